Context: an optimization exercise on an open-source flow, tuned for small area, a short achievable clock period and few clock cycles per item. The choices shown serve that exercise and are no tape-out recipe. At most, simulation tests tie the RTL to the original design; equivalence was not proved. The runs stand in the order in which they began. Some may have run side by side, so a run need not build on the results above it, and the first need not be the original design. Not every run is shown, and edits may drop behaviour that the tests do not exercise. Function not checked in runs 3 to 6, 8, 12, 13 and 15 to 17: the RTL went through the layout flow alone. No activity file was given, so power comes from the tool's default toggle rates.

<file path="flow/design.v">
package snn_pkg;
  typedef enum logic [2:0] {
    IDLE  = 3'd0,
    READ  = 3'd1,
    TAIL  = 3'd2,
    FIRE  = 3'd3,
    DRAIN = 3'd4
  } state_e;
  localparam int SNN_N_NEURONS  = 16;
  localparam int SNN_N_INPUTS   = 16;
  localparam int SNN_W_WIDTH    = 8;
  localparam int SNN_POT_WIDTH  = 16;
  localparam int SNN_LEAK_SHIFT = 3;
  function automatic logic signed [63:0] sat_add(input logic signed [63:0] a,
                                                 input logic signed [63:0] b,
                                                 input int width);
    logic signed [63:0] s;
    logic signed [63:0] hi;
    logic signed [63:0] lo;
    s  = a + b;
    hi = (64'sd1 <<< (width - 1)) - 64'sd1;
    lo = -hi - 64'sd1;
    if (s > hi) begin
      sat_add = hi;
    end else if (s < lo) begin
      sat_add = lo;
    end else begin
      sat_add = s;
    end
  endfunction
endpackage
module snn_weight_ram #(
  parameter int ADDR_W = 8,
  parameter int DATA_W = 8
) (
  input  logic              clock,
  input  logic              wr_en,
  input  logic [ADDR_W-1:0] wr_addr,
  input  logic [DATA_W-1:0] wr_data,
  input  logic [ADDR_W-1:0] rd_addr,
  output logic [DATA_W-1:0] rd_data
);
  logic [DATA_W-1:0] mem_q [2**ADDR_W];
  logic [DATA_W-1:0] rd_data_q;
  always_ff @(posedge clock) begin
    if (wr_en) begin
      mem_q[wr_addr] <= wr_data;
    end
    rd_data_q <= mem_q[rd_addr];
  end
  assign rd_data = rd_data_q;
endmodule
module snn_layer #(
  parameter int N_NEURONS  = snn_pkg::SNN_N_NEURONS,
  parameter int N_INPUTS   = snn_pkg::SNN_N_INPUTS,
  parameter int W_WIDTH    = snn_pkg::SNN_W_WIDTH,
  parameter int POT_WIDTH  = snn_pkg::SNN_POT_WIDTH,
  parameter int LEAK_SHIFT = snn_pkg::SNN_LEAK_SHIFT
) (
  input  logic                                   clock,
  input  logic                                   reset_n,
  input  logic                                   in_valid,
  output logic                                   in_ready,
  input  logic [$clog2(N_INPUTS)-1:0]            in_addr,
  input  logic                                   wr_en,
  input  logic [$clog2(N_INPUTS*N_NEURONS)-1:0]  wr_addr,
  input  logic [W_WIDTH-1:0]                     wr_data,
  input  logic [POT_WIDTH-1:0]                   threshold,
  input  logic                                   leak_tick,
  output logic                                   out_valid,
  input  logic                                   out_ready,
  output logic [$clog2(N_NEURONS)-1:0]           out_addr,
  output logic                                   busy
);
  localparam int AW_N  = $clog2(N_NEURONS);
  localparam int AW_IN = $clog2(N_INPUTS);
  snn_pkg::state_e                      state_q, state_d;
  logic [AW_IN-1:0]            addr_q, addr_d;
  logic [AW_N-1:0]             k_q, k_d;
  logic [N_NEURONS-1:0]        pend_q, pend_d;
  logic signed [POT_WIDTH-1:0] pot_q [N_NEURONS];
  logic signed [POT_WIDTH-1:0] pot_d [N_NEURONS];
  logic                        in_ready_q, in_ready_d;
  logic                        out_valid_q, out_valid_d;
  logic [AW_N-1:0]             out_addr_q, out_addr_d;
  logic                        busy_q, busy_d;
  logic [W_WIDTH-1:0]          rd_data_s;
  logic [AW_N-1:0]             acc_idx_s;
  logic                        leak_block_s;
  function automatic logic [AW_N-1:0] lowest_set(input logic [N_NEURONS-1:0] v);
    lowest_set = '0;
    for (int i = N_NEURONS - 1; i >= 0; i--) begin
      if (v[i]) begin
        lowest_set = AW_N'(i);
      end else begin
        lowest_set = lowest_set;
      end
    end
  endfunction
  snn_weight_ram #(
    .ADDR_W(AW_IN + AW_N),
    .DATA_W(W_WIDTH)
  ) u_ram (
    .clock   (clock),
    .wr_en   (wr_en),
    .wr_addr (wr_addr),
    .wr_data (wr_data),
    .rd_addr ({addr_q, k_q}),
    .rd_data (rd_data_s)
  );
  assign acc_idx_s = k_q - AW_N'(1);
  logic leak_pend_q, leak_pend_d;
  assign leak_block_s = leak_pend_d;
  always_comb begin
    state_d     = state_q;
    addr_d      = addr_q;
    k_d         = k_q;
    pend_d      = pend_q;
    out_valid_d = out_valid_q;
    out_addr_d  = out_addr_q;
    for (int i = 0; i < N_NEURONS; i++) begin
      pot_d[i] = pot_q[i];
    end
    leak_pend_d = leak_pend_q | leak_tick;
    case (state_q)
      snn_pkg::IDLE: begin
        if (leak_pend_q) begin
          for (int i = 0; i < N_NEURONS; i++) begin
            pot_d[i] = pot_q[i] - (pot_q[i] >>> LEAK_SHIFT);
          end
          leak_pend_d = leak_tick;
        end else
        if (in_valid && in_ready_q) begin
          addr_d  = in_addr;
          k_d     = '0;
          state_d = snn_pkg::READ;
        end else begin
          state_d = snn_pkg::IDLE;
        end
      end
      snn_pkg::READ: begin
        k_d = k_q + AW_N'(1);
        if (k_q != '0) begin
          pot_d[acc_idx_s] = POT_WIDTH'(snn_pkg::sat_add(64'(pot_q[acc_idx_s]),
                                                64'($signed(rd_data_s)), POT_WIDTH));
        end else begin
          pot_d[acc_idx_s] = pot_q[acc_idx_s];
        end
        if (k_q == AW_N'(N_NEURONS - 1)) begin
          state_d = snn_pkg::TAIL;
        end else begin
          state_d = snn_pkg::READ;
        end
      end
      snn_pkg::TAIL: begin
        pot_d[acc_idx_s] = POT_WIDTH'(snn_pkg::sat_add(64'(pot_q[acc_idx_s]),
                                              64'($signed(rd_data_s)), POT_WIDTH));
        state_d = snn_pkg::FIRE;
      end
      snn_pkg::FIRE: begin
        for (int i = 0; i < N_NEURONS; i++) begin
          if (pot_q[i] >= $signed(threshold)) begin
            pend_d[i] = 1'b1;
            pot_d[i]  = '0;
          end else begin
            pend_d[i] = 1'b0;
          end
        end
        if (pend_d != '0) begin
          state_d     = snn_pkg::DRAIN;
          out_valid_d = 1'b1;
          out_addr_d  = lowest_set(pend_d);
        end else begin
          state_d = snn_pkg::IDLE;
        end
      end
      snn_pkg::DRAIN: begin
        if (out_ready) begin
          pend_d[out_addr_q] = 1'b0;
          if (pend_d == '0) begin
            state_d     = snn_pkg::IDLE;
            out_valid_d = 1'b0;
          end else begin
            out_addr_d = lowest_set(pend_d);
          end
        end else begin
          state_d = snn_pkg::DRAIN;
        end
      end
      default: begin
        state_d     = snn_pkg::IDLE;
        out_valid_d = 1'b0;
      end
    endcase
    in_ready_d = (state_d == snn_pkg::IDLE) && !leak_block_s;
    busy_d     = (state_d != snn_pkg::IDLE);
  end
  always_ff @(posedge clock or negedge reset_n) begin
    if (!reset_n) begin
      state_q     <= snn_pkg::IDLE;
      addr_q      <= '0;
      k_q         <= '0;
      pend_q      <= '0;
      in_ready_q  <= 1'b1;
      out_valid_q <= 1'b0;
      out_addr_q  <= '0;
      busy_q      <= 1'b0;
      for (int i = 0; i < N_NEURONS; i++) begin
        pot_q[i] <= '0;
      end
    end else begin
      state_q     <= state_d;
      addr_q      <= addr_d;
      k_q         <= k_d;
      pend_q      <= pend_d;
      in_ready_q  <= in_ready_d;
      out_valid_q <= out_valid_d;
      out_addr_q  <= out_addr_d;
      busy_q      <= busy_d;
      for (int i = 0; i < N_NEURONS; i++) begin
        pot_q[i] <= pot_d[i];
      end
    end
  end
  always_ff @(posedge clock or negedge reset_n) begin
    if (!reset_n) begin
      leak_pend_q <= 1'b0;
    end else begin
      leak_pend_q <= leak_pend_d;
    end
  end
  assign in_ready  = in_ready_q;
  assign out_valid = out_valid_q;
  assign out_addr  = out_addr_q;
  assign busy      = busy_q;
endmodule
</file>
<file path="flow/run.sh">
#!/bin/bash
# synth_recipe.tcl (not shown) runs the flow's synth.tcl, then flattens the netlist and writes it again
# the make line also repeats each setting of config.mk as NAME=value (left out here)
make -C /OpenROAD-flow-scripts/flow DESIGN_CONFIG=/design/flow/config.mk WORK_HOME=/design/flow/orfs CLKGATE_MAP_FILE= SYNTH_SCRIPT=/design/flow/synth_recipe.tcl finish
</file>
<file path="flow/config.mk">
export PLATFORM = sky130hd
export DESIGN_NAME = snn_layer
export DESIGN_NICKNAME = snn_layer
export VERILOG_FILES = /design/flow/design.v
export SDC_FILE = /design/flow/constraint.sdc
export NUM_CORES = 4
export LEC_CHECK = 0
export CAP_MARGIN = 20
export CORE_MARGIN = 2
export CORE_UTILIZATION = 30
export PLACE_DENSITY = 0.5
export SLEW_MARGIN = 20
</file>
<file path="flow/constraint.sdc">
create_clock -name core_clock -period 10.0 [get_ports {clock}]
set_input_delay 2.0000 -clock core_clock [delete_from_list [all_inputs] [get_ports {clock}]]
set_output_delay 2.0000 -clock core_clock [all_outputs]
set_load 0.01 [all_outputs]
</file>
==> summary.txt, run 1 <==
PostCTS Resize Cnt 0; clock latency at the later pin of the worst-skew pair 0.90 ns; Rel. slew slack 20.3%; Post-CTS Setup Inserts 0; R2R Path End pot_q[8][7]$_DFFE_PN0P_; Startpoint Class register; # setup viols final 0; all-layer global routing usage 18.2%; flop2flop setup slack 2.06 ns; sequential share of power 31.8%; HP Class reg2reg; Root Buffer clkbuf_16; most frequent cells in the layout edfxtp_1 (2,048), mux4_2 (680), nor2_1 (565); initial antenna violation count 14; Netlist Area Pre-Place 111,000 sq um; Crit-path slowest cell o21ai_4; H-tree levels 5; worst vdd ir 0.293 mV; Comb power frac 45.5%; die height 613 um; nets@finish 7,933; Detail Placement HPWL 229 mm; FF+latch count, synth 2,347; hold path startpoint pend_q[1]$_DFFE_PN0P_; most common cell after layout, fill and taps aside edfxtp_1; Die ar. 376,000 sq um; Final period util 79.4%; hold-critical path endpoint pend_q[1]$_DFFE_PN0P_; core area 369,000 sq um; largest net degree at the start of global routing 170; Yosys top cell by area edfxtp_1; worst reg2reg path depth 22; vias per cell 5.34; Pwr per Cell Area 327 nW/um^2; die width 613 um; number of flops mapped to enable cells by yosys 2,048; RSZ-0062 raised after global routing no; port bufs 48; Placement Rows 223; TNS Setup 0 ns; sinks on the clock net 2,347; Pint 24.9 mW; Hold Path Cell Cnt 2; post-route cell area 126,000 sq um; worst path cell trace inv_1 > ha_1 > nor2b_1 > a21boi_0 > o21a_1 > a22oi_1 > nand3_1 > nor2_1 > a21oi_1 > ha_1 > inv_1 > fa_1 > nor2b_1 > o31ai_2 > a211oi_1 > or3_1 > nand3_1 > a2bb2oi_1 > a21oi_1 > o21ai_4 > o21ai_0 > o21ai_0; Worst path max stage delay 0.97 ns; clock-pin slew of the registers on the worst-case setup and hold paths 0.06 ns; Detail Route Antenna Nets 0; P&R area growth vs syn 13.3%; Synthesized Nets 7,831; top cell type's share of synthesized area 55.3%; # IOs 49; YS warnings 4; Distinct cells, synth 94; initial core utilization 30.2%; fmax 126 MHz; Congestion Overflow GR 0; WS Path Type reg2reg; Seq/Total Area, Yosys 62.0%; CP top delay family compound AO/OA/AOI/OAI gates; max_cap viols 0; critical path required time 10.75 ns; routability cong. 0.940; fill cell count 35,300; top cells by area, synth edfxtp_1 (55%), mux4_2 (14%), dfrtp_1 (6.5%); Routed WL per cell 27.7 um; CTS tree done; vias in the first global route 66,700; syn avg cell area 15.3 sq um; Placed Area 118,000 sq um; Clock Tree Buf Depth 4; Synth Flop Type edfxtp_1; TritonCTS buffer count 262; Psw 16.3 mW; share of cells above drive strength 1 17.2%; WP buf/inv 2; worst r2r src k_q[1]$_DFFE_PN0P_; Hold-fix buffers, CTS 0; final-report hold violation count 0; Clk network pwr share 22.7%; switch share 39.6%; asr flop ratio synth 12.4%; Critical Path Fanout Max 50; Pre-antenna DRT Iters 7; Pleak 42.7 nW; global-route wire length before repair 496 mm; detailed router's first-iteration violation count 6,462; minimum clock period after layout 7.94 ns; Worst setup EP type register; status finished clean; final WL 346 mm; cell count after synthesis 7,250; Final Power 41.2 mW; drt drc 0; worst-margin pin slew 1.19 ns; Post-Route Skew 0.0782 ns; max-slew violation count 0; DR vias 66,800; Worst Path Arrival 8.69 ns
-- worst max-delay path by stage --
stage / startpoint / endpoint / slack [ns] / depth (start not counted)
floorplan: k_q[1]$_DFFE_PN0P_ / pot_q[12][0]$_DFFE_PN0P_ / 3.58 / 28
global placement: k_q[0]$_DFFE_PN0P_ / pot_q[15][1]$_DFFE_PN0P_ / 2.26 / 21
detailed placement: k_q[1]$_DFFE_PN0P_ / pot_q[6][7]$_DFFE_PN0P_ / 2.22 / 20
CTS: k_q[1]$_DFFE_PN0P_ / pot_q[6][7]$_DFFE_PN0P_ / 2.18 / 20
global route: k_q[1]$_DFFE_PN0P_ / pot_q[9][7]$_DFFE_PN0P_ / 1.63 / 19
finish: k_q[1]$_DFFE_PN0P_ / pot_q[8][7]$_DFFE_PN0P_ / 2.06 / 22
-- power groups by stage --
| stage | logic, mW | clock network, mW | registers (mW) |
|---|---|---|---|
| 3_3_place_gp | 18.5 | 0 | 13.3 |
| 5_1_grt | 20.5 | 9.91 | 13.1 |
| 3_5_place_dp | 18.7 | 0 | 13.3 |
| 2_1_floorplan | 13.7 | 0 | 12.0 |
| 4_1_cts | 18.8 | 9.54 | 13.1 |
| 6_report | 18.7 | 9.34 | 13.1 |
-- metrics by stage --
stage | std cells | hold WS, ns | utilization [%] | setup slack, ns
2_1_floorplan | 7250 | 0.444 | - | 3.58
3_3_place_gp | 12000 | 0.464 | 31.9 | 2.26
3_5_place_dp | 12000 | 0.467 | 31.9 | 2.22
4_1_cts | 12500 | 0.481 | 34.1 | 2.18
5_1_grt | 12500 | 0.505 | 34.2 | 1.63
6_report | 12500 | 0.476 | 34.2 | 2.06
-- cell type report --
| class | instances | area, sq um | share of cell area [%] |
|---|---|---|---|
| flip-flops and latches | 2347 | 69000 | 54.7 |
| multi-input cells | 4266 | 40000 | 31.7 |
| clock buffers | 349 | 7190 | 5.70 |
| well taps | 4950 | 6190 | 4.92 |
| repair buffers | 175 | 1590 | 1.26 |
| inverters | 300 | 1130 | 0.894 |
| clock inverters | 115 | 961 | 0.763 |
| diodes | 5 | 12.5 | 0.00993 |
-- worst reg2reg max path, delay by kind of cell (launching register included) --
family,cells,cell delay [ns]
AO/OA/AOI/OAI,11,4.64
adder cells (fa/ha/maj),3,1.07
buffers and inverters,2,0.34
flip-flops,1,0.75
AND/OR/NAND/NOR,6,1.07
-- cells by family after synthesis --
| family | share of synthesized area (%) |
|---|---|
| compound gates | 7.78 |
| simple gates | 6.12 |
| fa+ha+maj | 6.18 |
| xor+xnor | 1.44 |
| mux | 14.2 |
| flops | 62.0 |
| buf+inv | 2.26 |
-- layer usage --
layer | track usage (%) | wire length (um)
met5 | 0 | 48
met4 | 6.64 | 14200
met3 | 2.44 | 17600
met2 | 29.9 | 166000
met1 | 24.4 | 148000
-- state kept, by name, indices dropped and copies added (netlist names) --
name	flops
addr_q	4
pot_q	256
busy_q	1
out_addr_q	4
k_q	4
in_ready_q	1
state_q	3
out_valid_q	1
u_ram.mem_q	2048
leak_pend_q	1
u_ram.rd_data_q	8
pend_q	16
-- cells in the mapped netlist (62+ instances only) --
master    number
a21oi_1      363
a22oi_1       75
a31oi_1      118
buf_2         64
clkbuf_1     218
dfrtp_1      290
edfxtp_1    2048
ha_1         522
inv_1        296
mux4_2       680
nand2_1      313
nand2b_1      77
nand3_1      145
nor2_1       568
nor2b_1       62
nor3_1        72
o21a_1        66
o21ai_0      318
xnor2_1       88
xor2_1        95
Testbench counts, summed over its fixed seeds: cycles 38,523, events 1,920.
==> run 2, diff against run 1 <==
==> flow/design.v (replaced) <==
package snn_pkg;
  localparam int SNN_N_NEURONS  = 16;
  localparam int SNN_N_INPUTS   = 16;
  localparam int SNN_W_WIDTH    = 8;
  localparam int SNN_POT_WIDTH  = 16;
  localparam int SNN_LEAK_SHIFT = 3;
endpackage
module snn_weight_ram #(
  parameter int N_ROWS = 16,
  parameter int N_COLS = 16,
  parameter int ADDR_W = 8,
  parameter int DATA_W = 8
) (
  input  logic                       clock,
  input  logic                       wr_en,
  input  logic [ADDR_W-1:0]          wr_addr,
  input  logic [DATA_W-1:0]          wr_data,
  input  logic [N_ROWS-1:0]          rd_sel,
  output logic [N_COLS*DATA_W-1:0]   rd_row
);
  localparam int N_WORDS = N_ROWS * N_COLS;
  logic [N_WORDS*DATA_W-1:0] mem_s;
  for (genvar e = 0; e < N_WORDS; e++) begin : g_word
    logic [DATA_W-1:0] w_q;
    always_ff @(posedge clock) begin
      if (wr_en && (wr_addr == ADDR_W'(e))) begin
        w_q <= wr_data;
      end
    end
    assign mem_s[e*DATA_W +: DATA_W] = w_q;
  end
  always_comb begin
    rd_row = '0;
    for (int r = 0; r < N_ROWS; r++) begin
      for (int c = 0; c < N_COLS; c++) begin
        rd_row[c*DATA_W +: DATA_W] = rd_row[c*DATA_W +: DATA_W]
                                   | ({DATA_W{rd_sel[r]}} & mem_s[(r*N_COLS+c)*DATA_W +: DATA_W]);
      end
    end
  end
endmodule
module snn_layer #(
  parameter int N_NEURONS  = snn_pkg::SNN_N_NEURONS,
  parameter int N_INPUTS   = snn_pkg::SNN_N_INPUTS,
  parameter int W_WIDTH    = snn_pkg::SNN_W_WIDTH,
  parameter int POT_WIDTH  = snn_pkg::SNN_POT_WIDTH,
  parameter int LEAK_SHIFT = snn_pkg::SNN_LEAK_SHIFT
) (
  input  logic                                   clock,
  input  logic                                   reset_n,
  input  logic                                   in_valid,
  output logic                                   in_ready,
  input  logic [$clog2(N_INPUTS)-1:0]            in_addr,
  input  logic                                   wr_en,
  input  logic [$clog2(N_INPUTS*N_NEURONS)-1:0]  wr_addr,
  input  logic [W_WIDTH-1:0]                     wr_data,
  input  logic [POT_WIDTH-1:0]                   threshold,
  input  logic                                   leak_tick,
  output logic                                   out_valid,
  input  logic                                   out_ready,
  output logic [$clog2(N_NEURONS)-1:0]           out_addr,
  output logic                                   busy
);
  localparam int AW_N  = $clog2(N_NEURONS);
  localparam int AW_IN = $clog2(N_INPUTS);
  localparam int AW_WR = $clog2(N_INPUTS*N_NEURONS);
  localparam int P     = POT_WIDTH;
  localparam int W     = W_WIDTH;
  localparam int S     = LEAK_SHIFT;
  localparam int QD    = 5;                   
  localparam int CW    = $clog2(QD + 4);      
  localparam logic [P-1:0] SAT_MIN  = {1'b1, {(P-1){1'b0}}};
  localparam logic [P-1:0] LEAK_MIN = SAT_MIN - {{S{1'b1}}, SAT_MIN[P-1:S]};
  function automatic logic [AW_N-1:0] lowest_set(input logic [N_NEURONS-1:0] v);
    lowest_set = '0;
    for (int i = N_NEURONS - 1; i >= 0; i--) begin
      if (v[i]) begin
        lowest_set = AW_N'(i);
      end
    end
  endfunction
  logic                 in_ready_q, out_valid_q, busy_q;
  logic [AW_N-1:0]      out_addr_q;
  logic [N_INPUTS-1:0]  s0_sel_q;
  logic                 s0_v_q, s0_lk_q;
  logic                 we0_q;
  logic [AW_WR-1:0]     wa0_q;
  logic [W-1:0]         wd0_q;
  logic [P-1:0]         thr_q;
  logic [P-1:0]         pot_q [N_NEURONS];
  logic [N_NEURONS-1:0] fm_q;
  logic                 fm_v_q;
  logic [N_NEURONS-1:0] q_q [QD];
  logic [QD-1:0]        wp_q, rp_q;           
  logic [CW-1:0]        qn_q;                 
  logic [N_NEURONS-1:0] h_q;                  
  logic                 acc_s, hold_s, lk_in_s;
  logic [N_INPUTS-1:0]  sel_in_s;
  logic [N_INPUTS-1:0]  s0_sel_d;
  logic                 s0_v_d, s0_lk_d;
  assign lk_in_s = leak_tick;
  assign acc_s  = in_valid && in_ready_q;
  assign hold_s = s0_v_q && we0_q;
  always_comb begin
    sel_in_s = '0;
    sel_in_s[in_addr] = acc_s;
  end
  assign s0_sel_d = hold_s ? s0_sel_q : sel_in_s;
  assign s0_v_d   = hold_s ? 1'b1     : acc_s;
  assign s0_lk_d  = hold_s ? s0_lk_q  : lk_in_s;
  logic [N_INPUTS-1:0]    rd_sel_s;
  logic [N_NEURONS*W-1:0] row_s;
  logic                   ev_s, lk_s, thr_min_s;
  logic [N_NEURONS-1:0]   fire_s;
  logic [P-1:0]           pot_d [N_NEURONS];
  assign rd_sel_s  = s0_sel_q & {N_INPUTS{!we0_q}};
  assign ev_s      = s0_v_q && !we0_q;
  assign lk_s      = s0_lk_q && !hold_s;
  assign thr_min_s = (thr_q == SAT_MIN);
  snn_weight_ram #(
    .N_ROWS (N_INPUTS),
    .N_COLS (N_NEURONS),
    .ADDR_W (AW_WR),
    .DATA_W (W)
  ) u_ram (
    .clock   (clock),
    .wr_en   (we0_q),
    .wr_addr (wa0_q),
    .wr_data (wd0_q),
    .rd_sel  (rd_sel_s),
    .rd_row  (row_s)
  );
  for (genvar k = 0; k < N_NEURONS; k++) begin : g_n
    logic [W-1:0]   w_s;
    logic [P:0]     u_s;      
    logic [P+1:0]   d_s;      
    logic [S:0]     lo_s;     
    logic [P-1:0]   lu_s;     
    logic           ovn_s;
    assign w_s   = row_s[k*W +: W];
    assign u_s   = {pot_q[k][P-1], pot_q[k]} + {{(P+1-W){w_s[W-1]}}, w_s};
    assign d_s   = {u_s[P], u_s} - {{2{thr_q[P-1]}}, thr_q};
    assign ovn_s = u_s[P] && !u_s[P-1];
    assign lo_s  = {1'b0, pot_q[k][S-1:0]} + {1'b0, w_s[S-1:0]};
    assign lu_s  = pot_q[k] - {{S{pot_q[k][P-1]}}, pot_q[k][P-1:S]}
                 + {{(P-W){w_s[W-1]}}, w_s} - {{(P-W+S){w_s[W-1]}}, w_s[W-1:S]}
                 - P'(lo_s[S]);
    assign fire_s[k] = ev_s && (!d_s[P+1] || thr_min_s);
    always_comb begin
      if (fire_s[k]) begin
        pot_d[k] = '0;
      end else if (ovn_s) begin
        pot_d[k] = lk_s ? LEAK_MIN : SAT_MIN;
      end else begin
        pot_d[k] = lk_s ? lu_s : u_s[P-1:0];
      end
    end
  end
  logic                 q_ne_s, avail_s;
  logic [N_NEURONS-1:0] q_head_s, src_s, hr_s, h_d;
  logic [AW_N-1:0]      src_idx_s, hr_idx_s, out_addr_d;
  logic                 out_valid_d, pop_s, fm_v_d;
  logic [QD-1:0]        wp_d, rp_d;
  logic [CW-1:0]        qn_d;
  logic                 busy_d, in_ready_d;
  logic [N_NEURONS-1:0] h_c   [2];
  logic [AW_N-1:0]      oa_c  [2];
  logic                 ov_c  [2];
  logic                 pop_c [2];
  assign q_ne_s  = (qn_q != '0);
  assign avail_s = q_ne_s || fm_v_q;
  always_comb begin
    q_head_s = '0;
    for (int i = 0; i < QD; i++) begin
      q_head_s = q_head_s | (q_q[i] & {N_NEURONS{rp_q[i]}});
    end
  end
  assign src_s     = q_ne_s ? q_head_s : fm_q;
  assign src_idx_s = lowest_set(src_s);
  always_comb begin
    hr_s = h_q;
    hr_s[out_addr_q] = 1'b0;
  end
  assign hr_idx_s = lowest_set(hr_s);
  logic free0, free1;
  always_comb begin
    free0 = !out_valid_q;
    free1 = !out_valid_q || (hr_s == '0);
    h_c[0]   = free0 ? (avail_s ? src_s : '0) : h_q;
    oa_c[0]  = free0 ? src_idx_s : out_addr_q;
    ov_c[0]  = free0 ? avail_s : 1'b1;
    pop_c[0] = free0 && avail_s;
    h_c[1]   = free1 ? (avail_s ? src_s : '0) : hr_s;
    oa_c[1]  = free1 ? src_idx_s : hr_idx_s;
    ov_c[1]  = free1 ? avail_s : 1'b1;
    pop_c[1] = free1 && avail_s;
  end
  assign h_d         = out_ready ? h_c[1]   : h_c[0];
  assign out_addr_d  = out_ready ? oa_c[1]  : oa_c[0];
  assign out_valid_d = out_ready ? ov_c[1]  : ov_c[0];
  assign pop_s       = out_ready ? pop_c[1] : pop_c[0];
  assign wp_d   = fm_v_q ? {wp_q[QD-2:0], wp_q[QD-1]} : wp_q;
  assign rp_d   = pop_s  ? {rp_q[QD-2:0], rp_q[QD-1]} : rp_q;
  assign qn_d   = qn_q + CW'(fm_v_q) - CW'(pop_s);
  assign fm_v_d = (fire_s != '0);
  assign in_ready_d = ((qn_d + CW'(s0_v_d) + CW'(ev_s)) < CW'(QD)) && !wr_en;
  assign busy_d     = s0_v_d || fm_v_d || (qn_d != '0) || out_valid_d;
  always_ff @(posedge clock or negedge reset_n) begin
    if (!reset_n) begin
      in_ready_q  <= 1'b1;
      out_valid_q <= 1'b0;
      out_addr_q  <= '0;
      busy_q      <= 1'b0;
      s0_sel_q    <= '0;
      s0_v_q      <= 1'b0;
      s0_lk_q     <= 1'b0;
      fm_v_q      <= 1'b0;
      wp_q        <= QD'(1);
      rp_q        <= QD'(1);
      qn_q        <= '0;
      h_q         <= '0;
      for (int i = 0; i < N_NEURONS; i++) begin
        pot_q[i] <= '0;
      end
    end else begin
      in_ready_q  <= in_ready_d;
      out_valid_q <= out_valid_d;
      out_addr_q  <= out_addr_d;
      busy_q      <= busy_d;
      s0_sel_q    <= s0_sel_d;
      s0_v_q      <= s0_v_d;
      s0_lk_q     <= s0_lk_d;
      fm_v_q      <= fm_v_d;
      wp_q        <= wp_d;
      rp_q        <= rp_d;
      qn_q        <= qn_d;
      h_q         <= h_d;
      for (int i = 0; i < N_NEURONS; i++) begin
        pot_q[i] <= pot_d[i];
      end
    end
  end
  always_ff @(posedge clock) begin
    we0_q <= wr_en;
    wa0_q <= wr_addr;
    wd0_q <= wr_data;
    thr_q <= threshold;
    fm_q  <= fire_s;
    for (int i = 0; i < QD; i++) begin
      if (fm_v_q && wp_q[i]) begin
        q_q[i] <= fm_q;
      end
    end
  end
  assign in_ready  = in_ready_q;
  assign out_valid = out_valid_q;
  assign out_addr  = out_addr_q;
  assign busy      = busy_q;
endmodule
==> run 2 against run 1 <==
Net effect: still clean on timing, DRC and antenna; first-iteration DRC count grew 32%; sequential power is essentially flat; total power grew 18%; non-clock buffer count increased by 54; cell count rose by 32%; design area grew 18%; die area up 18%; hold slack improved by 0.021 ns; critical path depth is 2 higher; routed wire length increased by 25%; count of clock-buffer cells in the layout rose by 1; critical path type unchanged; critical endpoint is now busy_q$_DFF_PN0_; largest power group unchanged.
==> summary.txt, run 2 <==
Worst Path Arrival 9.34 ns (+0.65 ns); Regs by FF count u_ram.g_word.w_q (2048), pot_q (256), q_q (80); Seq/Total Area, Yosys 55.2% (-6.7 points); Pleak 56.2 nW (+31%); drt drc 0 (unchanged); HP Class reg2reg; # IOs 49 (unchanged); routability cong. 0.851 (-9.5%); count leader, synth edfxtp_1; top post-synthesis cells by count edfxtp_1 (2,128), ha_1 (1,017), nor2_1 (827), nand2_1 (606), a21oi_1 (538); nets@finish 11,900 (+49%); Final period util 86.3% (+6.9 points); CTS tree done; syn avg cell area 12.7 sq um (-17%); Die ar. 444,000 sq um (+18%); WS Path Type reg2reg; top cell type's share of synthesized area 48.6% (-6.7 points); most common cell after layout, fill and taps aside edfxtp_1; detailed router's first-iteration violation count 8,515 (+32%); flop2flop setup slack 1.37 ns (-0.69 ns); max-slew violation count 0 (unchanged); worst reg2reg path depth 24 (+9.1%); final-report hold violation count 0 (unchanged); share of cells above drive strength 1 7.49% (-9.7 points); WHS 0.497 ns (+0.0214 ns); busiest layer in global routing met2; critical path required time 10.71 ns (-0.04 ns); number of flops mapped to enable cells by yosys 2,128 (+3.9%); global routing usage on met1 25.8% (+1.4 points); Pre-antenna DRT Iters 7 (unchanged); Detail Route Antenna Nets 0 (unchanged); top cells by area, synth edfxtp_1 (49%), ha_1 (9.7%), dfrtp_1 (5.9%); RSZ-0062 raised after global routing no; initial core utilization 30.1% (-0.077 points); TritonCTS buffer count 290 (+11%); asr flop ratio synth 12.5% (+0.14 points); max reg flops 2,048 (unchanged); Placement Rows 243 (+9.0%); H-tree levels 5 (unchanged); CP Launch Point we0_q$_DFF_P_; FF+latch count, synth 2,489 (+6.1%); met2 Usage GRT 31.4% (+1.5 points); largest net degree at the start of global routing 149 (-12%); largest register by flop count u_ram.g_word.w_q; Congestion Overflow GR 0 (unchanged); Pwr per Cell Area 326 nW/um^2 (-0.19%); Synth Flop Type edfxtp_1; status finished clean; Synthesized Nets 11,700 (+50%); Worst setup EP type register; worst r2r src we0_q$_DFF_P_; Root Buffer clkbuf_16; Detail Placement HPWL 282 mm (+23%); TNS Setup 0 ns (unchanged); cell count after synthesis 10,300 (+43%); fin util 34.1% (-0.11 points); Post-CTS Setup Inserts 0 (unchanged); DR vias 89,000 (+33%); initial antenna violation count 24 (+10); fmax 116 MHz (-8.0%); crit path capture busy_q$_DFF_PN0_; max_cap viols 0 (unchanged); sinks on the clock net 2,489 (+6.1%); clock-pin slew of the registers on the worst-case setup and hold paths 0.06 ns (about the same); Rel. slew slack 16.3% (-4.0 points); global-route wire length before repair 627 mm (+27%); PostCTS Resize Cnt 0 (unchanged); die width 666 um (+8.7%); clock latency at the later pin of the worst-skew pair 0.92 ns (+0.02 ns); M3 GR Usage 2.86% (+0.42 points); Hold-fix buffers, CTS 0 (unchanged); Distinct cells, synth 106 (+13%); vias per cell 5.41 (+1.3%); core area 438,000 sq um (+19%); most frequent cells in the layout edfxtp_1 (2,128), ha_1 (1,017), nor2_1 (778); worst vdd ir 0.205 mV (-30%); all-layer global routing usage 18.9% (+0.76 points); Final Power 48.6 mW (+18%); Yosys top cell by area edfxtp_1; Startpoint Class register; R2R Path End busy_q$_DFF_PN0_; # setup viols final 0 (unchanged); Routed WL per cell 26.2 um (-5.2%); YS warnings 9 (+5); vias in the first global route 90,100 (+35%); die height 666 um (+8.7%); final WL 432 mm (+25%); minimum clock period after layout 8.63 ns (+0.689 ns); P&R area growth vs syn 13.2% (about the same); port bufs 48 (unchanged); worst-margin pin slew 1.25 ns (+0.0603 ns); Netlist Area Pre-Place 132,000 sq um (+18%); Clock Tree Buf Depth 4 (unchanged); fill cell count 42,300 (+20%); Critical Path Fanout Max 31 (-38%); Post-Route Skew 0.0713 ns (-0.00698 ns)
run 2: logic make-up (layout without fill, tap and decap cells):
kind of cell | count (synthesis) | in the layout | synth area share [%]
adder cells (fa/ha/maj) | 1355 | 1355 | 14.8
AND/OR/NAND/NOR | 2284 | 2284 | 8.00
multiplexers | 125 | 125 | 0.965
other | 0 | 12 | 0
XOR/XNOR | 598 | 598 | 3.98
flip-flops | 2489 | 2489 | 55.2
AO/OA/AOI/OAI | 2673 | 2673 | 14.6
buffers and inverters | 813 | 1167 | 2.35
run 2: worst min-delay path by stage:
stage / startpoint / endpoint / slack, ns / cells past startpoint
after detailed placement: s0_sel_q[6]$_DFFE_PN0N_ / s0_sel_q[6]$_DFFE_PN0N_ / 0.48 / 2
after global routing: s0_sel_q[6]$_DFFE_PN0N_ / s0_sel_q[6]$_DFFE_PN0N_ / 0.52 / 2
after CTS: s0_sel_q[6]$_DFFE_PN0N_ / s0_sel_q[6]$_DFFE_PN0N_ / 0.50 / 2
after floorplan: s0_sel_q[7]$_DFFE_PN0N_ / s0_sel_q[7]$_DFFE_PN0N_ / 0.44 / 2
final: s0_sel_q[6]$_DFFE_PN0N_ / s0_sel_q[6]$_DFFE_PN0N_ / 0.50 / 2
after global placement: s0_sel_q[6]$_DFFE_PN0N_ / s0_sel_q[6]$_DFFE_PN0N_ / 0.47 / 2
run 2: critical path: stages, from the launching register on:
cell       delay (ns)
dfxtp_2          1.11
nor2b_4          0.32
buf_4            0.42
a22o_1           0.30
a221oi_1         0.51
nand4_1          0.27
ha_1             0.30
fa_1             0.44
a21o_1           0.22
a211oi_1         0.42
a21oi_1          0.26
a211oi_1         0.37
inv_1            0.08
a21oi_1          0.22
nand2b_1         0.14
a31o_2           0.15
ha_1             0.23
nand2b_1         0.16
a221o_1          0.38
a2111oi_0        0.49
o22ai_1          0.35
and4bb_2         0.38
nand4_1          0.30
nor4_1           0.45
nand3b_1         0.12
run 2: power breakdown:
part           leakage (nW)  internal [mW]  switching, mW
Clock                  4.50           5.97           4.56
Sequential             23.4           12.0          0.937
Combinational          28.2           10.8           14.3
run 2: metal layers:
layer	share of wire (%)	vias to the layer above	routed length [um]
met5	0.0079	-	34
met3	6.5	545	28000
li1	-	39800	-
met2	47	3031	203000
met4	2.4	6	10400
met1	44	45700	190000
run 2: metrics by stage:
stage                     worst slack (ns)  cells  instance area (sq um)
final                                 1.37  16500                 149000
after global routing                 0.897  16500                 149000
after CTS                             1.45  16400                 149000
after detailed placement              1.51  15900                 140000
after global placement                1.54  15900                 140000
after floorplan                       3.48  10300                 132000
run 2: cell type report:
| class | count | area (sq um) | share of cell area (%) |
|---|---|---|---|
| inverter | 416 | 1570 | 1.05 |
| clock buffer | 350 | 7630 | 5.12 |
| timing repair buffer | 229 | 2040 | 1.37 |
| multi-input combinational | 7035 | 56100 | 37.7 |
| antenna | 12 | 30.0 | 0.0202 |
| sequential | 2489 | 72700 | 48.8 |
| clock inverter | 172 | 1650 | 1.11 |
| tap | 5757 | 7200 | 4.84 |
Testbench counts for the RTL of run 2, summed over its fixed seeds: cycles 2,109, events 1,920.
==> run 3, diff against run 2 <==
--- a/flow/design.v
+++ b/flow/design.v
@@ -63,13 +63,11 @@
 );
   localparam int AW_N  = $clog2(N_NEURONS);
-  localparam int AW_IN = $clog2(N_INPUTS);
   localparam int AW_WR = $clog2(N_INPUTS*N_NEURONS);
   localparam int P     = POT_WIDTH;
   localparam int W     = W_WIDTH;
   localparam int S     = LEAK_SHIFT;
-  localparam int QD    = 5;                   
+  localparam int QD    = 6;                   
   localparam int CW    = $clog2(QD + 4);      
-  localparam logic [P-1:0] SAT_MIN  = {1'b1, {(P-1){1'b0}}};
-  localparam logic [P-1:0] LEAK_MIN = SAT_MIN - {{S{1'b1}}, SAT_MIN[P-1:S]};
+  localparam logic [P-1:0] SAT_MIN = {1'b1, {(P-1){1'b0}}};
   function automatic logic [AW_N-1:0] lowest_set(input logic [N_NEURONS-1:0] v);
     lowest_set = '0;
@@ -80,23 +78,26 @@
     end
   endfunction
-  logic                 in_ready_q, out_valid_q, busy_q;
-  logic [AW_N-1:0]      out_addr_q;
-  logic [N_INPUTS-1:0]  s0_sel_q;
-  logic                 s0_v_q, s0_lk_q;
-  logic                 we0_q;
-  logic [AW_WR-1:0]     wa0_q;
-  logic [W-1:0]         wd0_q;
-  logic [P-1:0]         thr_q;
-  logic [P-1:0]         pot_q [N_NEURONS];
-  logic [N_NEURONS-1:0] fm_q;
-  logic                 fm_v_q;
-  logic [N_NEURONS-1:0] q_q [QD];
-  logic [QD-1:0]        wp_q, rp_q;           
-  logic [CW-1:0]        qn_q;                 
-  logic [N_NEURONS-1:0] h_q;                  
-  logic                 acc_s, hold_s, lk_in_s;
-  logic [N_INPUTS-1:0]  sel_in_s;
-  logic [N_INPUTS-1:0]  s0_sel_d;
-  logic                 s0_v_d, s0_lk_d;
+  logic                   in_ready_q, out_valid_q, busy_q;
+  logic [AW_N-1:0]        out_addr_q;
+  logic [N_INPUTS-1:0]    s0_sel_q;
+  logic                   s0_v_q, s0_lk_q;
+  logic                   we0_q;
+  logic [AW_WR-1:0]       wa0_q;
+  logic [W-1:0]           wd0_q;
+  logic [P-1:0]           thr_q;
+  logic [N_NEURONS*W-1:0] r_w_q;
+  logic                   r_v_q, r_lk_q;
+  logic                   lp_q;                 
+  logic [P-1:0]           pot_q [N_NEURONS];
+  logic [N_NEURONS-1:0]   fm_q;
+  logic                   fm_v_q;
+  logic [N_NEURONS-1:0]   q_q [QD];
+  logic [QD-1:0]          wp_q, rp_q;           
+  logic [CW-1:0]          qn_q;                 
+  logic [N_NEURONS-1:0]   h_q;                  
+  logic                   acc_s, hold_s, lk_in_s;
+  logic [N_INPUTS-1:0]    sel_in_s;
+  logic [N_INPUTS-1:0]    s0_sel_d;
+  logic                   s0_v_d, s0_lk_d;
   assign lk_in_s = leak_tick;
   assign acc_s  = in_valid && in_ready_q;
@@ -111,11 +112,8 @@
   logic [N_INPUTS-1:0]    rd_sel_s;
   logic [N_NEURONS*W-1:0] row_s;
-  logic                   ev_s, lk_s, thr_min_s;
-  logic [N_NEURONS-1:0]   fire_s;
-  logic [P-1:0]           pot_d [N_NEURONS];
-  assign rd_sel_s  = s0_sel_q & {N_INPUTS{!we0_q}};
-  assign ev_s      = s0_v_q && !we0_q;
-  assign lk_s      = s0_lk_q && !hold_s;
-  assign thr_min_s = (thr_q == SAT_MIN);
+  logic                   r_v_d, r_lk_d;
+  assign rd_sel_s = s0_sel_q & {N_INPUTS{!we0_q}};
+  assign r_v_d    = s0_v_q && !we0_q;
+  assign r_lk_d   = s0_lk_q && !hold_s;
   snn_weight_ram #(
     .N_ROWS (N_INPUTS),
@@ -131,31 +129,42 @@
     .rd_row  (row_s)
   );
+  logic                   thr_min_s;
+  logic [N_NEURONS-1:0]   fire_s;
+  logic [P-1:0]           pot_d [N_NEURONS];
+  assign thr_min_s = (thr_q == SAT_MIN);
   for (genvar k = 0; k < N_NEURONS; k++) begin : g_n
-    logic [W-1:0]   w_s;
-    logic [P:0]     u_s;      
-    logic [P+1:0]   d_s;      
-    logic [S:0]     lo_s;     
-    logic [P-1:0]   lu_s;     
-    logic           ovn_s;
-    assign w_s   = row_s[k*W +: W];
-    assign u_s   = {pot_q[k][P-1], pot_q[k]} + {{(P+1-W){w_s[W-1]}}, w_s};
-    assign d_s   = {u_s[P], u_s} - {{2{thr_q[P-1]}}, thr_q};
+    logic [W-1:0] w_s;
+    logic [P+1:0] a_s;      
+    logic [P+1:0] x_s;      
+    logic [P+1:0] wx_s;     
+    logic [P+1:0] t_s;      
+    logic [P+1:0] s1_s, c1_s, s2_s, c2_s;
+    logic [P:0]   u_s;      
+    logic [P+1:0] d_s;      
+    logic         ovn_s;
+    assign w_s  = r_w_q[k*W +: W];
+    assign a_s  = {{2{pot_q[k][P-1]}}, pot_q[k]};
+    assign x_s  = {(P+2){lp_q}} & ~{{(S+2){pot_q[k][P-1]}}, pot_q[k][P-1:S]};
+    assign wx_s = {{(P+2-W){w_s[W-1]}}, w_s};
+    assign t_s  = ~{{2{thr_q[P-1]}}, thr_q};
+    assign s1_s = a_s ^ x_s ^ wx_s;
+    assign c1_s = {((a_s & x_s) | (a_s & wx_s) | (x_s & wx_s)), lp_q};
+    assign u_s  = s1_s[P:0] + c1_s[P:0];
+    assign s2_s = s1_s ^ c1_s ^ t_s;
+    assign c2_s = {((s1_s & c1_s) | (s1_s & t_s) | (c1_s & t_s)), 1'b1};
+    assign d_s  = s2_s + c2_s;
     assign ovn_s = u_s[P] && !u_s[P-1];
-    assign lo_s  = {1'b0, pot_q[k][S-1:0]} + {1'b0, w_s[S-1:0]};
-    assign lu_s  = pot_q[k] - {{S{pot_q[k][P-1]}}, pot_q[k][P-1:S]}
-                 + {{(P-W){w_s[W-1]}}, w_s} - {{(P-W+S){w_s[W-1]}}, w_s[W-1:S]}
-                 - P'(lo_s[S]);
-    assign fire_s[k] = ev_s && (!d_s[P+1] || thr_min_s);
+    assign fire_s[k] = r_v_q && (!d_s[P+1] || thr_min_s);
     always_comb begin
       if (fire_s[k]) begin
         pot_d[k] = '0;
       end else if (ovn_s) begin
-        pot_d[k] = lk_s ? LEAK_MIN : SAT_MIN;
+        pot_d[k] = SAT_MIN;
       end else begin
-        pot_d[k] = lk_s ? lu_s : u_s[P-1:0];
-      end
-    end
-  end
-  logic                 q_ne_s, avail_s;
+        pot_d[k] = u_s[P-1:0];
+      end
+    end
+  end
+  logic                 q_ne_s, fm_ne_s, push_s, avail_s;
   logic [N_NEURONS-1:0] q_head_s, src_s, hr_s, h_d;
   logic [AW_N-1:0]      src_idx_s, hr_idx_s, out_addr_d;
@@ -164,4 +173,5 @@
   logic [CW-1:0]        qn_d;
   logic                 busy_d, in_ready_d;
+  logic                 free0_s, free1_s;
   logic [N_NEURONS-1:0] h_c   [2];
   logic [AW_N-1:0]      oa_c  [2];
@@ -169,5 +179,6 @@
   logic                 pop_c [2];
   assign q_ne_s  = (qn_q != '0);
-  assign avail_s = q_ne_s || fm_v_q;
+  assign fm_ne_s = fm_v_q && (fm_q != '0);
+  assign avail_s = q_ne_s || fm_ne_s;
   always_comb begin
     q_head_s = '0;
@@ -183,16 +194,15 @@
   end
   assign hr_idx_s = lowest_set(hr_s);
-  logic free0, free1;
-  always_comb begin
-    free0 = !out_valid_q;
-    free1 = !out_valid_q || (hr_s == '0);
-    h_c[0]   = free0 ? (avail_s ? src_s : '0) : h_q;
-    oa_c[0]  = free0 ? src_idx_s : out_addr_q;
-    ov_c[0]  = free0 ? avail_s : 1'b1;
-    pop_c[0] = free0 && avail_s;
-    h_c[1]   = free1 ? (avail_s ? src_s : '0) : hr_s;
-    oa_c[1]  = free1 ? src_idx_s : hr_idx_s;
-    ov_c[1]  = free1 ? avail_s : 1'b1;
-    pop_c[1] = free1 && avail_s;
+  assign free0_s = !out_valid_q;
+  assign free1_s = !out_valid_q || (hr_s == '0);
+  always_comb begin
+    h_c[0]   = free0_s ? (avail_s ? src_s : '0) : h_q;
+    oa_c[0]  = free0_s ? src_idx_s : out_addr_q;
+    ov_c[0]  = free0_s ? avail_s : 1'b1;
+    pop_c[0] = free0_s && avail_s;
+    h_c[1]   = free1_s ? (avail_s ? src_s : '0) : hr_s;
+    oa_c[1]  = free1_s ? src_idx_s : hr_idx_s;
+    ov_c[1]  = free1_s ? avail_s : 1'b1;
+    pop_c[1] = free1_s && avail_s;
   end
   assign h_d         = out_ready ? h_c[1]   : h_c[0];
@@ -200,10 +210,11 @@
   assign out_valid_d = out_ready ? ov_c[1]  : ov_c[0];
   assign pop_s       = out_ready ? pop_c[1] : pop_c[0];
-  assign wp_d   = fm_v_q ? {wp_q[QD-2:0], wp_q[QD-1]} : wp_q;
+  assign push_s = fm_ne_s;
+  assign wp_d   = push_s ? {wp_q[QD-2:0], wp_q[QD-1]} : wp_q;
   assign rp_d   = pop_s  ? {rp_q[QD-2:0], rp_q[QD-1]} : rp_q;
-  assign qn_d   = qn_q + CW'(fm_v_q) - CW'(pop_s);
-  assign fm_v_d = (fire_s != '0);
-  assign in_ready_d = ((qn_d + CW'(s0_v_d) + CW'(ev_s)) < CW'(QD)) && !wr_en;
-  assign busy_d     = s0_v_d || fm_v_d || (qn_d != '0) || out_valid_d;
+  assign qn_d   = qn_q + CW'(push_s) - CW'(pop_s);
+  assign fm_v_d = r_v_q;
+  assign in_ready_d = ((qn_d + CW'(s0_v_d) + CW'(r_v_d) + CW'(r_v_q)) < CW'(QD)) && !wr_en;
+  assign busy_d     = s0_v_d || r_v_d || fm_v_d || (qn_d != '0) || out_valid_d;
   always_ff @(posedge clock or negedge reset_n) begin
     if (!reset_n) begin
@@ -215,4 +226,8 @@
       s0_v_q      <= 1'b0;
       s0_lk_q     <= 1'b0;
+      r_w_q       <= '0;
+      r_v_q       <= 1'b0;
+      r_lk_q      <= 1'b0;
+      lp_q        <= 1'b0;
       fm_v_q      <= 1'b0;
       wp_q        <= QD'(1);
@@ -231,4 +246,8 @@
       s0_v_q      <= s0_v_d;
       s0_lk_q     <= s0_lk_d;
+      r_w_q       <= row_s;
+      r_v_q       <= r_v_d;
+      r_lk_q      <= r_lk_d;
+      lp_q        <= r_lk_q;
       fm_v_q      <= fm_v_d;
       wp_q        <= wp_d;
@@ -248,5 +267,5 @@
     fm_q  <= fire_s;
     for (int i = 0; i < QD; i++) begin
-      if (fm_v_q && wp_q[i]) begin
+      if (push_s && wp_q[i]) begin
         q_q[i] <= fm_q;
       end
--- a/flow/config.mk
+++ b/flow/config.mk
@@ -10,3 +10,4 @@
 export CORE_UTILIZATION = 30
 export PLACE_DENSITY = 0.5
+export SETUP_SLACK_MARGIN = 5
 export SLEW_MARGIN = 20
==> run 3 against run 2 <==
Net effect: total power down 19%; first-iteration DRC count down 14%; sequential cell count up 149; count of clock-buffer cells in the layout up 31; sequential share of layout area up 4.5 points; synthesized cell count down 11%; register-to-register slack better by 3.9 ns; sequential power about the same; clock skew up 0.0062 ns; synthesized area down 4.1%; critical path type unchanged; critical endpoint is now pot_q[0][4]$_DFF_PN0_; largest power group unchanged.
==> summary.txt, run 3 <==
status finished clean; critical path required time 10.77 ns (+0.06 ns); Pwr per Cell Area 272 nW/um^2 (-17%); count leader, synth edfxtp_1; max reg flops 2,048 (unchanged); worst-margin pin slew 1.25 ns (-0.00352 ns); initial core utilization 30.1% (about the same); Psw 13.8 mW (-30%); Pint 25.3 mW (-12%); Final period util 47.4% (-39 points); Synthesized Nets 10,300 (-12%); Congestion Overflow GR 0 (unchanged); HP Class reg2reg; Comb power frac 38.0% (-14 points); detailed router's first-iteration violation count 7,299 (-14%); switch share 35.3% (-5.3 points); Critical Path Fanout Max 71 (+130%); nets@finish 10,400 (-12%); most frequent cells in the layout edfxtp_1 (2,144), inv_1 (1,121), nor2_1 (589); asr flop ratio synth 16.9% (+4.3 points); Worst setup EP type register; top cell type's share of synthesized area 51.0% (+2.5 points); largest net degree at the start of global routing 181 (+21%); top post-synthesis cells by count edfxtp_1 (2,144), inv_1 (1,122), nor2_1 (624), ha_1 (539); die height 652 um (-2.1%); Seq/Total Area, Yosys 60.6% (+5.4 points); clock latency at the later pin of the worst-skew pair 0.93 ns (about the same); sinks on the clock net 2,638 (+6.0%); H-tree levels 5 (unchanged); Post-Route Skew 0.0774 ns (+0.00615 ns); max-slew violation count 0 (unchanged); share of cells above drive strength 1 7.90% (+0.41 points); global routing usage on met1 23.9% (-1.9 points); drt drc 0 (unchanged); Yosys top cell by area edfxtp_1; TNS Setup 0 ns (unchanged); most common cell after layout, fill and taps aside edfxtp_1; Netlist Area Pre-Place 126,000 sq um (-4.1%); syn avg cell area 13.7 sq um (+7.8%); YS warnings 9 (unchanged); fmax 211 MHz (+82%); Root Buffer clkbuf_16; vias in the first global route 80,200 (-11%); Regs by FF count u_ram.g_word.w_q (2048), pot_q (256), r_w_q (128); Die ar. 426,000 sq um (-4.1%); Synth Flop Type edfxtp_1; Routed WL per cell 25.4 um (-3.1%); Inst Count DP 14,500 (-8.7%); WS Path Type reg2reg; Clk network pwr share 27.9% (+6.3 points); worst vdd ir 0.148 mV (-28%); all-layer global routing usage 17.6% (-1.3 points); Pre-antenna DRT Iters 9 (+2); M3 GR Usage 2.76% (-0.099 points); max_cap viols 0 (unchanged); final WL 384 mm (-11%); Startpoint Class register; FF+latch count, synth 2,638 (+6.0%); Pleak 54.2 nW (-3.5%); Placed Area 134,000 sq um (-4.3%); RSZ-0062 raised after global routing yes; Placement Rows 238 (-2.1%); die width 652 um (-2.1%); Distinct cells, synth 98 (-7.5%); number of flops mapped to enable cells by yosys 2,144 (+0.75%); vias per cell 5.20 (-3.9%); port bufs 48 (unchanged); CTS tree done; post-route cell area 144,000 sq um (-3.5%); TritonCTS buffer count 296 (+2.1%); minimum clock period after layout 4.74 ns (-3.89 ns); cell count after synthesis 9,190 (-11%); sequential share of power 34.1% (+7.4 points); met2 Usage GRT 29.6% (-1.8 points); Clock Tree Buf Depth 4 (unchanged); clock-pin slew of the registers on the worst-case setup and hold paths 0.06 ns (about the same); # IOs 49 (unchanged); Detail Route Antenna Nets 0 (unchanged); busiest layer in global routing met2; Final Power 39.1 mW (-19%); top cells by area, synth edfxtp_1 (51%), dfrtp_1 (8.8%), fa_1 (8.4%); DR vias 78,500 (-12%); routability cong. 0.841 (-1.2%); Post-Layout Cell Count 15,100 (-8.2%); # setup viols final 0 (unchanged); core area 420,000 sq um (-4.1%); final-report hold violation count 0 (unchanged); global-route wire length before repair 557 mm (-11%); Worst Path Arrival 5.51 ns (-3.83 ns); initial antenna violation count 24 (unchanged); Detail Placement HPWL 240 mm (-15%); largest register by flop count u_ram.g_word.w_q; Rel. slew slack 16.5% (+0.24 points); P&R area growth vs syn 13.9%
run 3: cell types whose count changed in the layout (fill, tap and decap cells not counted), sizes merged, moves of 238 or more:
cell,delta
a22oi,-292
inv,+706
nand2,-403
a21oi,-296
xnor2,-238
ha,-478
run 3: kinds of logic after synthesis:
| logic type | count (synthesis) | share of synthesized area (%) |
|---|---|---|
| mux | 10 | 0.0803 |
| buf+inv | 1468 | 4.41 |
| flops | 2638 | 60.6 |
| xor+xnor | 209 | 1.45 |
| simple gates | 1699 | 6.79 |
| compound gates | 2096 | 12.9 |
| fa+ha+maj | 1070 | 13.8 |
run 3: final timing paths:
kind,start,to,slack (ns),cells after the start
worst min-delay path,r_lk_q$_DFF_PN0_,lp_q$_DFF_PN0_,0.35,0
worst max register to register,lp_q$_DFF_PN0_,pot_q[0][4]$_DFF_PN0_,5.26,15
worst min register to register,r_lk_q$_DFF_PN0_,lp_q$_DFF_PN0_,0.35,0
worst max-delay path,lp_q$_DFF_PN0_,pot_q[0][4]$_DFF_PN0_,5.26,15
max in group asynchronous,reset_n,r_w_q[124]$_DFF_PN0_,6.77,3
min in group asynchronous,reset_n,pot_q[6][7]$_DFF_PN0_,1.21,1
run 3: metrics by stage:
stage               setup WS, ns  util, %  hold WS [ns]
global route                4.91     34.2         0.367
detailed placement          4.42     31.9         0.337
global placement            4.44     31.8         0.336
floorplan                   5.14        -         0.331
CTS                         5.00     34.2         0.350
finish                      5.26     34.3         0.348
run 3: area by class of cell:
cell class / instances / area, sq um
Tap cell: 5520 / 6910
Clock buffer: 381 / 8070
Clock inverter: 164 / 1570
Multi-Input combinational cell: 5084 / 44500
Inverter: 1124 / 4220
Fill cell: 40400 / 276000
Sequential cell: 2638 / 76600
Timing Repair Buffer: 188 / 1840
Antenna cell: 9 / 22.5
run 3: power groups by stage:
stage / clock network, mW / registers, mW / logic (mW)
2_1_floorplan: 0 / 13.4 / 11.3
3_3_place_gp: 0 / 13.6 / 14.4
3_5_place_dp: 0 / 13.6 / 14.7
4_1_cts: 11.1 / 13.4 / 14.9
5_1_grt: 11.5 / 13.4 / 17.2
6_report: 10.9 / 13.3 / 14.9
run 3: what timing repair did:
action                                  CTS  global route
gates resized for setup                  12            21
setup buffers                             5             5
pin swaps                                 0             2
cloned                                    1             0
hold buffers                              0             0
hold endpoints to repair                  0             0
endpoints found under the setup margin  200           108
run 3: critical path, cell delays in order (launching register included):
cell,delay (ns)
dfrtp_4,0.56
buf_16,0.25
nor2b_1,0.22
fa_1,0.57
inv_1,0.09
fa_1,0.52
inv_1,0.04
ha_1,0.28
a21oi_1,0.14
o21ai_0,0.11
a311o_1,0.42
a41o_1,0.28
a2111o_1,0.37
and3_1,0.19
o21bai_4,0.29
a211oi_1,0.25
run 3: per-layer routing:
metal / vias up / wire (um)
met2: 2495 / 184000
met1: 40900 / 167000
met4: 6 / 9160
met5: - / 41
met3: 489 / 24600
li1: 34600 / -
==> run 4, diff against run 3 <==
==> flow/flow/run.sh (new file) <==
#!/bin/bash
set -euo pipefail
bash standard.sh SETUP_SLACK_MARGIN=6.5 finish > standard_flow.log 2>&1
==> flow/standard.sh (new file) <==
#!/bin/bash
# synth_recipe.tcl (not shown) runs the flow's synth.tcl, then flattens the netlist and writes it again
# the make line also repeats each setting of config.mk as NAME=value (left out here)
make -C /OpenROAD-flow-scripts/flow DESIGN_CONFIG=/design/flow/config.mk WORK_HOME=/design/flow/orfs CLKGATE_MAP_FILE= SYNTH_SCRIPT=/design/flow/synth_recipe.tcl "${@:-finish}"
--- a/flow/config.mk
+++ b/flow/config.mk
@@ -10,4 +10,3 @@
 export CORE_UTILIZATION = 30
 export PLACE_DENSITY = 0.5
-export SETUP_SLACK_MARGIN = 5
 export SLEW_MARGIN = 20
removed: flow/run.sh
==> run 4 against run 3 <==
Net effect: worst setup slack better by 0.28 ns; design area up 4.8%; largest power group unchanged; utilization up 1.6 points; still clean; routed wire length up 3.3%; count of clock-buffer cells in the layout down 4; global-route usage up 0.31 points; non-clock buffer count up 247; register-to-register slack better by 0.28 ns.
==> summary.txt, run 4 <==
Yosys top cell by area edfxtp_1; die height 652 um (unchanged); routability cong. 0.823 (-2.1%); vias in the first global route 81,400 (+1.4%); Hold Path Cell Cnt 0 (unchanged); share of cells above drive strength 1 16.7% (+8.8 points); Regs by FF count u_ram.g_word.w_q (2048), pot_q (256), r_w_q (128); worst vdd ir 0.159 mV (+7.3%); Synthesized Nets 10,300 (unchanged); Routed WL per cell 25.8 um (+1.6%); count leader, synth edfxtp_1; Distinct cells, synth 98 (unchanged); cell count after synthesis 9,190 (unchanged); vias per cell 5.22 (+0.52%); hold path startpoint r_lk_q$_DFF_PN0_; all-layer global routing usage 17.9% (+0.31 points); detailed router's first-iteration violation count 7,325 (+0.36%); flop2flop setup slack 5.54 ns (+0.28 ns); sinks on the clock net 2,638 (unchanged); FF+latch count, synth 2,638 (unchanged); CP top delay family compound AO/OA/AOI/OAI gates; Crit-path slowest cell dfrtp_4; fin util 35.9% (+1.6 points); fill cell count 39,800 (-1.4%); Startpoint Class register; Netlist Area Pre-Place 126,000 sq um (unchanged); port bufs 48 (unchanged); H-tree levels 5 (unchanged); DR vias 80,200 (+2.1%); Multi-input gate area 48,300 sq um (+8.5%); initial core utilization 30.1% (unchanged); clock latency at the later pin of the worst-skew pair 0.95 ns (+0.02 ns); most common cell after layout, fill and taps aside edfxtp_1; Final WS setup 5.54 ns (+0.277 ns); number of flops mapped to enable cells by yosys 2,144 (unchanged); Pwr per Cell Area 289 nW/um^2 (+6.2%); CTS tree done; Congestion Overflow GR 0 (unchanged); final WL 396 mm (+3.3%); core area 420,000 sq um (unchanged); top post-synthesis cells by count edfxtp_1 (2,144), inv_1 (1,122), nor2_1 (624), ha_1 (539); # IOs 49 (unchanged); largest register by flop count u_ram.g_word.w_q; Die ar. 426,000 sq um (unchanged); Worst Path Arrival 5.24 ns (-0.27 ns); hold-critical path endpoint lp_q$_DFF_PN0_; Worst setup EP type register; Synth Flop Type edfxtp_1; HP Class reg2reg; Post-Layout Cell Count 15,300 (+1.6%); asr flop ratio synth 16.9% (unchanged); Critical Path Fanout Max 8 (-89%); Clock Tree Buf Depth 4 (unchanged); die width 652 um (unchanged); initial antenna violation count 30 (+25%); Post-Route Skew 0.0982 ns (+0.0208 ns); status finished clean; final-report hold violation count 0 (unchanged); fmax 224 MHz (+6.2%); WS Path Type reg2reg; clock-pin slew of the registers on the worst-case setup and hold paths 0.06 ns (about the same); # setup viols final 0 (unchanged); worst reg2reg path depth 18 (+3); WP buf/inv 6 (+3); top cells by area, synth edfxtp_1 (51%), dfrtp_1 (8.8%), fa_1 (8.4%); Pre-antenna DRT Iters 7 (-2); Root Buffer clkbuf_16; YS warnings 9 (unchanged); largest net degree at the start of global routing 194 (+7.2%); max reg flops 2,048 (unchanged); Pleak 56.5 nW (+4.1%); Detail Placement HPWL 235 mm (-2.1%); syn avg cell area 13.7 sq um (unchanged); worst path cell trace buf_12 > buf_16 > nor2b_4 > fa_1 > inv_1 > fa_1 > inv_1 > ha_1 > a21o_1 > a21o_1 > a2111oi_4 > o31a_1 > o2111a_1 > nor4_4 > buf_4 > o21bai_4 > buf_12 > nor3_2; max-slew violation count 0 (unchanged); Inst Count DP 14,500 (-0.12%); Placement Rows 238 (unchanged); Seq/Total Area, Yosys 60.6% (unchanged); Rel. slew slack 14.7% (-1.9 points); R2R Path End pot_q[14][4]$_DFF_PN0_; max_cap viols 0 (unchanged); Reg area 76,600 sq um (about the same); P&R area growth vs syn 19.3%; global-route wire length before repair 567 mm (+1.7%); Hold-fix buffers, CTS 0 (unchanged); Detail Route Antenna Nets 0 (unchanged); RSZ-0062 raised after global routing yes; most frequent cells in the layout edfxtp_1 (2,144), inv_1 (1,033), a22o_1 (531); TritonCTS buffer count 299 (+1.0%); minimum clock period after layout 4.46 ns (-0.277 ns); drt drc 0 (unchanged); TNS Setup 0 ns (unchanged); worst-margin pin slew 1.28 ns (+0.0277 ns); nets@finish 10,700 (+2.5%); worst r2r src lp_q$_DFF_PN0_; top cell type's share of synthesized area 51.0% (unchanged); critical path required time 10.78 ns (about the same); Final period util 44.6% (-2.8 points); Worst path max stage delay 0.51 ns (-0.06 ns); Final Power 43.6 mW (+11%); dpl ws 4.21 ns (-0.210 ns)
-- run 4: cell counts after synthesis --
No cell type changed its count.
-- run 4: final cells by class --
class	count	area share, %
Antenna cell	4	0.00665
Sequential cell	2638	50.9
Clock inverter	156	1.09
Multi-Input combinational cell	5094	32.1
Timing Repair Buffer	435	3.19
Tap cell	5520	4.59
Inverter	1124	2.82
Clock buffer	377	5.36
-- run 4: where the power goes --
group / internal [mW] / switching (mW)
clock network: 6.42 / 4.59
registers: 12.7 / 0.722
logic: 8.85 / 10.3
-- run 4: how the worst max path moves through the flow --
| stage | start | end | slack (ns) | cells after the start |
|---|---|---|---|---|
| after floorplan | lp_q$_DFF_PN0_ | pot_q[6][10]$_DFF_PN0_ | 5.60 | 15 |
| after global placement | out_ready | in_ready_q$_DFF_PN1_ | 4.22 | 15 |
| after detailed placement | lp_q$_DFF_PN0_ | pot_q[5][9]$_DFF_PN0_ | 4.21 | 16 |
| after CTS | lp_q$_DFF_PN0_ | pot_q[0][7]$_DFF_PN0_ | 5.55 | 16 |
| after global routing | lp_q$_DFF_PN0_ | pot_q[14][4]$_DFF_PN0_ | 5.42 | 18 |
| final | lp_q$_DFF_PN0_ | pot_q[14][4]$_DFF_PN0_ | 5.54 | 18 |
-- run 4: kinds of logic (layout without fill, tap and decap cells) --
family / Yosys count / after routing / share of synthesized area [%]
DFF: 2638 / 2638 / 60.6
AOI/OAI and AO/OA: 2096 / 2103 / 12.9
and+or+nand+nor: 1699 / 1702 / 6.79
buffers and inverters: 1468 / 2092 / 4.41
adders and majority gates: 1070 / 1070 / 13.8
xor gates and xnor gates: 209 / 209 / 1.45
muxes: 10 / 10 / 0.0803
other: 0 / 4 / 0
-- run 4: stage by stage --
| stage | hold slack (ns) | area (sq um) |
|---|---|---|
| after floorplan | 0.331 | 127000 |
| after global placement | 0.356 | 134000 |
| after detailed placement | 0.349 | 134000 |
| after CTS | 0.361 | 147000 |
| after global routing | 0.368 | 151000 |
| final | 0.373 | 151000 |
-- run 4: metal layers --
layer	part of all wire [%]	vias to the layer above	GRT usage [%]
li1	-	35100	-
met5	0.018	-	0
met2	47	2644	29.3
met3	6.4	571	2.53
met1	44	41800	25.0
met4	2.7	10	4.43
-- run 4: worst reg2reg max path, delay by kind of cell (launching register included) --
family          cells  cell delay, ns
buf+inv             6            0.88
fa+ha+maj           3            1.28
simple gates        3            0.30
flops               1            0.51
compound gates      6            1.40
-- run 4: what timing repair did --
action                                  in CTS  in global routing
endpoints found under the setup margin     383                285
resized for setup                          337                599
pin swaps                                  147                369
cloned                                      25                 13
setup buffers                              136                116
==> run 5, diff against run 4 <==
--- a/flow/design.v
+++ b/flow/design.v
@@ -95,5 +95,5 @@
   logic [QD-1:0]          wp_q, rp_q;           
   logic [CW-1:0]          qn_q;                 
-  logic [N_NEURONS-1:0]   h_q;                  
+  logic [N_NEURONS-1:0]   rest_q;               
   logic                   acc_s, hold_s, lk_in_s;
   logic [N_INPUTS-1:0]    sel_in_s;
@@ -167,15 +167,24 @@
   end
   logic                 q_ne_s, fm_ne_s, push_s, avail_s;
-  logic [N_NEURONS-1:0] q_head_s, src_s, hr_s, h_d;
-  logic [AW_N-1:0]      src_idx_s, hr_idx_s, out_addr_d;
+  logic [N_NEURONS-1:0] q_head_s, src_s, src_rest_s, rest_rest_s, rest_d;
+  logic [AW_N-1:0]      src_idx_s, rest_idx_s, out_addr_d;
   logic                 out_valid_d, pop_s, fm_v_d;
   logic [QD-1:0]        wp_d, rp_d;
-  logic [CW-1:0]        qn_d;
+  logic [CW-1:0]        qn_d, m_s, k_s;
   logic                 busy_d, in_ready_d;
   logic                 free0_s, free1_s;
-  logic [N_NEURONS-1:0] h_c   [2];
-  logic [AW_N-1:0]      oa_c  [2];
-  logic                 ov_c  [2];
-  logic                 pop_c [2];
+  logic [N_NEURONS-1:0] rest_c [2];
+  logic [AW_N-1:0]      oa_c   [2];
+  logic                 ov_c   [2];
+  logic                 pop_c  [2];
+  logic                 ir_c   [2][2];
+  function automatic logic [N_NEURONS-1:0] clear_lowest(input logic [N_NEURONS-1:0] v);
+    logic below;
+    below = 1'b0;
+    for (int i = 0; i < N_NEURONS; i++) begin
+      clear_lowest[i] = v[i] && below;
+      below = below || v[i];
+    end
+  endfunction
   assign q_ne_s  = (qn_q != '0);
   assign fm_ne_s = fm_v_q && (fm_q != '0);
@@ -187,34 +196,39 @@
     end
   end
-  assign src_s     = q_ne_s ? q_head_s : fm_q;
-  assign src_idx_s = lowest_set(src_s);
-  always_comb begin
-    hr_s = h_q;
-    hr_s[out_addr_q] = 1'b0;
-  end
-  assign hr_idx_s = lowest_set(hr_s);
+  assign src_s       = q_ne_s ? q_head_s : fm_q;
+  assign src_idx_s   = lowest_set(src_s);
+  assign src_rest_s  = clear_lowest(src_s);
+  assign rest_idx_s  = lowest_set(rest_q);
+  assign rest_rest_s = clear_lowest(rest_q);
   assign free0_s = !out_valid_q;
-  assign free1_s = !out_valid_q || (hr_s == '0);
-  always_comb begin
-    h_c[0]   = free0_s ? (avail_s ? src_s : '0) : h_q;
-    oa_c[0]  = free0_s ? src_idx_s : out_addr_q;
-    ov_c[0]  = free0_s ? avail_s : 1'b1;
-    pop_c[0] = free0_s && avail_s;
-    h_c[1]   = free1_s ? (avail_s ? src_s : '0) : hr_s;
-    oa_c[1]  = free1_s ? src_idx_s : hr_idx_s;
-    ov_c[1]  = free1_s ? avail_s : 1'b1;
-    pop_c[1] = free1_s && avail_s;
-  end
-  assign h_d         = out_ready ? h_c[1]   : h_c[0];
-  assign out_addr_d  = out_ready ? oa_c[1]  : oa_c[0];
-  assign out_valid_d = out_ready ? ov_c[1]  : ov_c[0];
-  assign pop_s       = out_ready ? pop_c[1] : pop_c[0];
+  assign free1_s = !out_valid_q || (rest_q == '0);
+  always_comb begin
+    rest_c[0] = free0_s ? src_rest_s : rest_q;
+    oa_c[0]   = free0_s ? src_idx_s  : out_addr_q;
+    ov_c[0]   = free0_s ? avail_s    : 1'b1;
+    pop_c[0]  = free0_s && avail_s;
+    rest_c[1] = free1_s ? src_rest_s : rest_rest_s;
+    oa_c[1]   = free1_s ? src_idx_s  : rest_idx_s;
+    ov_c[1]   = free1_s ? avail_s    : 1'b1;
+    pop_c[1]  = free1_s && avail_s;
+  end
+  assign rest_d      = out_ready ? rest_c[1] : rest_c[0];
+  assign out_addr_d  = out_ready ? oa_c[1]   : oa_c[0];
+  assign out_valid_d = out_ready ? ov_c[1]   : ov_c[0];
+  assign pop_s       = out_ready ? pop_c[1]  : pop_c[0];
   assign push_s = fm_ne_s;
   assign wp_d   = push_s ? {wp_q[QD-2:0], wp_q[QD-1]} : wp_q;
   assign rp_d   = pop_s  ? {rp_q[QD-2:0], rp_q[QD-1]} : rp_q;
-  assign qn_d   = qn_q + CW'(push_s) - CW'(pop_s);
+  assign m_s    = qn_q + CW'(push_s);
+  assign qn_d   = m_s - CW'(pop_s);
   assign fm_v_d = r_v_q;
-  assign in_ready_d = ((qn_d + CW'(s0_v_d) + CW'(r_v_d) + CW'(r_v_q)) < CW'(QD)) && !wr_en;
-  assign busy_d     = s0_v_d || r_v_d || fm_v_d || (qn_d != '0) || out_valid_d;
+  assign k_s = m_s + CW'(r_v_d) + CW'(r_v_q);
+  assign ir_c[0][0] = (k_s < CW'(QD));
+  assign ir_c[0][1] = (k_s < CW'(QD + 1));
+  assign ir_c[1][0] = (k_s < CW'(QD - 1));
+  assign ir_c[1][1] = (k_s < CW'(QD));
+  assign in_ready_d = ir_c[s0_v_d][pop_s] && !wr_en;
+  assign busy_d     = s0_v_d || r_v_d || fm_v_d || out_valid_d
+                   || (pop_s ? (m_s > CW'(1)) : (m_s != '0));
   always_ff @(posedge clock or negedge reset_n) begin
     if (!reset_n) begin
@@ -234,5 +248,5 @@
       rp_q        <= QD'(1);
       qn_q        <= '0;
-      h_q         <= '0;
+      rest_q      <= '0;
       for (int i = 0; i < N_NEURONS; i++) begin
         pot_q[i] <= '0;
@@ -254,5 +268,5 @@
       rp_q        <= rp_d;
       qn_q        <= qn_d;
-      h_q         <= h_d;
+      rest_q      <= rest_d;
       for (int i = 0; i < N_NEURONS; i++) begin
         pot_q[i] <= pot_d[i];
==> flow/flow/run.sh (replaced) <==
#!/bin/bash
set -euo pipefail
bash standard.sh SETUP_SLACK_MARGIN=6.5 MATCH_CELL_FOOTPRINT=0 finish > standard_flow.log 2>&1
==> run 5 against run 4 <==
Net effect: still clean; maximum frequency up 1.4%; global-route usage increased by 0.60 points; clock power about the same; worst setup slack better by 0.061 ns; die area increased by 0.17%; hold slack improved by 0.054 ns; critical endpoint is now pot_q[14][2]$_DFF_PN0_; largest power group unchanged.
==> summary.txt, run 5 <==
all-layer global routing usage 18.5% (+0.60 points); Final WS setup 5.60 ns (+0.0605 ns); # setup viols final 0 (unchanged); max-slew violation count 0 (unchanged); top cell type's share of synthesized area 50.9% (-0.088 points); WHS 0.428 ns (+0.0545 ns); post-synthesis adder-cell area fraction 13.7% (-0.085 points); minimum clock period after layout 4.40 ns (-0.0605 ns); count leader, synth edfxtp_1; critical path required time 10.82 ns (+0.04 ns); Root Buffer clkbuf_16; core area 420,000 sq um (about the same); Detail Route Antenna Nets 0 (unchanged); syn avg cell area 13.5 sq um (-1.4%); die width 653 um (about the same); post-route cell area 151,000 sq um (+0.21%); Synthesized Nets 10,400 (+1.4%); final WL 405 mm (+2.2%); final-report hold violation count 0 (unchanged); top cells by area, synth edfxtp_1 (51%), dfrtp_1 (8.7%), fa_1 (8.4%); Pre-antenna DRT Iters 6 (-1); TritonCTS buffer count 301 (+0.67%); asr flop ratio synth 16.8% (-0.032 points); number of flops mapped to enable cells by yosys 2,144 (unchanged); H-tree levels 5 (unchanged); Congestion Overflow GR 0 (unchanged); die height 653 um (about the same); top post-synthesis cells by count edfxtp_1 (2,144), inv_1 (1,216), nor2_1 (622), ha_1 (536), fa_1 (529); CTS tree done; max reg flops 2,048 (unchanged); worst-margin pin slew 1.21 ns (-0.0622 ns); worst vdd ir 0.121 mV (-24%); clock-pin slew of the registers on the worst-case setup and hold paths 0.06 ns (about the same); most common cell after layout, fill and taps aside edfxtp_1; Startpoint Class register; post-synthesis compound-gate area fraction 12.5% (-0.32 points); simple-gate share of the synthesized area 7.23% (+0.45 points); Clock Tree Buf Depth 4 (unchanged); Placement Rows 238 (unchanged); Detail Placement HPWL 244 mm (+3.8%); Pleak 56.9 nW (+0.76%); sinks on the clock net 2,637 (-0.038%); Distinct cells, synth 90 (-8.2%); Die ar. 426,000 sq um (+0.17%); DR vias 81,300 (+1.4%); Netlist Area Pre-Place 126,000 sq um (+0.17%); status finished clean; initial core utilization 30.1% (+0.031 points); combinational family with the most area after synthesis adder cells; vias in the first global route 83,000 (+2.0%); Yosys top cell by area edfxtp_1; Critical Path Fanout Max 6 (-2); HP Class reg2reg; P&R area growth vs syn 19.4% (about the same); largest register by flop count u_ram.g_word.w_q; Post-Route Skew 0.0509 ns (-0.0474 ns); Worst setup EP type register; WS Path Type reg2reg; # IOs 49 (unchanged); clock latency at the later pin of the worst-skew pair 0.95 ns (about the same); RSZ-0062 raised after global routing yes; cell count after synthesis 9,336 (+1.6%); vias per cell 5.22 (about the same); Placed Area 134,000 sq um (+0.38%); dpl ws 4.34 ns (+0.133 ns); TNS Setup 0 ns (unchanged); Regs by FF count u_ram.g_word.w_q (2048), pot_q (256), r_w_q (128); max_cap viols 0 (unchanged); nets@finish 10,900 (+1.9%); detailed router's first-iteration violation count 7,614 (+3.9%); routability cong. 0.828 (+0.60%); fmax 227 MHz (+1.4%); Worst Path Arrival 5.22 ns (-0.02 ns); YS warnings 10 (+1); initial antenna violation count 35 (+17%); port bufs 48 (unchanged); multiplexer area fraction after synthesis 0.148% (+0.067 points); most frequent cells in the layout edfxtp_1 (2,144), inv_1 (1,168), a22o_1 (527); share of cells above drive strength 1 16.6% (-0.072 points); largest net degree at the start of global routing 167 (-14%); XOR/XNOR share of the synthesized area 1.22% (-0.23 points); Routed WL per cell 26.0 um (+0.78%); Rel. slew slack 18.8% (+4.2 points); drt drc 0 (unchanged); Seq/Total Area, Yosys 60.5% (-0.12 points); Hold-fix buffers, CTS 0 (unchanged); global-route wire length before repair 585 mm (+3.1%); Synth Flop Type edfxtp_1; FF+latch count, synth 2,637 (-0.038%); Final period util 44.0% (-0.61 points); Pwr per Cell Area 281 nW/um^2 (-2.8%)
## run 5: power by group
group / switching (mW) / internal [mW]
sequential: 0.544 / 12.6
combinational: 10.1 / 8.29
clock: 4.65 / 6.20
## run 5: per-layer routing
layer / share of wire, % / routed length (um) / vias to the layer above / global-route usage [%]
li1: - / - / 35600 / -
met1: 43 / 175000 / 42400 / 25.3
met2: 48 / 193000 / 2674 / 30.8
met3: 6.0 / 24200 / 603 / 2.44
met4: 3.2 / 12900 / 10 / 5.33
met5: 0.019 / 76 / - / 0
## run 5: layout make-up
class	instances	area (sq um)
antenna	6	15.0
clock buffer	400	8310
clock inverter	145	1250
fill	40100	269000
inverter	1216	4560
multi-input combinational	5151	48100
sequential	2637	76500
tap	5520	6910
timing repair buffer	492	5160
## run 5: worst max-delay path, cell delays in order, from the launching register on
cell and delay [ns]:
dfrtp_4 0.52, buf_12 0.17, buf_16 0.15, nor2b_4 0.12, fa_1 0.56, inv_2 0.05
fa_1 0.50, inv_2 0.05, ha_4 0.21, a21o_1 0.15, a21o_1 0.18, a2111oi_4 0.36
o31ai_2 0.10, or4b_4 0.51, nand3_4 0.13, nand3_4 0.19, buf_12 0.20, nor4_4 0.13
## run 5: logic make-up after synthesis
kind of cell,Yosys count
mux,17
xor+xnor,176
fa+ha+maj,1065
buf+inv,1560
flops,2637
compound gates,2059
simple gates,1822
## run 5: metrics by stage
stage	power, mW	cells	utilization (%)
global placement	27.9	14700	32.0
CTS	41.0	15500	35.3
global route	45.4	15600	35.9
detailed placement	28.2	14700	32.0
finish	42.4	15600	35.9
floorplan	24.7	9336	-
## run 5: path summary, 6_finish.rpt
check	startpoint	end	slack [ns]	cells past startpoint
worst max-delay path	lp_q$_DFF_PN0_	pot_q[14][2]$_DFF_PN0_	5.60	17
worst min-delay path	r_lk_q$_DFF_PN0_	lp_q$_DFF_PN0_	0.43	0
worst max register to register	lp_q$_DFF_PN0_	pot_q[14][2]$_DFF_PN0_	5.60	17
worst min register to register	r_lk_q$_DFF_PN0_	lp_q$_DFF_PN0_	0.43	0
max in group asynchronous	reset_n	r_w_q[39]$_DFF_PN0_	6.79	3
min in group asynchronous	reset_n	pot_q[3][14]$_DFF_PN0_	1.06	1
## run 5: what timing repair did
action / 4_1_cts / 5_1_grt
cloned: 34 / 3
setup buffers: 170 / 101
setup endpoints to repair: 369 / 366
pin swaps: 184 / 273
resized for setup: 466 / 408
==> run 6, diff against run 5 <==
--- a/flow/design.v
+++ b/flow/design.v
@@ -12,31 +12,54 @@
   parameter int DATA_W = 8
 ) (
-  input  logic                       clock,
-  input  logic                       wr_en,
-  input  logic [ADDR_W-1:0]          wr_addr,
-  input  logic [DATA_W-1:0]          wr_data,
-  input  logic [N_ROWS-1:0]          rd_sel,
-  output logic [N_COLS*DATA_W-1:0]   rd_row
+  input  logic                         clock,
+  input  logic                         wr_en,
+  input  logic [ADDR_W-1:0]            wr_addr,
+  input  logic [DATA_W-1:0]            wr_data,
+  input  logic [N_ROWS-1:0]            rd_sel,
+  output logic [N_COLS*DATA_W-1:0]     rd_row,
+  output logic [$clog2(N_ROWS)-1:0]    base,
+  output logic                         wr_pend,
+  output logic                         wr_pend_next
 );
-  localparam int N_WORDS = N_ROWS * N_COLS;
-  logic [N_WORDS*DATA_W-1:0] mem_s;
-  for (genvar e = 0; e < N_WORDS; e++) begin : g_word
-    logic [DATA_W-1:0] w_q;
-    always_ff @(posedge clock) begin
-      if (wr_en && (wr_addr == ADDR_W'(e))) begin
-        w_q <= wr_data;
+  localparam int RW = $clog2(N_ROWS);
+  localparam int CW = $clog2(N_COLS);
+  localparam int RB = N_COLS * DATA_W;
+  logic [RW-1:0]     base_q;
+  logic              wb_v_q;
+  logic [ADDR_W-1:0] wb_a_q;
+  logic [DATA_W-1:0] wb_d_q;
+  logic [RB-1:0]     pos_q [N_ROWS];
+  logic              land_s;
+  logic [RB-1:0]     wrap_s;
+  assign land_s = wb_v_q && (wb_a_q[ADDR_W-1 -: RW] == base_q);
+  always_comb begin
+    wrap_s = pos_q[0];
+    for (int c = 0; c < N_COLS; c++) begin
+      if (land_s && (wb_a_q[CW-1:0] == CW'(c))) begin
+        wrap_s[c*DATA_W +: DATA_W] = wb_d_q;
       end
     end
-    assign mem_s[e*DATA_W +: DATA_W] = w_q;
+  end
+  always_ff @(posedge clock) begin
+    base_q <= base_q + RW'(1);
+    wb_v_q <= wr_en || (wb_v_q && !land_s);
+    if (wr_en) begin
+      wb_a_q <= wr_addr;
+      wb_d_q <= wr_data;
+    end
+    for (int p = 0; p < N_ROWS - 1; p++) begin
+      pos_q[p] <= pos_q[p+1];
+    end
+    pos_q[N_ROWS-1] <= wrap_s;
   end
   always_comb begin
     rd_row = '0;
-    for (int r = 0; r < N_ROWS; r++) begin
-      for (int c = 0; c < N_COLS; c++) begin
-        rd_row[c*DATA_W +: DATA_W] = rd_row[c*DATA_W +: DATA_W]
-                                   | ({DATA_W{rd_sel[r]}} & mem_s[(r*N_COLS+c)*DATA_W +: DATA_W]);
-      end
+    for (int p = 0; p < N_ROWS; p++) begin
+      rd_row = rd_row | ({RB{rd_sel[p]}} & pos_q[p]);
     end
   end
+  assign base         = base_q;
+  assign wr_pend      = wb_v_q;
+  assign wr_pend_next = wr_en || (wb_v_q && !land_s);
 endmodule
 module snn_layer #(
@@ -63,4 +86,5 @@
 );
   localparam int AW_N  = $clog2(N_NEURONS);
+  localparam int AW_IN = $clog2(N_INPUTS);
   localparam int AW_WR = $clog2(N_INPUTS*N_NEURONS);
   localparam int P     = POT_WIDTH;
@@ -82,13 +106,10 @@
   logic [N_INPUTS-1:0]    s0_sel_q;
   logic                   s0_v_q, s0_lk_q;
-  logic                   we0_q;
-  logic [AW_WR-1:0]       wa0_q;
-  logic [W-1:0]           wd0_q;
-  logic [P-1:0]           thr_q;
+  logic [P-1:0]           thr_q;                  
   logic [N_NEURONS*W-1:0] r_w_q;
   logic                   r_v_q, r_lk_q;
   logic                   lp_q;                 
-  logic [P-1:0]           pot_q [N_NEURONS];
-  logic [N_NEURONS-1:0]   fm_q;
+  logic [P-1:0]           pr_q [N_NEURONS];       
+  logic [N_NEURONS-1:0]   fm_q;                   
   logic                   fm_v_q;
   logic [N_NEURONS-1:0]   q_q [QD];
@@ -97,4 +118,6 @@
   logic [N_NEURONS-1:0]   rest_q;               
   logic                   acc_s, hold_s, lk_in_s;
+  logic [AW_IN-1:0]       base_s, pos_in_s;
+  logic                   wr_pend_s, wr_pend_d;
   logic [N_INPUTS-1:0]    sel_in_s;
   logic [N_INPUTS-1:0]    s0_sel_d;
@@ -102,10 +125,11 @@
   assign lk_in_s = leak_tick;
   assign acc_s  = in_valid && in_ready_q;
-  assign hold_s = s0_v_q && we0_q;
+  assign hold_s = s0_v_q && wr_pend_s;
+  assign pos_in_s = in_addr - base_s - AW_IN'(1);
   always_comb begin
     sel_in_s = '0;
-    sel_in_s[in_addr] = acc_s;
+    sel_in_s[pos_in_s] = acc_s;
   end
-  assign s0_sel_d = hold_s ? s0_sel_q : sel_in_s;
+  assign s0_sel_d = hold_s ? {s0_sel_q[0], s0_sel_q[N_INPUTS-1:1]} : sel_in_s;
   assign s0_v_d   = hold_s ? 1'b1     : acc_s;
   assign s0_lk_d  = hold_s ? s0_lk_q  : lk_in_s;
@@ -113,6 +137,6 @@
   logic [N_NEURONS*W-1:0] row_s;
   logic                   r_v_d, r_lk_d;
-  assign rd_sel_s = s0_sel_q & {N_INPUTS{!we0_q}};
-  assign r_v_d    = s0_v_q && !we0_q;
+  assign rd_sel_s = s0_sel_q & {N_INPUTS{!wr_pend_s}};
+  assign r_v_d    = s0_v_q && !wr_pend_s;
   assign r_lk_d   = s0_lk_q && !hold_s;
   snn_weight_ram #(
@@ -122,47 +146,46 @@
     .DATA_W (W)
   ) u_ram (
-    .clock   (clock),
-    .wr_en   (we0_q),
-    .wr_addr (wa0_q),
-    .wr_data (wd0_q),
-    .rd_sel  (rd_sel_s),
-    .rd_row  (row_s)
+    .clock        (clock),
+    .wr_en        (wr_en),
+    .wr_addr      (wr_addr),
+    .wr_data      (wr_data),
+    .rd_sel       (rd_sel_s),
+    .rd_row       (row_s),
+    .base         (base_s),
+    .wr_pend      (wr_pend_s),
+    .wr_pend_next (wr_pend_d)
   );
   logic                   thr_min_s;
   logic [N_NEURONS-1:0]   fire_s;
-  logic [P-1:0]           pot_d [N_NEURONS];
-  assign thr_min_s = (thr_q == SAT_MIN);
+  logic [P-1:0]           pr_d [N_NEURONS];
+  assign thr_min_s = (thr_q == ~SAT_MIN);
   for (genvar k = 0; k < N_NEURONS; k++) begin : g_n
     logic [W-1:0] w_s;
+    logic [P-1:0] pot_s;    
     logic [P+1:0] a_s;      
     logic [P+1:0] x_s;      
     logic [P+1:0] wx_s;     
     logic [P+1:0] t_s;      
-    logic [P+1:0] s1_s, c1_s, s2_s, c2_s;
+    logic [P+1:0] s1_s, c1_s, s2_s, c2_s, s3_s, c3_s;
     logic [P:0]   u_s;      
     logic [P+1:0] d_s;      
     logic         ovn_s;
-    assign w_s  = r_w_q[k*W +: W];
-    assign a_s  = {{2{pot_q[k][P-1]}}, pot_q[k]};
-    assign x_s  = {(P+2){lp_q}} & ~{{(S+2){pot_q[k][P-1]}}, pot_q[k][P-1:S]};
-    assign wx_s = {{(P+2-W){w_s[W-1]}}, w_s};
-    assign t_s  = ~{{2{thr_q[P-1]}}, thr_q};
-    assign s1_s = a_s ^ x_s ^ wx_s;
-    assign c1_s = {((a_s & x_s) | (a_s & wx_s) | (x_s & wx_s)), lp_q};
-    assign u_s  = s1_s[P:0] + c1_s[P:0];
-    assign s2_s = s1_s ^ c1_s ^ t_s;
-    assign c2_s = {((s1_s & c1_s) | (s1_s & t_s) | (c1_s & t_s)), 1'b1};
-    assign d_s  = s2_s + c2_s;
+    assign w_s   = r_w_q[k*W +: W];
+    assign pot_s = pr_q[k] & {P{!fm_q[k]}};
+    assign a_s   = {{2{pot_s[P-1]}}, pot_s};
+    assign x_s   = {(P+2){lp_q}} & ~{{(S+2){pot_s[P-1]}}, pot_s[P-1:S]};
+    assign wx_s  = {{(P+2-W){w_s[W-1]}}, w_s};
+    assign t_s   = {{2{thr_q[P-1]}}, thr_q};
+    assign s1_s  = a_s ^ x_s ^ wx_s;
+    assign c1_s  = {((a_s & x_s) | (a_s & wx_s) | (x_s & wx_s)), lp_q};
+    assign u_s   = s1_s[P:0] + c1_s[P:0];
     assign ovn_s = u_s[P] && !u_s[P-1];
+    assign s2_s  = a_s ^ wx_s ^ t_s;
+    assign c2_s  = {((a_s & wx_s) | (a_s & t_s) | (wx_s & t_s)), 1'b1};
+    assign s3_s  = s2_s ^ c2_s ^ x_s;
+    assign c3_s  = {((s2_s & c2_s) | (s2_s & x_s) | (c2_s & x_s)), lp_q};
+    assign d_s   = s3_s + c3_s;
     assign fire_s[k] = r_v_q && (!d_s[P+1] || thr_min_s);
-    always_comb begin
-      if (fire_s[k]) begin
-        pot_d[k] = '0;
-      end else if (ovn_s) begin
-        pot_d[k] = SAT_MIN;
-      end else begin
-        pot_d[k] = u_s[P-1:0];
-      end
-    end
+    assign pr_d[k]   = ovn_s ? SAT_MIN : u_s[P-1:0];
   end
   logic                 q_ne_s, fm_ne_s, push_s, avail_s;
@@ -228,6 +251,6 @@
   assign ir_c[1][0] = (k_s < CW'(QD - 1));
   assign ir_c[1][1] = (k_s < CW'(QD));
-  assign in_ready_d = ir_c[s0_v_d][pop_s] && !wr_en;
-  assign busy_d     = s0_v_d || r_v_d || fm_v_d || out_valid_d
+  assign in_ready_d = ir_c[s0_v_d][pop_s] && !wr_pend_d;
+  assign busy_d     = wr_pend_d || s0_v_d || r_v_d || fm_v_d || out_valid_d
                    || (pop_s ? (m_s > CW'(1)) : (m_s != '0));
   always_ff @(posedge clock or negedge reset_n) begin
@@ -236,5 +259,4 @@
       out_valid_q <= 1'b0;
       out_addr_q  <= '0;
-      busy_q      <= 1'b0;
       s0_sel_q    <= '0;
       s0_v_q      <= 1'b0;
@@ -245,4 +267,5 @@
       lp_q        <= 1'b0;
       fm_v_q      <= 1'b0;
+      fm_q        <= '0;
       wp_q        <= QD'(1);
       rp_q        <= QD'(1);
@@ -250,5 +273,5 @@
       rest_q      <= '0;
       for (int i = 0; i < N_NEURONS; i++) begin
-        pot_q[i] <= '0;
+        pr_q[i] <= '0;
       end
     end else begin
@@ -256,5 +279,4 @@
       out_valid_q <= out_valid_d;
       out_addr_q  <= out_addr_d;
-      busy_q      <= busy_d;
       s0_sel_q    <= s0_sel_d;
       s0_v_q      <= s0_v_d;
@@ -265,4 +287,5 @@
       lp_q        <= r_lk_q;
       fm_v_q      <= fm_v_d;
+      fm_q        <= fire_s;
       wp_q        <= wp_d;
       rp_q        <= rp_d;
@@ -270,14 +293,11 @@
       rest_q      <= rest_d;
       for (int i = 0; i < N_NEURONS; i++) begin
-        pot_q[i] <= pot_d[i];
+        pr_q[i] <= pr_d[i];
       end
     end
   end
   always_ff @(posedge clock) begin
-    we0_q <= wr_en;
-    wa0_q <= wr_addr;
-    wd0_q <= wr_data;
-    thr_q <= threshold;
-    fm_q  <= fire_s;
+    busy_q <= busy_d;
+    thr_q <= ~threshold;
     for (int i = 0; i < QD; i++) begin
       if (push_s && wp_q[i]) begin
==> flow/flow/run.sh (replaced) <==
#!/bin/bash
set -euo pipefail
bash standard.sh SETUP_SLACK_MARGIN=7 TNS_END_PERCENT=0 MATCH_CELL_FOOTPRINT=0 finish > standard_flow.log 2>&1
==> run 6 against run 5 <==
Net effect: still clean; hold slack worse by 0.11 ns; via count down 13%; register-to-register slack better by 0.15 ns; critical path depth down 2; maximum frequency up 3.6%; global-route usage down 1.4 points; critical path type unchanged; largest power group unchanged.
==> summary.txt, run 6 <==
Synth Flop Type dfxtp_1; Detail Placement HPWL 196 mm (-20%); die width 607 um (-7.0%); Multi-input gate area 52,100 sq um (+8.3%); Detail Route Antenna Nets 0 (unchanged); CTS tree done; TNS Setup 0 ns (unchanged); initial antenna violation count 29 (-17%); all-layer global routing usage 17.2% (-1.4 points); Hold-fix buffers, CTS 0 (unchanged); max reg flops 2,048 (unchanged); die height 607 um (-7.0%); Root Buffer clkbuf_16; Final WS setup 5.75 ns (+0.155 ns); Congestion Overflow GR 0 (unchanged); TritonCTS buffer count 283 (-6.0%); YS warnings 11 (+1); final-report hold violation count 0 (unchanged); Pre-antenna DRT Iters 5 (-1); Worst setup EP type register; max_cap viols 0 (unchanged); most common cell after layout, fill and taps aside dfxtp_1; clock latency at the later pin of the worst-skew pair 0.88 ns (-0.07 ns); DR vias 70,300 (-13%); worst-margin pin slew 1.12 ns (-0.0917 ns); # IOs 49 (unchanged); vias per cell 5.11 (-2.2%); worst vdd ir 0.158 mV (+31%); H-tree levels 5 (unchanged); Pwr per Cell Area 290 nW/um^2 (+3.2%); nets@finish 10,100 (-7.2%); Rel. slew slack 25.1% (+6.2 points); P&R area growth vs syn 16.8%; largest register by flop count u_ram.pos_q; # setup viols final 0 (unchanged); Post-Route Skew 0.0836 ns (+0.0328 ns); critical path required time 10.72 ns (-0.10 ns); Routed WL per cell 23.6 um (-9.5%); asr flop ratio synth 17.4% (+0.54 points); Seq/Total Area, Yosys 51.5% (-9.0 points); Startpoint Class register; RSZ-0062 raised after global routing yes; max-slew violation count 0 (unchanged); Die ar. 369,000 sq um (-13%); Placement Rows 221 (-7.1%); Netlist Area Pre-Place 109,000 sq um (-14%); detailed router's first-iteration violation count 4,795 (-37%); Distinct cells, synth 94 (+4.4%); Critical Path Fanout Max 16 (+10); largest net degree at the start of global routing 123 (-26%); Final period util 42.5% (-1.5 points); cell count after synthesis 8,529 (-8.6%); top cell type's share of synthesized area 37.9% (-13 points); Clock Tree Buf Depth 4 (unchanged); clock-pin slew of the registers on the worst-case setup and hold paths 0.06 ns (about the same); final WL 324 mm (-20%); top cells by area, synth dfxtp_1 (38%), fa_1 (14%), dfrtp_1 (10%); minimum clock period after layout 4.25 ns (-0.155 ns); Synthesized Nets 9,897 (-5.2%); drt drc 0 (unchanged); global-route wire length before repair 486 mm (-17%); status finished clean; Reg area 56,300 sq um (-26%); fmax 235 MHz (+3.6%); FF+latch count, synth 2,641 (+0.15%); share of cells above drive strength 1 12.5% (-4.1 points); Yosys top cell by area dfxtp_1; core area 363,000 sq um (-14%); Pleak 52.3 nW (-8.1%); most frequent cells in the layout dfxtp_1 (2,054), fa_1 (758), ha_1 (546); dpl ws 4.52 ns (+0.186 ns); Worst Path Arrival 4.97 ns (-0.25 ns); syn avg cell area 12.8 sq um (-5.4%); WS Path Type reg2reg; sinks on the clock net 2,641 (+0.15%); vias in the first global route 74,800 (-9.9%); initial core utilization 30.1% (+0.036 points); Regs by FF count u_ram.pos_q (2048), pr_q (256), r_w_q (128); port bufs 48 (unchanged); number of flops mapped to enable cells by yosys 112 (-95%); routability cong. 0.830 (+0.18%); WHS 0.321 ns (-0.107 ns); top post-synthesis cells by count dfxtp_1 (2,070), fa_1 (770), ha_1 (556), a221oi_1 (532), a22o_1 (531); HP Class reg2reg; fill cell count 34,900 (-13%); count leader, synth dfxtp_1
[run 6: cell count changes in the layout (fill, tap and decap cells not counted), moves of 86 or more]
cell      delta
edfxtp_1  -2032
dfxtp_1   +2027
inv_1      -961
nor2b_1    +313
fa_1       +240
nor2_1     -195
buf_4      -148
mux2_2     +132
nand2_1     -92
nor2_2      -86
[run 6: final cells by class]
cell class,instances,share of cell area [%]
sequential,2641,44.1
clock inverter,109,0.952
inverter,209,0.618
clock buffer,395,6.42
antenna,7,0.0137
tap,4794,4.70
multi-input combinational,5357,40.8
timing repair buffer,262,2.31
[run 6: per-layer routing]
metal	vias to the layer above	track usage, %	share of wire [%]
met1	36300	23.7	46
met2	1873	28.1	46
met4	2	4.65	2.5
met5	-	0	0.0040
li1	31700	-	-
met3	471	2.29	5.1
[run 6: cell families after synthesis]
family	after synthesis	share of synthesized area (%)
AOI/OAI and AO/OA	2067	14.7
xor gates and xnor gates	212	1.70
adders and majority gates	1326	20.5
buffers and inverters	535	1.94
DFF	2641	51.5
muxes	157	1.60
and+or+nand+nor	1591	8.03
[run 6: what timing repair did]
item | CTS | global route
setup buffers | 42 | 37
gates cloned | 10 | 6
gates resized for setup | 137 | 152
pin swaps | 23 | 55
endpoints found under the setup margin | 671 | 696
[run 6: path summary, 6_finish.rpt]
path,from,end,slack (ns),cells past startpoint
min in group asynchronous,reset_n,pr_q[5][15]$_DFF_PN0_,1.15,1
worst min-delay path,u_ram.pos_q[10][9]$_DFF_P_,u_ram.pos_q[9][9]$_DFF_P_,0.32,0
max in group asynchronous,reset_n,fm_q[4]$_DFF_PN0_,6.74,3
worst min register to register,u_ram.pos_q[10][9]$_DFF_P_,u_ram.pos_q[9][9]$_DFF_P_,0.32,0
worst max register to register,lp_q$_DFF_PN0_,pr_q[7][6]$_DFF_PN0_,5.75,15
worst max-delay path,lp_q$_DFF_PN0_,pr_q[7][6]$_DFF_PN0_,5.75,15
[run 6: stage by stage]
step | cells | area (sq um) | util (%) | power, mW
final | 13800 | 128000 | 35.2 | 37.0
after global routing | 13800 | 128000 | 35.2 | 39.8
after detailed placement | 13200 | 116000 | 31.9 | 25.5
after global placement | 13200 | 116000 | 31.9 | 25.3
after CTS | 13700 | 126000 | 34.9 | 36.8
after floorplan | 8529 | 109000 | - | 22.3
[run 6: power breakdown]
group / total (mW) / internal (mW) / switching [mW]
Clock: 10.6 / 6.19 / 4.44
Combinational: 14.9 / 6.58 / 8.28
Sequential: 11.5 / 11.3 / 0.206
[run 6: critical path, stage by stage (launching register included)]
cell,delay [ns]
dfrtp_4,0.52
buf_12,0.15
clkbuf_16,0.17
buf_4,0.17
clkbuf_16,0.19
nor2b_2,0.18
fa_1,0.48
ha_1,0.36
o21a_1,0.29
a2111oi_4,0.41
o311ai_2,0.20
a221oi_2,0.27
xor2_1,0.32
nor2_4,0.08
buf_12,0.16
a221oi_4,0.18
==> run 7, diff against run 6 <==
--- a/flow/design.v
+++ b/flow/design.v
@@ -106,10 +106,10 @@
   logic [N_INPUTS-1:0]    s0_sel_q;
   logic                   s0_v_q, s0_lk_q;
-  logic [P-1:0]           thr_q;                  
+  logic [P-1:0]           thr_q;
   logic [N_NEURONS*W-1:0] r_w_q;
   logic                   r_v_q, r_lk_q;
   logic                   lp_q;                 
-  logic [P-1:0]           pr_q [N_NEURONS];       
-  logic [N_NEURONS-1:0]   fm_q;                   
+  logic [P-1:0]           pot_q [N_NEURONS];
+  logic [N_NEURONS-1:0]   fm_q;
   logic                   fm_v_q;
   logic [N_NEURONS-1:0]   q_q [QD];
@@ -158,34 +158,38 @@
   logic                   thr_min_s;
   logic [N_NEURONS-1:0]   fire_s;
-  logic [P-1:0]           pr_d [N_NEURONS];
-  assign thr_min_s = (thr_q == ~SAT_MIN);
+  logic [P-1:0]           pot_d [N_NEURONS];
+  assign thr_min_s = (thr_q == SAT_MIN);
   for (genvar k = 0; k < N_NEURONS; k++) begin : g_n
     logic [W-1:0] w_s;
-    logic [P-1:0] pot_s;    
     logic [P+1:0] a_s;      
     logic [P+1:0] x_s;      
     logic [P+1:0] wx_s;     
     logic [P+1:0] t_s;      
-    logic [P+1:0] s1_s, c1_s, s2_s, c2_s, s3_s, c3_s;
+    logic [P+1:0] s1_s, c1_s, s2_s, c2_s;
     logic [P:0]   u_s;      
     logic [P+1:0] d_s;      
     logic         ovn_s;
-    assign w_s   = r_w_q[k*W +: W];
-    assign pot_s = pr_q[k] & {P{!fm_q[k]}};
-    assign a_s   = {{2{pot_s[P-1]}}, pot_s};
-    assign x_s   = {(P+2){lp_q}} & ~{{(S+2){pot_s[P-1]}}, pot_s[P-1:S]};
-    assign wx_s  = {{(P+2-W){w_s[W-1]}}, w_s};
-    assign t_s   = {{2{thr_q[P-1]}}, thr_q};
-    assign s1_s  = a_s ^ x_s ^ wx_s;
-    assign c1_s  = {((a_s & x_s) | (a_s & wx_s) | (x_s & wx_s)), lp_q};
-    assign u_s   = s1_s[P:0] + c1_s[P:0];
+    assign w_s  = r_w_q[k*W +: W];
+    assign a_s  = {{2{pot_q[k][P-1]}}, pot_q[k]};
+    assign x_s  = {(P+2){lp_q}} & ~{{(S+2){pot_q[k][P-1]}}, pot_q[k][P-1:S]};
+    assign wx_s = {{(P+2-W){w_s[W-1]}}, w_s};
+    assign t_s  = ~{{2{thr_q[P-1]}}, thr_q};
+    assign s1_s = a_s ^ x_s ^ wx_s;
+    assign c1_s = {((a_s & x_s) | (a_s & wx_s) | (x_s & wx_s)), lp_q};
+    assign u_s  = s1_s[P:0] + c1_s[P:0];
+    assign s2_s = s1_s ^ c1_s ^ t_s;
+    assign c2_s = {((s1_s & c1_s) | (s1_s & t_s) | (c1_s & t_s)), 1'b1};
+    assign d_s  = s2_s + c2_s;
     assign ovn_s = u_s[P] && !u_s[P-1];
-    assign s2_s  = a_s ^ wx_s ^ t_s;
-    assign c2_s  = {((a_s & wx_s) | (a_s & t_s) | (wx_s & t_s)), 1'b1};
-    assign s3_s  = s2_s ^ c2_s ^ x_s;
-    assign c3_s  = {((s2_s & c2_s) | (s2_s & x_s) | (c2_s & x_s)), lp_q};
-    assign d_s   = s3_s + c3_s;
     assign fire_s[k] = r_v_q && (!d_s[P+1] || thr_min_s);
-    assign pr_d[k]   = ovn_s ? SAT_MIN : u_s[P-1:0];
+    always_comb begin
+      if (fire_s[k]) begin
+        pot_d[k] = '0;
+      end else if (ovn_s) begin
+        pot_d[k] = SAT_MIN;
+      end else begin
+        pot_d[k] = u_s[P-1:0];
+      end
+    end
   end
   logic                 q_ne_s, fm_ne_s, push_s, avail_s;
@@ -267,5 +271,4 @@
       lp_q        <= 1'b0;
       fm_v_q      <= 1'b0;
-      fm_q        <= '0;
       wp_q        <= QD'(1);
       rp_q        <= QD'(1);
@@ -273,5 +276,5 @@
       rest_q      <= '0;
       for (int i = 0; i < N_NEURONS; i++) begin
-        pr_q[i] <= '0;
+        pot_q[i] <= '0;
       end
     end else begin
@@ -287,5 +290,4 @@
       lp_q        <= r_lk_q;
       fm_v_q      <= fm_v_d;
-      fm_q        <= fire_s;
       wp_q        <= wp_d;
       rp_q        <= rp_d;
@@ -293,5 +295,5 @@
       rest_q      <= rest_d;
       for (int i = 0; i < N_NEURONS; i++) begin
-        pr_q[i] <= pr_d[i];
+        pot_q[i] <= pot_d[i];
       end
     end
@@ -299,5 +301,6 @@
   always_ff @(posedge clock) begin
     busy_q <= busy_d;
-    thr_q <= ~threshold;
+    thr_q <= threshold;
+    fm_q  <= fire_s;
     for (int i = 0; i < QD; i++) begin
       if (push_s && wp_q[i]) begin
==> run 7 against run 6 <==
Net effect: critical path depth up 2; highest routed layer is now met4; largest cell class unchanged; maximum frequency fell by 6.5%; synthesized cell count is 7.6% higher; largest power group unchanged; clock power about the same; first-iteration DRC count increased by 1.8%.
==> summary.txt, run 7 <==
DR vias 71,000 (+1.0%); Placement Rows 218 (-1.4%); dpl ws 4.02 ns (-0.506 ns); CTS tree done; flop2flop setup slack 5.45 ns (-0.30 ns); YS warnings 11 (unchanged); FF+latch count, synth 2,641 (unchanged); H-tree levels 5 (unchanged); number of flops mapped to enable cells by yosys 112 (unchanged); Synthesized Nets 10,300 (+4.0%); Clock Tree Buf Depth 4 (unchanged); port bufs 48 (unchanged); max reg flops 2,048 (unchanged); vias per cell 4.96 (-2.8%); Routed WL per cell 22.5 um (-4.6%); Crit-path slowest cell fa_1; most frequent cells in the layout dfxtp_1 (2,072), inv_1 (1,206), ha_1 (539); all-layer global routing usage 17.5% (+0.38 points); sinks on the clock net 2,641 (unchanged); Netlist Area Pre-Place 107,000 sq um (-2.4%); die width 600 um (-1.2%); detailed router's first-iteration violation count 4,880 (+1.8%); Detail Route Antenna Nets 0 (unchanged); global-route wire length before repair 481 mm (-0.97%); Pre-antenna DRT Iters 6 (+1); largest net degree at the start of global routing 131 (+6.5%); Congestion Overflow GR 0 (unchanged); Worst setup EP type register; Post-Route Skew 0.0633 ns (-0.0204 ns); top cell type's share of synthesized area 39.2% (+1.2 points); WS Path Type reg2reg; share of cells above drive strength 1 9.88% (-2.7 points); Detail Placement HPWL 194 mm (-1.3%); Final WS setup 5.45 ns (-0.297 ns); asr flop ratio synth 16.8% (-0.61 points); Final period util 45.5% (+3.0 points); Worst path max stage delay 0.55 ns (+0.03 ns); minimum clock period after layout 4.55 ns (+0.297 ns); TNS Setup 0 ns (unchanged); Pwr per Cell Area 303 nW/um^2 (+4.4%); largest register by flop count u_ram.pos_q; initial antenna violation count 21 (-28%); Seq/Total Area, Yosys 52.7% (+1.2 points); worst vdd ir 0.142 mV (-10%); Pleak 53.0 nW (+1.3%); Worst Path Arrival 5.25 ns (+0.28 ns); Root Buffer clkbuf_16; clock-pin slew of the registers on the worst-case setup and hold paths 0.06 ns (about the same); Hold-fix buffers, CTS 0 (unchanged); RSZ-0062 raised after global routing yes; Die ar. 360,000 sq um (-2.4%); critical path required time 10.71 ns (about the same); final-report hold violation count 0 (unchanged); worst-margin pin slew 1.08 ns (-0.0404 ns); fmax 220 MHz (-6.5%); die height 600 um (-1.2%); vias in the first global route 74,600 (-0.26%); clock latency at the later pin of the worst-skew pair 0.85 ns (-0.03 ns); drt drc 0 (unchanged); Critical Path Fanout Max 15 (-1); syn avg cell area 11.6 sq um (-9.3%); final WL 321 mm (-0.93%); WHS 0.310 ns (-0.0114 ns); max_cap viols 0 (unchanged); status finished clean; count leader, synth dfxtp_1; Distinct cells, synth 84 (-11%); core area 353,000 sq um (-2.6%); top post-synthesis cells by count dfxtp_1 (2,086), inv_1 (1,211), ha_1 (540), fa_1 (530), a22o_1 (523); Synth Flop Type dfxtp_1; P&R area growth vs syn 16.2%; initial core utilization 30.2% (+0.052 points); # IOs 49 (unchanged); cell count after synthesis 9,178 (+7.6%); most common cell after layout, fill and taps aside dfxtp_1; # setup viols final 0 (unchanged); HP Class reg2reg; Rel. slew slack 27.9% (+2.9 points); nets@finish 10,500 (+3.5%); Yosys top cell by area dfxtp_1; routability cong. 0.845 (+1.8%); TritonCTS buffer count 277 (-2.1%); Regs by FF count u_ram.pos_q (2048), pot_q (256), r_w_q (128); worst path cell trace buf_12 > buf_16 > buf_6 > nor2b_1 > fa_1 > ha_1 > inv_1 > fa_1 > nor2b_2 > o31a_1 > o31ai_2 > a211oi_2 > nor3_1 > o31ai_1 > nand2b_2 > buf_12 > a211oi_1; top cells by area, synth dfxtp_1 (39%), dfrtp_1 (10%), fa_1 (10%); Startpoint Class register; max-slew violation count 0 (unchanged)
==> run 7: area by class of cell <==
class / count / area [sq um]
Fill cell: 34600 / 229000
Sequential cell: 2641 / 56200
Multi-Input combinational cell: 5008 / 45500
Clock buffer: 404 / 8110
Tap cell: 4730 / 5920
Inverter: 1211 / 4550
Timing Repair Buffer: 223 / 2450
Clock inverter: 87 / 1140
Antenna cell: 7 / 17.5
==> run 7: final timing paths <==
path,from,to,depth (start not counted)
setup / recovery,lp_q$_DFF_PN0_,pot_q[1][6]$_DFF_PN0_,17
hold / removal,u_ram.pos_q[8][6]$_DFF_P_,u_ram.pos_q[7][6]$_DFF_P_,0
setup reg to reg,lp_q$_DFF_PN0_,pot_q[1][6]$_DFF_PN0_,17
hold reg to reg,u_ram.pos_q[8][6]$_DFF_P_,u_ram.pos_q[7][6]$_DFF_P_,0
max in group asynchronous,reset_n,pot_q[3][1]$_DFF_PN0_,3
min in group asynchronous,reset_n,pot_q[0][9]$_DFF_PN0_,1
==> run 7: report_power, final <==
| part | leakage (nW) | internal (mW) | total, mW | switching [mW] |
|---|---|---|---|---|
| combinational | 25.0 | 6.47 | 15.2 | 8.69 |
| clock | 4.52 | 6.20 | 10.5 | 4.33 |
| sequential | 23.5 | 11.4 | 11.8 | 0.488 |
| total | 53.0 | 24.0 | 37.5 | 13.5 |
==> run 7: logic make-up (layout without fill, tap and decap cells) <==
kind of cell | after synthesis | in the layout | share of synthesized area, %
compound gates | 2067 | 2070 | 15.0
xor+xnor | 184 | 184 | 1.51
fa+ha+maj | 1070 | 1070 | 16.3
buf+inv | 1537 | 1925 | 5.42
flops | 2641 | 2641 | 52.7
mux | 149 | 149 | 1.57
other cells | 0 | 7 | 0
simple gates | 1530 | 1535 | 7.51
==> run 7: metrics by stage <==
| stage | power [mW] | util [%] | instances | area [sq um] |
|---|---|---|---|---|
| 2_1_floorplan | 22.9 | - | 9178 | 107000 |
| 3_3_place_gp | 26.1 | 32.0 | 13700 | 113000 |
| 3_5_place_dp | 26.3 | 32.0 | 13700 | 113000 |
| 4_1_cts | 37.6 | 34.9 | 14300 | 123000 |
| 5_1_grt | 40.5 | 35.1 | 14300 | 124000 |
| 6_report | 37.5 | 35.1 | 14300 | 124000 |
==> run 7: what timing repair did <==
action | 4_1_cts | 5_1_grt
setup buffers | 50 | 17
pin swaps | 34 | 17
setup endpoints to repair | 591 | 599
cloned | 18 | 5
gates resized for setup | 95 | 49
==> run 7: critical path, delay by kind of cell (launching register included) <==
kind | cells | cell delay (ns)
compound gates | 5 | 1.27
flops | 1 | 0.48
fa+ha+maj | 3 | 1.23
simple gates | 4 | 0.59
buf+inv | 5 | 0.76
==> run 7: routing by layer <==
metal  track usage, %  up-vias  routed length (um)
met5                0        -                   0
met4             4.95        0                8710
met3             2.07      443               14200
met2             29.5     1749              151000
met1             23.7    36200              148000
li1                 -    32700                   -
Testbench counts for the RTL of run 7, summed over its fixed seeds: cycles 2,116, events 1,920.
==> run 8, diff against run 7 <==
==> flow/design.v: back to that of run 6 <==
--- a/flow/config.mk
+++ b/flow/config.mk
@@ -9,4 +9,5 @@
 export CORE_MARGIN = 2
 export CORE_UTILIZATION = 30
+export CTS_BUF_LIST = sky130_fd_sc_hd__clkbuf_8
 export PLACE_DENSITY = 0.5
 export SLEW_MARGIN = 20
==> run 8 against run 7 <==
Net effect: die area is 2.4% higher; still clean on timing, DRC and antenna; combinational power is 5% lower; clock power is 8% lower; non-clock buffer count is 5 higher.
==> summary.txt, run 8 <==
status finished clean; Detail Route Antenna Nets 0 (unchanged); clock latency at the later pin of the worst-skew pair 1.03 ns (+0.18 ns); core area 363,000 sq um (+2.6%); # setup viols final 0 (unchanged); Synthesized Nets 9,897 (-3.8%); routability cong. 0.830 (-1.8%); Seq/Total Area, Yosys 51.5% (-1.2 points); top cell type's share of synthesized area 37.9% (-1.2 points); Worst Path Arrival 5.09 ns (-0.16 ns); Routed WL per cell 23.1 um (+2.7%); Startpoint Class register; Pwr per Cell Area 282 nW/um^2 (-6.8%); Yosys top cell by area dfxtp_1; YS warnings 11 (unchanged); drt drc 0 (unchanged); sinks on the clock net 2,641 (unchanged); TritonCTS buffer count 416 (+50%); final WL 323 mm (+0.47%); die width 607 um (+1.2%); minimum clock period after layout 4.27 ns (-0.274 ns); worst reg2reg path depth 16 (-1); all-layer global routing usage 17.2% (-0.38 points); die height 607 um (+1.2%); Inst Count DP 13,200 (-4.0%); Worst path most repeated cell buf_16; FF+latch count, synth 2,641 (unchanged); # IOs 49 (unchanged); flop2flop setup slack 5.73 ns (+0.27 ns); Final WS setup 5.73 ns (+0.274 ns); count leader, synth dfxtp_1; critical path required time 10.82 ns (+0.11 ns); DR vias 70,800 (-0.34%); initial core utilization 30.1% (-0.052 points); largest net degree at the start of global routing 123 (-6.1%); TNS Setup 0 ns (unchanged); Crit-path slowest cell fa_1; Final Power 35.6 mW (-5.1%); Regs by FF count u_ram.pos_q (2048), pr_q (256), r_w_q (128); fmax 234 MHz (+6.4%); Pleak 52.5 nW (-1.0%); Clock Tree Buf Depth 4 (unchanged); HP Class reg2reg; WHS 0.275 ns (-0.0345 ns); Root Buffer clkbuf_8; Multi-input gate area 51,700 sq um (+14%); port bufs 48 (unchanged); Post-Route Skew 0.117 ns (+0.0537 ns); max-slew violation count 0 (unchanged); vias in the first global route 75,900 (+1.7%); nets@finish 10,200 (-2.4%); Distinct cells, synth 94 (+12%); max_cap viols 0 (unchanged); Worst path max stage delay 0.52 ns (-0.03 ns); most common cell after layout, fill and taps aside dfxtp_1; Synth Flop Type dfxtp_1; Netlist Area Pre-Place 109,000 sq um (+2.5%); dpl ws 4.52 ns (+0.506 ns); CTS tree done; Rel. slew slack 23.4% (-4.5 points); vias per cell 5.06 (+1.9%); worst vdd ir 0.116 mV (-18%); number of flops mapped to enable cells by yosys 112 (unchanged); global-route wire length before repair 488 mm (+1.3%); detailed router's first-iteration violation count 4,939 (+1.2%); Pre-antenna DRT Iters 5 (-1); max reg flops 2,048 (unchanged); H-tree levels 5 (unchanged); post-route cell area 126,000 sq um (+1.8%); WS Path Type reg2reg; final-report hold violation count 0 (unchanged); Detail Placement HPWL 196 mm (+1.3%); syn avg cell area 12.8 sq um (+10%); cell count after synthesis 8,529 (-7.1%); worst-margin pin slew 1.15 ns (+0.0652 ns); Reg area 56,300 sq um (+0.17%); top cells by area, synth dfxtp_1 (38%), fa_1 (14%), dfrtp_1 (10%); clock-pin slew of the registers on the worst-case setup and hold paths 0.06 ns (about the same); Placement Rows 221 (+1.4%); most frequent cells in the layout dfxtp_1 (2,054), fa_1 (760), ha_1 (555); top post-synthesis cells by count dfxtp_1 (2,070), fa_1 (770), ha_1 (556), a221oi_1 (532), a22o_1 (531); Critical Path Fanout Max 16 (+1); Hold Path Cell Cnt 0 (unchanged); fin util 34.8% (-0.29 points); initial antenna violation count 27 (+29%); Congestion Overflow GR 0 (unchanged); asr flop ratio synth 17.4% (+0.61 points); P&R area growth vs syn 15.5%; Final period util 42.7% (-2.7 points); Post-Layout Cell Count 14,000 (-2.2%); largest register by flop count u_ram.pos_q; worst path cell trace buf_16 > buf_16 > nand2b_1 > fa_1 > inv_1 > ha_1 > fa_2 > a211oi_4 > o21ai_2 > a2111oi_4 > o311ai_2 > a221oi_2 > xor2_2 > nor2_4 > buf_4 > nor3_1; RSZ-0062 raised after global routing yes; fill cell count 35,200 (+1.7%); Worst setup EP type register; Die ar. 369,000 sq um (+2.4%); share of cells above drive strength 1 12.8% (+2.9 points); Placed Area 116,000 sq um (+2.5%)
run 8: cell count changes after synthesis, moves of 45 or more:
| cell | delta |
|---|---|
| xnor2_1 | +55 |
| nand2_1 | -94 |
| nand2b_1 | -45 |
| nor2b_1 | +320 |
| inv_1 | -1002 |
| fa_1 | +240 |
| o21ai_0 | -52 |
run 8: cell type report:
class	count	share of cell area, %
antenna	9	0.0179
clock buffer	524	5.72
clock inverter	241	1.30
inverter	209	0.625
multi-input combinational	5357	41.0
sequential	2641	44.7
tap	4794	4.76
timing repair buffer	228	1.95
run 8: layer usage:
layer	vias up	wire, um	track usage [%]
li1	32000	-	-
met1	36500	150000	23.7
met2	1876	149000	28.0
met3	487	15800	2.40
met4	2	7620	4.73
met5	-	13	0
run 8: worst paths after layout:
check,to,startpoint
max,pr_q[12][4]$_DFF_PN0_,lp_q$_DFF_PN0_
min,u_ram.pos_q[6][88]$_DFF_P_,u_ram.pos_q[7][88]$_DFF_P_
max reg2reg,pr_q[12][4]$_DFF_PN0_,lp_q$_DFF_PN0_
min reg2reg,u_ram.pos_q[6][88]$_DFF_P_,u_ram.pos_q[7][88]$_DFF_P_
max in group asynchronous,r_w_q[48]$_DFF_PN0_,reset_n
min in group asynchronous,r_w_q[2]$_DFF_PN0_,reset_n
run 8: report_power, final:
| part | leakage [nW] | internal, mW | switching, mW |
|---|---|---|---|
| sequential | 23.3 | 11.3 | 0.204 |
| combinational | 24.1 | 6.34 | 8.08 |
| clock | 5.13 | 5.23 | 4.43 |
run 8: cells by family (layout without fill, tap and decap cells):
family | count (synthesis) | in the layout | synth area share [%]
XOR/XNOR | 212 | 212 | 1.70
multiplexers | 157 | 157 | 1.60
AND/OR/NAND/NOR | 1591 | 1593 | 8.03
adder cells (fa/ha/maj) | 1326 | 1326 | 20.5
other | 0 | 9 | 0
buffers and inverters | 535 | 1202 | 1.94
flip-flops | 2641 | 2641 | 51.5
AO/OA/AOI/OAI | 2067 | 2069 | 14.7
run 8: worst max-delay path: cells and delay by family, from the launching register on:
family,cells,cell delay (ns)
xor gates and xnor gates,1,0.24
AOI/OAI and AO/OA,5,1.32
adders and majority gates,3,1.13
buffers and inverters,4,0.55
DFF,1,0.43
and+or+nand+nor,3,0.38
run 8: timing repair:
item	CTS	global route
pin swaps	15	31
cloned	6	3
resized for setup	102	79
setup buffers	35	17
hold buffers	0	0
endpoints found under the setup margin	527	640
hold endpoints to repair	0	0
==> run 9, diff against run 8 <==
--- a/flow/design.v
+++ b/flow/design.v
@@ -112,4 +112,5 @@
   logic [P-1:0]           pr_q [N_NEURONS];       
   logic [N_NEURONS-1:0]   fm_q;                   
+  logic [N_NEURONS-1:0]   zl_q;                   
   logic                   fm_v_q;
   logic [N_NEURONS-1:0]   q_q [QD];
@@ -159,4 +160,5 @@
   logic [N_NEURONS-1:0]   fire_s;
   logic [P-1:0]           pr_d [N_NEURONS];
+  logic [N_NEURONS-1:0]   zl_d;
   assign thr_min_s = (thr_q == ~SAT_MIN);
   for (genvar k = 0; k < N_NEURONS; k++) begin : g_n
@@ -172,5 +174,5 @@
     logic         ovn_s;
     assign w_s   = r_w_q[k*W +: W];
-    assign pot_s = pr_q[k] & {P{!fm_q[k]}};
+    assign pot_s = {pr_q[k][P-1] && !fm_q[k], pr_q[k][P-2:0] & {(P-1){!zl_q[k]}}};
     assign a_s   = {{2{pot_s[P-1]}}, pot_s};
     assign x_s   = {(P+2){lp_q}} & ~{{(S+2){pot_s[P-1]}}, pot_s[P-1:S]};
@@ -180,5 +182,5 @@
     assign c1_s  = {((a_s & x_s) | (a_s & wx_s) | (x_s & wx_s)), lp_q};
     assign u_s   = s1_s[P:0] + c1_s[P:0];
-    assign ovn_s = u_s[P] && !u_s[P-1];
+    assign ovn_s = !lp_q && w_s[W-1] && (pot_s[P-1:W-1] == {1'b1, {(P-W){1'b0}}}) && u_s[W-1];
     assign s2_s  = a_s ^ wx_s ^ t_s;
     assign c2_s  = {((a_s & wx_s) | (a_s & t_s) | (wx_s & t_s)), 1'b1};
@@ -187,5 +189,6 @@
     assign d_s   = s3_s + c3_s;
     assign fire_s[k] = r_v_q && (!d_s[P+1] || thr_min_s);
-    assign pr_d[k]   = ovn_s ? SAT_MIN : u_s[P-1:0];
+    assign pr_d[k]   = {u_s[P-1] || ovn_s, u_s[P-2:0]};
+    assign zl_d[k]   = fire_s[k] || ovn_s;
   end
   logic                 q_ne_s, fm_ne_s, push_s, avail_s;
@@ -268,4 +271,5 @@
       fm_v_q      <= 1'b0;
       fm_q        <= '0;
+      zl_q        <= '0;
       wp_q        <= QD'(1);
       rp_q        <= QD'(1);
@@ -288,4 +292,5 @@
       fm_v_q      <= fm_v_d;
       fm_q        <= fire_s;
+      zl_q        <= zl_d;
       wp_q        <= wp_d;
       rp_q        <= rp_d;
==> run 9 against run 8 <==
Net effect: design area grew 1.3%; non-clock buffer count grew 67; clock power grew 0.9%; critical path depth shrank 1; count of clock-buffer cells in the layout grew 18; combinational power grew 9.7%; worst setup slack gained 0.58 ns.
==> summary.txt, run 9 <==
nets@finish 10,700 (+4.7%); Pleak 55.7 nW (+6.1%); Detail Route Antenna Nets 0 (unchanged); most common cell after layout, fill and taps aside dfxtp_1; die height 608 um (+0.14%); fmax 271 MHz (+16%); switch share 36.4% (+0.74 points); minimum clock period after layout 3.70 ns (-0.576 ns); Final period util 37.0% (-5.8 points); largest register by flop count u_ram.pos_q; flop2flop setup slack 6.30 ns (+0.58 ns); Worst Path Arrival 4.57 ns (-0.52 ns); number of flops mapped to enable cells by yosys 112 (unchanged); WS Path Type reg2reg; TritonCTS buffer count 418 (+0.48%); Worst path max stage delay 0.51 ns (about the same); Regs by FF count u_ram.pos_q (2048), pr_q (256), r_w_q (128); asr flop ratio synth 17.9% (+0.50 points); dpl ws 4.86 ns (+0.340 ns); RSZ-0062 raised after global routing yes; count leader, synth dfxtp_1; Netlist Area Pre-Place 110,000 sq um (+0.28%); H-tree levels 5 (unchanged); core area 363,000 sq um (about the same); sequential share of power 31.4% (-1.0 points); Psw 13.6 mW (+6.9%); met2 routed WL 152 mm (+2.1%); Post-Route Skew 0.127 ns (+0.00987 ns); Comb power frac 42.5% (+2.0 points); # setup viols final 0 (unchanged); Placement Rows 221 (unchanged); Worst setup EP type register; Worst path most repeated cell buf_12; Yosys top cell by area dfxtp_1; Pint 23.7 mW (+3.5%); Detail Placement HPWL 195 mm (-0.60%); Die ar. 370,000 sq um (+0.28%); Pre-antenna DRT Iters 5 (unchanged); vias in the first global route 76,300 (+0.58%); final WL 323 mm (+0.10%); post-route cell area 128,000 sq um (+1.3%); max reg flops 2,048 (unchanged); Synth Flop Type dfxtp_1; Placed Area 116,000 sq um (+0.24%); Hold-fix buffers, CTS 0 (unchanged); detailed router's first-iteration violation count 4,705 (-4.7%); critical path required time 10.88 ns (+0.06 ns); Distinct cells, synth 86 (-8.5%); clock latency at the later pin of the worst-skew pair 1.03 ns (about the same); Routed WL per cell 22.3 um (-3.4%); uppermost layer routed met5; Clk network pwr share 26.2% (-0.9 points); max_cap viols 0 (unchanged); initial antenna violation count 34 (+26%); Hold Path Cell Cnt 0 (unchanged); share of cells above drive strength 1 14.3% (+1.5 points); drt drc 0 (unchanged); WHS 0.293 ns (+0.0179 ns); Seq/Total Area, Yosys 51.8% (+0.22 points); worst r2r src lp_q$_DFF_PN0_; die width 608 um (+0.14%); syn avg cell area 12.3 sq um (-4.3%); Critical Path Fanout Max 8 (-8); clock-pin slew of the registers on the worst-case setup and hold paths 0.07 ns (about the same); FF+latch count, synth 2,657 (+0.61%); initial core utilization 30.2% (+0.061 points); Synthesized Nets 10,300 (+3.8%); Rel. slew slack 19.9% (-3.5 points); cell count after synthesis 8,941 (+4.8%); global-route wire length before repair 484 mm (-0.83%); HP Class reg2reg; Pwr per Cell Area 292 nW/um^2 (+3.4%); Final Power 37.3 mW (+4.7%); sinks on the clock net 2,657 (+0.61%); top cell type's share of synthesized area 37.8% (-0.11 points); max-slew violation count 0 (unchanged); R2R Path End pr_q[13][14]$_DFF_PN0_; Crit-path slowest cell fa_1; Startpoint Class register; met3 routed WL 16.3 mm (+3.1%); most frequent cells in the layout dfxtp_1 (2,060), inv_1 (918), fa_1 (758); top cells by area, synth dfxtp_1 (38%), fa_1 (14%), dfrtp_1 (11%); Congestion Overflow GR 0 (unchanged); top post-synthesis cells by count dfxtp_1 (2,070), inv_1 (822), fa_1 (770), ha_1 (524), a22o_1 (517); Root Buffer clkbuf_8; worst-margin pin slew 1.20 ns (+0.0492 ns); vias per cell 4.93 (-2.6%); worst path cell trace buf_12 > buf_12 > clkbuf_16 > nand2b_1 > fa_1 > inv_1 > ha_1 > nor2b_1 > o21ai_0 > a21boi_2 > o211ai_1 > nand3_1 > a31o_2 > a21oi_1 > xnor2_1; final-report hold violation count 0 (unchanged); DR vias 71,500 (+0.95%); CTS tree done; P&R area growth vs syn 16.6%; TNS Setup 0 ns (unchanged); worst reg2reg path depth 15 (-1); largest net degree at the start of global routing 126 (+2.4%); YS warnings 11 (unchanged); Clock Tree Buf Depth 4 (unchanged); met1 WL 145 mm (-3.3%); worst vdd ir 0.110 mV (-5.5%); status finished clean; routability cong. 0.815 (-1.8%); port bufs 48 (unchanged); # IOs 49 (unchanged); hold path startpoint u_ram.pos_q[9][87]$_DFF_P_; all-layer global routing usage 16.9% (-0.21 points); Final WS setup 6.30 ns (+0.576 ns); hold-critical path endpoint u_ram.pos_q[8][87]$_DFF_P_
[run 9: cell types whose count changed after synthesis, sizes merged, moves of 30 or more]
cell,previous run,this run
xnor2,139,212
nand2,153,386
and3,29,59
nand2b,68,139
nor2,316,281
nor2b,508,227
inv,209,822
a21o,115,85
a21oi,246,182
a211oi,92,42
ha,556,524
[run 9: per-stage QoR]
stage,util (%),cells
6_report,35.2,14500
5_1_grt,35.2,14500
3_5_place_dp,32.0,13600
3_3_place_gp,32.0,13600
2_1_floorplan,-,8941
4_1_cts,34.8,14400
[run 9: layer usage]
metal / vias to the layer above / global-route usage [%]
met5: - / 0
met4: 6 / 4.94
met3: 536 / 2.55
met2: 1933 / 28.4
met1: 36600 / 22.6
li1: 32400 / -
[run 9: cells by family (layout without fill, tap and decap cells)]
family,Yosys count,in the layout,synth area share (%)
compound gates,1849,1849,13.2
xor+xnor,261,261,2.09
fa+ha+maj,1294,1294,20.1
buf+inv,1129,1892,3.89
flops,2657,2657,51.8
mux,144,144,1.47
other cells,0,13,0
simple gates,1607,1609,7.58
[run 9: how the worst max path moves through the flow]
| stage | from | endpoint |
|---|---|---|
| floorplan | lp_q$_DFF_PN0_ | pr_q[11][15]$_DFF_PN0_ |
| global placement | lp_q$_DFF_PN0_ | pr_q[13][15]$_DFF_PN0_ |
| detailed placement | lp_q$_DFF_PN0_ | pr_q[13][15]$_DFF_PN0_ |
| CTS | in_ready_q$_DFF_PN1_ | in_ready |
| global route | lp_q$_DFF_PN0_ | pr_q[13][14]$_DFF_PN0_ |
| finish | lp_q$_DFF_PN0_ | pr_q[13][14]$_DFF_PN0_ |
[run 9: timing repair]
| item | in CTS | in global routing |
|---|---|---|
| pin swaps | 22 | 75 |
| gates cloned | 12 | 6 |
| gates resized for setup | 159 | 198 |
| setup buffers | 58 | 92 |
| hold endpoints to repair | 0 | 0 |
| setup endpoints to repair | 605 | 597 |
[run 9: cell type report]
class                   instances  area (sq um)
clock inverters               221          1500
diodes                         13          32.5
flip-flops and latches       2657         56800
clock buffers                 542          7460
well taps                    4794          6000
inverters                     833          3220
repair inverters                1          7.51
repair buffers                295          2960
fillers                     35500        235000
multi-input cells            5157         49800
[run 9: critical path, delay by kind of cell (launching register included)]
family	cells	cell delay, ns
AO/OA/AOI/OAI	5	1.16
XOR/XNOR	1	0.13
adder cells (fa/ha/maj)	2	0.85
buffers and inverters	4	0.60
flip-flops	1	0.42
AND/OR/NAND/NOR	3	0.43
[run 9: power by group through the flow]
stage	clock network (mW)	logic [mW]	registers, mW
2_1_floorplan	0	11.4	11.8
3_3_place_gp	0	14.5	11.9
3_5_place_dp	0	14.7	11.9
4_1_cts	9.99	15.3	11.7
5_1_grt	10.4	18.1	11.8
6_report	9.75	15.8	11.7
Testbench counts for the RTL of run 9, summed over its fixed seeds: cycles 2,116, events 1,920.
==> run 10, diff against run 9 <==
--- a/flow/config.mk
+++ b/flow/config.mk
@@ -8,6 +8,6 @@
 export CAP_MARGIN = 20
 export CORE_MARGIN = 2
-export CORE_UTILIZATION = 30
+export CORE_UTILIZATION = 50
 export CTS_BUF_LIST = sky130_fd_sc_hd__clkbuf_8
-export PLACE_DENSITY = 0.5
+export PLACE_DENSITY = 0.65
 export SLEW_MARGIN = 20
==> run 10 against run 9 <==
Net effect: clock skew down 0.042 ns; worst setup slack worse by 0.021 ns; clock power down 4.5%; sequential power about the same; critical path type unchanged; synthesized area unchanged; total power down 2.1%; maximum frequency down 0.57%; combinational power about the same; hold slack better by 0.016 ns; global-route usage up 9.1 points; non-clock buffer count down 65; sequential share of layout area up 1.3 points.
==> summary.txt, run 10 <==
status finished clean; Clock Tree Buf Depth 4 (unchanged); dpl ws 5.30 ns (+0.433 ns); die height 472 um (-22%); switch share 36.2% (-0.20 points); Startpoint Class register; Synthesized Nets 10,300 (unchanged); initial antenna violation count 27 (-21%); vias per cell 5.75 (+17%); sinks on the clock net 2,657 (unchanged); global-route wire length before repair 449 mm (-7.2%); clock latency at the later pin of the worst-skew pair 1.12 ns (+0.09 ns); Comb power frac 42.4% (about the same); Worst Path Arrival 4.68 ns (+0.11 ns); WHS 0.309 ns (+0.0158 ns); largest register by flop count u_ram.pos_q; Final period util 37.2% (+0.21 points); max reg flops 2,048 (unchanged); H-tree levels 5 (unchanged); CP top delay family simple AND/OR/NAND/NOR gates; Routed WL per cell 23.6 um (+5.9%); P&R area growth vs syn 13.2%; Netlist Area Pre-Place 110,000 sq um (unchanged); max_cap viols 0 (unchanged); Yosys top cell by area dfxtp_1; fmax 269 MHz (-0.57%); most common cell after layout, fill and taps aside dfxtp_1; top cells by area, synth dfxtp_1 (38%), fa_1 (14%), dfrtp_1 (11%); Hold-fix buffers, CTS 0 (unchanged); nets@finish 10,600 (-0.58%); Synth Flop Type dfxtp_1; most frequent cells in the layout dfxtp_1 (2,060), inv_1 (933), fa_1 (762); YS warnings 11 (unchanged); Distinct cells, synth 86 (unchanged); largest net degree at the start of global routing 157 (+25%); Detail Placement HPWL 179 mm (-8.4%); Post-Route Skew 0.0846 ns (-0.0423 ns); FF+latch count, synth 2,657 (unchanged); Seq/Total Area, Yosys 51.8% (unchanged); CTS tree done; WS Path Type reg2reg; detailed router's first-iteration violation count 5,039 (+7.1%); minimum clock period after layout 3.72 ns (+0.0211 ns); Root Buffer clkbuf_8; routability cong. 0.868 (+6.5%); WP buf/inv 3 (-1); Psw 13.2 mW (-2.6%); Critical Path Fanout Max 11 (+3); Crit-path slowest cell dfrtp_4; Congestion Overflow GR 0 (unchanged); # setup viols final 0 (unchanged); Pre-antenna DRT Iters 6 (+1); cell count after synthesis 8,941 (unchanged); top cell type's share of synthesized area 37.8% (unchanged); Pwr per Cell Area 294 nW/um^2 (+0.87%); Final Power 36.5 mW (-2.1%); DR vias 71,700 (+0.30%); Placed Area 113,000 sq um (-2.2%); die width 472 um (-22%); Rel. slew slack 18.8% (-1.1 points); worst-margin pin slew 1.21 ns (+0.0166 ns); drt drc 0 (unchanged); HP Class reg2reg; Placement Rows 171 (-23%); RSZ-0062 raised after global routing yes; Post-Layout Cell Count 12,500 (-14%); post-route cell area 124,000 sq um (-2.9%); Worst setup EP type register; Worst path max stage delay 0.52 ns (about the same); Pleak 55.0 nW (-1.1%); Regs by FF count u_ram.pos_q (2048), pr_q (256), r_w_q (128); syn avg cell area 12.3 sq um (unchanged); Detail Route Antenna Nets 0 (unchanged); worst vdd ir 0.127 mV (+15%); port bufs 48 (unchanged); final-report hold violation count 0 (unchanged); core area 217,000 sq um (-40%); fill cell count 17,800 (-50%); TritonCTS buffer count 419 (+0.24%); number of flops mapped to enable cells by yosys 112 (unchanged); worst path cell trace buf_12 > buf_12 > buf_12 > and2_1 > fa_1 > ha_1 > or2_1 > o31a_1 > a31o_1 > or4_1 > o2111ai_2 > nand2b_1 > a21oi_1 > xnor2_1; Pint 23.3 mW (-1.8%); sequential share of power 32.1% (+0.7 points); final WL 294 mm (-9.0%); Final WS setup 6.28 ns (-0.0211 ns); fin util 57.0% (+22 points); vias in the first global route 75,500 (-1.0%); Clk network pwr share 25.5% (-0.7 points); all-layer global routing usage 26.0% (+9.1 points); count leader, synth dfxtp_1; TNS Setup 0 ns (unchanged); Inst Count DP 11,600 (-14%); critical path required time 10.97 ns (+0.09 ns); Die ar. 223,000 sq um (-40%); clock-pin slew of the registers on the worst-case setup and hold paths 0.06 ns (about the same); share of cells above drive strength 1 12.9% (-1.3 points); # IOs 49 (unchanged); flop2flop setup slack 6.28 ns (-0.02 ns); Worst path most repeated cell buf_12; initial core utilization 50.4% (+20 points); asr flop ratio synth 17.9% (unchanged); top post-synthesis cells by count dfxtp_1 (2,070), inv_1 (822), fa_1 (770), ha_1 (524), a22o_1 (517); max-slew violation count 0 (unchanged)
run 10: layout make-up:
type	instances	area [sq um]	area share [%]
Antenna cell	7	17.5	0.0141
Clock buffer	537	7390	5.96
Clock inverter	202	1180	0.953
Inverter	833	3190	2.58
Multi-Input combinational cell	5158	49600	40.0
Sequential cell	2657	56800	45.8
Tap cell	2854	3570	2.88
Timing Repair Buffer	230	2290	1.85
Timing Repair inverter	2	10.0	0.00807
run 10: path summary, 6_finish.rpt:
check	from	to	cells after the start
worst max-delay path	lp_q$_DFF_PN0_	pr_q[7][13]$_DFF_PN0_	14
worst min-delay path	u_ram.pos_q[3][91]$_DFF_P_	u_ram.pos_q[2][91]$_DFF_P_	0
worst max register to register	lp_q$_DFF_PN0_	pr_q[7][13]$_DFF_PN0_	14
worst min register to register	u_ram.pos_q[3][91]$_DFF_P_	u_ram.pos_q[2][91]$_DFF_P_	0
max in group asynchronous	reset_n	r_w_q[119]$_DFF_PN0_	3
min in group asynchronous	reset_n	pr_q[0][13]$_DFF_PN0_	1
run 10: logic make-up after synthesis:
family | after synthesis | share of synthesized area, %
multiplexers | 144 | 1.47
adder cells (fa/ha/maj) | 1294 | 20.1
XOR/XNOR | 261 | 2.09
flip-flops | 2657 | 51.8
buffers and inverters | 1129 | 3.89
AND/OR/NAND/NOR | 1607 | 7.58
AO/OA/AOI/OAI | 1849 | 13.2
run 10: metal layers:
layer  part of all wire, %  up-vias  track usage [%]
li1                      -    32300                -
met1                    44    36500             36.2
met2                    46     2395             42.0
met3                   6.8      493             4.66
met4                   2.6        0             7.15
met5                     0        -                0
run 10: repair_timing:
| item | 4_1_cts | 5_1_grt |
|---|---|---|
| setup buffers | 28 | 67 |
| pin swaps | 1 | 51 |
| endpoints found under the setup margin | 519 | 550 |
| cloned | 6 | 8 |
| resized for setup | 79 | 205 |
run 10: power groups by stage:
stage / combinational (mW) / sequential, mW / clock (mW)
global placement: 14.2 / 11.9 / 0
global route: 17.7 / 11.8 / 9.96
CTS: 15.0 / 11.7 / 9.46
finish: 15.5 / 11.7 / 9.31
floorplan: 11.4 / 11.8 / 0
detailed placement: 14.6 / 11.9 / 0
==> run 11, diff against run 10 <==
--- a/flow/config.mk
+++ b/flow/config.mk
@@ -9,5 +9,5 @@
 export CORE_MARGIN = 2
 export CORE_UTILIZATION = 50
-export CTS_BUF_LIST = sky130_fd_sc_hd__clkbuf_8
+export CTS_BUF_LIST = sky130_fd_sc_hd__clkbuf_4
 export PLACE_DENSITY = 0.65
 export SLEW_MARGIN = 20
==> run 11 against run 10 <==
Net effect: highest routed layer is now met5; design area down 1.0%; utilization is 0.59 points lower; synthesized cell count unchanged; non-clock buffer count fell by 71; combinational power shrank 4%; sequential cell count did not move; largest power group unchanged; critical path depth down 8; register-to-register slack worse by 0.28 ns; hold slack worse by 0.031 ns; cell count rose by 3.0%; count of clock-buffer cells in the layout is 499 higher.
==> summary.txt, run 11 <==
Placement Rows 171 (unchanged); Post-Route Skew 0.115 ns (+0.0300 ns); number of flops mapped to enable cells by yosys 112 (unchanged); CTS tree done; FF+latch count, synth 2,657 (unchanged); Startpoint Class register; P&R area growth vs syn 12.0%; largest net degree at the start of global routing 157 (unchanged); Yosys top cell by area dfxtp_1; port bufs 48 (unchanged); post-route cell area 123,000 sq um (-1.0%); TNS Setup 0 ns (unchanged); sinks on the clock net 2,657 (unchanged); Critical Path Fanout Max 45 (+34); YS warnings 11 (unchanged); top cells by area, synth dfxtp_1 (38%), fa_1 (14%), dfrtp_1 (11%); Worst path most repeated cell buf_4; WP buf/inv 2 (-1); Detail Placement HPWL 179 mm (unchanged); dpl ws 5.30 ns (unchanged); Root Buffer clkbuf_4; WS Path Type reg2reg; Congestion Overflow GR 0 (unchanged); detailed router's first-iteration violation count 4,846 (-3.8%); Worst Path Arrival 5.22 ns (+0.54 ns); routability cong. 0.868 (unchanged); most common cell after layout, fill and taps aside dfxtp_1; DR vias 72,600 (+1.2%); Clock Tree Buf Depth 4 (unchanged); vias in the first global route 77,500 (+2.7%); worst path cell trace nor2b_4 > buf_4 > buf_4 > a22o_1 > a221oi_1 > nand4_1; Pwr per Cell Area 293 nW/um^2 (-0.59%); Seq/Total Area, Yosys 51.8% (unchanged); global-route wire length before repair 449 mm (about the same); Rel. slew slack 20.3% (+1.5 points); vias per cell 5.65 (-1.7%); Worst setup EP type register; H-tree levels 6 (+1); minimum clock period after layout 4.00 ns (+0.284 ns); worst vdd ir 0.164 mV (+29%); # setup viols final 0 (unchanged); core area 217,000 sq um (unchanged); clock-pin slew of the registers on the worst-case setup and hold paths 0.07 ns (about the same); count leader, synth dfxtp_1; RSZ-0062 raised after global routing yes; TritonCTS buffer count 671 (+60%); final-report hold violation count 0 (unchanged); fmax 250 MHz (-7.1%); die height 472 um (unchanged); drt drc 0 (unchanged); cell count after synthesis 8,941 (unchanged); # IOs 49 (unchanged); max reg flops 2,048 (unchanged); Final period util 40.0% (+2.8 points); syn avg cell area 12.3 sq um (unchanged); Routed WL per cell 22.5 um (-4.6%); Crit-path slowest cell nor2b_4; final WL 289 mm (-1.7%); worst-margin pin slew 1.19 ns (-0.0191 ns); initial antenna violation count 23 (-15%); nets@finish 10,800 (+1.7%); max-slew violation count 0 (unchanged); Die ar. 223,000 sq um (unchanged); Placed Area 113,000 sq um (unchanged); Synth Flop Type dfxtp_1; HP Class reg2reg; Detail Route Antenna Nets 0 (unchanged); CP top delay family buffers and inverters; Pre-antenna DRT Iters 7 (+1); asr flop ratio synth 17.9% (unchanged); Synthesized Nets 10,300 (unchanged); die width 472 um (unchanged); clock latency at the later pin of the worst-skew pair 1.45 ns (+0.33 ns); Final WS setup 6.00 ns (-0.284 ns); Distinct cells, synth 86 (unchanged); Hold-fix buffers, CTS 0 (unchanged); Pleak 54.8 nW (-0.34%); Worst path max stage delay 0.91 ns (+0.39 ns); largest register by flop count u_ram.pos_q; all-layer global routing usage 26.0% (-0.088 points); critical path required time 11.22 ns (+0.25 ns); top post-synthesis cells by count dfxtp_1 (2,070), inv_1 (822), fa_1 (770), ha_1 (524), a22o_1 (517); Regs by FF count u_ram.pos_q (2048), pr_q (256), r_w_q (128); share of cells above drive strength 1 15.2% (+2.3 points); top cell type's share of synthesized area 37.8% (unchanged); Netlist Area Pre-Place 110,000 sq um (unchanged); most frequent cells in the layout dfxtp_1 (2,060), clkbuf_4 (1,036), inv_1 (808); initial core utilization 50.4% (unchanged); status finished clean; max_cap viols 0 (unchanged)
## run 11: cell counts after synthesis
Identical to the previous run, type by type.
## run 11: what timing repair did
action                     in CTS  in global routing
setup buffers                   6                 24
gates resized for setup        17                 57
gates cloned                    1                  2
setup endpoints to repair     506                502
pin swaps                       0                  2
hold endpoints to repair        0                  0
## run 11: worst paths after layout
kind | slack (ns) | cells past startpoint | from | end
min in group asynchronous | 0.59 | 1 | reset_n | rest_q[1]$_DFFE_PN0P_
max in group asynchronous | 7.37 | 3 | reset_n | zl_q[4]$_DFF_PN0_
hold / removal | 0.28 | 0 | u_ram.pos_q[12][30]$_DFF_P_ | u_ram.pos_q[11][30]$_DFF_P_
setup / recovery | 6.00 | 6 | u_ram.wb_v_q$_DFF_P_ | r_w_q[49]$_DFF_PN0_
setup reg to reg | 6.00 | 6 | u_ram.wb_v_q$_DFF_P_ | r_w_q[49]$_DFF_PN0_
hold reg to reg | 0.28 | 0 | u_ram.pos_q[12][30]$_DFF_P_ | u_ram.pos_q[11][30]$_DFF_P_
## run 11: final cells by class
cell class	instances	area, sq um
Fill cell	18200	94700
Sequential cell	2657	56700
Multi-Input combinational cell	5155	49000
Clock buffer	1036	7780
Tap cell	2854	3570
Inverter	833	3180
Timing Repair Buffer	159	1560
Clock inverter	157	916
Antenna cell	7	17.5
Timing Repair inverter	1	5.00
## run 11: per-stage QoR
step	utilization [%]	power, mW	cells	hold slack, ns
final	56.5	35.9	12900	0.278
after global placement	52.2	26.1	11600	0.332
after CTS	56.3	36.1	12800	0.291
after floorplan	-	23.3	8941	0.331
after detailed placement	52.2	26.5	11600	0.336
after global routing	56.5	39.0	12900	0.302
## run 11: metal layers
| metal | vias to the layer above | part of all wire, % | track usage (%) |
|---|---|---|---|
| met5 | - | 0.012 | 0 |
| met4 | 6 | 2.1 | 7.93 |
| met3 | 427 | 6.9 | 5.45 |
| met2 | 2323 | 47 | 41.6 |
| met1 | 36800 | 44 | 35.4 |
| li1 | 33000 | - | - |
## run 11: logic make-up after synthesis
| family | after synthesis | share of synthesized area [%] |
|---|---|---|
| adders and majority gates | 1294 | 20.1 |
| muxes | 144 | 1.47 |
| xor gates and xnor gates | 261 | 2.09 |
| AOI/OAI and AO/OA | 1849 | 13.2 |
| DFF | 2657 | 51.8 |
| buffers and inverters | 1129 | 3.89 |
| and+or+nand+nor | 1607 | 7.58 |
## run 11: where the power goes
part           leakage (nW)  switching [mW]  total (mW)  internal, mW
combinational          25.8            8.42        14.9          6.47
clock                  5.23            4.36        9.34          4.97
sequential             23.8           0.244        11.7          11.4
==> run 12, diff against run 11 <==
--- a/flow/design.v
+++ b/flow/design.v
@@ -169,5 +169,5 @@
     logic [P+1:0] wx_s;     
     logic [P+1:0] t_s;      
-    logic [P+1:0] s1_s, c1_s, s2_s, c2_s, s3_s, c3_s;
+    logic [P+1:0] s1_s, c1_s;
     logic [P:0]   u_s;      
     logic [P+1:0] d_s;      
@@ -183,9 +183,5 @@
     assign u_s   = s1_s[P:0] + c1_s[P:0];
     assign ovn_s = !lp_q && w_s[W-1] && (pot_s[P-1:W-1] == {1'b1, {(P-W){1'b0}}}) && u_s[W-1];
-    assign s2_s  = a_s ^ wx_s ^ t_s;
-    assign c2_s  = {((a_s & wx_s) | (a_s & t_s) | (wx_s & t_s)), 1'b1};
-    assign s3_s  = s2_s ^ c2_s ^ x_s;
-    assign c3_s  = {((s2_s & c2_s) | (s2_s & x_s) | (c2_s & x_s)), lp_q};
-    assign d_s   = s3_s + c3_s;
+    assign d_s   = s1_s + c1_s + t_s + (P+2)'(1);
     assign fire_s[k] = r_v_q && (!d_s[P+1] || thr_min_s);
     assign pr_d[k]   = {u_s[P-1] || ovn_s, u_s[P-2:0]};
--- a/flow/config.mk
+++ b/flow/config.mk
@@ -9,5 +9,5 @@
 export CORE_MARGIN = 2
 export CORE_UTILIZATION = 50
-export CTS_BUF_LIST = sky130_fd_sc_hd__clkbuf_4
+export CTS_BUF_LIST = sky130_fd_sc_hd__clkbuf_8
 export PLACE_DENSITY = 0.65
 export SLEW_MARGIN = 20
==> run 12 against run 11 <==
Net effect: die area fell by 4.9%; first-iteration DRC count rose by 23%; maximum frequency rose by 1.4%; synthesized cell count fell by 4.9%; utilization rose by 0.056 points; sequential cell count did not move; critical path type unchanged; critical endpoint is now pr_q[12][15]$_DFF_PN0_; largest power group unchanged.
==> summary.txt, run 12 <==
Worst setup EP type register; fin util 56.5% (+0.056 points); FF+latch count, synth 2,657 (unchanged); fmax 254 MHz (+1.4%); Rel. slew slack 23.3% (+3.1 points); syn avg cell area 12.2 sq um (about the same); count leader, synth dfxtp_1; hold path startpoint u_ram.pos_q[11][111]$_DFF_P_; CP Launch Point lp_q$_DFF_PN0_; max reg flops 2,048 (unchanged); Startpoint Class register; worst-margin pin slew 1.15 ns (-0.0457 ns); Detail Route Antenna Nets 0 (unchanged); Distinct cells, synth 82 (-4.7%); Final Power 35.9 mW (about the same); post-synthesis compound-gate area fraction 13.7% (+0.50 points); top post-synthesis cells by count dfxtp_1 (2,070), inv_1 (638), a22o_1 (525), ha_1 (524), a221oi_1 (517); vias in the first global route 70,900 (-8.6%); XOR/XNOR share of the synthesized area 2.20% (+0.12 points); RSZ-0062 raised after global routing yes; largest net degree at the start of global routing 155 (-1.3%); top cell type's share of synthesized area 39.8% (+2.0 points); worst reg2reg path depth 12 (+6); Seq/Total Area, Yosys 54.4% (+2.7 points); vias per cell 5.75 (+1.9%); # setup viols final 0 (unchanged); largest register by flop count u_ram.pos_q; most common cell after layout, fill and taps aside dfxtp_1; initial antenna violation count 44 (+91%); port bufs 48 (unchanged); Pre-antenna DRT Iters 5 (-2); WS Path Type reg2reg; Congestion Overflow GR 0 (unchanged); critical path required time 10.86 ns (-0.36 ns); DR vias 68,400 (-5.8%); most frequent cells in the layout dfxtp_1 (2,061), inv_1 (779), a22o_1 (525); worst r2r src lp_q$_DFF_PN0_; fill cell count 17,000 (-6.2%); multiplexer area fraction after synthesis 1.62% (+0.15 points); Detail Placement HPWL 170 mm (-4.7%); P&R area growth vs syn 12.4%; share of cells above drive strength 1 11.2% (-4.1 points); Final period util 39.4% (-0.57 points); nets@finish 9,849 (-8.9%); max_cap viols 0 (unchanged); minimum clock period after layout 3.94 ns (-0.0566 ns); Post-Route Skew 0.100 ns (-0.0142 ns); Netlist Area Pre-Place 104,000 sq um (-4.9%); all-layer global routing usage 26.7% (+0.78 points); Regs by FF count u_ram.pos_q (2048), pr_q (256), r_w_q (128); routability cong. 0.882 (+1.6%); drt drc 0 (unchanged); TritonCTS buffer count 413 (-38%); status finished clean; final-report hold violation count 0 (unchanged); YS warnings 11 (unchanged); global-route wire length before repair 433 mm (-3.7%); Worst Path Arrival 4.81 ns (-0.41 ns); detailed router's first-iteration violation count 5,957 (+23%); final WL 284 mm (-2.0%); H-tree levels 5 (-1); core area 207,000 sq um (-4.7%); Hold Path Cell Cnt 0 (unchanged); Pleak 50.7 nW (-7.6%); asr flop ratio synth 17.9% (unchanged); Synthesized Nets 9,584 (-6.7%); Post-Layout Cell Count 11,900 (-7.6%); post-synthesis adder-cell area fraction 16.2% (-3.9 points); Die ar. 212,000 sq um (-4.9%); TNS Setup 0 ns (unchanged); simple-gate share of the synthesized area 8.43% (+0.85 points); sinks on the clock net 2,657 (unchanged); number of flops mapped to enable cells by yosys 112 (unchanged); Clock Tree Buf Depth 4 (unchanged); # IOs 49 (unchanged); Placement Rows 167 (-2.3%); Synth Flop Type dfxtp_1; Critical Path Fanout Max 20 (-56%); worst vdd ir 0.181 mV (+11%); HP Class reg2reg; clock latency at the later pin of the worst-skew pair 1.09 ns (-0.36 ns); initial core utilization 50.3% (-0.11 points); die height 460 um (-2.5%); die width 460 um (-2.5%); top cells by area, synth dfxtp_1 (40%), dfrtp_1 (11%), fa_1 (9.9%); cell count after synthesis 8,504 (-4.9%); combinational family with the most area after synthesis adder cells; clock-pin slew of the registers on the worst-case setup and hold paths 0.06 ns (about the same); max-slew violation count 0 (unchanged); Routed WL per cell 23.9 um (+6.1%); CTS tree done; Root Buffer clkbuf_8; Inst Count DP 11,100 (-4.4%); Pwr per Cell Area 307 nW/um^2 (+4.8%); Yosys top cell by area dfxtp_1
run 12: cell count changes after synthesis, moves of 36 or more:
cell      change
fa_1        -256
nand2_1     -181
inv_1       -184
nand2b_1     -37
nor3_1       +39
xor2_1       +37
xnor2_1      -36
nor2b_1     +220
run 12: final cells by class:
type / instances / area (sq um) / share of cell area [%]
multi-input cells: 4896 / 44300 / 37.8
clock buffers: 506 / 6960 / 5.95
diodes: 5 / 12.5 / 0.0107
flip-flops and latches: 2657 / 56700 / 48.5
clock inverters: 232 / 1380 / 1.18
repair buffers: 162 / 1760 / 1.50
well taps: 2788 / 3490 / 2.98
inverters: 639 / 2400 / 2.05
run 12: metrics by stage:
step                area [sq um]  hold slack [ns]  worst slack (ns)
floorplan                 104000            0.331              6.00
global placement          108000            0.332              5.48
detailed placement        108000            0.336              5.44
CTS                       117000            0.282              6.08
global route              117000            0.292              5.90
finish                    117000            0.303              6.06
run 12: worst paths after layout:
check / slack (ns) / end
max: 6.06 / pr_q[12][15]$_DFF_PN0_
min in group asynchronous: 0.95 / out_addr_q[2]$_DFFE_PN0P_
min reg2reg: 0.30 / u_ram.pos_q[10][111]$_DFF_P_
min: 0.30 / u_ram.pos_q[10][111]$_DFF_P_
max in group asynchronous: 7.49 / zl_q[3]$_DFF_PN0_
max reg2reg: 6.06 / pr_q[12][15]$_DFF_PN0_
run 12: logic make-up (layout without fill, tap and decap cells):
logic type | Yosys count | count (layout)
AOI/OAI and AO/OA | 1828 | 1828
muxes | 151 | 151
DFF | 2657 | 2657
adders and majority gates | 1038 | 1038
xor gates and xnor gates | 262 | 262
and+or+nand+nor | 1617 | 1617
buffers and inverters | 951 | 1539
other | 0 | 5
run 12: per-layer routing:
layer,vias to the layer above,global-route usage (%),share of wire [%]
li1,30900,-,-
met1,34500,37.6,45
met2,2387,42.2,45
met3,511,4.21,6.8
met4,4,8.82,3.2
met5,-,0,0.0081
run 12: power breakdown:
part / switching (mW) / internal, mW
sequential: 0.211 / 11.4
clock: 4.20 / 4.92
combinational: 8.53 / 6.60
run 12: repair_timing:
item,CTS,global route
setup buffers,18,3
pin swaps,20,10
gates cloned,10,1
hold buffers,0,0
endpoints found under the setup margin,461,447
gates resized for setup,53,56
run 12: critical path, cell delays in order (launching register included):
cell	delay, ns
dfrtp_4	0.44
buf_12	0.19
clkbuf_16	0.26
nor2b_1	0.22
fa_1	0.48
ha_1	0.39
o211ai_1	0.19
a2111o_1	0.44
a31oi_1	0.21
and2_1	0.21
nand4_1	0.14
nand3_1	0.09
or3b_2	0.44
==> run 13, diff against run 12 <==
--- a/flow/design.v
+++ b/flow/design.v
@@ -119,5 +119,5 @@
   logic [N_NEURONS-1:0]   rest_q;               
   logic                   acc_s, hold_s, lk_in_s;
-  logic [AW_IN-1:0]       base_s, pos_in_s;
+  logic [AW_IN-1:0]       base_s;
   logic                   wr_pend_s, wr_pend_d;
   logic [N_INPUTS-1:0]    sel_in_s;
@@ -127,8 +127,8 @@
   assign acc_s  = in_valid && in_ready_q;
   assign hold_s = s0_v_q && wr_pend_s;
-  assign pos_in_s = in_addr - base_s - AW_IN'(1);
   always_comb begin
-    sel_in_s = '0;
-    sel_in_s[pos_in_s] = acc_s;
+    for (int p = 0; p < N_INPUTS; p++) begin
+      sel_in_s[p] = acc_s && (in_addr == AW_IN'(base_s + AW_IN'(p + 1)));
+    end
   end
   assign s0_sel_d = hold_s ? {s0_sel_q[0], s0_sel_q[N_INPUTS-1:1]} : sel_in_s;
@@ -183,5 +183,5 @@
     assign u_s   = s1_s[P:0] + c1_s[P:0];
     assign ovn_s = !lp_q && w_s[W-1] && (pot_s[P-1:W-1] == {1'b1, {(P-W){1'b0}}}) && u_s[W-1];
-    assign d_s   = s1_s + c1_s + t_s + (P+2)'(1);
+    assign d_s   = a_s + wx_s + t_s + (P+2)'(1) + x_s + (P+2)'(lp_q);
     assign fire_s[k] = r_v_q && (!d_s[P+1] || thr_min_s);
     assign pr_d[k]   = {u_s[P-1] || ovn_s, u_s[P-2:0]};
@@ -250,7 +250,12 @@
   assign ir_c[1][0] = (k_s < CW'(QD - 1));
   assign ir_c[1][1] = (k_s < CW'(QD));
-  assign in_ready_d = ir_c[s0_v_d][pop_s] && !wr_pend_d;
-  assign busy_d     = wr_pend_d || s0_v_d || r_v_d || fm_v_d || out_valid_d
-                   || (pop_s ? (m_s > CW'(1)) : (m_s != '0));
+  logic bq_c [2];
+  logic ir_o [2];
+  assign bq_c[0] = ov_c[0] || (pop_c[0] ? (m_s > CW'(1)) : (m_s != '0));
+  assign bq_c[1] = ov_c[1] || (pop_c[1] ? (m_s > CW'(1)) : (m_s != '0));
+  assign ir_o[0] = s0_v_d ? ir_c[1][pop_c[0]] : ir_c[0][pop_c[0]];
+  assign ir_o[1] = s0_v_d ? ir_c[1][pop_c[1]] : ir_c[0][pop_c[1]];
+  assign in_ready_d = (out_ready ? ir_o[1] : ir_o[0]) && !wr_pend_d;
+  assign busy_d     = wr_pend_d || s0_v_d || r_v_d || fm_v_d || (out_ready ? bq_c[1] : bq_c[0]);
   always_ff @(posedge clock or negedge reset_n) begin
     if (!reset_n) begin
==> run 13 against run 12 <==
Net effect: routed wire length rose by 2.5%; maximum frequency is 0.75% higher; largest cell class unchanged; utilization up 0.058 points; hold slack worse by 0.013 ns; critical path type unchanged; cell count down 0.14%; highest routed layer unchanged; critical path depth fell by 5; via count grew 1.2%; worst setup slack better by 0.029 ns; still clean; synthesized area up 3.1%; sequential power about the same; combinational power is 5% lower.
==> summary.txt, run 13 <==
most frequent cells in the layout dfxtp_1 (2,053), fa_1 (768), a22o_1 (527); YS warnings 13 (+2); minimum clock period after layout 3.91 ns (-0.0294 ns); Placement Rows 170 (+1.8%); max-slew violation count 0 (unchanged); worst reg2reg path depth 7 (-5); largest register by flop count u_ram.pos_q; asr flop ratio synth 17.9% (unchanged); Synth Flop Type dfxtp_1; WP depth 7 (-5); status finished clean; Detail Route Antenna Nets 0 (unchanged); sinks on the clock net 2,657 (unchanged); die height 467 um (+1.5%); cell count after synthesis 8,383 (-1.4%); DR vias 69,200 (+1.2%); clock-pin slew of the registers on the worst-case setup and hold paths 0.06 ns (about the same); Die ar. 218,000 sq um (+3.0%); Routed WL per cell 24.5 um (+2.7%); Worst Path Arrival 4.79 ns (-0.02 ns); final-report hold violation count 0 (unchanged); Clock Tree Buf Depth 4 (unchanged); CP Launch Point u_ram.wb_v_q$_DFF_P_; Psw 12.5 mW (-3.1%); switch share 35.6% (-0.48 points); Detail Placement HPWL 180 mm (+5.6%); # IOs 49 (unchanged); Crit-path slowest cell buf_4; Clk network pwr share 26.2% (+0.8 points); HP Class reg2reg; fill cell count 17,500 (+2.6%); top post-synthesis cells by count dfxtp_1 (2,070), fa_1 (769), a22o_1 (527), a221oi_1 (523), ha_1 (509); Post-Layout Cell Count 11,900 (-0.14%); syn avg cell area 12.8 sq um (+4.5%); Worst path most repeated cell buf_4; # setup viols final 0 (unchanged); Synthesized Nets 9,703 (+1.2%); R2R Path End r_w_q[42]$_DFF_PN0_; top cell type's share of synthesized area 38.6% (-1.2 points); TritonCTS buffer count 417 (+0.97%); Rel. slew slack 26.2% (+2.9 points); Startpoint Class register; initial core utilization 50.1% (-0.14 points); core area 214,000 sq um (+3.3%); RSZ-0062 raised after global routing yes; die width 467 um (+1.5%); P&R area growth vs syn 12.8%; global-route wire length before repair 441 mm (+1.8%); vias in the first global route 72,400 (+2.1%); Pleak 51.5 nW (+1.6%); nets@finish 10,000 (+1.7%); routability cong. 0.872 (-1.1%); CP top delay family buffers and inverters; WP buf/inv 3 (+1); flop2flop setup slack 6.09 ns (+0.03 ns); worst r2r src u_ram.wb_v_q$_DFF_P_; Post-Route Skew 0.0834 ns (-0.0170 ns); Final period util 39.1% (-0.29 points); Comb power frac 40.8% (-1.3 points); Worst path max stage delay 0.82 ns (+0.34 ns); vias per cell 5.83 (+1.3%); Pre-antenna DRT Iters 6 (+1); max_cap viols 0 (unchanged); TNS Setup 0 ns (unchanged); Yosys top cell by area dfxtp_1; port bufs 48 (unchanged); initial antenna violation count 20 (-55%); crit path capture r_w_q[42]$_DFF_PN0_; Pint 22.7 mW (-1.0%); hold path startpoint u_ram.pos_q[3][101]$_DFF_P_; WS Path Type reg2reg; H-tree levels 5 (unchanged); FF+latch count, synth 2,657 (unchanged); number of flops mapped to enable cells by yosys 112 (unchanged); max reg flops 2,048 (unchanged); drt drc 0 (unchanged); Critical Path Fanout Max 49 (+150%); fmax 255 MHz (+0.75%); worst-margin pin slew 1.10 ns (-0.0459 ns); sequential share of power 33.0% (+0.5 points); top cells by area, synth dfxtp_1 (39%), fa_1 (14%), dfrtp_1 (11%); Regs by FF count u_ram.pos_q (2048), pr_q (256), r_w_q (128); Netlist Area Pre-Place 107,000 sq um (+3.1%); most common cell after layout, fill and taps aside dfxtp_1; all-layer global routing usage 26.4% (-0.36 points); Pwr per Cell Area 291 nW/um^2 (-5.0%); Worst setup EP type register; worst vdd ir 0.177 mV (-2.2%); detailed router's first-iteration violation count 5,282 (-11%); Inst Count DP 11,100 (-0.46%); Distinct cells, synth 78 (-4.9%); Root Buffer clkbuf_8; Congestion Overflow GR 0 (unchanged); final WL 291 mm (+2.5%); clock latency at the later pin of the worst-skew pair 1.11 ns (+0.02 ns); count leader, synth dfxtp_1; Hold Path Cell Cnt 0 (unchanged); critical path required time 10.87 ns (about the same); largest net degree at the start of global routing 150 (-3.2%); Seq/Total Area, Yosys 52.8% (-1.6 points); CTS tree done; worst path cell trace buf_4 > nor2b_4 > buf_4 > buf_4 > a22o_1 > a221oi_1 > nand4_1; share of cells above drive strength 1 12.5% (+1.3 points)
## run 13: how the worst min path moves through the flow
| stage | end | slack, ns |
|---|---|---|
| after CTS | u_ram.pos_q[4][98]$_DFF_P_ | 0.29 |
| after global routing | u_ram.pos_q[2][101]$_DFF_P_ | 0.29 |
| after detailed placement | u_ram.pos_q[13][35]$_DFF_P_ | 0.34 |
| after global placement | u_ram.pos_q[6][119]$_DFF_P_ | 0.33 |
| final | u_ram.pos_q[2][101]$_DFF_P_ | 0.29 |
| after floorplan | u_ram.pos_q[0][101]$_DFF_P_ | 0.33 |
## run 13: power by group through the flow
| stage | sequential (mW) | combinational (mW) | clock [mW] |
|---|---|---|---|
| 5_1_grt | 11.7 | 16.4 | 9.87 |
| 6_report | 11.7 | 14.4 | 9.23 |
| 4_1_cts | 11.6 | 14.0 | 9.37 |
| 3_5_place_dp | 11.9 | 13.6 | 0 |
| 2_1_floorplan | 11.8 | 10.5 | 0 |
| 3_3_place_gp | 11.9 | 13.3 | 0 |
## run 13: through the flow
step	power [mW]	setup slack (ns)	hold slack [ns]	cell area [sq um]	utilization, %
2_1_floorplan	22.3	6.14	0.331	107000	-
3_3_place_gp	25.1	5.12	0.333	111000	52.0
3_5_place_dp	25.5	5.10	0.335	111000	52.0
4_1_cts	35.1	6.09	0.289	120000	56.2
5_1_grt	38.0	5.93	0.293	121000	56.6
6_report	35.3	6.09	0.289	121000	56.6
## run 13: cell families (layout without fill, tap and decap cells)
| group | after synthesis | in the layout | share of synthesized area (%) |
|---|---|---|---|
| compound gates | 1853 | 1853 | 13.5 |
| xor+xnor | 267 | 267 | 2.18 |
| fa+ha+maj | 1278 | 1278 | 20.3 |
| buf+inv | 607 | 1238 | 2.15 |
| flops | 2657 | 2657 | 52.8 |
| mux | 153 | 153 | 1.59 |
| other cells | 0 | 14 | 0 |
| simple gates | 1568 | 1570 | 7.49 |
## run 13: final cells by class
type	instances	area [sq um]	area share, %
flip-flops and latches	2657	56700	46.9
well taps	2838	3550	2.93
clock buffers	521	7170	5.92
repair buffers	200	2020	1.67
inverters	296	1140	0.946
diodes	14	35.0	0.0289
clock inverters	218	1280	1.06
repair inverters	3	33.8	0.0279
multi-input cells	5121	49100	40.5
## run 13: timing repair
item                                    4_1_cts  5_1_grt
gates resized for setup                      92      130
setup buffers                                18       30
endpoints found under the setup margin      389      370
hold buffers                                  0        0
cloned                                        5        3
pin swaps                                     2       24
## run 13: per-layer routing
layer  GRT usage (%)  wire length [um]  vias to the layer above  share of wire (%)
met5               0                21                        -             0.0072
met4            8.11              8460                        4                2.9
met3            5.24             21000                      467                7.2
met2            42.0            133000                     2353                 46
met1            36.4            128000                    35300                 44
li1                -                 -                    31100                  -
==> run 14, diff against run 13 <==
--- a/flow/design.v
+++ b/flow/design.v
@@ -119,5 +119,5 @@
   logic [N_NEURONS-1:0]   rest_q;               
   logic                   acc_s, hold_s, lk_in_s;
-  logic [AW_IN-1:0]       base_s;
+  logic [AW_IN-1:0]       base_s, pos_in_s;
   logic                   wr_pend_s, wr_pend_d;
   logic [N_INPUTS-1:0]    sel_in_s;
@@ -127,8 +127,8 @@
   assign acc_s  = in_valid && in_ready_q;
   assign hold_s = s0_v_q && wr_pend_s;
+  assign pos_in_s = in_addr - base_s - AW_IN'(1);
   always_comb begin
-    for (int p = 0; p < N_INPUTS; p++) begin
-      sel_in_s[p] = acc_s && (in_addr == AW_IN'(base_s + AW_IN'(p + 1)));
-    end
+    sel_in_s = '0;
+    sel_in_s[pos_in_s] = acc_s;
   end
   assign s0_sel_d = hold_s ? {s0_sel_q[0], s0_sel_q[N_INPUTS-1:1]} : sel_in_s;
@@ -250,12 +250,7 @@
   assign ir_c[1][0] = (k_s < CW'(QD - 1));
   assign ir_c[1][1] = (k_s < CW'(QD));
-  logic bq_c [2];
-  logic ir_o [2];
-  assign bq_c[0] = ov_c[0] || (pop_c[0] ? (m_s > CW'(1)) : (m_s != '0));
-  assign bq_c[1] = ov_c[1] || (pop_c[1] ? (m_s > CW'(1)) : (m_s != '0));
-  assign ir_o[0] = s0_v_d ? ir_c[1][pop_c[0]] : ir_c[0][pop_c[0]];
-  assign ir_o[1] = s0_v_d ? ir_c[1][pop_c[1]] : ir_c[0][pop_c[1]];
-  assign in_ready_d = (out_ready ? ir_o[1] : ir_o[0]) && !wr_pend_d;
-  assign busy_d     = wr_pend_d || s0_v_d || r_v_d || fm_v_d || (out_ready ? bq_c[1] : bq_c[0]);
+  assign in_ready_d = ir_c[s0_v_d][pop_s] && !wr_pend_d;
+  assign busy_d     = wr_pend_d || s0_v_d || r_v_d || fm_v_d || out_valid_d
+                   || (pop_s ? (m_s > CW'(1)) : (m_s != '0));
   always_ff @(posedge clock or negedge reset_n) begin
     if (!reset_n) begin
==> flow/flow/run.sh (replaced) <==
#!/bin/bash
set -euo pipefail
bash standard.sh SETUP_SLACK_MARGIN=7.5 TNS_END_PERCENT=0 MATCH_CELL_FOOTPRINT=0 finish > standard_flow.log 2>&1
==> run 14 against run 13 <==
Net effect: die area about the same; sequential share of layout area down 0.28 points; synthesized cell count down 0.58%; total power up 4.0%; critical path depth up 5; largest power group unchanged.
==> summary.txt, run 14 <==
largest register by flop count u_ram.pos_q; Final period util 37.2% (-2.0 points); RSZ-0062 raised after global routing yes; fmax 269 MHz (+5.3%); all-layer global routing usage 26.4% (+0.050 points); top cell type's share of synthesized area 38.7% (about the same); top cells by area, synth dfxtp_1 (39%), fa_1 (14%), dfrtp_1 (11%); Clock Tree Buf Depth 4 (unchanged); worst reg2reg path depth 12 (+5); Worst path max stage delay 0.50 ns (-0.32 ns); critical path required time 10.90 ns (+0.03 ns); TNS Setup 0 ns (unchanged); Crit-path slowest cell dfrtp_4; Congestion Overflow GR 0 (unchanged); Yosys top cell by area dfxtp_1; initial antenna violation count 29 (+45%); Synthesized Nets 9,655 (-0.49%); Worst Path Arrival 4.61 ns (-0.18 ns); DR vias 69,400 (+0.29%); Startpoint Class register; largest net degree at the start of global routing 132 (-12%); CP Launch Point lp_q$_DFF_PN0_; most frequent cells in the layout dfxtp_1 (2,054), fa_1 (758), a22o_1 (526); asr flop ratio synth 17.9% (unchanged); drt drc 0 (unchanged); max_cap viols 0 (unchanged); clock-pin slew of the registers on the worst-case setup and hold paths 0.07 ns (about the same); die width 467 um (about the same); global-route wire length before repair 443 mm (+0.42%); HP Class reg2reg; flop2flop setup slack 6.28 ns (+0.20 ns); die height 467 um (about the same); worst vdd ir 0.188 mV (+6.0%); Post-Route Skew 0.116 ns (+0.0326 ns); Critical Path Fanout Max 24 (-51%); R2R Path End pr_q[2][14]$_DFF_PN0_; vias per cell 5.88 (+0.89%); max-slew violation count 0 (unchanged); Netlist Area Pre-Place 107,000 sq um (about the same); WS Path Type reg2reg; Worst setup EP type register; cell count after synthesis 8,334 (-0.58%); CP top delay family simple AND/OR/NAND/NOR gates; syn avg cell area 12.9 sq um (+0.50%); clock latency at the later pin of the worst-skew pair 1.11 ns (about the same); Seq/Total Area, Yosys 52.9% (about the same); status finished clean; FF+latch count, synth 2,657 (unchanged); max reg flops 2,048 (unchanged); Root Buffer clkbuf_8; WP buf/inv 3 (unchanged); Pleak 52.1 nW (+1.1%); Rel. slew slack 26.4% (+0.13 points); top post-synthesis cells by count dfxtp_1 (2,070), fa_1 (770), a22o_1 (526), a221oi_1 (519), ha_1 (509); vias in the first global route 73,000 (+0.78%); CTS tree done; # IOs 49 (unchanged); Die ar. 218,000 sq um (about the same); port bufs 48 (unchanged); minimum clock period after layout 3.72 ns (-0.198 ns); sinks on the clock net 2,657 (unchanged); Final Power 36.7 mW (+4.0%); fin util 57.3% (+0.69 points); worst path cell trace buf_12 > clkinv_16 > clkbuf_16 > nor2_1 > fa_1 > ha_1 > or2_2 > or3_4 > a31o_2 > o41ai_4 > nor4bb_1 > a211o_1; Placement Rows 169 (-0.59%); final-report hold violation count 0 (unchanged); Regs by FF count u_ram.pos_q (2048), pr_q (256), r_w_q (128); nets@finish 9,980 (-0.36%); core area 213,000 sq um (-0.59%); hold path startpoint u_ram.pos_q[10][61]$_DFF_P_; Routed WL per cell 24.7 um (+0.73%); routability cong. 0.864 (-0.93%); Distinct cells, synth 83 (+6.4%); # setup viols final 0 (unchanged); worst r2r src lp_q$_DFF_PN0_; most common cell after layout, fill and taps aside dfxtp_1; final WL 291 mm (+0.13%); share of cells above drive strength 1 14.2% (+1.7 points); crit path capture pr_q[2][14]$_DFF_PN0_; H-tree levels 5 (unchanged); number of flops mapped to enable cells by yosys 112 (unchanged); Detail Route Antenna Nets 0 (unchanged); WP depth 12 (+5); detailed router's first-iteration violation count 5,083 (-3.8%); count leader, synth dfxtp_1; Detail Placement HPWL 176 mm (-2.1%); P&R area growth vs syn 13.6%; Synth Flop Type dfxtp_1; Pre-antenna DRT Iters 8 (+2); YS warnings 11 (-2); TritonCTS buffer count 417 (unchanged); initial core utilization 50.4% (+0.25 points); Pwr per Cell Area 301 nW/um^2 (+3.3%); worst-margin pin slew 1.10 ns (-0.00104 ns)
-- run 14: cell types whose count changed after synthesis, moves of 8 or more --
cell,before,now
a211oi_1,53,42
nand2_1,197,183
nand3_1,91,83
a21boi_0,4,17
buf_1,50,37
clkbuf_1,257,269
o21bai_1,26,14
nor2_1,467,453
nor2b_1,268,277
nor4_1,45,53
inv_1,296,283
o21ai_1,11,3
o21a_1,70,58
-- run 14: what timing repair did --
action                     CTS  global route
setup endpoints to repair  869           911
pin swaps                   14            63
gates cloned                 5             7
setup buffers               25            36
gates resized for setup    110           281
hold buffers                 0             0
-- run 14: how the worst min path moves through the flow --
stage / slack, ns / depth (start not counted) / to
after detailed placement: 0.34 / 0 / u_ram.pos_q[9][125]$_DFF_P_
after global placement: 0.33 / 0 / u_ram.pos_q[12][70]$_DFF_P_
after floorplan: 0.33 / 0 / u_ram.pos_q[0][101]$_DFF_P_
after global routing: 0.29 / 0 / u_ram.pos_q[12][5]$_DFF_P_
final: 0.29 / 0 / u_ram.pos_q[9][61]$_DFF_P_
after CTS: 0.29 / 0 / u_ram.pos_q[9][61]$_DFF_P_
-- run 14: power by group --
part | total (mW) | internal, mW | switching, mW
sequential | 11.7 | 11.4 | 0.225
combinational | 15.8 | 6.99 | 8.77
clock | 9.27 | 5.04 | 4.23
-- run 14: cell type report --
cell class | instances | area [sq um]
Clock inverter | 210 | 1270
Timing Repair inverter | 2 | 27.5
Antenna cell | 4 | 10.0
Clock buffer | 522 | 7180
Tap cell | 2821 | 3530
Multi-Input combinational cell | 5084 | 49700
Fill cell | 17300 | 90900
Inverter | 283 | 1090
Timing Repair Buffer | 214 | 2220
Sequential cell | 2657 | 56800
-- run 14: worst register-to-register path, delay by kind of cell (launching register included) --
kind | cells | cell delay (ns)
flops | 1 | 0.50
simple gates | 4 | 0.99
fa+ha+maj | 2 | 0.74
compound gates | 3 | 0.71
buf+inv | 3 | 0.63
-- run 14: metal layers --
metal | up-vias | share of wire, % | track usage, %
li1 | 30900 | - | -
met1 | 35600 | 45 | 37.0
met2 | 2324 | 46 | 41.9
met3 | 510 | 6.6 | 4.81
met4 | 6 | 2.9 | 8.12
met5 | - | 0.014 | 0
-- run 14: logic make-up after synthesis --
family / Yosys count / share of synthesized area [%]
DFF: 2657 / 52.9
and+or+nand+nor: 1544 / 7.47
buffers and inverters: 594 / 2.11
AOI/OAI and AO/OA: 1849 / 13.5
muxes: 151 / 1.57
xor gates and xnor gates: 260 / 2.12
adders and majority gates: 1279 / 20.3
-- run 14: metrics by stage --
step	hold slack (ns)	setup slack (ns)	cells	instance area, sq um
final	0.287	6.28	11800	122000
after global routing	0.291	6.14	11800	122000
after CTS	0.289	6.18	11800	120000
after detailed placement	0.336	5.01	11000	111000
after global placement	0.331	5.13	11000	111000
after floorplan	0.331	6.34	8334	107000
Testbench counts for the RTL of run 14, summed over its fixed seeds: cycles 2,116, events 1,920.
==> run 15, diff against run 14 <==
--- a/flow/design.v
+++ b/flow/design.v
@@ -104,10 +104,12 @@
   logic                   in_ready_q, out_valid_q, busy_q;
   logic [AW_N-1:0]        out_addr_q;
-  logic [N_INPUTS-1:0]    s0_sel_q;
+  logic [N_INPUTS-1:0]    s0_pos_q;             
+  logic [N_INPUTS-1:0]    s0_sel_q;             
   logic                   s0_v_q, s0_lk_q;
   logic [P-1:0]           thr_q;                  
+  logic [P-1:0]           thr2_q;                 
   logic [N_NEURONS*W-1:0] r_w_q;
   logic                   r_v_q, r_lk_q;
-  logic                   lp_q;                 
+  logic [N_NEURONS-1:0]   lp_q;                 
   logic [P-1:0]           pr_q [N_NEURONS];       
   logic [N_NEURONS-1:0]   fm_q;                   
@@ -119,18 +121,19 @@
   logic [N_NEURONS-1:0]   rest_q;               
   logic                   acc_s, hold_s, lk_in_s;
-  logic [AW_IN-1:0]       base_s, pos_in_s;
+  logic [AW_IN-1:0]       base_s;
   logic                   wr_pend_s, wr_pend_d;
   logic [N_INPUTS-1:0]    sel_in_s;
-  logic [N_INPUTS-1:0]    s0_sel_d;
+  logic [N_INPUTS-1:0]    s0_pos_d, s0_sel_d;
   logic                   s0_v_d, s0_lk_d;
   assign lk_in_s = leak_tick;
   assign acc_s  = in_valid && in_ready_q;
   assign hold_s = s0_v_q && wr_pend_s;
-  assign pos_in_s = in_addr - base_s - AW_IN'(1);
   always_comb begin
-    sel_in_s = '0;
-    sel_in_s[pos_in_s] = acc_s;
+    for (int p = 0; p < N_INPUTS; p++) begin
+      sel_in_s[p] = acc_s && (in_addr == AW_IN'(base_s + AW_IN'(p + 1)));
+    end
   end
-  assign s0_sel_d = hold_s ? {s0_sel_q[0], s0_sel_q[N_INPUTS-1:1]} : sel_in_s;
+  assign s0_pos_d = hold_s ? {s0_pos_q[0], s0_pos_q[N_INPUTS-1:1]} : sel_in_s;
+  assign s0_sel_d = s0_pos_d & {N_INPUTS{!wr_pend_d}};
   assign s0_v_d   = hold_s ? 1'b1     : acc_s;
   assign s0_lk_d  = hold_s ? s0_lk_q  : lk_in_s;
@@ -138,5 +141,5 @@
   logic [N_NEURONS*W-1:0] row_s;
   logic                   r_v_d, r_lk_d;
-  assign rd_sel_s = s0_sel_q & {N_INPUTS{!wr_pend_s}};
+  assign rd_sel_s = s0_sel_q;
   assign r_v_d    = s0_v_q && !wr_pend_s;
   assign r_lk_d   = s0_lk_q && !hold_s;
@@ -161,7 +164,9 @@
   logic [P-1:0]           pr_d [N_NEURONS];
   logic [N_NEURONS-1:0]   zl_d;
+  logic [N_NEURONS-1:0]   lp_d;
   assign thr_min_s = (thr_q == ~SAT_MIN);
   for (genvar k = 0; k < N_NEURONS; k++) begin : g_n
     logic [W-1:0] w_s;
+    logic [P-1:0] thr_k;
     logic [P-1:0] pot_s;    
     logic [P+1:0] a_s;      
@@ -176,12 +181,14 @@
     assign pot_s = {pr_q[k][P-1] && !fm_q[k], pr_q[k][P-2:0] & {(P-1){!zl_q[k]}}};
     assign a_s   = {{2{pot_s[P-1]}}, pot_s};
-    assign x_s   = {(P+2){lp_q}} & ~{{(S+2){pot_s[P-1]}}, pot_s[P-1:S]};
+    assign x_s   = {(P+2){lp_q[k]}} & ~{{(S+2){pot_s[P-1]}}, pot_s[P-1:S]};
     assign wx_s  = {{(P+2-W){w_s[W-1]}}, w_s};
-    assign t_s   = {{2{thr_q[P-1]}}, thr_q};
+    assign thr_k = (k < N_NEURONS / 2) ? thr_q : thr2_q;
+    assign t_s   = {{2{thr_k[P-1]}}, thr_k};
     assign s1_s  = a_s ^ x_s ^ wx_s;
-    assign c1_s  = {((a_s & x_s) | (a_s & wx_s) | (x_s & wx_s)), lp_q};
+    assign c1_s  = {((a_s & x_s) | (a_s & wx_s) | (x_s & wx_s)), lp_q[k]};
     assign u_s   = s1_s[P:0] + c1_s[P:0];
-    assign ovn_s = !lp_q && w_s[W-1] && (pot_s[P-1:W-1] == {1'b1, {(P-W){1'b0}}}) && u_s[W-1];
-    assign d_s   = a_s + wx_s + t_s + (P+2)'(1) + x_s + (P+2)'(lp_q);
+    assign ovn_s = !lp_q[k] && w_s[W-1] && (pot_s[P-1:W-1] == {1'b1, {(P-W){1'b0}}}) && u_s[W-1];
+    assign d_s   = a_s + wx_s + t_s + (P+2)'(1) + x_s + (P+2)'(lp_q[k]);
+    assign lp_d[k] = r_lk_q && !fire_s[k];
     assign fire_s[k] = r_v_q && (!d_s[P+1] || thr_min_s);
     assign pr_d[k]   = {u_s[P-1] || ovn_s, u_s[P-2:0]};
@@ -250,7 +257,12 @@
   assign ir_c[1][0] = (k_s < CW'(QD - 1));
   assign ir_c[1][1] = (k_s < CW'(QD));
-  assign in_ready_d = ir_c[s0_v_d][pop_s] && !wr_pend_d;
-  assign busy_d     = wr_pend_d || s0_v_d || r_v_d || fm_v_d || out_valid_d
-                   || (pop_s ? (m_s > CW'(1)) : (m_s != '0));
+  logic bq_c [2];
+  logic ir_o [2];
+  assign bq_c[0] = ov_c[0] || (pop_c[0] ? (m_s > CW'(1)) : (m_s != '0));
+  assign bq_c[1] = ov_c[1] || (pop_c[1] ? (m_s > CW'(1)) : (m_s != '0));
+  assign ir_o[0] = s0_v_d ? ir_c[1][pop_c[0]] : ir_c[0][pop_c[0]];
+  assign ir_o[1] = s0_v_d ? ir_c[1][pop_c[1]] : ir_c[0][pop_c[1]];
+  assign in_ready_d = (out_ready ? ir_o[1] : ir_o[0]) && !wr_pend_d;
+  assign busy_d     = wr_pend_d || s0_v_d || r_v_d || fm_v_d || (out_ready ? bq_c[1] : bq_c[0]);
   always_ff @(posedge clock or negedge reset_n) begin
     if (!reset_n) begin
@@ -258,4 +270,5 @@
       out_valid_q <= 1'b0;
       out_addr_q  <= '0;
+      s0_pos_q    <= '0;
       s0_sel_q    <= '0;
       s0_v_q      <= 1'b0;
@@ -264,19 +277,17 @@
       r_v_q       <= 1'b0;
       r_lk_q      <= 1'b0;
-      lp_q        <= 1'b0;
+      lp_q        <= '0;
       fm_v_q      <= 1'b0;
-      fm_q        <= '0;
-      zl_q        <= '0;
+      fm_q        <= '1;
+      zl_q        <= '1;
       wp_q        <= QD'(1);
       rp_q        <= QD'(1);
       qn_q        <= '0;
       rest_q      <= '0;
-      for (int i = 0; i < N_NEURONS; i++) begin
-        pr_q[i] <= '0;
-      end
     end else begin
       in_ready_q  <= in_ready_d;
       out_valid_q <= out_valid_d;
       out_addr_q  <= out_addr_d;
+      s0_pos_q    <= s0_pos_d;
       s0_sel_q    <= s0_sel_d;
       s0_v_q      <= s0_v_d;
@@ -285,5 +296,5 @@
       r_v_q       <= r_v_d;
       r_lk_q      <= r_lk_d;
-      lp_q        <= r_lk_q;
+      lp_q        <= lp_d;
       fm_v_q      <= fm_v_d;
       fm_q        <= fire_s;
@@ -293,12 +304,13 @@
       qn_q        <= qn_d;
       rest_q      <= rest_d;
-      for (int i = 0; i < N_NEURONS; i++) begin
-        pr_q[i] <= pr_d[i];
-      end
     end
   end
   always_ff @(posedge clock) begin
     busy_q <= busy_d;
-    thr_q <= ~threshold;
+    for (int i = 0; i < N_NEURONS; i++) begin
+      pr_q[i] <= pr_d[i];
+    end
+    thr_q  <= ~threshold;
+    thr2_q <= thr_q;
     for (int i = 0; i < QD; i++) begin
       if (push_s && wp_q[i]) begin
==> flow/flow/run.sh (replaced) <==
#!/bin/bash
set -euo pipefail
bash standard.sh SETUP_SLACK_MARGIN=7 TNS_END_PERCENT=0 MATCH_CELL_FOOTPRINT=0 finish > standard_flow.log 2>&1
==> run 15 against run 14 <==
Net effect: design area fell by 0.85%; synthesized cell count grew 1.9%; count of clock-buffer cells in the layout grew 9; worst setup slack worse by 0.11 ns; total power rose by 7.2%; register-to-register slack lost 0.09 ns; synthesized area rose by 0.28%; critical path type is now reg2out; critical endpoint is now in_ready; highest routed layer unchanged.
==> summary.txt, run 15 <==
sinks on the clock net 2,704 (+1.8%); count leader, synth dfxtp_1; max_cap viols 0 (unchanged); routability cong. 0.887 (+2.7%); top cells by area, synth dfxtp_1 (44%), fa_1 (14%), ha_1 (6.1%); top post-synthesis cells by count dfxtp_1 (2,342), fa_1 (769), a22o_1 (528), a221oi_1 (527), ha_1 (524); die height 468 um (+0.14%); vias in the first global route 72,600 (-0.54%); critical path required time 8.00 ns (-2.90 ns); Crit-path slowest cell dfstp_2; worst vdd ir 0.241 mV (+28%); Pleak 51.0 nW (-2.0%); Netlist Area Pre-Place 108,000 sq um (+0.28%); HP Class reg2reg; vias per cell 5.82 (-0.94%); WS Path Type reg2out; Distinct cells, synth 75 (-9.6%); fin util 56.4% (-0.88 points); most common cell after layout, fill and taps aside dfxtp_1; Critical Path Fanout Max 2 (-92%); status finished clean; R2R Path End lp_q[4]$_DFF_PN0_; number of flops mapped to enable cells by yosys 112 (unchanged); # setup viols final 0 (unchanged); Die ar. 219,000 sq um (+0.28%); initial core utilization 50.2% (-0.20 points); Final WS setup 6.17 ns (-0.110 ns); Worst path max stage delay 0.56 ns (+0.06 ns); clock-pin slew of the registers on the worst-case setup and hold paths 0.07 ns (about the same); Detail Route Antenna Nets 0 (unchanged); minimum clock period after layout 3.83 ns (+0.110 ns); max-slew violation count 0 (unchanged); share of cells above drive strength 1 11.8% (-2.3 points); fill cell count 17,500 (+1.4%); global-route wire length before repair 437 mm (-1.1%); CP top delay family flip-flops; worst reg2reg path depth 12 (unchanged); top cell type's share of synthesized area 43.6% (+5.0 points); most frequent cells in the layout dfxtp_1 (2,338), fa_1 (769), clkbuf_8 (531); Root Buffer clkbuf_8; RSZ-0062 raised after global routing yes; Synthesized Nets 9,830 (+1.8%); TNS Setup 0 ns (unchanged); Worst Path Arrival 1.83 ns (-2.78 ns); Inst Count DP 11,200 (+1.7%); FF+latch count, synth 2,704 (+1.8%); Startpoint Class register; Synth Flop Type dfxtp_1; Multi-input gate area 49,000 sq um (-1.4%); final WL 289 mm (-0.76%); Regs by FF count u_ram.pos_q (2048), pr_q (256), r_w_q (128); fmax 261 MHz (-2.9%); dpl ws 5.70 ns (+0.695 ns); Worst setup EP type primary output; core area 214,000 sq um (+0.69%); Routed WL per cell 24.1 um (-2.3%); WP buf/inv 1 (-2); P&R area growth vs syn 12.3%; worst r2r src zl_q[4]$_DFF_PN1_; worst-margin pin slew 1.02 ns (-0.0814 ns); H-tree levels 5 (unchanged); Pre-antenna DRT Iters 8 (unchanged); Reg area 56,700 sq um (-0.13%); initial antenna violation count 35 (+21%); cell count after synthesis 8,495 (+1.9%); Clock Tree Buf Depth 4 (unchanged); Yosys top cell by area dfxtp_1; Hold Path Cell Cnt 0 (unchanged); final-report hold violation count 0 (unchanged); flop2flop setup slack 6.19 ns (-0.09 ns); largest register by flop count u_ram.pos_q; Detail Placement HPWL 184 mm (+4.6%); Post-Route Skew 0.200 ns (+0.0837 ns); YS warnings 13 (+2); max reg flops 2,048 (unchanged); clock latency at the later pin of the worst-skew pair 1.16 ns (+0.05 ns); die width 468 um (+0.14%); Post-Layout Cell Count 12,000 (+1.5%); DR vias 69,700 (+0.57%); nets@finish 10,100 (+1.5%); worst path cell trace buf_6; hold-critical path endpoint u_ram.pos_q[14][14]$_DFF_P_; largest net degree at the start of global routing 134 (+1.5%); port bufs 48 (unchanged); all-layer global routing usage 26.2% (-0.18 points); Placement Rows 170 (+0.59%); # IOs 49 (unchanged); Hold-fix buffers, CTS 0 (unchanged); Congestion Overflow GR 0 (unchanged); Final period util 38.3% (+1.1 points); CTS tree done; Rel. slew slack 32.1% (+5.7 points); Pwr per Cell Area 326 nW/um^2 (+8.1%); TritonCTS buffer count 426 (+2.2%); asr flop ratio synth 9.25% (-8.6 points); drt drc 0 (unchanged); detailed router's first-iteration violation count 5,586 (+9.9%); Seq/Total Area, Yosys 52.6% (-0.29 points); Final Power 39.3 mW (+7.2%); syn avg cell area 12.7 sq um (-1.6%); hold path startpoint u_ram.pos_q[15][14]$_DFF_P_
run 15: kinds of logic after synthesis:
logic type	Yosys count	share of synthesized area, %
AOI/OAI and AO/OA	1848	13.4
adders and majority gates	1293	20.4
DFF	2704	52.6
muxes	161	1.67
and+or+nand+nor	1581	7.40
buffers and inverters	631	2.21
xor gates and xnor gates	277	2.26
run 15: report_power, final:
part	total, mW	leakage [nW]	switching (mW)	internal (mW)
logic	17.7	22.8	9.83	7.92
registers	12.1	23.1	0.309	11.8
clock network	9.51	5.10	4.30	5.21
total	39.3	51.0	14.4	24.9
run 15: final cells by class:
| type | instances | share of cell area (%) |
|---|---|---|
| Multi-Input combinational cell | 5160 | 40.6 |
| Clock buffer | 531 | 6.05 |
| Tap cell | 2838 | 2.94 |
| Clock inverter | 235 | 1.21 |
| Timing Repair Buffer | 174 | 1.25 |
| Sequential cell | 2704 | 46.9 |
| Inverter | 327 | 1.03 |
| Antenna cell | 8 | 0.0166 |
run 15: timing repair:
action / in CTS / in global routing
resized for setup: 16 / 109
setup buffers: 2 / 26
pin swaps: 0 / 12
setup endpoints to repair: 381 / 417
run 15: worst reg2reg max path: cells and delay by family, from the launching register on:
family | cells | cell delay, ns
compound gates | 6 | 1.12
fa+ha+maj | 3 | 1.22
flops | 1 | 0.73
mux | 1 | 0.38
simple gates | 2 | 0.29
run 15: metal layers:
layer  vias up  track usage (%)  share of wire, %
met3       515             5.51               7.3
met1     35400             36.2                44
li1      31300                -                 -
met4         4             9.81               3.3
met5         -                0             0.010
met2      2457             40.8                45
run 15: worst max-delay path by stage:
stage	startpoint	to	slack, ns	cells after the start
final	in_ready_q$_DFF_PN1_	in_ready	6.17	1
after global routing	zl_q[3]$_DFF_PN1_	pr_q[3][14]$_DFF_P_	6.06	16
after CTS	in_ready_q$_DFF_PN1_	in_ready	6.04	1
after detailed placement	out_ready	qn_q[2]$_DFF_PN0_	5.70	7
after global placement	out_ready	qn_q[2]$_DFF_PN0_	5.75	7
after floorplan	zl_q[10]$_DFF_PN1_	lp_q[10]$_DFF_PN0_	6.56	13
run 15: per-stage QoR:
step,hold WS (ns),instance area (sq um)
2_1_floorplan,0.331,108000
3_3_place_gp,0.333,111000
3_5_place_dp,0.337,111000
4_1_cts,0.234,120000
5_1_grt,0.247,121000
6_report,0.234,121000
==> run 16, diff against run 15 <==
==> flow/flow/run.sh (replaced) <==
#!/bin/bash
set -euo pipefail
bash standard.sh SETUP_SLACK_MARGIN=7 TNS_END_PERCENT=10 MATCH_CELL_FOOTPRINT=0 finish > standard_flow.log 2>&1
==> run 16 against run 15 <==
Net effect: still clean on timing, DRC and antenna; maximum frequency increased by 2.8%; total power is 7.5% higher; routed wire length grew 1.5%; clock power hardly changed; clock skew decreased by 0.090 ns; via count grew 1.1%; sequential cell count stayed put; die area stayed put; hold slack better by 0.048 ns; first-iteration DRC count is 7.3% lower; utilization increased by 2.2 points; largest power group unchanged.
==> summary.txt, run 16 <==
Final period util 37.2% (-1.1 points); largest net degree at the start of global routing 104 (-22%); # IOs 49 (unchanged); WS Path Type reg2reg; die width 468 um (unchanged); Regs by FF count u_ram.pos_q (2048), pr_q (256), r_w_q (128); Worst path max stage delay 0.69 ns (+0.13 ns); Pre-antenna DRT Iters 8 (unchanged); Pwr per Cell Area 337 nW/um^2 (+3.6%); routability cong. 0.862 (-2.8%); drt drc 0 (unchanged); DR vias 70,500 (+1.1%); status finished clean; Seq/Total Area, Yosys 52.6% (unchanged); Placed Area 112,000 sq um (+0.17%); critical path required time 10.99 ns (+2.99 ns); Hold Path Cell Cnt 0 (unchanged); Reg area 56,800 sq um (+0.18%); Synth Flop Type dfxtp_1; Congestion Overflow GR 0 (unchanged); share of cells above drive strength 1 19.9% (+8.1 points); port bufs 48 (unchanged); all-layer global routing usage 26.3% (+0.088 points); vias per cell 5.80 (-0.40%); core area 214,000 sq um (unchanged); FF+latch count, synth 2,704 (unchanged); Pleak 52.5 nW (+2.8%); die height 468 um (unchanged); sinks on the clock net 2,704 (unchanged); top post-synthesis cells by count dfxtp_1 (2,342), fa_1 (769), a22o_1 (528), a221oi_1 (527), ha_1 (524); Netlist Area Pre-Place 108,000 sq um (unchanged); fill cell count 17,000 (-2.8%); WP depth 13 (+12); minimum clock period after layout 3.72 ns (-0.106 ns); initial core utilization 50.2% (unchanged); CTS tree done; Hold-fix buffers, CTS 0 (unchanged); fmax 269 MHz (+2.8%); Startpoint Class register; asr flop ratio synth 9.25% (unchanged); syn avg cell area 12.7 sq um (unchanged); clock latency at the later pin of the worst-skew pair 1.12 ns (-0.04 ns); global-route wire length before repair 442 mm (+0.97%); Placement Rows 170 (unchanged); Critical Path Fanout Max 6 (+4); H-tree levels 5 (unchanged); Routed WL per cell 24.1 um (about the same); Root Buffer clkbuf_8; cell count after synthesis 8,495 (unchanged); detailed router's first-iteration violation count 5,178 (-7.3%); max reg flops 2,048 (unchanged); HP Class reg2reg; TritonCTS buffer count 426 (unchanged); top cells by area, synth dfxtp_1 (44%), fa_1 (14%), ha_1 (6.1%); final-report hold violation count 0 (unchanged); Multi-input gate area 51,800 sq um (+5.8%); worst-margin pin slew 1.12 ns (+0.104 ns); Crit-path slowest cell dfstp_4; WHS 0.282 ns (+0.0477 ns); most frequent cells in the layout dfxtp_1 (2,327), fa_1 (745), a22o_1 (528); nets@finish 10,300 (+1.9%); Detail Route Antenna Nets 0 (unchanged); worst path cell trace nor2b_4 > fa_1 > fa_1 > ha_1 > and3b_1 > o21a_1 > o21a_1 > o211ai_1 > a21oi_2 > a221oi_2 > buf_4 > mux2_4 > o211ai_1; clock-pin slew of the registers on the worst-case setup and hold paths 0.06 ns (about the same); Die ar. 219,000 sq um (unchanged); max-slew violation count 0 (unchanged); Worst setup EP type register; max_cap viols 0 (unchanged); YS warnings 13 (unchanged); Clock Tree Buf Depth 4 (unchanged); count leader, synth dfxtp_1; Yosys top cell by area dfxtp_1; TNS Setup 0 ns (unchanged); worst vdd ir 0.148 mV (-38%); number of flops mapped to enable cells by yosys 112 (unchanged); most common cell after layout, fill and taps aside dfxtp_1; vias in the first global route 73,500 (+1.3%); post-route cell area 125,000 sq um (+3.8%); Detail Placement HPWL 181 mm (-1.7%); Worst Path Arrival 4.71 ns (+2.88 ns); largest register by flop count u_ram.pos_q; final WL 293 mm (+1.5%); Synthesized Nets 9,830 (unchanged); WP buf/inv 1 (unchanged); top cell type's share of synthesized area 43.6% (unchanged); Post-Route Skew 0.110 ns (-0.0900 ns); worst reg2reg path depth 13 (+1); RSZ-0062 raised after global routing yes; Rel. slew slack 24.8% (-7.2 points); # setup viols final 0 (unchanged); P&R area growth vs syn 16.6%; Distinct cells, synth 75 (unchanged); CP top delay family adder cells; initial antenna violation count 14 (-60%)
==> run 16: path summary, 6_finish.rpt <==
path                                       startpoint                    endpoint  slack (ns)
max in group asynchronous                     reset_n         r_w_q[15]$_DFF_PN0_        7.08
max                                 zl_q[5]$_DFF_PN1_           lp_q[5]$_DFF_PN0_        6.28
min in group asynchronous                     reset_n         r_w_q[61]$_DFF_PN0_        0.84
min                        u_ram.pos_q[7][90]$_DFF_P_  u_ram.pos_q[6][90]$_DFF_P_        0.28
max reg2reg                         zl_q[5]$_DFF_PN1_           lp_q[5]$_DFF_PN0_        6.28
min reg2reg                u_ram.pos_q[7][90]$_DFF_P_  u_ram.pos_q[6][90]$_DFF_P_        0.28
==> run 16: cell families after synthesis <==
| group | count (synthesis) | share of synthesized area, % |
|---|---|---|
| AO/OA/AOI/OAI | 1848 | 13.4 |
| multiplexers | 161 | 1.67 |
| flip-flops | 2704 | 52.6 |
| XOR/XNOR | 277 | 2.26 |
| buffers and inverters | 631 | 2.21 |
| AND/OR/NAND/NOR | 1581 | 7.40 |
| adder cells (fa/ha/maj) | 1293 | 20.4 |
==> run 16: worst reg2reg max path, delay by kind of cell, from the launching register on <==
kind	cells	cell delay, ns
multiplexers	1	0.29
adder cells (fa/ha/maj)	3	1.21
flip-flops	1	0.69
buffers and inverters	1	0.16
AO/OA/AOI/OAI	6	1.04
AND/OR/NAND/NOR	2	0.22
==> run 16: what timing repair did <==
item                       4_1_cts  5_1_grt
setup buffers                   91      151
setup endpoints to repair      323      455
pin swaps                       91      194
resized for setup              301      595
==> run 16: per-layer routing <==
metal  track usage (%)  part of all wire, %  vias up
met5                 0                0.076        -
met3              5.13                  6.9      520
met1              36.5                   44    35900
met4              8.66                  2.9        4
li1                  -                    -    31800
met2              41.6                   46     2286
==> run 16: area by class of cell <==
| cell class | instances | area share (%) |
|---|---|---|
| Antenna cell | 5 | 0.00998 |
| Sequential cell | 2704 | 45.3 |
| Timing Repair Buffer | 369 | 2.55 |
| Multi-Input combinational cell | 5160 | 41.3 |
| Inverter | 327 | 1.06 |
| Tap cell | 2838 | 2.83 |
| Clock buffer | 524 | 5.75 |
| Clock inverter | 227 | 1.18 |
==> run 16: report_power, final <==
group	switching [mW]	internal (mW)
logic	11.0	9.70
registers	0.362	11.8
clock network	4.26	5.22
==> run 16: metrics by stage <==
| step | power (mW) | setup slack (ns) | utilization (%) | instances |
|---|---|---|---|---|
| after floorplan | 26.0 | 6.57 | - | 8495 |
| after global placement | 29.3 | 5.56 | 52.1 | 11200 |
| after detailed placement | 29.8 | 5.55 | 52.1 | 11200 |
| after CTS | 40.1 | 6.17 | 56.9 | 12000 |
| after global routing | 45.6 | 6.16 | 58.5 | 12200 |
| final | 42.3 | 6.28 | 58.5 | 12200 |
==> run 17, diff against run 16 <==
--- a/flow/design.v
+++ b/flow/design.v
@@ -104,12 +104,10 @@
   logic                   in_ready_q, out_valid_q, busy_q;
   logic [AW_N-1:0]        out_addr_q;
-  logic [N_INPUTS-1:0]    s0_pos_q;             
-  logic [N_INPUTS-1:0]    s0_sel_q;             
+  logic [N_INPUTS-1:0]    s0_sel_q;
   logic                   s0_v_q, s0_lk_q;
   logic [P-1:0]           thr_q;                  
-  logic [P-1:0]           thr2_q;                 
   logic [N_NEURONS*W-1:0] r_w_q;
   logic                   r_v_q, r_lk_q;
-  logic [N_NEURONS-1:0]   lp_q;                 
+  logic                   lp_q;                 
   logic [P-1:0]           pr_q [N_NEURONS];       
   logic [N_NEURONS-1:0]   fm_q;                   
@@ -121,19 +119,18 @@
   logic [N_NEURONS-1:0]   rest_q;               
   logic                   acc_s, hold_s, lk_in_s;
-  logic [AW_IN-1:0]       base_s;
+  logic [AW_IN-1:0]       base_s, pos_in_s;
   logic                   wr_pend_s, wr_pend_d;
   logic [N_INPUTS-1:0]    sel_in_s;
-  logic [N_INPUTS-1:0]    s0_pos_d, s0_sel_d;
+  logic [N_INPUTS-1:0]    s0_sel_d;
   logic                   s0_v_d, s0_lk_d;
   assign lk_in_s = leak_tick;
   assign acc_s  = in_valid && in_ready_q;
   assign hold_s = s0_v_q && wr_pend_s;
+  assign pos_in_s = in_addr - base_s - AW_IN'(1);
   always_comb begin
-    for (int p = 0; p < N_INPUTS; p++) begin
-      sel_in_s[p] = acc_s && (in_addr == AW_IN'(base_s + AW_IN'(p + 1)));
-    end
+    sel_in_s = '0;
+    sel_in_s[pos_in_s] = acc_s;
   end
-  assign s0_pos_d = hold_s ? {s0_pos_q[0], s0_pos_q[N_INPUTS-1:1]} : sel_in_s;
-  assign s0_sel_d = s0_pos_d & {N_INPUTS{!wr_pend_d}};
+  assign s0_sel_d = hold_s ? {s0_sel_q[0], s0_sel_q[N_INPUTS-1:1]} : sel_in_s;
   assign s0_v_d   = hold_s ? 1'b1     : acc_s;
   assign s0_lk_d  = hold_s ? s0_lk_q  : lk_in_s;
@@ -141,5 +138,5 @@
   logic [N_NEURONS*W-1:0] row_s;
   logic                   r_v_d, r_lk_d;
-  assign rd_sel_s = s0_sel_q;
+  assign rd_sel_s = s0_sel_q & {N_INPUTS{!wr_pend_s}};
   assign r_v_d    = s0_v_q && !wr_pend_s;
   assign r_lk_d   = s0_lk_q && !hold_s;
@@ -164,9 +161,7 @@
   logic [P-1:0]           pr_d [N_NEURONS];
   logic [N_NEURONS-1:0]   zl_d;
-  logic [N_NEURONS-1:0]   lp_d;
   assign thr_min_s = (thr_q == ~SAT_MIN);
   for (genvar k = 0; k < N_NEURONS; k++) begin : g_n
     logic [W-1:0] w_s;
-    logic [P-1:0] thr_k;
     logic [P-1:0] pot_s;    
     logic [P+1:0] a_s;      
@@ -181,14 +176,12 @@
     assign pot_s = {pr_q[k][P-1] && !fm_q[k], pr_q[k][P-2:0] & {(P-1){!zl_q[k]}}};
     assign a_s   = {{2{pot_s[P-1]}}, pot_s};
-    assign x_s   = {(P+2){lp_q[k]}} & ~{{(S+2){pot_s[P-1]}}, pot_s[P-1:S]};
+    assign x_s   = {(P+2){lp_q}} & ~{{(S+2){pot_s[P-1]}}, pot_s[P-1:S]};
     assign wx_s  = {{(P+2-W){w_s[W-1]}}, w_s};
-    assign thr_k = (k < N_NEURONS / 2) ? thr_q : thr2_q;
-    assign t_s   = {{2{thr_k[P-1]}}, thr_k};
+    assign t_s   = {{2{thr_q[P-1]}}, thr_q};
     assign s1_s  = a_s ^ x_s ^ wx_s;
-    assign c1_s  = {((a_s & x_s) | (a_s & wx_s) | (x_s & wx_s)), lp_q[k]};
+    assign c1_s  = {((a_s & x_s) | (a_s & wx_s) | (x_s & wx_s)), lp_q};
     assign u_s   = s1_s[P:0] + c1_s[P:0];
-    assign ovn_s = !lp_q[k] && w_s[W-1] && (pot_s[P-1:W-1] == {1'b1, {(P-W){1'b0}}}) && u_s[W-1];
-    assign d_s   = a_s + wx_s + t_s + (P+2)'(1) + x_s + (P+2)'(lp_q[k]);
-    assign lp_d[k] = r_lk_q && !fire_s[k];
+    assign ovn_s = !lp_q && w_s[W-1] && (pot_s[P-1:W-1] == {1'b1, {(P-W){1'b0}}}) && u_s[W-1];
+    assign d_s   = a_s + wx_s + t_s + (P+2)'(1) + x_s + (P+2)'(lp_q);
     assign fire_s[k] = r_v_q && (!d_s[P+1] || thr_min_s);
     assign pr_d[k]   = {u_s[P-1] || ovn_s, u_s[P-2:0]};
@@ -257,12 +250,7 @@
   assign ir_c[1][0] = (k_s < CW'(QD - 1));
   assign ir_c[1][1] = (k_s < CW'(QD));
-  logic bq_c [2];
-  logic ir_o [2];
-  assign bq_c[0] = ov_c[0] || (pop_c[0] ? (m_s > CW'(1)) : (m_s != '0));
-  assign bq_c[1] = ov_c[1] || (pop_c[1] ? (m_s > CW'(1)) : (m_s != '0));
-  assign ir_o[0] = s0_v_d ? ir_c[1][pop_c[0]] : ir_c[0][pop_c[0]];
-  assign ir_o[1] = s0_v_d ? ir_c[1][pop_c[1]] : ir_c[0][pop_c[1]];
-  assign in_ready_d = (out_ready ? ir_o[1] : ir_o[0]) && !wr_pend_d;
-  assign busy_d     = wr_pend_d || s0_v_d || r_v_d || fm_v_d || (out_ready ? bq_c[1] : bq_c[0]);
+  assign in_ready_d = ir_c[s0_v_d][pop_s] && !wr_pend_d;
+  assign busy_d     = wr_pend_d || s0_v_d || r_v_d || fm_v_d || out_valid_d
+                   || (pop_s ? (m_s > CW'(1)) : (m_s != '0));
   always_ff @(posedge clock or negedge reset_n) begin
     if (!reset_n) begin
@@ -270,5 +258,4 @@
       out_valid_q <= 1'b0;
       out_addr_q  <= '0;
-      s0_pos_q    <= '0;
       s0_sel_q    <= '0;
       s0_v_q      <= 1'b0;
@@ -277,5 +264,5 @@
       r_v_q       <= 1'b0;
       r_lk_q      <= 1'b0;
-      lp_q        <= '0;
+      lp_q        <= 1'b0;
       fm_v_q      <= 1'b0;
       fm_q        <= '1;
@@ -289,5 +276,4 @@
       out_valid_q <= out_valid_d;
       out_addr_q  <= out_addr_d;
-      s0_pos_q    <= s0_pos_d;
       s0_sel_q    <= s0_sel_d;
       s0_v_q      <= s0_v_d;
@@ -296,5 +282,5 @@
       r_v_q       <= r_v_d;
       r_lk_q      <= r_lk_d;
-      lp_q        <= lp_d;
+      lp_q        <= r_lk_q;
       fm_v_q      <= fm_v_d;
       fm_q        <= fire_s;
@@ -311,6 +297,5 @@
       pr_q[i] <= pr_d[i];
     end
-    thr_q  <= ~threshold;
-    thr2_q <= thr_q;
+    thr_q <= ~threshold;
     for (int i = 0; i < QD; i++) begin
       if (push_s && wp_q[i]) begin
==> flow/flow/run.sh (replaced) <==
#!/bin/bash
set -euo pipefail
bash standard.sh SETUP_SLACK_MARGIN=7 TNS_END_PERCENT=0 MATCH_CELL_FOOTPRINT=0 finish > standard_flow.log 2>&1
==> run 17 against run 16 <==
Net effect: utilization down 1.8 points; largest cell class unchanged; die area shrank 1.4%; still clean on timing, DRC and antenna; hold slack gained 0.0037 ns; synthesized area decreased by 1.4%; first-iteration DRC count decreased by 1.4%; via count is 2.2% lower.
==> summary.txt, run 17 <==
CTS tree done; Pwr per Cell Area 295 nW/um^2 (-13%); number of flops mapped to enable cells by yosys 112 (unchanged); Post-Layout Cell Count 11,800 (-2.7%); vias in the first global route 71,700 (-2.5%); YS warnings 11 (-2); TritonCTS buffer count 417 (-2.1%); all-layer global routing usage 26.0% (-0.34 points); die height 465 um (-0.68%); Worst Path Arrival 4.78 ns (+0.07 ns); top cells by area, synth dfxtp_1 (44%), fa_1 (15%), ha_1 (6.0%); status finished clean; dpl ws 4.71 ns (-0.842 ns); FF+latch count, synth 2,657 (-1.7%); top post-synthesis cells by count dfxtp_1 (2,326), fa_1 (770), a22o_1 (526), a221oi_1 (518), ha_1 (509); count leader, synth dfxtp_1; top cell type's share of synthesized area 43.9% (+0.31 points); Routed WL per cell 24.2 um (+0.18%); share of cells above drive strength 1 13.2% (-6.7 points); # IOs 49 (unchanged); WS Path Type reg2reg; Clock Tree Buf Depth 4 (unchanged); Synthesized Nets 9,693 (-1.4%); Pre-antenna DRT Iters 6 (-2); DR vias 69,000 (-2.2%); largest register by flop count u_ram.pos_q; Yosys top cell by area dfxtp_1; Final period util 38.0% (+0.77 points); Seq/Total Area, Yosys 52.3% (-0.30 points); die width 465 um (-0.68%); Worst setup EP type register; H-tree levels 5 (unchanged); Congestion Overflow GR 0 (unchanged); Netlist Area Pre-Place 106,000 sq um (-1.4%); fill cell count 17,200 (+1.3%); Post-Route Skew 0.114 ns (+0.00391 ns); Critical Path Fanout Max 6 (unchanged); # setup viols final 0 (unchanged); asr flop ratio synth 8.24% (-1.0 points); syn avg cell area 12.7 sq um (about the same); Regs by FF count u_ram.pos_q (2048), pr_q (256), r_w_q (128); Final WS setup 6.20 ns (-0.0772 ns); final WL 286 mm (-2.5%); minimum clock period after layout 3.80 ns (+0.0772 ns); Distinct cells, synth 85 (+13%); port bufs 48 (unchanged); initial antenna violation count 23 (+9); Synth Flop Type dfxtp_1; Detail Placement HPWL 177 mm (-2.4%); Detail Route Antenna Nets 0 (unchanged); detailed router's first-iteration violation count 5,105 (-1.4%); Placement Rows 169 (-0.59%); P&R area growth vs syn 13.2%; fmax 263 MHz (-2.0%); Pleak 50.8 nW (-3.2%); RSZ-0062 raised after global routing yes; Rel. slew slack 21.0% (-3.8 points); Die ar. 216,000 sq um (-1.4%); max reg flops 2,048 (unchanged); sinks on the clock net 2,657 (-1.7%); final-report hold violation count 0 (unchanged); HP Class reg2reg; Hold-fix buffers, CTS 0 (unchanged); nets@finish 10,000 (-3.0%); initial core utilization 50.1% (about the same); worst-margin pin slew 1.18 ns (+0.0575 ns); most common cell after layout, fill and taps aside dfxtp_1; worst vdd ir 0.166 mV (+12%); fin util 56.8% (-1.8 points); clock latency at the later pin of the worst-skew pair 1.12 ns (about the same); cell count after synthesis 8,372 (-1.4%); clock-pin slew of the registers on the worst-case setup and hold paths 0.07 ns (about the same); max_cap viols 0 (unchanged); Inst Count DP 11,000 (-1.1%); Root Buffer clkbuf_8; largest net degree at the start of global routing 112 (+7.7%); drt drc 0 (unchanged); global-route wire length before repair 433 mm (-2.0%); max-slew violation count 0 (unchanged); most frequent cells in the layout dfxtp_1 (2,310), fa_1 (766), a22o_1 (526); TNS Setup 0 ns (unchanged); vias per cell 5.83 (+0.51%); critical path required time 10.98 ns (about the same); core area 211,000 sq um (-1.3%); Startpoint Class register; routability cong. 0.870 (+0.93%)
## run 17: cells by family (layout without fill, tap and decap cells)
family          after synthesis  in the layout  synth area share [%]
xor+xnor                    257            257                  2.12
buf+inv                     605           1241                  2.16
fa+ha+maj                  1279           1279                  20.5
compound gates             1821           1821                  13.5
simple gates               1607           1607                  7.79
flops                      2657           2657                  52.3
other cells                   0              2                     0
mux                         146            146                  1.54
## run 17: worst paths after layout
check | from | slack [ns] | endpoint | cells past startpoint
max | lp_q$_DFF_PN0_ | 6.20 | pr_q[10][14]$_DFF_P_ | 16
min | u_ram.pos_q[12][13]$_DFF_P_ | 0.29 | u_ram.pos_q[11][13]$_DFF_P_ | 0
max reg2reg | lp_q$_DFF_PN0_ | 6.20 | pr_q[10][14]$_DFF_P_ | 16
min reg2reg | u_ram.pos_q[12][13]$_DFF_P_ | 0.29 | u_ram.pos_q[11][13]$_DFF_P_ | 0
max in group asynchronous | reset_n | 7.83 | r_w_q[43]$_DFF_PN0_ | 2
min in group asynchronous | reset_n | 0.89 | rest_q[3]$_DFFE_PN0P_ | 1
## run 17: final cells by class
cell class | instances | area [sq um] | share of cell area (%)
Sequential cell | 2657 | 55500 | 46.3
Multi-Input combinational cell | 5110 | 49400 | 41.2
Clock buffer | 521 | 7170 | 5.98
Tap cell | 2821 | 3530 | 2.94
Timing Repair Buffer | 209 | 2090 | 1.74
Inverter | 294 | 1140 | 0.951
Clock inverter | 214 | 1080 | 0.898
Timing Repair inverter | 3 | 38.8 | 0.0323
Antenna cell | 2 | 5.00 | 0.00417
## run 17: what timing repair did
item | in CTS | in global routing
endpoints found under the setup margin | 390 | 384
hold endpoints to repair | 0 | 0
gates resized for setup | 100 | 212
pin swaps | 16 | 40
gates cloned | 3 | 6
setup buffers | 22 | 34
## run 17: worst max-delay path, stage by stage, from the launching register on
cell       delay [ns]
dfrtp_4          0.54
buf_12           0.17
buf_4            0.18
nand2b_1         0.12
inv_1            0.07
fa_1             0.46
ha_1             0.22
inv_1            0.08
fa_1             0.21
nor2b_1          0.06
o21ai_1          0.18
a21boi_1         0.15
o41ai_2          0.50
o2111ai_2        0.19
a31o_2           0.27
a21oi_1          0.20
xnor2_1          0.14
## run 17: routing by layer
| metal | track usage [%] | share of wire [%] | vias to the layer above |
|---|---|---|---|
| met3 | 4.53 | 6.6 | 527 |
| li1 | - | - | 31000 |
| met4 | 7.77 | 2.9 | 8 |
| met1 | 36.4 | 45 | 35100 |
| met2 | 41.3 | 46 | 2264 |
| met5 | 0 | 0.018 | - |
## run 17: report_power, final
group / internal [mW] / switching [mW] / leakage, nW
sequential: 11.4 / 0.208 / 22.6
combinational: 6.50 / 8.28 / 23.3
clock: 4.84 / 4.13 / 4.85
total: 22.8 / 12.6 / 50.8
## run 17: stage by stage
stage | cell area, sq um | power (mW) | hold WS (ns)
after floorplan | 106000 | 22.5 | 0.331
after global placement | 110000 | 25.3 | 0.331
after detailed placement | 110000 | 25.6 | 0.335
after CTS | 119000 | 35.0 | 0.300
after global routing | 120000 | 38.2 | 0.300
final | 120000 | 35.4 | 0.285
==> run 18, diff against run 17 <==
--- a/flow/design.v
+++ b/flow/design.v
@@ -266,10 +266,13 @@
       lp_q        <= 1'b0;
       fm_v_q      <= 1'b0;
-      fm_q        <= '1;
-      zl_q        <= '1;
+      fm_q        <= '0;
+      zl_q        <= '0;
       wp_q        <= QD'(1);
       rp_q        <= QD'(1);
       qn_q        <= '0;
       rest_q      <= '0;
+      for (int i = 0; i < N_NEURONS; i++) begin
+        pr_q[i] <= '0;
+      end
     end else begin
       in_ready_q  <= in_ready_d;
@@ -290,11 +293,11 @@
       qn_q        <= qn_d;
       rest_q      <= rest_d;
+      for (int i = 0; i < N_NEURONS; i++) begin
+        pr_q[i] <= pr_d[i];
+      end
     end
   end
   always_ff @(posedge clock) begin
     busy_q <= busy_d;
-    for (int i = 0; i < N_NEURONS; i++) begin
-      pr_q[i] <= pr_d[i];
-    end
     thr_q <= ~threshold;
     for (int i = 0; i < QD; i++) begin
==> run 18 against run 17 <==
Net effect: die area grew 1.1%; critical path depth shrank 4; worst setup slack gained 0.081 ns; global-route usage grew 0.43 points; sequential power is essentially flat; non-clock buffer count grew 5; clock power grew 3.3%; maximum frequency grew 2.2%; clock skew grew 0.0024 ns; total power grew 3.6%; register-to-register slack gained 0.08 ns; critical path type unchanged; largest cell class unchanged.
==> summary.txt, run 18 <==
worst path cell trace buf_12 > clkinv_16 > clkbuf_16 > nor2_1 > fa_1 > ha_1 > or2_2 > or3_4 > a31o_2 > o41ai_4 > nor4bb_1 > a211o_1; all-layer global routing usage 26.4% (+0.43 points); Distinct cells, synth 83 (-2.4%); Detail Placement HPWL 176 mm (-0.43%); Routed WL per cell 24.7 um (+2.1%); hold path startpoint u_ram.pos_q[10][61]$_DFF_P_; Synthesized Nets 9,655 (-0.39%); core area 213,000 sq um (+0.60%); Yosys top cell by area dfxtp_1; vias in the first global route 73,000 (+1.8%); worst r2r src lp_q$_DFF_PN0_; top cell type's share of synthesized area 38.7% (-5.3 points); worst-margin pin slew 1.10 ns (-0.0805 ns); TNS Setup 0 ns (unchanged); Startpoint Class register; count leader, synth dfxtp_1; clock latency at the later pin of the worst-skew pair 1.11 ns (about the same); status finished clean; DR vias 69,400 (+0.55%); P&R area growth vs syn 13.6%; post-route cell area 122,000 sq um (+1.5%); Congestion Overflow GR 0 (unchanged); syn avg cell area 12.9 sq um (+1.6%); worst vdd ir 0.188 mV (+13%); clock-pin slew of the registers on the worst-case setup and hold paths 0.07 ns (about the same); Regs by FF count u_ram.pos_q (2048), pr_q (256), r_w_q (128); Post-Route Skew 0.116 ns (+0.00242 ns); WS Path Type reg2reg; largest register by flop count u_ram.pos_q; asr flop ratio synth 17.9% (+9.6 points); YS warnings 11 (unchanged); sinks on the clock net 2,657 (unchanged); Placement Rows 169 (unchanged); Post-Layout Cell Count 11,800 (-0.29%); TritonCTS buffer count 417 (unchanged); Die ar. 218,000 sq um (+1.1%); Netlist Area Pre-Place 107,000 sq um (+1.1%); CP Launch Point lp_q$_DFF_PN0_; Detail Route Antenna Nets 0 (unchanged); Crit-path slowest cell dfrtp_4; drt drc 0 (unchanged); CTS tree done; most frequent cells in the layout dfxtp_1 (2,054), fa_1 (758), a22o_1 (526); port bufs 48 (unchanged); max reg flops 2,048 (unchanged); top cells by area, synth dfxtp_1 (39%), fa_1 (14%), dfrtp_1 (11%); critical path required time 10.90 ns (-0.08 ns); final-report hold violation count 0 (unchanged); global-route wire length before repair 443 mm (+2.2%); cell count after synthesis 8,334 (-0.45%); # setup viols final 0 (unchanged); Root Buffer clkbuf_8; Rel. slew slack 26.4% (+5.4 points); number of flops mapped to enable cells by yosys 112 (unchanged); initial core utilization 50.4% (+0.25 points); Placed Area 111,000 sq um (+1.2%); max_cap viols 0 (unchanged); Pre-antenna DRT Iters 8 (+2); Seq/Total Area, Yosys 52.9% (+0.59 points); Hold-fix buffers, CTS 0 (unchanged); max-slew violation count 0 (unchanged); HP Class reg2reg; Critical Path Fanout Max 24 (+18); Worst Path Arrival 4.61 ns (-0.17 ns); routability cong. 0.864 (-0.68%); top post-synthesis cells by count dfxtp_1 (2,070), fa_1 (770), a22o_1 (526), a221oi_1 (519), ha_1 (509); initial antenna violation count 29 (+26%); dpl ws 5.01 ns (+0.300 ns); WHS 0.287 ns (+0.00196 ns); minimum clock period after layout 3.72 ns (-0.0813 ns); Final WS setup 6.28 ns (+0.0813 ns); FF+latch count, synth 2,657 (unchanged); Synth Flop Type dfxtp_1; RSZ-0062 raised after global routing yes; fmax 269 MHz (+2.2%); Inst Count DP 11,000 (-0.37%); Worst path max stage delay 0.50 ns (-0.04 ns); detailed router's first-iteration violation count 5,083 (-0.43%); share of cells above drive strength 1 14.2% (+0.98 points); die width 467 um (+0.55%); Pwr per Cell Area 301 nW/um^2 (+2.1%); most common cell after layout, fill and taps aside dfxtp_1; fill cell count 17,300 (+0.14%); largest net degree at the start of global routing 132 (+18%); vias per cell 5.88 (+0.84%); die height 467 um (+0.55%); Final period util 37.2% (-0.81 points); final WL 291 mm (+1.8%); nets@finish 9,980 (-0.33%); # IOs 49 (unchanged); Worst setup EP type register; H-tree levels 5 (unchanged); Clock Tree Buf Depth 4 (unchanged); Pleak 52.1 nW (+2.5%)
-- run 18: changes by cell type in the layout (fill, tap and decap cells not counted), moves of 13 or more --
cell      delta
a21o_1      +17
and3_1      -22
dfrtp_1    +270
dfrtp_2     +13
dfstp_2     -16
dfstp_4     -16
dfxtp_1    -256
inv_1       -33
nand2b_1    -24
nor2_1      -29
nor2b_1     -17
nor2b_2     +14
nor3_1      -20
o21a_1      -14
-- run 18: layout make-up --
class                      instances  area (sq um)  area share, %
sequential                      2657         56800           46.6
multi-input combinational       5084         49700           40.8
clock buffer                     522          7180           5.90
tap                             2821          3530           2.90
timing repair buffer             214          2220           1.82
clock inverter                   210          1270           1.05
inverter                         283          1090          0.897
timing repair inverter             2          27.5         0.0226
antenna                            4          10.0        0.00822
-- run 18: power breakdown --
group	leakage, nW	internal, mW	switching [mW]
Clock	4.85	5.04	4.23
Sequential	23.9	11.4	0.225
Combinational	23.4	6.99	8.77
Total	52.1	23.5	13.2
-- run 18: worst paths after layout --
| check | end | slack [ns] | cells past startpoint |
|---|---|---|---|
| min in group asynchronous | out_addr_q[2]$_DFFE_PN0P_ | 0.91 | 1 |
| min reg2reg | u_ram.pos_q[9][61]$_DFF_P_ | 0.29 | 0 |
| max | pr_q[2][14]$_DFF_PN0_ | 6.28 | 12 |
| max in group asynchronous | zl_q[9]$_DFF_PN0_ | 6.90 | 3 |
| max reg2reg | pr_q[2][14]$_DFF_PN0_ | 6.28 | 12 |
| min | u_ram.pos_q[9][61]$_DFF_P_ | 0.29 | 0 |
-- run 18: per-stage QoR --
step	util, %	power (mW)
floorplan	-	23.1
global placement	52.3	26.0
detailed placement	52.3	26.3
CTS	56.6	36.1
global route	57.3	39.5
finish	57.3	36.7
-- run 18: kinds of logic (layout without fill, tap and decap cells) --
logic type	Yosys count	in the layout	share of synthesized area [%]
AO/OA/AOI/OAI	1849	1849	13.5
adder cells (fa/ha/maj)	1279	1279	20.3
other	0	4	0
buffers and inverters	594	1231	2.11
flip-flops	2657	2657	52.9
multiplexers	151	151	1.57
AND/OR/NAND/NOR	1544	1545	7.47
XOR/XNOR	260	260	2.12
-- run 18: critical path, delay by kind of cell (launching register included) --
family | cells | cell delay (ns)
and+or+nand+nor | 4 | 0.99
adders and majority gates | 2 | 0.74
AOI/OAI and AO/OA | 3 | 0.70
buffers and inverters | 3 | 0.57
DFF | 1 | 0.50
-- run 18: timing repair --
action / in CTS / in global routing
cloned: 5 / 7
endpoints found under the setup margin: 484 / 504
resized for setup: 110 / 281
pin swaps: 14 / 63
setup buffers: 25 / 36
-- run 18: layer usage --
| layer | GRT usage, % | vias up | share of wire, % | routed length [um] |
|---|---|---|---|---|
| met2 | 41.9 | 2324 | 46 | 133000 |
| met3 | 4.81 | 510 | 6.6 | 19300 |
| met4 | 8.12 | 6 | 2.9 | 8340 |
| met5 | 0 | - | 0.014 | 41 |
| li1 | - | 30900 | - | - |
| met1 | 37.0 | 35600 | 45 | 130000 |
Testbench counts for the RTL of run 18, summed over its fixed seeds: cycles 2,116, events 1,920.
==> run 19, diff against run 18 <==
--- a/flow/design.v
+++ b/flow/design.v
@@ -104,13 +104,15 @@
   logic                   in_ready_q, out_valid_q, busy_q;
   logic [AW_N-1:0]        out_addr_q;
-  logic [N_INPUTS-1:0]    s0_sel_q;
+  logic [N_INPUTS-1:0]    s0_pos_q;             
+  logic [N_INPUTS-1:0]    s0_sel_q;             
   logic                   s0_v_q, s0_lk_q;
   logic [P-1:0]           thr_q;                  
+  logic [P-1:0]           thr2_q;                 
   logic [N_NEURONS*W-1:0] r_w_q;
   logic                   r_v_q, r_lk_q;
-  logic                   lp_q;                 
+  logic [N_NEURONS-1:0]   lp_q;                 
   logic [P-1:0]           pr_q [N_NEURONS];       
   logic [N_NEURONS-1:0]   fm_q;                   
-  logic [N_NEURONS-1:0]   zl_q;                   
+  logic [N_NEURONS-1:0]   lv_q;                   
   logic                   fm_v_q;
   logic [N_NEURONS-1:0]   q_q [QD];
@@ -119,18 +121,19 @@
   logic [N_NEURONS-1:0]   rest_q;               
   logic                   acc_s, hold_s, lk_in_s;
-  logic [AW_IN-1:0]       base_s, pos_in_s;
+  logic [AW_IN-1:0]       base_s;
   logic                   wr_pend_s, wr_pend_d;
   logic [N_INPUTS-1:0]    sel_in_s;
-  logic [N_INPUTS-1:0]    s0_sel_d;
+  logic [N_INPUTS-1:0]    s0_pos_d, s0_sel_d;
   logic                   s0_v_d, s0_lk_d;
   assign lk_in_s = leak_tick;
   assign acc_s  = in_valid && in_ready_q;
   assign hold_s = s0_v_q && wr_pend_s;
-  assign pos_in_s = in_addr - base_s - AW_IN'(1);
   always_comb begin
-    sel_in_s = '0;
-    sel_in_s[pos_in_s] = acc_s;
+    for (int p = 0; p < N_INPUTS; p++) begin
+      sel_in_s[p] = acc_s && (in_addr == AW_IN'(base_s + AW_IN'(p + 1)));
+    end
   end
-  assign s0_sel_d = hold_s ? {s0_sel_q[0], s0_sel_q[N_INPUTS-1:1]} : sel_in_s;
+  assign s0_pos_d = hold_s ? {s0_pos_q[0], s0_pos_q[N_INPUTS-1:1]} : sel_in_s;
+  assign s0_sel_d = s0_pos_d & {N_INPUTS{!wr_pend_d}};
   assign s0_v_d   = hold_s ? 1'b1     : acc_s;
   assign s0_lk_d  = hold_s ? s0_lk_q  : lk_in_s;
@@ -138,5 +141,5 @@
   logic [N_NEURONS*W-1:0] row_s;
   logic                   r_v_d, r_lk_d;
-  assign rd_sel_s = s0_sel_q & {N_INPUTS{!wr_pend_s}};
+  assign rd_sel_s = s0_sel_q;
   assign r_v_d    = s0_v_q && !wr_pend_s;
   assign r_lk_d   = s0_lk_q && !hold_s;
@@ -160,8 +163,10 @@
   logic [N_NEURONS-1:0]   fire_s;
   logic [P-1:0]           pr_d [N_NEURONS];
-  logic [N_NEURONS-1:0]   zl_d;
+  logic [N_NEURONS-1:0]   lv_d;
+  logic [N_NEURONS-1:0]   lp_d;
   assign thr_min_s = (thr_q == ~SAT_MIN);
   for (genvar k = 0; k < N_NEURONS; k++) begin : g_n
     logic [W-1:0] w_s;
+    logic [P-1:0] thr_k;
     logic [P-1:0] pot_s;    
     logic [P+1:0] a_s;      
@@ -174,17 +179,19 @@
     logic         ovn_s;
     assign w_s   = r_w_q[k*W +: W];
-    assign pot_s = {pr_q[k][P-1] && !fm_q[k], pr_q[k][P-2:0] & {(P-1){!zl_q[k]}}};
+    assign pot_s = {pr_q[k][P-1] && !fm_q[k], pr_q[k][P-2:0] & {(P-1){lv_q[k]}}};
     assign a_s   = {{2{pot_s[P-1]}}, pot_s};
-    assign x_s   = {(P+2){lp_q}} & ~{{(S+2){pot_s[P-1]}}, pot_s[P-1:S]};
+    assign x_s   = {(P+2){lp_q[k]}} & ~{{(S+2){pot_s[P-1]}}, pot_s[P-1:S]};
     assign wx_s  = {{(P+2-W){w_s[W-1]}}, w_s};
-    assign t_s   = {{2{thr_q[P-1]}}, thr_q};
+    assign thr_k = (k < N_NEURONS / 2) ? thr_q : thr2_q;
+    assign t_s   = {{2{thr_k[P-1]}}, thr_k};
     assign s1_s  = a_s ^ x_s ^ wx_s;
-    assign c1_s  = {((a_s & x_s) | (a_s & wx_s) | (x_s & wx_s)), lp_q};
+    assign c1_s  = {((a_s & x_s) | (a_s & wx_s) | (x_s & wx_s)), lp_q[k]};
     assign u_s   = s1_s[P:0] + c1_s[P:0];
-    assign ovn_s = !lp_q && w_s[W-1] && (pot_s[P-1:W-1] == {1'b1, {(P-W){1'b0}}}) && u_s[W-1];
-    assign d_s   = a_s + wx_s + t_s + (P+2)'(1) + x_s + (P+2)'(lp_q);
+    assign ovn_s = !lp_q[k] && w_s[W-1] && (pot_s[P-1:W-1] == {1'b1, {(P-W){1'b0}}}) && u_s[W-1];
+    assign d_s   = a_s + wx_s + t_s + (P+2)'(1) + x_s + (P+2)'(lp_q[k]);
+    assign lp_d[k] = r_lk_q && !fire_s[k];
     assign fire_s[k] = r_v_q && (!d_s[P+1] || thr_min_s);
     assign pr_d[k]   = {u_s[P-1] || ovn_s, u_s[P-2:0]};
-    assign zl_d[k]   = fire_s[k] || ovn_s;
+    assign lv_d[k]   = !(fire_s[k] || ovn_s);
   end
   logic                 q_ne_s, fm_ne_s, push_s, avail_s;
@@ -250,7 +257,12 @@
   assign ir_c[1][0] = (k_s < CW'(QD - 1));
   assign ir_c[1][1] = (k_s < CW'(QD));
-  assign in_ready_d = ir_c[s0_v_d][pop_s] && !wr_pend_d;
-  assign busy_d     = wr_pend_d || s0_v_d || r_v_d || fm_v_d || out_valid_d
-                   || (pop_s ? (m_s > CW'(1)) : (m_s != '0));
+  logic bq_c [2];
+  logic ir_o [2];
+  assign bq_c[0] = ov_c[0] || (pop_c[0] ? (m_s > CW'(1)) : (m_s != '0));
+  assign bq_c[1] = ov_c[1] || (pop_c[1] ? (m_s > CW'(1)) : (m_s != '0));
+  assign ir_o[0] = s0_v_d ? ir_c[1][pop_c[0]] : ir_c[0][pop_c[0]];
+  assign ir_o[1] = s0_v_d ? ir_c[1][pop_c[1]] : ir_c[0][pop_c[1]];
+  assign in_ready_d = (out_ready ? ir_o[1] : ir_o[0]) && !wr_pend_d;
+  assign busy_d     = wr_pend_d || s0_v_d || r_v_d || fm_v_d || (out_ready ? bq_c[1] : bq_c[0]);
   always_ff @(posedge clock or negedge reset_n) begin
     if (!reset_n) begin
@@ -258,4 +270,5 @@
       out_valid_q <= 1'b0;
       out_addr_q  <= '0;
+      s0_pos_q    <= '0;
       s0_sel_q    <= '0;
       s0_v_q      <= 1'b0;
@@ -264,19 +277,17 @@
       r_v_q       <= 1'b0;
       r_lk_q      <= 1'b0;
-      lp_q        <= 1'b0;
+      lp_q        <= '0;
       fm_v_q      <= 1'b0;
-      fm_q        <= '0;
-      zl_q        <= '0;
+      fm_q        <= '1;
+      lv_q        <= '0;
       wp_q        <= QD'(1);
       rp_q        <= QD'(1);
       qn_q        <= '0;
       rest_q      <= '0;
-      for (int i = 0; i < N_NEURONS; i++) begin
-        pr_q[i] <= '0;
-      end
     end else begin
       in_ready_q  <= in_ready_d;
       out_valid_q <= out_valid_d;
       out_addr_q  <= out_addr_d;
+      s0_pos_q    <= s0_pos_d;
       s0_sel_q    <= s0_sel_d;
       s0_v_q      <= s0_v_d;
@@ -285,20 +296,21 @@
       r_v_q       <= r_v_d;
       r_lk_q      <= r_lk_d;
-      lp_q        <= r_lk_q;
+      lp_q        <= lp_d;
       fm_v_q      <= fm_v_d;
       fm_q        <= fire_s;
-      zl_q        <= zl_d;
+      lv_q        <= lv_d;
       wp_q        <= wp_d;
       rp_q        <= rp_d;
       qn_q        <= qn_d;
       rest_q      <= rest_d;
-      for (int i = 0; i < N_NEURONS; i++) begin
-        pr_q[i] <= pr_d[i];
-      end
     end
   end
   always_ff @(posedge clock) begin
     busy_q <= busy_d;
-    thr_q <= ~threshold;
+    for (int i = 0; i < N_NEURONS; i++) begin
+      pr_q[i] <= pr_d[i];
+    end
+    thr_q  <= ~threshold;
+    thr2_q <= thr_q;
     for (int i = 0; i < QD; i++) begin
       if (push_s && wp_q[i]) begin
==> run 19 against run 18 <==
Net effect: utilization fell by 0.76 points; die area increased by 0.35%; sequential cell count increased by 47; global-route usage down 0.63 points; clock power increased by 2.6%; largest cell class unchanged; routed wire length fell by 2.6%; synthesized cell count grew 1.7%; via count decreased by 0.27%.
==> summary.txt, run 19 <==
status finished clean; Final period util 37.4% (+0.21 points); sinks on the clock net 2,704 (+1.8%); initial antenna violation count 22 (-24%); TritonCTS buffer count 424 (+1.7%); P&R area growth vs syn 12.5%; global-route wire length before repair 433 mm (-2.2%); met2 routed WL 124 mm (-6.9%); DR vias 69,200 (-0.27%); syn avg cell area 12.7 sq um (-1.3%); Placement Rows 170 (+0.59%); Die ar. 219,000 sq um (+0.35%); Pwr per Cell Area 326 nW/um^2 (+8.2%); met3 routed WL 23.1 mm (+20%); critical path required time 10.94 ns (+0.04 ns); worst vdd ir 0.147 mV (-22%); clock latency at the later pin of the worst-skew pair 1.09 ns (-0.02 ns); RSZ-0062 raised after global routing yes; Netlist Area Pre-Place 108,000 sq um (+0.35%); largest register by flop count u_ram.pos_q; share of cells above drive strength 1 12.7% (-1.5 points); Worst setup EP type register; fmax 268 MHz (-0.55%); Critical Path Fanout Max 8 (-67%); max-slew violation count 0 (unchanged); cell count after synthesis 8,475 (+1.7%); Startpoint Class register; Distinct cells, synth 80 (-3.6%); largest net degree at the start of global routing 134 (+1.5%); nets@finish 10,100 (+1.4%); Root Buffer clkbuf_8; Rel. slew slack 27.1% (+0.75 points); HP Class reg2reg; max reg flops 2,048 (unchanged); top cell type's share of synthesized area 43.6% (+4.9 points); Yosys top cell by area dfxtp_1; CTS tree done; minimum clock period after layout 3.74 ns (+0.0206 ns); worst-margin pin slew 1.09 ns (-0.00713 ns); Post-Route Skew 0.0829 ns (-0.0331 ns); detailed router's first-iteration violation count 5,289 (+4.1%); vias per cell 5.79 (-1.6%); clock-pin slew of the registers on the worst-case setup and hold paths 0.07 ns (about the same); routability cong. 0.868 (+0.46%); Crit-path slowest cell fa_1; uppermost layer routed met5; Multi-input gate area 49,200 sq um (-1.1%); most common cell after layout, fill and taps aside dfxtp_1; # IOs 49 (unchanged); vias in the first global route 72,200 (-1.0%); final-report hold violation count 0 (unchanged); Pleak 51.1 nW (-1.8%); Seq/Total Area, Yosys 52.5% (-0.34 points); Synthesized Nets 9,810 (+1.6%); Routed WL per cell 23.7 um (-3.9%); all-layer global routing usage 25.8% (-0.63 points); top cells by area, synth dfxtp_1 (44%), fa_1 (14%), ha_1 (6.1%); Clk network pwr share 24.1% (-1.2 points); Clock Tree Buf Depth 4 (unchanged); Pre-antenna DRT Iters 5 (-3); max_cap viols 0 (unchanged); asr flop ratio synth 9.25% (-8.6 points); TNS Setup 0 ns (unchanged); initial core utilization 50.2% (-0.17 points); Pint 25.0 mW (+6.6%); Detail Placement HPWL 178 mm (+1.3%); die width 468 um (+0.17%); YS warnings 13 (+2); core area 214,000 sq um (+0.69%); port bufs 48 (unchanged); WS Path Type reg2reg; fill cell count 17,500 (+1.0%); # setup viols final 0 (unchanged); drt drc 0 (unchanged); met1 WL 128 mm (-1.7%); Congestion Overflow GR 0 (unchanged); WP buf/inv 1 (-2); Final Power 39.5 mW (+7.5%); CP top delay family adder cells; Worst path max stage delay 0.52 ns (+0.02 ns); Regs by FF count u_ram.pos_q (2048), pr_q (256), r_w_q (128); die height 468 um (+0.17%); count leader, synth dfxtp_1; final WL 284 mm (-2.6%); most frequent cells in the layout dfxtp_1 (2,329), fa_1 (766), clkbuf_8 (540); Comb power frac 45.2% (+2.3 points); Worst Path Arrival 4.68 ns (+0.07 ns); switch share 36.6% (+0.59 points); top post-synthesis cells by count dfxtp_1 (2,342), fa_1 (769), a221oi_1 (526), a22o_1 (526), ha_1 (524); Detail Route Antenna Nets 0 (unchanged); number of flops mapped to enable cells by yosys 112 (unchanged); Synth Flop Type dfxtp_1; sequential share of power 30.7% (-1.1 points); FF+latch count, synth 2,704 (+1.8%); worst path cell trace buf_4 > and2_1 > fa_1 > fa_1 > ha_1 > and3b_1 > o21a_1 > o21a_1 > o211ai_1 > a21oi_1 > a221oi_2 > mux2_2 > o211ai_1; H-tree levels 5 (unchanged); Psw 14.5 mW (+9.3%); Post-Layout Cell Count 12,000 (+1.3%); Inst Count DP 11,100 (+1.3%); Reg area 56,700 sq um (-0.12%); Hold-fix buffers, CTS 0 (unchanged)
run 19: changes by cell type in the layout (fill, tap and decap cells not counted), sizes merged, moves of 22 or more:
cell and change:
nand2 +61, and2 +201, nor2b -202, xnor2 +29, nor2 +26, dfrtp -241
buf -22, dfxtp +272
run 19: kinds of logic (layout without fill, tap and decap cells):
family / Yosys count / count (layout) / synth area share, %
compound gates: 1844 / 1844 / 13.5
xor+xnor: 276 / 276 / 2.25
flops: 2704 / 2704 / 52.5
mux: 156 / 156 / 1.62
other cells: 0 / 7 / 0
simple gates: 1595 / 1595 / 7.54
buf+inv: 607 / 1243 / 2.15
fa+ha+maj: 1293 / 1293 / 20.4
run 19: repair_timing:
item | 4_1_cts | 5_1_grt
setup buffers | 3 | 64
setup endpoints to repair | 369 | 427
gates resized for setup | 45 | 116
pin swaps | 0 | 14
run 19: per-stage QoR:
| step | utilization (%) | worst slack, ns | cell area (sq um) | hold slack [ns] |
|---|---|---|---|---|
| after CTS | 56.1 | 6.18 | 120000 | 0.308 |
| after detailed placement | 51.9 | 5.69 | 111000 | 0.337 |
| after global placement | 51.9 | 5.71 | 111000 | 0.331 |
| after floorplan | - | 6.61 | 108000 | 0.331 |
| final | 56.5 | 6.26 | 121000 | 0.311 |
| after global routing | 56.5 | 6.08 | 121000 | 0.312 |
run 19: power groups by stage:
stage,Combinational [mW],Clock [mW],Sequential (mW)
3_3_place_gp,16.8,0,12.3
5_1_grt,20.5,10.1,12.2
6_report,17.9,9.51,12.1
4_1_cts,17.5,9.66,12.1
3_5_place_dp,17.3,0,12.3
2_1_floorplan,13.6,0,12.2
run 19: routing by layer:
metal,global-route usage (%),up-vias
met3,6.28,459
met4,8.92,2
met1,36.3,35000
met2,38.9,2315
met5,0,-
li1,-,31300
run 19: cell type report:
type | count | area share (%)
Inverter | 300 | 0.977
Multi-Input combinational cell | 5164 | 40.7
Clock inverter | 214 | 1.10
Antenna cell | 7 | 0.0145
Clock buffer | 540 | 6.14
Sequential cell | 2704 | 46.8
Tap cell | 2838 | 2.93
Timing Repair Buffer | 189 | 1.34
run 19: final timing paths:
| kind | from | end | slack, ns | cells past startpoint |
|---|---|---|---|---|
| max | lv_q[10]$_DFF_PN0_ | lp_q[10]$_DFF_PN0_ | 6.26 | 13 |
| min | u_ram.pos_q[6][8]$_DFF_P_ | u_ram.pos_q[5][8]$_DFF_P_ | 0.31 | 0 |
| max reg2reg | lv_q[10]$_DFF_PN0_ | lp_q[10]$_DFF_PN0_ | 6.26 | 13 |
| min reg2reg | u_ram.pos_q[6][8]$_DFF_P_ | u_ram.pos_q[5][8]$_DFF_P_ | 0.31 | 0 |
| max in group asynchronous | reset_n | s0_sel_q[9]$_DFF_PN0_ | 7.54 | 2 |
| min in group asynchronous | reset_n | r_w_q[55]$_DFF_PN0_ | 0.95 | 1 |
Testbench counts for the RTL of run 19, summed over its fixed seeds: cycles 2,116, events 1,920.
==> run 20, diff against run 19 <==
--- a/flow/config.mk
+++ b/flow/config.mk
@@ -8,6 +8,6 @@
 export CAP_MARGIN = 20
 export CORE_MARGIN = 2
-export CORE_UTILIZATION = 50
+export CORE_UTILIZATION = 65
 export CTS_BUF_LIST = sky130_fd_sc_hd__clkbuf_8
-export PLACE_DENSITY = 0.65
+export PLACE_DENSITY = 0.75
 export SLEW_MARGIN = 20
==> run 20 against run 19 <==
Net effect: synthesized area is the same; via count grew 1.6%; routed wire length shrank 3.3%; design area shrank 1.4%; clock power shrank 5.0%; count of clock-buffer cells in the layout shrank 41; global-route usage grew 6.7 points; clock skew shrank 0.0033 ns; sequential cell count is the same; total power shrank 1.4%; critical endpoint is now lp_q[3]$_DFF_PN0_; largest cell class unchanged; largest power group unchanged; highest routed layer unchanged.
==> summary.txt, run 20 <==
max_cap viols 0 (unchanged); Clk network pwr share 23.2% (-0.9 points); worst vdd ir 0.223 mV (+52%); Detail Placement HPWL 174 mm (-2.6%); sinks on the clock net 2,704 (unchanged); # IOs 49 (unchanged); max-slew violation count 0 (unchanged); cell count after synthesis 8,475 (unchanged); Routed WL per cell 24.4 um (+2.9%); DR vias 70,300 (+1.6%); drt drc 0 (unchanged); top cell type's share of synthesized area 43.6% (unchanged); Pwr per Cell Area 326 nW/um^2 (about the same); HP Class reg2reg; switch share 36.9% (+0.24 points); worst-margin pin slew 1.04 ns (-0.0534 ns); WS Path Type reg2reg; share of cells above drive strength 1 11.8% (-0.90 points); max reg flops 2,048 (unchanged); largest register by flop count u_ram.pos_q; Post-Route Skew 0.0796 ns (-0.00331 ns); Netlist Area Pre-Place 108,000 sq um (unchanged); critical path required time 10.92 ns (-0.02 ns); fmax 264 MHz (-1.3%); Final period util 37.9% (+0.51 points); initial core utilization 65.4% (+15 points); minimum clock period after layout 3.79 ns (+0.0507 ns); Worst setup EP type register; worst path cell trace clkbuf_4 > and2_1 > fa_1 > fa_1 > ha_1 > o21a_1 > o21a_1 > o211ai_1 > a21oi_1 > a221oi_2 > mux2_2 > o211ai_1; syn avg cell area 12.7 sq um (unchanged); Yosys top cell by area dfxtp_1; Worst Path Arrival 4.70 ns (+0.02 ns); Rel. slew slack 30.3% (+3.2 points); Placed Area 110,000 sq um (-0.79%); H-tree levels 5 (unchanged); core area 165,000 sq um (-23%); Seq/Total Area, Yosys 52.5% (unchanged); vias per cell 6.25 (+8.1%); all-layer global routing usage 32.5% (+6.7 points); port bufs 48 (unchanged); TritonCTS buffer count 408 (-3.8%); Comb power frac 45.7% (+0.5 points); Startpoint Class register; routability cong. 0.905 (+4.3%); Regs by FF count u_ram.pos_q (2048), pr_q (256), r_w_q (128); final-report hold violation count 0 (unchanged); count leader, synth dfxtp_1; clock latency at the later pin of the worst-skew pair 1.10 ns (about the same); global-route wire length before repair 422 mm (-2.4%); final WL 274 mm (-3.3%); RSZ-0062 raised after global routing yes; Crit-path slowest cell dfrtp_2; Congestion Overflow GR 0 (unchanged); initial antenna violation count 28 (+27%); Root Buffer clkbuf_8; most frequent cells in the layout dfxtp_1 (2,327), fa_1 (768), a22o_1 (526); Synthesized Nets 9,810 (unchanged); clock-pin slew of the registers on the worst-case setup and hold paths 0.07 ns (about the same); Placement Rows 149 (-12%); Distinct cells, synth 80 (unchanged); WP buf/inv 1 (unchanged); vias in the first global route 72,700 (+0.63%); die width 411 um (-12%); asr flop ratio synth 9.25% (unchanged); Clock Tree Buf Depth 4 (unchanged); die height 411 um (-12%); Detail Route Antenna Nets 0 (unchanged); Pint 24.6 mW (-1.8%); most common cell after layout, fill and taps aside dfxtp_1; Pre-antenna DRT Iters 5 (unchanged); top post-synthesis cells by count dfxtp_1 (2,342), fa_1 (769), a221oi_1 (526), a22o_1 (526), ha_1 (524); post-route cell area 119,000 sq um (-1.4%); Psw 14.3 mW (-0.73%); FF+latch count, synth 2,704 (unchanged); # setup viols final 0 (unchanged); Die ar. 169,000 sq um (-23%); largest net degree at the start of global routing 111 (-17%); Synth Flop Type dfxtp_1; sequential share of power 31.1% (+0.4 points); Critical Path Fanout Max 9 (+1); nets@finish 10,100 (-0.38%); YS warnings 13 (unchanged); P&R area growth vs syn 10.9%; number of flops mapped to enable cells by yosys 112 (unchanged); Worst path max stage delay 0.49 ns (-0.03 ns); detailed router's first-iteration violation count 6,578 (+24%); CTS tree done; TNS Setup 0 ns (unchanged); CP top delay family adder cells; status finished clean; Pleak 50.7 nW (-0.81%); top cells by area, synth dfxtp_1 (44%), fa_1 (14%), ha_1 (6.1%)
## run 20: cell counts after synthesis
Identical to the previous run, type by type.
## run 20: metrics by stage
stage / setup slack [ns] / power [mW] / hold WS (ns) / util, % / std cells
6_report: 6.21 / 38.9 / 0.311 / 72.5 / 11200
4_1_cts: 6.20 / 38.7 / 0.306 / 72.1 / 11200
3_3_place_gp: 5.68 / 28.8 / 0.332 / 67.1 / 10500
3_5_place_dp: 5.63 / 29.5 / 0.337 / 67.1 / 10500
5_1_grt: 5.99 / 42.0 / 0.317 / 72.4 / 11200
2_1_floorplan: 6.61 / 25.8 / 0.331 / - / 8475
## run 20: routing by layer
metal / track usage (%) / up-vias / share of wire [%]
li1: - / 31200 / -
met1: 46.3 / 35600 / 43
met2: 50.1 / 2879 / 45
met3: 6.75 / 512 / 8.7
met4: 9.99 / 8 / 2.5
met5: 0 / - / 0.020
## run 20: kinds of logic after synthesis
logic type               Yosys count  share of synthesized area [%]
adder cells (fa/ha/maj)         1293                           20.4
AO/OA/AOI/OAI                   1844                           13.5
AND/OR/NAND/NOR                 1595                           7.54
flip-flops                      2704                           52.5
XOR/XNOR                         276                           2.25
multiplexers                     156                           1.62
buffers and inverters            607                           2.15
## run 20: final timing paths
check,startpoint,endpoint,slack (ns),cells past startpoint
setup / recovery,lv_q[3]$_DFF_PN0_,lp_q[3]$_DFF_PN0_,6.21,12
hold / removal,u_ram.pos_q[14][127]$_DFF_P_,u_ram.pos_q[13][127]$_DFF_P_,0.31,0
setup reg to reg,lv_q[3]$_DFF_PN0_,lp_q[3]$_DFF_PN0_,6.21,12
hold reg to reg,u_ram.pos_q[14][127]$_DFF_P_,u_ram.pos_q[13][127]$_DFF_P_,0.31,0
max in group asynchronous,reset_n,r_w_q[119]$_DFF_PN0_,7.64,2
min in group asynchronous,reset_n,out_addr_q[2]$_DFFE_PN0P_,0.90,1
## run 20: timing repair
action                                  CTS  global route
endpoints found under the setup margin  440           480
setup buffers                            13            42
hold buffers                              0             0
pin swaps                                 4             8
hold endpoints to repair                  0             0
resized for setup                        44            63
## run 20: worst reg2reg max path, delay by kind of cell (launching register included)
| kind | cells | cell delay, ns |
|---|---|---|
| DFF | 1 | 0.49 |
| adders and majority gates | 3 | 1.23 |
| and+or+nand+nor | 1 | 0.22 |
| muxes | 1 | 0.39 |
| AOI/OAI and AO/OA | 6 | 1.11 |
| buffers and inverters | 1 | 0.24 |
## run 20: area by class of cell
cell class,count,area [sq um]
diodes,6,15.0
clock buffers,499,6870
clock inverters,211,1290
fillers,10900,45300
inverters,300,1150
multi-input cells,5164,49100
flip-flops and latches,2704,56700
well taps,2189,2740
repair buffers,167,1470
## run 20: power by group through the flow
stage          combinational, mW  clock [mW]  sequential (mW)
3_3_place_gp                16.6           0             12.3
4_1_cts                     17.5        9.12             12.1
5_1_grt                     20.3        9.60             12.1
6_report                    17.8        9.03             12.1
2_1_floorplan               13.6           0             12.2
3_5_place_dp                17.2           0             12.3

afterwards: timing with drivers on the ports:
Ports are ideal in the flow. The routed layouts listed here were re-timed in OpenROAD.
Step 1 sets driving cells, clkbuf_16 on the clock port and buf_2 on the other inputs (assumed; they add their load-dependent delay and slew).
Step 2 times the ports against the registers' clock, not the clock port: input delays grow and output delays shrink by t, the midpoint of the rising clock arrivals with the driver on.
a / b / c = ideal ports / drivers / drivers and shift; a / b = the first two.
run | shift t [ns] | setup slack, ns | cell pins on the clock port's net
run 1 | 0.963 | 2.062 / 2.062 / 2.062 | 1
run 2 | 0.992 | 1.373 / 1.373 / 1.373 | 1
run 3 | 0.997 | 5.259 / 5.259 / 4.633 | 1
run 4 | 1.004 | 5.536 / 5.536 / 5.048 | 1
run 5 | 1.032 | 5.597 / 5.597 / 5.597 | 1
run 6 | 0.920 | 5.751 / 5.751 / 5.050 | 1
run 7 | 0.923 | 5.455 / 5.455 / 5.309 | 1
run 8 | 1.058 | 5.729 / 5.729 / 4.985 | 1
run 9 | 1.071 | 6.305 / 6.287 / 5.414 | 1
run 10 | 1.148 | 6.284 / 6.241 / 5.425 | 1
run 11 | 1.477 | 6.000 / 5.920 / 5.444 | 1
run 12 | 1.131 | 6.056 / 6.056 / 5.536 | 1
run 13 | 1.136 | 6.086 / 6.086 / 5.265 | 1
run 14 | 1.139 | 6.283 / 6.222 / 5.542 | 1
run 15 | 1.153 | 6.173 / 6.084 / 5.821 | 1
run 16 | 1.159 | 6.279 / 6.188 / 5.525 | 1
run 17 | 1.146 | 6.202 / 6.155 / 5.240 | 1
run 18 | 1.139 | 6.283 / 6.222 / 5.542 | 1
run 19 | 1.143 | 6.263 / 6.220 / 5.662 | 1
run 20 | 1.134 | 6.212 / 6.212 / 5.593 | 1
After both steps setup and hold are still met in every run listed. For run 17, which loses most, drivers alone change the setup slack by -0.047 ns; drivers and shift together by -0.962 ns.
